Source: an optimization exercise on an open RTL-to-GDS flow (aim: small area, a short achievable clock period and few clock cycles). Production flows keep margins and buffers that such runs may drop. RTL that was checked went through simulation tests only; none was proved equivalent to the original. The runs stand in the order in which they began. Some may have run side by side, so a run need not build on the results above it, and the first need not be the original design. The series may have gaps, and a smaller design here may also do less where the tests do not look. Only the layout flow was run in runs 2 to 8; the RTL was not checked for function there. No driver is modelled on the clock port, so clocking that relies on it looks cheaper here than on a real chip.

**design/flow/design.v**
```verilog
`timescale 1ns/10ps
`default_nettype none
module mvdm_top (
    input  logic       clk,
    input  logic       rst_n,
    input  logic       in_valid,
    input  logic       in_valid2,
    input  logic [7:0] in_data,
    output logic       out_valid,
    output logic       out_sad
);
    logic       iv_q;
    logic [7:0] d_q;
    logic [8:0] pc;           
    logic [1:0] vc;           
    logic [2:0] x0, x1;
    logic [2:0] cl;
    assign cl = (in_data > 8'd6) ? 3'd6 : in_data[2:0];
    always_ff @(posedge clk or negedge rst_n) begin
        if (!rst_n) begin
            iv_q <= 1'b0;
            pc   <= '0;
            vc   <= '0;
        end else begin
            iv_q <= in_valid;
            if (iv_q) pc <= pc + 9'd1;
            if (in_valid2) vc <= vc + 2'd1;
        end
    end
    always_ff @(posedge clk) begin
        d_q <= in_data;
        if (in_valid2 && vc == 2'd0) x0 <= cl;
        if (in_valid2 && vc == 2'd2) x1 <= cl;
    end
    logic [127:0] r0 [16];
    logic [127:0] r1 [16];
    logic         ld0, ld1, mv0, mv1, rot0, rot1;
    logic [3:0]   ph0, ph1;
    assign ld0 = iv_q & ~pc[8];
    assign ld1 = iv_q &  pc[8];
    assign mv0 = rot0 | (ld0 && pc[3:0] == 4'd0);
    assign mv1 = rot1 | (ld1 && pc[3:0] == 4'd0);
    always_ff @(posedge clk) begin
        for (int s = 0; s < 15; s++) begin
            if (mv0) r0[s] <= r0[s+1];
            if (mv1) r1[s] <= r1[s+1];
        end
        if (ld0)       r0[15] <= {d_q, r0[15][127:8]};
        else if (rot0) r0[15] <= r0[0];
        if (ld1)       r1[15] <= {d_q, r1[15][127:8]};
        else if (rot1) r1[15] <= r1[0];
    end
    logic       srch;
    logic [3:0] tgt0, tgt1;
    logic [1:0] dy, dx;
    logic       sbc, sbr;
    logic       issue, gend, last;
    assign issue = srch && ph0 == tgt0 && ph1 == tgt1;
    assign gend  = sbc && dx == 2'd2;
    assign last  = gend && dy == 2'd2 && sbr;
    assign rot0  = (ph0 != tgt0) | (issue & gend);
    assign rot1  = (ph1 != tgt1) | (issue & gend & dy == 2'd2);
    always_ff @(posedge clk or negedge rst_n) begin
        if (!rst_n) begin
            srch <= 1'b0;
            tgt0 <= '0;
            tgt1 <= '0;
            ph0  <= '0;
            ph1  <= '0;
            dy   <= '0;
            dx   <= '0;
            sbc  <= 1'b0;
            sbr  <= 1'b0;
        end else begin
            if (ld0)       ph0 <= '0;
            else if (rot0) ph0 <= ph0 + 4'd1;
            if (ld1)       ph1 <= '0;
            else if (rot1) ph1 <= ph1 + 4'd1;
            if (in_valid2 && vc == 2'd1) tgt0 <= {1'b0, cl};
            if (in_valid2 && vc == 2'd3) begin
                tgt1 <= {1'b0, cl};
                srch <= 1'b1;
                dy   <= '0;
                dx   <= '0;
                sbc  <= 1'b0;
                sbr  <= 1'b0;
            end else if (issue) begin
                sbc <= ~sbc;
                if (sbc) dx <= (dx == 2'd2) ? 2'd0 : dx + 2'd1;
                if (gend) begin
                    dy <= (dy == 2'd2) ? 2'd0 : dy + 2'd1;
                    if (dy == 2'd2) sbr <= 1'b1;
                    if (last) begin
                        srch <= 1'b0;
                        tgt0 <= '0;
                        tgt1 <= '0;
                    end else begin
                        tgt0 <= tgt0 + ((dy == 2'd2) ? 4'd2 : 4'd1);
                        if (dy == 2'd2) tgt1 <= tgt1 + 4'd4;
                    end
                end
            end
        end
    end
    logic [3:0]   c0, c1;
    logic [1:0]   t1;
    logic [127:0] q0 [4];
    logic [127:0] q1 [4];
    logic [31:0]  w0 [4];
    logic [31:0]  w1 [4];
    logic [8:0]   res [4][4];
    assign c0 = {1'b0, x0} + {2'b00, dx} + {1'b0, sbc, 2'b00};
    assign c1 = {1'b0, x1} + {2'b00, 2'd2 - dx} + {1'b0, sbc, 2'b00};
    assign t1 = 2'd2 - dy;
    always_comb begin
        for (int r = 0; r < 4; r++) begin
            q0[r] = r0[r];
            case (t1)
                2'd0:    q1[r] = r1[r];
                2'd1:    q1[r] = r1[r+1];
                default: q1[r] = r1[r+2];
            endcase
            w0[r] = 32'(q0[r] >> {c0, 3'b000});
            w1[r] = 32'(q1[r] >> {c1, 3'b000});
        end
    end
    logic       v1, v2, v3, v4;
    logic [6:0] tag1, tag2, tag3, tag4;    
    always_ff @(posedge clk) begin
        for (int r = 0; r < 4; r++)
            for (int k = 0; k < 4; k++)
                res[r][k] <= {1'b0, w0[r][8*k +: 8]} - {1'b0, w1[r][8*k +: 8]};
        tag1 <= {last, sbr, sbc, ({2'b00, dx} << 1) + {2'b00, dx} + {2'b00, dy}};
    end
    logic signed [10:0] rh [4][4];
    always_ff @(posedge clk) begin
        for (int r = 0; r < 4; r++) begin
            logic signed [9:0] s01, d01, s23, d23;
            s01 = $signed(res[r][0]) + $signed(res[r][1]);
            d01 = $signed(res[r][0]) - $signed(res[r][1]);
            s23 = $signed(res[r][2]) + $signed(res[r][3]);
            d23 = $signed(res[r][2]) - $signed(res[r][3]);
            rh[r][0] <= s01 + s23;
            rh[r][1] <= d01 + d23;
            rh[r][2] <= s01 - s23;
            rh[r][3] <= d01 - d23;
        end
        tag2 <= tag1;
    end
    logic signed [12:0] ch [4][4];
    always_ff @(posedge clk) begin
        for (int k = 0; k < 4; k++) begin
            logic signed [11:0] s01, d01, s23, d23;
            s01 = rh[0][k] + rh[1][k];
            d01 = rh[0][k] - rh[1][k];
            s23 = rh[2][k] + rh[3][k];
            d23 = rh[2][k] - rh[3][k];
            ch[0][k] <= s01 + s23;
            ch[1][k] <= d01 + d23;
            ch[2][k] <= s01 - s23;
            ch[3][k] <= d01 - d23;
        end
        tag3 <= tag2;
    end
    logic [13:0] sb;
    always_ff @(posedge clk) begin
        logic [13:0] acc;
        acc = '0;
        for (int i = 0; i < 4; i++)
            for (int k = 0; k < 4; k++)
                acc = acc + 14'(ch[i][k][12] ? -ch[i][k] : ch[i][k]);
        sb   <= acc;
        tag4 <= tag3;
    end
    logic [13:0] hold;
    logic [14:0] fifo [9];
    logic [15:0] tot;
    logic [3:0]  tot_s;
    logic        v5, last5;
    logic [14:0] half;
    assign half = {1'b0, hold} + {1'b0, sb};
    always_ff @(posedge clk) begin
        if (v4 && !tag4[4]) hold <= sb;
        if (v4 && tag4[4]) begin
            fifo[0] <= half;
            for (int e = 1; e < 9; e++) fifo[e] <= fifo[e-1];
        end
        tot   <= {1'b0, fifo[8]} + {1'b0, half};
        tot_s <= tag4[3:0];
    end
    logic [15:0] best;
    logic [3:0]  bs;
    logic        first, done6;
    logic [4:0]  ocnt;
    always_ff @(posedge clk or negedge rst_n) begin
        if (!rst_n) begin
            v1 <= 1'b0; v2 <= 1'b0; v3 <= 1'b0; v4 <= 1'b0; v5 <= 1'b0;
            last5     <= 1'b0;
            first     <= 1'b1;
            done6     <= 1'b0;
            ocnt      <= '0;
            out_valid <= 1'b0;
            out_sad   <= 1'b0;
        end else begin
            v1 <= issue;
            v2 <= v1;
            v3 <= v2;
            v4 <= v3;
            v5    <= v4 && tag4[4] && tag4[5];
            last5 <= v4 && tag4[6];
            done6 <= v5 && last5;
            if (v5) first <= last5;
            if (done6) begin
                out_valid <= 1'b1;
                out_sad   <= best[0];
                ocnt      <= 5'd1;
            end else if (out_valid && ocnt != 5'd28) begin
                out_sad   <= (ocnt < 5'd24) ? best[0] : bs[0];
                ocnt      <= ocnt + 5'd1;
            end else begin
                out_valid <= 1'b0;
                out_sad   <= 1'b0;
            end
        end
    end
    always_ff @(posedge clk) begin
        if (v5) begin
            if (first || {tot, tot_s} < {best, bs}) begin
                best <= tot;
                bs   <= tot_s;
            end
        end else if (done6 || out_valid) begin
            if (done6 || ocnt < 5'd24) best <= {1'b0, best[15:1]};
            else                       bs   <= {1'b0, bs[3:1]};
        end
    end
endmodule
`default_nettype wire
```
**design/flow/run.sh**
```bash
#!/bin/bash
# synth_recipe.tcl (not shown) runs the flow's synth.tcl, then flattens the netlist and writes it again
# the make line also repeats each setting of config.mk as NAME=value (left out here)
make -C /OpenROAD-flow-scripts/flow DESIGN_CONFIG=/design/flow/config.mk WORK_HOME=/design/flow/orfs CLKGATE_MAP_FILE= SYNTH_SCRIPT=/design/flow/synth_recipe.tcl finish
```
**design/flow/config.mk**
```make
export PLATFORM = sky130hd
export DESIGN_NAME = mvdm_top
export DESIGN_NICKNAME = mvdm_top
export VERILOG_FILES = /design/flow/design.v
export SDC_FILE = /design/flow/constraint.sdc
export NUM_CORES = 8
export LEC_CHECK = 0
export CAP_MARGIN = 20
export CORE_MARGIN = 2
export CORE_UTILIZATION = 40
export SLEW_MARGIN = 20
```
**design/flow/constraint.sdc**
```tcl
create_clock -name core_clock -period 15.0 [get_ports {clk}]
set_input_delay 3.0000 -clock core_clock [delete_from_list [all_inputs] [get_ports {clk}]]
set_output_delay 3.0000 -clock core_clock [all_outputs]
set_load 0.01 [all_outputs]
```
==> PnR_summary.wiki, run 1 <==
{| class="wikitable"
! Metric !! Value
|-
| Outcome || timing/DRC/antenna clean
|-
| Die footprint || 570800 um^2
|-
| Fraction of the core area covered by cells at the end of the flow || 0.4469
|-
| RSZ-0062 raised after global routing || false
|-
| Smallest hold slack || 0.3260 ns
|-
| Die span in y || 755.5 um
|-
| Slew HR || 0.2150
|-
| Logic depth of the worst path, buffers included || 17
|-
| Max Clock Freq || 0.1326 GHz
|-
| Routed wire length per instance || 26.36 um
|-
| Clock root buffer || clkbuf_16
|-
| Number of synthesized register bits || 4901
|-
| Number of fillers in the final layout || 49863
|-
| Ordered list of cells on the worst path || ha_4 -> inv_1 -> fa_4 -> buf_4 -> buf_12 -> buf_4 -> buf_4 -> mux2i_1 -> a211oi_1 -> a211oi_1 -> a31oi_1 -> ha_1 -> o21ai_0 -> a21boi_0 -> o21ai_0 -> nand2b_1 -> xor2_1
|-
| Die Width || 755.5 um
|-
| Number of DRC violations after detailed-routing iteration 0 || 15738
|-
| Gates resized, CTS repair || 0
|-
| Fraction of final layout cells sized beyond drive strength 1 || 0.1066
|-
| Number of unique standard cell types used by synthesis || 88
|-
| Endpoint required time on the critical path || 15.96 ns
|-
| Largest net degree at the start of global routing || 200
|-
| Yosys warning count || 11
|-
| Worst reg-to-reg setup slack || 7.46 ns
|-
| Worst Setup SP || dx[0]
|-
| Library cell with the highest instance count after synthesis || edfxtp_1
|-
| Cells on worst reg2reg path || 17
|-
| Max-cap viol count || 0
|-
| Total wire length || 630700 um
|-
| P&R area growth vs syn || 11.56%
|-
| Worst Setup End Kind || flop
|-
| Clock Sinks || 4901
|-
| Critical path buffers and inverters || 5
|-
| Port buffer count || 13
|-
| Max H-tree Level || 6
|-
| Fraction of registers with async set or reset after synthesis || 0.01020
|-
| Leading post-synthesis cells by instance count || edfxtp_1, nand2_1, inv_1, ha_1, nor2_1
|-
| Number of antenna violations at the first check in global routing || 51
|-
| Worst setup path category || flop to flop
|-
| HPWL reported at the end of detailed placement || 458500 um
|-
| Slew Viols, Final || 0
|-
| Final setup viols || 0
|-
| Detailed route wirelength on metal2 || 270500 um
|-
| GP Congestion || 0.9570
|-
| EDFF count, synth || 4271
|-
| Post-synthesis net count || 17176
|-
| Most used flip-flop cell after synthesis || edfxtp_1
|-
| Detailed-route vias per instance || 5.545
|-
| Met3 wire length || 46400 um
|-
| Detailed Routing Iterations Pass 1 || 10
|-
| TritonCTS clock tree || done
|-
| Total via count in the routed design || 132647
|-
| HP Class || flop to flop
|-
| Clock transition at the registers of the reported paths || 0.06 ns
|-
| Antenna violation net count after detailed routing || 0
|-
| Final TNS setup || 0 ns
|-
| Site Rows || 276
|-
| Core area || 563900 um^2
|-
| Total routed wire length on the met1 layer || 286900 um
|-
| Post-synth design cell area || 225900 um^2
|-
| Capturing element of the worst setup path || res[15][6]
|-
| # nets final || 17148
|-
| Largest fanout of any net on the critical path || 147
|-
| Hold violation total from the final report || 0
|-
| Effective utilization at floorplan || 0.4006
|-
| Largest cells by area after synthesis || edfxtp_1, mux4_2, dfxtp_1
|-
| Arr. time, crit path || 8.50 ns
|-
| Kind of cell adding the most delay to the critical path || buffers and inverters
|-
| Vias in the first global route || 125028
|-
| First-pass GRT wire length || 899900 um
|-
| Top Layer Used || met5
|-
| Cell repeated most along the worst path || buf_4
|-
| Fraction of post-synthesis cell area in the top cell type by area || 0.5678
|-
| Start of the worst register-to-register path || dx[0]
|-
| Share of the cycle needed by the critical path after routing || 0.5029
|-
| GR Overflow Total || 0
|-
| Sequential-to-total area share from yosys stat || 0.6247
|-
| Yosys top cell by area || edfxtp_1
|-
| Post-CTS Setup Inserts || 0
|-
| Setup crit start kind || flop
|-
| Hold-fix buffers at CTS || 0
|-
| I/O pin count || 14
|-
| Minimum period implied by the final worst setup slack || 7.544 ns
|-
| Syn Area/Cell || 14.11 um^2
|-
| Inserted Clock Buffers || 530
|-
| Slowest cell delay on critical path || 0.88 ns
|-
| Largest clock skew in the final design || 0.1121 ns
|-
| Worst-case clock buffer depth || 4
|-
| Overall routing resource usage || 0.2142
|-
| Latest clock arrival within the worst-skew pair || 1.11 ns
|-
| R2R Path End || res[15][6]
|-
| Transition time at the pin with the least slew margin || 1.174 ns
|-
| DRC errors left || 0
|-
| Synthesized instance count || 16005
|-
| Max stage delay cell, worst path || fa_4
|}
cells by family (layout without fill, tap and decap cells):
family,count (synthesis),after routing,synth area share
buffers and inverters,1713,2109,0.03110
other,0,17,0
multiplexers,1252,1252,0.08539
XOR/XNOR,835,835,0.03241
AO/OA/AOI/OAI,3004,3004,0.09110
AND/OR/NAND/NOR,3141,3141,0.06257
adder cells (fa/ha/maj),1159,1159,0.07274
flip-flops,4901,4901,0.6247
metrics by stage:
stage / setup slack (ns) / cell area [um^2] / instances
after floorplan: -17.16 / 226000 / 16005
after global placement: 7.642 / 234000 / 22950
after detailed placement: 7.636 / 234000 / 22950
after CTS: 7.596 / 251900 / 23906
after global routing: 7.093 / 252000 / 23909
final: 7.456 / 252000 / 23924
worst min-delay path by stage:
stage	startpoint	endpoint	slack (ns)	depth (start not counted)
2_1_floorplan	tag1[0]	tag2[0]	0.31	0
3_3_place_gp	tag1[4]	tag2[4]	0.31	0
3_5_place_dp	tag3[4]	tag4[4]	0.31	0
4_1_cts	tag2[4]	tag3[4]	0.33	0
5_1_grt	tag1[1]	tag2[1]	0.33	0
6_report	tag4[2]	tot_s[2]	0.33	0
metal layers:
metal	vias to the layer above	GRT usage
li1	59831	-
met1	67063	0.3174
met2	4876	0.3124
met3	851	0.03905
met4	26	0.08245
met5	-	0
area by class of cell:
| class | instances | area [um^2] | area share |
|---|---|---|---|
| clock buffer | 653 | 13980 | 0.05548 |
| clock inverter | 303 | 3895 | 0.01546 |
| timing repair buffer | 195 | 1827 | 0.007249 |
| antenna | 17 | 42.54 | 0.0001688 |
| inverter | 958 | 3616 | 0.01435 |
| sequential | 4901 | 141100 | 0.5600 |
| multi-input combinational | 9391 | 78140 | 0.3101 |
| tap | 7506 | 9392 | 0.03727 |
cell usage in the layout, fill, tap and decap left out, types with 49 or more instances in the layout:
cell / n
edfxtp_1: 4271
nand2_1: 1302
inv_1: 954
ha_1: 897
nor2_1: 828
mux2i_1: 658
a21oi_1: 620
xnor2_1: 597
o21ai_0: 587
dfxtp_1: 580
clkbuf_16: 535
mux4_2: 534
a22o_1: 342
fa_1: 255
xor2_1: 234
nor2b_1: 194
a211oi_1: 191
nor3_1: 184
a22oi_1: 179
buf_4: 153
o211ai_1: 143
nand2b_1: 142
or3_1: 138
a31oi_1: 113
clkbuf_1: 103
a21o_1: 95
o21bai_1: 83
nand3_1: 83
clkinv_1: 78
clkinv_2: 77
or2_2: 72
mux2_2: 60
o31ai_1: 59
a221o_1: 54
dfrtp_1: 49
sequential cells by signal, summed over array words and instances, names as in the netlist, 4 cells and up:
name	cells
tag2	7
tgt0	4
r0	2048
sb	14
ph1	4
ocnt	5
r1	2048
tot	16
pc	9
ch	198
ph0	4
bs	4
fifo	135
tag3	7
d_q	8
tgt1	4
res	144
hold	14
tag4	7
tot_s	4
best	16
rh	168
tag1	7
Testbench counts, summed over its fixed seeds: cycles 18,514.
Power of run 1 is left out: the tool's default activity adds up to more than one toggle a clock period on the data nets, which glitch-free logic cannot reach.
==> run 2: changes to the inputs <==
==> design/flow/design.v (replaced) <==
`timescale 1ns/10ps
`default_nettype none
module mvdm_top (
    input  logic       clk,
    input  logic       rst_n,
    input  logic       in_valid,
    input  logic       in_valid2,
    input  logic [7:0] in_data,
    output logic       out_valid,
    output logic       out_sad
);
    logic       iv_q;
    logic [7:0] d_q, d_qq;
    logic [8:0] pc;           
    logic [1:0] vc;           
    logic [2:0] x0, x1, y1;
    logic [2:0] cl;
    logic       sh0, sh1, rm0, rm1;    
    assign cl = (in_data > 8'd6) ? 3'd6 : in_data[2:0];
    always_ff @(posedge clk or negedge rst_n) begin
        if (!rst_n) begin
            iv_q <= 1'b0;
            pc   <= '0;
            vc   <= '0;
            sh0  <= 1'b0;
            sh1  <= 1'b0;
            rm0  <= 1'b0;
            rm1  <= 1'b0;
        end else begin
            iv_q <= in_valid;
            if (iv_q) pc <= pc + 9'd1;
            if (in_valid2) vc <= vc + 2'd1;
            sh0 <= iv_q & ~pc[8];
            sh1 <= iv_q &  pc[8];
            rm0 <= iv_q & ~pc[8] & (pc[3:0] == 4'd0);
            rm1 <= iv_q &  pc[8] & (pc[3:0] == 4'd0);
        end
    end
    always_ff @(posedge clk) begin
        d_q  <= in_data;
        d_qq <= d_q;
        if (in_valid2 && vc == 2'd0) x0 <= cl;
        if (in_valid2 && vc == 2'd2) x1 <= cl;
        if (in_valid2 && vc == 2'd3) y1 <= cl;
    end
    logic [127:0] r0 [16];
    logic [127:0] r1 [16];
    logic         rot0, rot1, mv0, mv1;
    assign mv0 = rot0 | rm0;
    assign mv1 = rot1 | rm1;
    always_ff @(posedge clk) begin
        for (int s = 0; s < 15; s++) begin
            if (mv0) r0[s] <= r0[s+1];
            if (mv1) r1[s] <= r1[s+1];
        end
        if (sh0)       r0[15] <= {d_qq, r0[15][127:8]};
        else if (rot0) r0[15] <= r0[0];
        if (sh1)       r1[15] <= {d_qq, r1[15][127:8]};
        else if (rot1) r1[15] <= r1[0];
    end
    logic       srch, iss;
    logic [3:0] tgt0, tgt1, ph0, ph1;
    logic [1:0] dy, dx;
    logic       sbc, sbr;
    logic [3:0][1:0] q0s;
    logic [3:0][1:0] q1s;
    logic [2:0] t1;
    logic [1:0] dl;
    logic       gend, lastk;
    logic       srch_n, iss_n, rot0_n, rot1_n, sbc_n, sbr_n;
    logic [3:0] tgt0_n, tgt1_n, ph0_n, ph1_n, c0_n, c1_n;
    logic [1:0] dy_n, dx_n, dl_n;
    logic [2:0] t1_n, y1_n;
    logic [3:0] ab_n, d1_n;
    logic [3:0][1:0] q0s_n;
    logic [3:0][1:0] q1s_n;
    assign gend  = sbc && dx == 2'd2;
    assign lastk = gend && dy == 2'd2 && sbr;
    always_comb begin
        srch_n = srch;
        dy_n   = dy;
        dx_n   = dx;
        sbc_n  = sbc;
        sbr_n  = sbr;
        tgt0_n = tgt0;
        tgt1_n = tgt1;
        if (iss) begin
            sbc_n = ~sbc;
            if (sbc) dx_n = (dx == 2'd2) ? 2'd0 : dx + 2'd1;
            if (gend) begin
                dy_n = (dy == 2'd2) ? 2'd0 : dy + 2'd1;
                if (dy == 2'd2) sbr_n = 1'b1;
                if (lastk) begin
                    srch_n = 1'b0;
                    tgt0_n = '0;
                    tgt1_n = '0;
                end else begin
                    tgt0_n = tgt0 + ((dy == 2'd2) ? 4'd2 : 4'd1);
                    if (dy == 2'd2) tgt1_n = tgt1 + 4'd4;
                end
            end
        end
        if (in_valid2 && vc == 2'd1) tgt0_n = {1'b0, cl};
        if (in_valid2 && vc == 2'd3) begin
            tgt1_n = {1'b0, cl};
            srch_n = 1'b1;
            dy_n   = '0;
            dx_n   = '0;
            sbc_n  = 1'b0;
            sbr_n  = 1'b0;
        end
        ph0_n  = sh0 ? 4'd0 : ph0 + {3'd0, rot0};
        ph1_n  = sh1 ? 4'd0 : ph1 + {3'd0, rot1};
        y1_n   = (in_valid2 && vc == 2'd3) ? cl : y1;
        ab_n   = {1'b0, y1_n} + 4'd2 - {2'b00, dy_n} + {1'b0, sbr_n, 2'b00};
        d1_n   = ab_n - ph1_n;
        iss_n  = srch_n && ph0_n == tgt0_n && d1_n <= 4'd4;
        rot0_n = (ph0_n != tgt0_n) || (iss_n && sbc_n && dx_n == 2'd2);
        rot1_n = (ph1_n != tgt1_n) || (iss_n && sbc_n && dx_n == 2'd2 && dy_n == 2'd2);
        c0_n   = {1'b0, x0} + {2'b00, dx_n} + {1'b0, sbc_n, 2'b00};
        c1_n   = {1'b0, x1} + {2'b00, 2'd2 - dx_n} + {1'b0, sbc_n, 2'b00};
        t1_n   = d1_n[2:0];
        dl_n   = 2'(c1_n - c0_n);
        for (int m = 0; m < 4; m++) begin
            q0s_n[m] = 2'((c0_n + 4'(2'(m[1:0] - c0_n[1:0]))) >> 2);
            q1s_n[m] = 2'((c1_n + 4'(2'(m[1:0] - c1_n[1:0]))) >> 2);
        end
    end
    always_ff @(posedge clk or negedge rst_n) begin
        if (!rst_n) begin
            srch <= 1'b0;
            iss  <= 1'b0;
            rot0 <= 1'b0;
            rot1 <= 1'b0;
            tgt0 <= '0;
            tgt1 <= '0;
            ph0  <= '0;
            ph1  <= '0;
            dy   <= '0;
            dx   <= '0;
            sbc  <= 1'b0;
            sbr  <= 1'b0;
        end else begin
            srch <= srch_n;
            iss  <= iss_n;
            rot0 <= rot0_n;
            rot1 <= rot1_n;
            tgt0 <= tgt0_n;
            tgt1 <= tgt1_n;
            ph0  <= ph0_n;
            ph1  <= ph1_n;
            dy   <= dy_n;
            dx   <= dx_n;
            sbc  <= sbc_n;
            sbr  <= sbr_n;
        end
    end
    always_ff @(posedge clk) begin
        q0s <= q0s_n;
        q1s <= q1s_n;
        t1  <= t1_n;
        dl  <= dl_n;
    end
    logic [7:0] a  [4][4];
    logic [7:0] bb [8][4];
    logic [7:0] bt [4][4];
    logic [7:0] b  [4][4];
    logic [8:0] res [4][4];
    always_comb begin
        for (int r = 0; r < 4; r++)
            for (int m = 0; m < 4; m++)
                a[r][m] = r0[r][8 * (4 * q0s[m] + m) +: 8];
        for (int s = 0; s < 8; s++)
            for (int m = 0; m < 4; m++)
                bb[s][m] = r1[s][8 * (4 * q1s[m] + m) +: 8];
        for (int r = 0; r < 4; r++)
            for (int m = 0; m < 4; m++)
                case (t1)
                    3'd0:    bt[r][m] = bb[r][m];
                    3'd1:    bt[r][m] = bb[r+1][m];
                    3'd2:    bt[r][m] = bb[r+2][m];
                    3'd3:    bt[r][m] = bb[r+3][m];
                    default: bt[r][m] = bb[r+4][m];
                endcase
        for (int r = 0; r < 4; r++)
            for (int m = 0; m < 4; m++)
                b[r][m] = bt[r][2'(m + dl)];
    end
    logic       v1, v2, v3, v4;
    logic [2:0] tag1, tag2, tag3, tag4;    
    always_ff @(posedge clk) begin
        for (int r = 0; r < 4; r++)
            for (int k = 0; k < 4; k++)
                res[r][k] <= {1'b0, a[r][k]} - {1'b0, b[r][k]};
        tag1 <= {lastk, sbr, sbc};
    end
    logic signed [10:0] rh [4][4];
    always_ff @(posedge clk) begin
        for (int r = 0; r < 4; r++) begin
            logic signed [9:0] s01, d01, s23, d23;
            s01 = $signed(res[r][0]) + $signed(res[r][1]);
            d01 = $signed(res[r][0]) - $signed(res[r][1]);
            s23 = $signed(res[r][2]) + $signed(res[r][3]);
            d23 = $signed(res[r][2]) - $signed(res[r][3]);
            rh[r][0] <= s01 + s23;
            rh[r][1] <= d01 + d23;
            rh[r][2] <= s01 - s23;
            rh[r][3] <= d01 - d23;
        end
        tag2 <= tag1;
    end
    logic [10:0] mx  [8];
    logic [7:0]  mxc;
    always_ff @(posedge clk) begin
        for (int k = 0; k < 4; k++) begin
            logic signed [11:0] p [4];
            p[0] = rh[0][k] + rh[1][k];
            p[1] = rh[2][k] + rh[3][k];
            p[2] = rh[0][k] - rh[1][k];
            p[3] = rh[2][k] - rh[3][k];
            for (int h = 0; h < 2; h++) begin
                logic [10:0] a, b;
                logic        sa, sb, ge;
                logic [11:0] cmp;
                sa  = p[2*h][11];
                sb  = p[2*h+1][11];
                a   = p[2*h][10:0]   ^ {11{sa}};
                b   = p[2*h+1][10:0] ^ {11{sb}};
                cmp = {1'b0, a} + {1'b0, ~b} + {11'd0, sa};
                ge  = cmp[11];
                mx[2*k+h]  <= ge ? a : b;
                mxc[2*k+h] <= ge ? sa : sb;
            end
        end
        tag3 <= tag2;
    end
    logic [12:0] sb;
    always_ff @(posedge clk) begin
        logic [12:0] acc;
        acc = '0;
        for (int e = 0; e < 8; e++)
            acc = acc + {2'b00, mx[e]} + {12'd0, mxc[e]};
        sb   <= acc;
        tag4 <= tag3;
    end
    logic [12:0] hold;
    logic [13:0] fifo [9];
    logic [13:0] half;
    logic [14:0] tot;
    logic [14:0] best;
    logic [3:0]  bs, ps;
    logic        first, upd, fin, tv;
    logic [4:0]  ocnt;
    assign half = {1'b0, hold} + {1'b0, sb};
    assign tot  = {1'b0, fifo[8]} + {1'b0, half};
    assign tv   = v4 && tag4[1] && tag4[0];            
    assign upd  = first || {tot, ps} < {best, bs};
    always_ff @(posedge clk) begin
        if (v4 && !tag4[0]) hold <= sb;
        if (v4 && tag4[0]) begin
            fifo[0] <= half;
            for (int e = 1; e < 9; e++) fifo[e] <= fifo[e-1];
        end
        if (fin) begin
            best <= upd ? {1'b0, tot[14:1]} : {1'b0, best[14:1]};
            if (upd) bs <= ps;
        end else if (tv && upd) begin
            best <= tot;
            bs   <= ps;
        end else if (out_valid) begin
            if (ocnt < 5'd24) best <= {1'b0, best[14:1]};
            else              bs   <= {1'b0, bs[3:1]};
        end
    end
    always_ff @(posedge clk or negedge rst_n) begin
        if (!rst_n) begin
            ps <= '0;
        end else if (tv) begin
            ps <= (ps == 4'd8) ? 4'd0 : (ps >= 4'd6) ? ps - 4'd5 : ps + 4'd3;
        end
    end
    always_ff @(posedge clk or negedge rst_n) begin
        if (!rst_n) begin
            v1 <= 1'b0; v2 <= 1'b0; v3 <= 1'b0; v4 <= 1'b0;
            first     <= 1'b1;
            fin       <= 1'b0;
            ocnt      <= '0;
            out_valid <= 1'b0;
            out_sad   <= 1'b0;
        end else begin
            v1 <= iss;
            v2 <= v1;
            v3 <= v2;
            v4 <= v3;
            if (tv) first <= tag4[2];
            fin <= v3 && tag3[2];
            if (v3 && tag3[2]) begin
                out_valid <= 1'b1;
                out_sad   <= 1'b0;
                ocnt      <= 5'd1;
            end else if (fin) begin
                out_sad   <= upd ? tot[0] : best[0];
                ocnt      <= 5'd2;
            end else if (out_valid && ocnt != 5'd28) begin
                out_sad   <= (ocnt < 5'd16) ? best[0] : (ocnt < 5'd24) ? 1'b0 : bs[0];
                ocnt      <= ocnt + 5'd1;
            end else begin
                out_valid <= 1'b0;
                out_sad   <= 1'b0;
            end
        end
    end
endmodule
`default_nettype wire
==> PnR_summary.wiki, run 2 <==
{| class="wikitable"
! Metric !! Value
|-
| Number of unique standard cell types used by synthesis || 103 (+17%)
|-
| Inserted Clock Buffers || 476 (-10%)
|-
| DRC errors left || 0 (unchanged)
|-
| Detailed Routing Iterations Pass 1 || 13 (+3)
|-
| RSZ-0062 raised after global routing || false
|-
| Max-cap viol count || 0 (unchanged)
|-
| Highest-count cells in the layout ignoring fill and taps || edfxtp_1, inv_1, ha_1
|-
| Site Rows || 255 (-7.6%)
|-
| Yosys top cell by area || edfxtp_1
|-
| Number of DRC violations after detailed-routing iteration 0 || 10317 (-34%)
|-
| Overall routing resource usage || 0.1757 (-0.03847)
|-
| Fraction of registers with async set or reset after synthesis || 0.01231 (+0.002110)
|-
| Final setup viols || 0 (unchanged)
|-
| Post-synthesis net count || 12339 (-28%)
|-
| Endpoint required time on the critical path || 15.85 ns (-0.11 ns)
|-
| Max Clock Freq || 0.1527 GHz (+15%)
|-
| P&R area growth vs syn || 12.11%
|-
| GR Overflow Total || 0 (unchanged)
|-
| Vias in the first global route || 93926 (-25%)
|-
| Number of synthesized register bits || 4792 (-2.2%)
|-
| Leading post-synthesis cells by instance count || edfxtp_1, ha_1, inv_1, dfxtp_1, xnor2_1
|-
| Outcome || timing/DRC/antenna clean
|-
| Setup crit start kind || primary input
|-
| First-pass GRT wire length || 639100 um (-29%)
|-
| TritonCTS clock tree || done
|-
| Worst setup path category || primary input to flop
|-
| Antenna violation net count after detailed routing || 0 (unchanged)
|-
| Die span in y || 699.9 um (-7.4%)
|-
| Syn Area/Cell || 16.99 um^2 (+20%)
|-
| Final TNS setup || 0 ns (unchanged)
|-
| Fraction of final layout cells sized beyond drive strength 1 || 0.1351 (+0.02849)
|-
| Slowest cell delay on critical path || 0.79 ns (-0.09 ns)
|-
| Worst Setup End Kind || flop
|-
| Arr. time, crit path || 7.40 ns (-1.10 ns)
|-
| Hold-fix buffers at CTS || 0 (unchanged)
|-
| Ordered list of cells on the worst path || clkdlybuf4s50_1 -> or4_1 -> nor3_2 -> buf_4 -> and2_1 -> a21oi_1 -> fa_1 -> inv_1 -> ha_1 -> fa_1 -> xnor2_1 -> xnor2_1 -> a221oi_1 -> and3_1 -> nor3b_1 -> a2111o_1
|-
| Number of antenna violations at the first check in global routing || 29 (-43%)
|-
| HPWL reported at the end of detailed placement || 314200 um (-31%)
|-
| Hold violation total from the final report || 0 (unchanged)
|-
| Slew Viols, Final || 0 (unchanged)
|-
| Max H-tree Level || 5 (-1)
|-
| # nets final || 12605 (-26%)
|-
| Total wire length || 442300 um (-30%)
|-
| Largest net degree at the start of global routing || 211 (+5.5%)
|-
| Clock transition at the registers of the reported paths || 0.07 ns (about the same)
|-
| Routed wire length per instance || 23.91 um (-9.3%)
|-
| Transition time at the pin with the least slew margin || 1.268 ns (+0.09467 ns)
|-
| Detailed-route vias per instance || 5.201 (-6.2%)
|-
| Fraction of post-synthesis cell area in the top cell type by area || 0.6604 (+0.09264)
|-
| Effective utilization at floorplan || 0.4015 (+0.0009638)
|-
| Max stage delay cell, worst path || nor3_2
|-
| Gates resized, CTS repair || 0 (unchanged)
|-
| Critical path buffers and inverters || 3 (-2)
|-
| Largest clock skew in the final design || 0.1362 ns (+0.02404 ns)
|-
| EDFF count, synth || 4260 (-0.26%)
|-
| Library cell with the highest instance count after synthesis || edfxtp_1
|-
| Most used flip-flop cell after synthesis || edfxtp_1
|-
| Smallest hold slack || 0.2973 ns (-0.02875 ns)
|-
| Sequential-to-total area share from yosys stat || 0.7169 (+0.09220)
|-
| Minimum period implied by the final worst setup slack || 6.547 ns (-0.9961 ns)
|-
| Largest registers in the final layout || r0: 2048 flops, r1: 2048 flops, rh: 168 flops
|-
| Kind of cell adding the most delay to the critical path || simple AND/OR/NAND/NOR gates
|-
| Post-synth design cell area || 193700 um^2 (-14%)
|-
| Share of the cycle needed by the critical path after routing || 0.4365 (-0.06641)
|-
| Post-CTS Setup Inserts || 0 (unchanged)
|-
| Total via count in the routed design || 96179 (-27%)
|-
| Worst-case clock buffer depth || 4 (unchanged)
|-
| GP Congestion || 0.9141 (-4.5%)
|-
| Leading cell type in the layout, fill and taps excluded || edfxtp_1
|-
| Largest fanout of any net on the critical path || 4 (-97%)
|-
| Yosys warning count || 15 (+4)
|-
| Slew HR || 0.1471 (-0.06789)
|-
| Number of fillers in the final layout || 41291 (-17%)
|-
| Die Width || 699.9 um (-7.4%)
|-
| Latest clock arrival within the worst-skew pair || 1.06 ns (-0.05 ns)
|-
| Die footprint || 489900 um^2 (-14%)
|-
| I/O pin count || 14 (unchanged)
|-
| Clock root buffer || clkbuf_16
|-
| Largest cells by area after synthesis || edfxtp_1, ha_1, dfxtp_1
|-
| Synthesized instance count || 11402 (-29%)
|-
| HP Class || flop to flop
|-
| Clock Sinks || 4792 (-2.2%)
|-
| Port buffer count || 13 (unchanged)
|-
| Core area || 482400 um^2 (-14%)
|}
## run 2: layer usage
layer	global-route usage	wire length, um	vias to the layer above
li1	-	-	43664
met1	0.2569	204100	49252
met2	0.2699	197600	2614
met3	0.02397	23500	647
met4	0.06222	17050	2
met5	0	7	-
## run 2: cells by family (layout without fill, tap and decap cells)
logic type,after synthesis,count (layout),share of synthesized area
flip-flops,4792,4792,0.7169
AO/OA/AOI/OAI,1750,1750,0.05970
AND/OR/NAND/NOR,1204,1204,0.02894
buffers and inverters,1152,1805,0.02385
adder cells (fa/ha/maj),925,925,0.06529
multiplexers,924,924,0.07571
XOR/XNOR,655,655,0.02962
other,0,13,0
## run 2: final cells by class
| class | count | area, um^2 | share of cell area |
|---|---|---|---|
| flip-flops and latches | 4792 | 138900 | 0.6397 |
| multi-input cells | 5458 | 50360 | 0.2319 |
| diodes | 13 | 32.53 | 0.0001498 |
| well taps | 6425 | 8039 | 0.03702 |
| clock buffers | 597 | 12610 | 0.05808 |
| repair buffers | 153 | 1380 | 0.006355 |
| clock inverters | 268 | 2858 | 0.01316 |
| inverters | 787 | 2954 | 0.01360 |
## run 2: worst reg2reg max path, delay by kind of cell (launching register included)
family,cells,cell delay (ns)
xor gates and xnor gates,2,0.42
buffers and inverters,1,0.05
DFF,1,0.33
AOI/OAI and AO/OA,10,2.84
and+or+nand+nor,4,0.89
adders and majority gates,4,1.14
## run 2: path summary, 6_finish.rpt
kind	start	endpoint	slack [ns]	cells past startpoint
worst max register to register	sb[0]	bs[3]	8.98	21
worst min register to register	tag1[2]	tag2[2]	0.30	0
max in group asynchronous	rst_n	sh1	12.10	2
min in group asynchronous	rst_n	pc[8]	2.26	2
worst min-delay path	tag1[2]	tag2[2]	0.30	0
worst max-delay path	in_data[6]	rot1	8.45	16
## run 2: through the flow
stage | area, um^2 | instances | utilization | worst slack, ns
2_1_floorplan | 193700 | 11402 | - | -9.483
3_5_place_dp | 201500 | 17611 | 0.4178 | 7.411
5_1_grt | 217100 | 18481 | 0.4501 | 8.322
6_report | 217200 | 18493 | 0.4502 | 8.453
3_3_place_gp | 201500 | 17609 | 0.4177 | 7.289
4_1_cts | 217000 | 18476 | 0.4498 | 8.497
Power of run 2 is left out for the same reason.
==> run 3: changes to the inputs <==
--- a/design/flow/design.v
+++ b/design/flow/design.v
@@ -63,18 +63,18 @@
     logic [1:0] dy, dx;
     logic       sbc, sbr;
-    logic [3:0][1:0] q0s;
-    logic [3:0][1:0] q1s;
-    logic [2:0] t1;
-    logic [1:0] dl;
     logic       gend, lastk;
     logic       srch_n, iss_n, rot0_n, rot1_n, sbc_n, sbr_n;
     logic [3:0] tgt0_n, tgt1_n, ph0_n, ph1_n, c0_n, c1_n;
     logic [1:0] dy_n, dx_n, dl_n;
-    logic [2:0] t1_n, y1_n;
+    logic [2:0] t1_n;
     logic [3:0] ab_n, d1_n;
-    logic [3:0][1:0] q0s_n;
-    logic [3:0][1:0] q1s_n;
-    assign gend  = sbc && dx == 2'd2;
-    assign lastk = gend && dy == 2'd2 && sbr;
+    logic       byte_y0, byte_y1, l0ok_n;
+    logic [3:0][1:0] q0s, q1a, q1b, q0s_n, q1s_n;
+    logic [3:0][2:0] tsel;      
+    logic [3:0][1:0] dsel;      
+    assign gend    = sbc && dx == 2'd2;
+    assign lastk   = gend && dy == 2'd2 && sbr;
+    assign byte_y0 = in_valid2 && vc == 2'd1;
+    assign byte_y1 = in_valid2 && vc == 2'd3;
     always_comb begin
         srch_n = srch;
@@ -101,7 +101,18 @@
             end
         end
-        if (in_valid2 && vc == 2'd1) tgt0_n = {1'b0, cl};
-        if (in_valid2 && vc == 2'd3) begin
-            tgt1_n = {1'b0, cl};
+        ph0_n  = sh0 ? 4'd0 : ph0 + {3'd0, rot0};
+        ph1_n  = sh1 ? 4'd0 : ph1 + {3'd0, rot1};
+        l0ok_n = ph0_n == tgt0_n;
+        ab_n   = {1'b0, y1} + 4'd2 - {2'b00, dy_n} + {1'b0, sbr_n, 2'b00};
+        d1_n   = ab_n - ph1_n;
+        iss_n  = srch_n && l0ok_n && d1_n <= 4'd4;
+        rot0_n = !l0ok_n || (iss_n && sbc_n && dx_n == 2'd2);
+        rot1_n = (ph1_n != tgt1_n) || (iss_n && sbc_n && dx_n == 2'd2 && dy_n == 2'd2);
+        t1_n   = d1_n[2:0];
+        if (byte_y0) begin
+            tgt0_n = {1'b0, cl};
+            rot0_n = in_data != 8'd0;
+        end
+        if (byte_y1) begin
             srch_n = 1'b1;
             dy_n   = '0;
@@ -109,16 +120,12 @@
             sbc_n  = 1'b0;
             sbr_n  = 1'b0;
+            tgt1_n = {1'b0, cl};
+            iss_n  = l0ok_n && in_data <= 8'd2;
+            rot0_n = !l0ok_n;
+            rot1_n = in_data != 8'd0;
+            t1_n   = cl + 3'd2;
         end
-        ph0_n  = sh0 ? 4'd0 : ph0 + {3'd0, rot0};
-        ph1_n  = sh1 ? 4'd0 : ph1 + {3'd0, rot1};
-        y1_n   = (in_valid2 && vc == 2'd3) ? cl : y1;
-        ab_n   = {1'b0, y1_n} + 4'd2 - {2'b00, dy_n} + {1'b0, sbr_n, 2'b00};
-        d1_n   = ab_n - ph1_n;
-        iss_n  = srch_n && ph0_n == tgt0_n && d1_n <= 4'd4;
-        rot0_n = (ph0_n != tgt0_n) || (iss_n && sbc_n && dx_n == 2'd2);
-        rot1_n = (ph1_n != tgt1_n) || (iss_n && sbc_n && dx_n == 2'd2 && dy_n == 2'd2);
         c0_n   = {1'b0, x0} + {2'b00, dx_n} + {1'b0, sbc_n, 2'b00};
         c1_n   = {1'b0, x1} + {2'b00, 2'd2 - dx_n} + {1'b0, sbc_n, 2'b00};
-        t1_n   = d1_n[2:0];
         dl_n   = 2'(c1_n - c0_n);
         for (int m = 0; m < 4; m++) begin
@@ -158,7 +165,10 @@
     always_ff @(posedge clk) begin
         q0s <= q0s_n;
-        q1s <= q1s_n;
-        t1  <= t1_n;
-        dl  <= dl_n;
+        q1a <= q1s_n;
+        q1b <= ~q1s_n;
+        for (int r = 0; r < 4; r++) begin
+            tsel[r] <= t1_n + 3'(r);
+            dsel[r] <= dl_n + 2'(r);
+        end
     end
     logic [7:0] a  [4][4];
@@ -171,19 +181,19 @@
             for (int m = 0; m < 4; m++)
                 a[r][m] = r0[r][8 * (4 * q0s[m] + m) +: 8];
-        for (int s = 0; s < 8; s++)
+        for (int s = 0; s < 4; s++)
             for (int m = 0; m < 4; m++)
-                bb[s][m] = r1[s][8 * (4 * q1s[m] + m) +: 8];
-        for (int r = 0; r < 4; r++)
+                bb[s][m] = r1[s][8 * (4 * q1a[m] + m) +: 8];
+        for (int s = 4; s < 8; s++)
             for (int m = 0; m < 4; m++)
-                case (t1)
-                    3'd0:    bt[r][m] = bb[r][m];
-                    3'd1:    bt[r][m] = bb[r+1][m];
-                    3'd2:    bt[r][m] = bb[r+2][m];
-                    3'd3:    bt[r][m] = bb[r+3][m];
-                    default: bt[r][m] = bb[r+4][m];
-                endcase
+                bb[s][m] = r1[s][8 * (4 * (~q1b[m]) + m) +: 8];
+        for (int r = 0; r < 4; r++)
+            for (int m = 0; m < 4; m++) begin
+                bt[r][m] = bb[r][m];
+                for (int k = 1; k < 5; k++)
+                    if (tsel[r] == 3'(r + k)) bt[r][m] = bb[r+k][m];
+            end
         for (int r = 0; r < 4; r++)
             for (int m = 0; m < 4; m++)
-                b[r][m] = bt[r][2'(m + dl)];
+                b[r][m] = bt[r][2'(m + dsel[r] - r)];
     end
     logic       v1, v2, v3, v4;
@@ -195,6 +205,7 @@
         tag1 <= {lastk, sbr, sbc};
     end
-    logic signed [10:0] rh [4][4];
+    logic signed [11:0] pq [4][4];    
     always_ff @(posedge clk) begin
+        logic signed [10:0] rh [4][4];
         for (int r = 0; r < 4; r++) begin
             logic signed [9:0] s01, d01, s23, d23;
@@ -203,8 +214,14 @@
             s23 = $signed(res[r][2]) + $signed(res[r][3]);
             d23 = $signed(res[r][2]) - $signed(res[r][3]);
-            rh[r][0] <= s01 + s23;
-            rh[r][1] <= d01 + d23;
-            rh[r][2] <= s01 - s23;
-            rh[r][3] <= d01 - d23;
+            rh[r][0] = s01 + s23;
+            rh[r][1] = d01 + d23;
+            rh[r][2] = s01 - s23;
+            rh[r][3] = d01 - d23;
+        end
+        for (int k = 0; k < 4; k++) begin
+            pq[k][0] <= rh[0][k] + rh[1][k];
+            pq[k][1] <= rh[2][k] + rh[3][k];
+            pq[k][2] <= rh[0][k] - rh[1][k];
+            pq[k][3] <= rh[2][k] - rh[3][k];
         end
         tag2 <= tag1;
@@ -213,51 +230,43 @@
     logic [7:0]  mxc;
     always_ff @(posedge clk) begin
-        for (int k = 0; k < 4; k++) begin
-            logic signed [11:0] p [4];
-            p[0] = rh[0][k] + rh[1][k];
-            p[1] = rh[2][k] + rh[3][k];
-            p[2] = rh[0][k] - rh[1][k];
-            p[3] = rh[2][k] - rh[3][k];
+        for (int k = 0; k < 4; k++)
             for (int h = 0; h < 2; h++) begin
-                logic [10:0] a, b;
-                logic        sa, sb, ge;
+                logic [10:0] ma, mb;
+                logic        sa, sb2, ge;
                 logic [11:0] cmp;
-                sa  = p[2*h][11];
-                sb  = p[2*h+1][11];
-                a   = p[2*h][10:0]   ^ {11{sa}};
-                b   = p[2*h+1][10:0] ^ {11{sb}};
-                cmp = {1'b0, a} + {1'b0, ~b} + {11'd0, sa};
+                sa  = pq[k][2*h][11];
+                sb2 = pq[k][2*h+1][11];
+                ma  = pq[k][2*h][10:0]   ^ {11{sa}};
+                mb  = pq[k][2*h+1][10:0] ^ {11{sb2}};
+                cmp = {1'b0, ma} + {1'b0, ~mb} + {11'd0, sa};
                 ge  = cmp[11];
-                mx[2*k+h]  <= ge ? a : b;
-                mxc[2*k+h] <= ge ? sa : sb;
+                mx[2*k+h]  <= ge ? ma : mb;
+                mxc[2*k+h] <= ge ? sa : sb2;
             end
-        end
         tag3 <= tag2;
     end
-    logic [12:0] sb;
+    logic [13:0] sb;
     always_ff @(posedge clk) begin
-        logic [12:0] acc;
-        acc = '0;
+        logic [13:0] acc;
+        acc = tag3[0] ? sb : 14'd0;
         for (int e = 0; e < 8; e++)
-            acc = acc + {2'b00, mx[e]} + {12'd0, mxc[e]};
+            acc = acc + {3'b000, mx[e]} + {13'd0, mxc[e]};
         sb   <= acc;
         tag4 <= tag3;
     end
-    logic [12:0] hold;
     logic [13:0] fifo [9];
-    logic [13:0] half;
     logic [14:0] tot;
     logic [14:0] best;
     logic [3:0]  bs, ps;
+    logic [19:0] dif;
     logic        first, upd, fin, tv;
     logic [4:0]  ocnt;
-    assign half = {1'b0, hold} + {1'b0, sb};
-    assign tot  = {1'b0, fifo[8]} + {1'b0, half};
+    assign tot  = {1'b0, fifo[8]} + {1'b0, sb};
+    assign dif  = {1'b0, fifo[8], ps} + {1'b0, sb, 4'd0} - {1'b0, best, bs};
     assign tv   = v4 && tag4[1] && tag4[0];            
-    assign upd  = first || {tot, ps} < {best, bs};
+    assign upd  = first || dif[19];
     always_ff @(posedge clk) begin
-        if (v4 && !tag4[0]) hold <= sb;
         if (v4 && tag4[0]) begin
-            fifo[0] <= half;
+            fifo[0] <= sb;
             for (int e = 1; e < 9; e++) fifo[e] <= fifo[e-1];
         end
==> PnR_summary.wiki, run 3 <==
{| class="wikitable"
! Metric !! Value
|-
| Post-synth design cell area || 188400 um^2 (-2.7%)
|-
| Number of unique standard cell types used by synthesis || 87 (-16%)
|-
| Port buffer count || 13 (unchanged)
|-
| Largest net degree at the start of global routing || 202 (-4.3%)
|-
| Hold-fix buffers at CTS || 0 (unchanged)
|-
| Latest clock arrival within the worst-skew pair || 1.05 ns (about the same)
|-
| Overall routing resource usage || 0.1729 (-0.002825)
|-
| Library cell with the highest instance count after synthesis || edfxtp_1
|-
| Number of fillers in the final layout || 39963 (-3.2%)
|-
| Most used flip-flop cell after synthesis || edfxtp_1
|-
| Fraction of post-synthesis cell area in the top cell type by area || 0.6773 (+0.01693)
|-
| Post-CTS Setup Inserts || 0 (unchanged)
|-
| Die footprint || 476600 um^2 (-2.7%)
|-
| Largest cells by area after synthesis || edfxtp_1, dfxtp_1, ha_1
|-
| Fraction of final layout cells sized beyond drive strength 1 || 0.1236 (-0.01152)
|-
| Worst-case clock buffer depth || 4 (unchanged)
|-
| Leading cell type in the layout, fill and taps excluded || edfxtp_1
|-
| RSZ-0062 raised after global routing || false
|-
| Yosys top cell by area || edfxtp_1
|-
| Share of the cycle needed by the critical path after routing || 0.3619 (-0.07464)
|-
| Area of combinational cells with multiple inputs || 45310 um^2 (-10%)
|-
| Detailed-route vias per instance || 5.095 (-2.0%)
|-
| Gates resized, CTS repair || 0 (unchanged)
|-
| TritonCTS clock tree || done
|-
| Number of DRC violations after detailed-routing iteration 0 || 8590 (-17%)
|-
| Arr. time, crit path || 6.32 ns (-1.08 ns)
|-
| Final setup viols || 0 (unchanged)
|-
| Worst setup path category || primary input to flop
|-
| Antenna violation net count after detailed routing || 0 (unchanged)
|-
| Max-cap viol count || 0 (unchanged)
|-
| Core area || 470100 um^2 (-2.5%)
|-
| Routed wire length per instance || 23.98 um (+0.26%)
|-
| Total via count in the routed design || 90053 (-6.4%)
|-
| Number of synthesized register bits || 4806 (+0.29%)
|-
| Vias in the first global route || 88949 (-5.3%)
|-
| Die span in y || 690.3 um (-1.4%)
|-
| Hold path startpoint || r1[7][66]
|-
| # nets final || 12008 (-4.7%)
|-
| GR Overflow Total || 0 (unchanged)
|-
| Start of the worst register-to-register path || rot1
|-
| P&R area growth vs syn || 12.24%
|-
| Area taken by flip-flops and latches || 139100 um^2 (+0.11%)
|-
| Total wire length || 423800 um (-4.2%)
|-
| Synthesized instance count || 10756 (-5.7%)
|-
| Highest-count cells in the layout ignoring fill and taps || edfxtp_1, ha_1, inv_1
|-
| Outcome || timing/DRC/antenna clean
|-
| Worst Setup End Kind || flop
|-
| Syn Area/Cell || 17.52 um^2 (+3.1%)
|-
| Final TNS setup || 0 ns (unchanged)
|-
| First-pass GRT wire length || 609500 um (-4.6%)
|-
| Hold violation total from the final report || 0 (unchanged)
|-
| Worst Setup SP || in_valid2
|-
| Detailed Routing Iterations Pass 1 || 11 (-2)
|-
| I/O pin count || 14 (unchanged)
|-
| Setup crit start kind || primary input
|-
| EDFF count, synth || 4250 (-0.23%)
|-
| Site Rows || 252 (-1.2%)
|-
| HP Class || flop to flop
|-
| Slew HR || 0.2320 (+0.08490)
|-
| Minimum period implied by the final worst setup slack || 5.428 ns (-1.120 ns)
|-
| Post-synthesis net count || 11726 (-5.0%)
|-
| Largest registers in the final layout || r0: 2048 flops, r1: 2048 flops, pq: 184 flops
|-
| HPWL reported at the end of detailed placement || 302600 um (-3.7%)
|-
| Clock root buffer || clkbuf_16
|-
| Inserted Clock Buffers || 470 (-1.3%)
|-
| Transition time at the pin with the least slew margin || 1.147 ns (-0.1216 ns)
|-
| Max H-tree Level || 5 (unchanged)
|-
| Smallest hold slack || 0.2921 ns (-0.005135 ns)
|-
| Max Clock Freq || 0.1842 GHz (+21%)
|-
| Endpoint required time on the critical path || 15.89 ns (+0.04 ns)
|-
| DRC errors left || 0 (unchanged)
|-
| Largest clock skew in the final design || 0.1394 ns (+0.003266 ns)
|-
| GP Congestion || 0.9207 (+0.72%)
|-
| Sequential-to-total area share from yosys stat || 0.7380 (+0.02106)
|-
| Clock transition at the registers of the reported paths || 0.07 ns (about the same)
|-
| Fraction of registers with async set or reset after synthesis || 0.01228 (-0.00003587)
|-
| Slew Viols, Final || 0 (unchanged)
|-
| Clock Sinks || 4806 (+0.29%)
|-
| Largest fanout of any net on the critical path || 15 (+11)
|-
| Yosys warning count || 12 (-3)
|-
| Effective utilization at floorplan || 0.4008 (-0.0007390)
|-
| Number of antenna violations at the first check in global routing || 33 (+14%)
|-
| Leading post-synthesis cells by instance count || edfxtp_1, ha_1, inv_1, xnor2_1, dfxtp_1
|-
| Die Width || 690.3 um (-1.4%)
|}
## run 3: cell types whose count changed after synthesis, sizes merged, moves of 44 or more
cell and change:
a21o -47, xnor2 +68, nand2b -50, o21ai -207, nor2 -191, mux2i -59
a22o +45, a22oi +44, mux4 -140, a21boi -46, buf -65
## run 3: layout make-up
cell class	count	area share
Timing Repair Buffer	105	0.004810
Tap cell	6223	0.03682
Inverter	786	0.01395
Clock buffer	609	0.05986
Sequential cell	4806	0.6576
Multi-Input combinational cell	4869	0.2143
Antenna cell	13	0.0001538
Clock inverter	264	0.01254
## run 3: routing by layer
layer	track usage	vias up	share of wire
met5	0	-	0.000054
met3	0.02454	666	0.047
met1	0.2421	45961	0.45
met2	0.2714	2346	0.46
li1	-	41076	-
met4	0.07307	4	0.046
## run 3: worst paths after layout
kind	slack, ns	to	cells after the start
worst min register to register	0.29	r1[6][66]	0
worst max register to register	9.73	r1[12][66]	5
max in group asynchronous	12.14	sh1	2
min in group asynchronous	1.78	out_sad	1
worst max-delay path	9.57	q1a[5]	11
worst min-delay path	0.29	r1[6][66]	0
## run 3: stage by stage
step / utilization / setup WS, ns / area, um^2 / cells
after floorplan: - / -9.456 / 188400 / 10756
after global placement: 0.4170 / 8.583 / 196000 / 16784
after detailed placement: 0.4171 / 8.553 / 196100 / 16787
after CTS: 0.4497 / 9.658 / 211400 / 17660
after global routing: 0.4498 / 9.231 / 211500 / 17664
final: 0.4499 / 9.572 / 211500 / 17675
## run 3: worst max-delay path, cell delays in order
cell	delay [ns]
clkdlybuf4s50_1	0.52
nand2_1	0.39
inv_1	0.35
nor2_1	0.40
ha_1	0.23
inv_1	0.06
fa_1	0.41
xnor2_1	0.45
ha_1	0.25
a31oi_1	0.06
xor2_1	0.18
## run 3: cells by family (layout without fill, tap and decap cells)
family	Yosys count	after routing	synth area share
mux	682	682	0.05521
flops	4806	4806	0.7380
xor+xnor	723	723	0.03361
buf+inv	1081	1764	0.02193
fa+ha+maj	985	985	0.07174
simple gates	965	965	0.02479
compound gates	1514	1514	0.05476
other cells	0	13	0
Power of run 3 is left out for the same reason.
==> run 4: changes to the inputs <==
--- a/design/flow/design.v
+++ b/design/flow/design.v
@@ -16,5 +16,5 @@
     logic [2:0] x0, x1, y1;
     logic [2:0] cl;
-    logic       sh0, sh1, rm0, rm1;    
+    logic       sh0, sh1;    
     assign cl = (in_data > 8'd6) ? 3'd6 : in_data[2:0];
     always_ff @(posedge clk or negedge rst_n) begin
@@ -25,6 +25,4 @@
             sh0  <= 1'b0;
             sh1  <= 1'b0;
-            rm0  <= 1'b0;
-            rm1  <= 1'b0;
         end else begin
             iv_q <= in_valid;
@@ -33,6 +31,4 @@
             sh0 <= iv_q & ~pc[8];
             sh1 <= iv_q &  pc[8];
-            rm0 <= iv_q & ~pc[8] & (pc[3:0] == 4'd0);
-            rm1 <= iv_q &  pc[8] & (pc[3:0] == 4'd0);
         end
     end
@@ -46,16 +42,17 @@
     logic [127:0] r0 [16];
     logic [127:0] r1 [16];
-    logic         rot0, rot1, mv0, mv1;
-    assign mv0 = rot0 | rm0;
-    assign mv1 = rot1 | rm1;
+    logic         rot0, rot1;
+    logic [3:0]   mvg0, mvg1;
+    logic [3:0]   phg0 [4];
+    logic [3:0]   phg1 [4];
     always_ff @(posedge clk) begin
         for (int s = 0; s < 15; s++) begin
-            if (mv0) r0[s] <= r0[s+1];
-            if (mv1) r1[s] <= r1[s+1];
+            if (mvg0[s/4]) r0[s] <= r0[s+1];
+            if (mvg1[s/4]) r1[s] <= r1[s+1];
         end
-        if (sh0)       r0[15] <= {d_qq, r0[15][127:8]};
-        else if (rot0) r0[15] <= r0[0];
-        if (sh1)       r1[15] <= {d_qq, r1[15][127:8]};
-        else if (rot1) r1[15] <= r1[0];
+        if (sh0)          r0[15] <= {d_qq, r0[15][127:8]};
+        else if (mvg0[3]) r0[15] <= r0[0];
+        if (sh1)          r1[15] <= {d_qq, r1[15][127:8]};
+        else if (mvg1[3]) r1[15] <= r1[0];
     end
     logic       srch, iss;
@@ -69,5 +66,10 @@
     logic [2:0] t1_n;
     logic [3:0] ab_n, d1_n;
-    logic       byte_y0, byte_y1, l0ok_n;
+    logic       byte_y0, byte_y1, l0ok_n, rm0_n, rm1_n;
+    logic [3:0] mvg0_n, mvg1_n;
+    logic [3:0] phg0_n [4];
+    logic [3:0] phg1_n [4];
+    assign rm0_n = iv_q & ~pc[8] & (pc[3:0] == 4'd0);
+    assign rm1_n = iv_q &  pc[8] & (pc[3:0] == 4'd0);
     logic [3:0][1:0] q0s, q1a, q1b, q0s_n, q1s_n;
     logic [3:0][2:0] tsel;      
@@ -90,5 +92,5 @@
             if (gend) begin
                 dy_n = (dy == 2'd2) ? 2'd0 : dy + 2'd1;
-                if (dy == 2'd2) sbr_n = 1'b1;
+                if (dy == 2'd2) sbr_n = ~sbr;
                 if (lastk) begin
                     srch_n = 1'b0;
@@ -116,13 +118,20 @@
         if (byte_y1) begin
             srch_n = 1'b1;
-            dy_n   = '0;
-            dx_n   = '0;
-            sbc_n  = 1'b0;
-            sbr_n  = 1'b0;
             tgt1_n = {1'b0, cl};
             iss_n  = l0ok_n && in_data <= 8'd2;
             rot0_n = !l0ok_n;
             rot1_n = in_data != 8'd0;
-            t1_n   = cl + 3'd2;
+            t1_n   = {1'b0, in_data[1:0]} + 3'd2;    
+        end
+        for (int g = 0; g < 4; g++) begin
+            logic [3:0] p0, p1;
+            p0 = sh0 ? 4'd0 : phg0[g] + {3'd0, mvg0[g]};
+            p1 = sh1 ? 4'd0 : phg1[g] + {3'd0, mvg1[g]};
+            phg0_n[g] = p0;
+            phg1_n[g] = p1;
+            mvg0_n[g] = (p0 != tgt0_n) || (iss_n && sbc_n && dx_n == 2'd2) || rm0_n;
+            mvg1_n[g] = (p1 != tgt1_n) || (iss_n && sbc_n && dx_n == 2'd2 && dy_n == 2'd2) || rm1_n;
+            if (byte_y0) mvg0_n[g] = in_data != 8'd0;
+            if (byte_y1) mvg1_n[g] = in_data != 8'd0;
         end
         c0_n   = {1'b0, x0} + {2'b00, dx_n} + {1'b0, sbc_n, 2'b00};
@@ -148,5 +157,17 @@
             sbc  <= 1'b0;
             sbr  <= 1'b0;
+            mvg0 <= '0;
+            mvg1 <= '0;
+            for (int g = 0; g < 4; g++) begin
+                phg0[g] <= '0;
+                phg1[g] <= '0;
+            end
         end else begin
+            mvg0 <= mvg0_n;
+            mvg1 <= mvg1_n;
+            for (int g = 0; g < 4; g++) begin
+                phg0[g] <= phg0_n[g];
+                phg1[g] <= phg1_n[g];
+            end
             srch <= srch_n;
             iss  <= iss_n;
@@ -173,12 +194,14 @@
     end
     logic [7:0] a  [4][4];
+    logic [7:0] aa [4][4];
     logic [7:0] bb [8][4];
-    logic [7:0] bt [4][4];
     logic [7:0] b  [4][4];
-    logic [8:0] res [4][4];
     always_comb begin
         for (int r = 0; r < 4; r++)
             for (int m = 0; m < 4; m++)
-                a[r][m] = r0[r][8 * (4 * q0s[m] + m) +: 8];
+                aa[r][m] = r0[r][8 * (4 * q0s[m] + m) +: 8];
+        for (int r = 0; r < 4; r++)
+            for (int m = 0; m < 4; m++)
+                a[r][m] = aa[r][2'(m - dsel[r] + r)];
         for (int s = 0; s < 4; s++)
             for (int m = 0; m < 4; m++)
@@ -189,18 +212,23 @@
         for (int r = 0; r < 4; r++)
             for (int m = 0; m < 4; m++) begin
-                bt[r][m] = bb[r][m];
+                b[r][m] = bb[r][m];
                 for (int k = 1; k < 5; k++)
-                    if (tsel[r] == 3'(r + k)) bt[r][m] = bb[r+k][m];
+                    if (tsel[r] == 3'(r + k)) b[r][m] = bb[r+k][m];
             end
-        for (int r = 0; r < 4; r++)
-            for (int m = 0; m < 4; m++)
-                b[r][m] = bt[r][2'(m + dsel[r] - r)];
     end
     logic       v1, v2, v3, v4;
     logic [2:0] tag1, tag2, tag3, tag4;    
+    logic signed [9:0] lv [4][4];
     always_ff @(posedge clk) begin
-        for (int r = 0; r < 4; r++)
-            for (int k = 0; k < 4; k++)
-                res[r][k] <= {1'b0, a[r][k]} - {1'b0, b[r][k]};
+        for (int r = 0; r < 4; r++) begin
+            lv[r][0] <= $signed({2'b00, a[r][0]}) + $signed({2'b00, a[r][1]})
+                      - $signed({2'b00, b[r][0]}) - $signed({2'b00, b[r][1]});
+            lv[r][1] <= $signed({2'b00, a[r][0]}) - $signed({2'b00, a[r][1]})
+                      - $signed({2'b00, b[r][0]}) + $signed({2'b00, b[r][1]});
+            lv[r][2] <= $signed({2'b00, a[r][2]}) + $signed({2'b00, a[r][3]})
+                      - $signed({2'b00, b[r][2]}) - $signed({2'b00, b[r][3]});
+            lv[r][3] <= $signed({2'b00, a[r][2]}) - $signed({2'b00, a[r][3]})
+                      - $signed({2'b00, b[r][2]}) + $signed({2'b00, b[r][3]});
+        end
         tag1 <= {lastk, sbr, sbc};
     end
@@ -209,13 +237,8 @@
         logic signed [10:0] rh [4][4];
         for (int r = 0; r < 4; r++) begin
-            logic signed [9:0] s01, d01, s23, d23;
-            s01 = $signed(res[r][0]) + $signed(res[r][1]);
-            d01 = $signed(res[r][0]) - $signed(res[r][1]);
-            s23 = $signed(res[r][2]) + $signed(res[r][3]);
-            d23 = $signed(res[r][2]) - $signed(res[r][3]);
-            rh[r][0] = s01 + s23;
-            rh[r][1] = d01 + d23;
-            rh[r][2] = s01 - s23;
-            rh[r][3] = d01 - d23;
+            rh[r][0] = lv[r][0] + lv[r][2];
+            rh[r][1] = lv[r][1] + lv[r][3];
+            rh[r][2] = lv[r][0] - lv[r][2];
+            rh[r][3] = lv[r][1] - lv[r][3];
         end
         for (int k = 0; k < 4; k++) begin
@@ -246,14 +269,16 @@
         tag3 <= tag2;
     end
-    logic [13:0] sb;
+    logic [12:0] sb, sbp;
     always_ff @(posedge clk) begin
-        logic [13:0] acc;
-        acc = tag3[0] ? sb : 14'd0;
+        logic [12:0] acc;
+        acc = '0;
         for (int e = 0; e < 8; e++)
-            acc = acc + {3'b000, mx[e]} + {13'd0, mxc[e]};
+            acc = acc + {2'b00, mx[e]} + {12'd0, mxc[e]};
         sb   <= acc;
+        sbp  <= sb;
         tag4 <= tag3;
     end
     logic [13:0] fifo [9];
+    logic [13:0] half;
     logic [14:0] tot;
     logic [14:0] best;
@@ -262,11 +287,12 @@
     logic        first, upd, fin, tv;
     logic [4:0]  ocnt;
-    assign tot  = {1'b0, fifo[8]} + {1'b0, sb};
-    assign dif  = {1'b0, fifo[8], ps} + {1'b0, sb, 4'd0} - {1'b0, best, bs};
+    assign half = {1'b0, sbp} + {1'b0, sb};
+    assign tot  = {1'b0, fifo[8]} + {2'b00, sbp} + {2'b00, sb};
+    assign dif  = {1'b0, fifo[8], ps} + {2'b00, sbp, 4'd0} + {2'b00, sb, 4'd0} - {1'b0, best, bs};
     assign tv   = v4 && tag4[1] && tag4[0];            
     assign upd  = first || dif[19];
     always_ff @(posedge clk) begin
         if (v4 && tag4[0]) begin
-            fifo[0] <= sb;
+            fifo[0] <= half;
             for (int e = 1; e < 9; e++) fifo[e] <= fifo[e-1];
         end
@@ -277,5 +303,5 @@
             best <= tot;
             bs   <= ps;
-        end else if (out_valid) begin
+        end else if (ocnt != 5'd0) begin
             if (ocnt < 5'd24) best <= {1'b0, best[14:1]};
             else              bs   <= {1'b0, bs[3:1]};
@@ -311,5 +337,5 @@
                 out_sad   <= upd ? tot[0] : best[0];
                 ocnt      <= 5'd2;
-            end else if (out_valid && ocnt != 5'd28) begin
+            end else if (ocnt != 5'd0 && ocnt != 5'd28) begin
                 out_sad   <= (ocnt < 5'd16) ? best[0] : (ocnt < 5'd24) ? 1'b0 : bs[0];
                 ocnt      <= ocnt + 5'd1;
@@ -317,4 +343,5 @@
                 out_valid <= 1'b0;
                 out_sad   <= 1'b0;
+                ocnt      <= 5'd0;
             end
         end
==> PnR_summary.wiki, run 4 <==
{| class="wikitable"
! Metric !! Value
|-
| Final TNS setup || 0 ns (unchanged)
|-
| Setup crit start kind || flop
|-
| Slew HR || 0.1833 (-0.04867)
|-
| Area of combinational cells with multiple inputs || 49610 um^2 (+9.5%)
|-
| Worst Setup SP || dsel[6]
|-
| Overall routing resource usage || 0.1816 (+0.008704)
|-
| Largest registers in the final layout || r0: 2048 flops, r1: 2048 flops, pq: 184 flops
|-
| Number of antenna violations at the first check in global routing || 54 (+64%)
|-
| # nets final || 12947 (+7.8%)
|-
| Worst-case clock buffer depth || 4 (unchanged)
|-
| Number of unique standard cell types used by synthesis || 95 (+9.2%)
|-
| Gates resized, CTS repair || 0 (unchanged)
|-
| Leading cell type in the layout, fill and taps excluded || edfxtp_1
|-
| Endpoint required time on the critical path || 15.91 ns (+0.02 ns)
|-
| Largest cells by area after synthesis || edfxtp_1, dfxtp_1, ha_1
|-
| Total via count in the routed design || 94831 (+5.3%)
|-
| Transition time at the pin with the least slew margin || 1.225 ns (+0.07805 ns)
|-
| R2R Path End || lv[7][8]
|-
| Worst setup path category || flop to flop
|-
| Worst reg-to-reg setup slack || 9.11 ns (-0.62 ns)
|-
| Final setup viols || 0 (unchanged)
|-
| I/O pin count || 14 (unchanged)
|-
| Vias in the first global route || 95236 (+7.1%)
|-
| Library cell with the highest instance count after synthesis || edfxtp_1
|-
| Detailed Routing Iterations Pass 1 || 6 (-5)
|-
| Capturing element of the worst setup path || lv[7][8]
|-
| TritonCTS clock tree || done
|-
| Clock root buffer || clkbuf_16
|-
| Post-CTS Setup Inserts || 0 (unchanged)
|-
| Highest-count cells in the layout ignoring fill and taps || edfxtp_1, inv_1, ha_1
|-
| Largest clock skew in the final design || 0.1048 ns (-0.03466 ns)
|-
| Clock transition at the registers of the reported paths || 0.07 ns (about the same)
|-
| Site Rows || 256 (+1.6%)
|-
| Post-synthesis net count || 12631 (+7.7%)
|-
| Fraction of registers with async set or reset after synthesis || 0.01991 (+0.007633)
|-
| Fraction of post-synthesis cell area in the top cell type by area || 0.6539 (-0.02346)
|-
| Latest clock arrival within the worst-skew pair || 1.04 ns (about the same)
|-
| Number of DRC violations after detailed-routing iteration 0 || 9078 (+5.7%)
|-
| Total wire length || 455700 um (+7.5%)
|-
| Largest net degree at the start of global routing || 187 (-7.4%)
|-
| Syn Area/Cell || 17.00 um^2 (-3.0%)
|-
| Fraction of final layout cells sized beyond drive strength 1 || 0.1179 (-0.005758)
|-
| Yosys warning count || 16 (+4)
|-
| Hold violation total from the final report || 0 (unchanged)
|-
| Die Width || 702.5 um (+1.8%)
|-
| Arr. time, crit path || 6.80 ns (+0.48 ns)
|-
| Antenna violation net count after detailed routing || 0 (unchanged)
|-
| Detailed-route vias per instance || 5.080 (-0.29%)
|-
| HPWL reported at the end of detailed placement || 329800 um (+9.0%)
|-
| HP Class || flop to flop
|-
| Port buffer count || 13 (unchanged)
|-
| Hold-fix buffers at CTS || 0 (unchanged)
|-
| DRC errors left || 0 (unchanged)
|-
| Post-synth design cell area || 195200 um^2 (+3.6%)
|-
| EDFF count, synth || 4250 (unchanged)
|-
| Max H-tree Level || 5 (unchanged)
|-
| RSZ-0062 raised after global routing || false
|-
| First-pass GRT wire length || 657400 um (+7.9%)
|-
| Routed wire length per instance || 24.42 um (+1.8%)
|-
| Cells on worst reg2reg path || 20 (+15)
|-
| Die footprint || 493600 um^2 (+3.6%)
|-
| Inserted Clock Buffers || 479 (+1.9%)
|-
| Minimum period implied by the final worst setup slack || 5.888 ns (+0.4604 ns)
|-
| P&R area growth vs syn || 12.18% (about the same)
|-
| Sequential-to-total area share from yosys stat || 0.7201 (-0.01782)
|-
| Slew Viols, Final || 0 (unchanged)
|-
| Worst Setup End Kind || flop
|-
| Largest fanout of any net on the critical path || 34 (+19)
|-
| Effective utilization at floorplan || 0.4017 (+0.0008907)
|-
| Number of fillers in the final layout || 41447 (+3.7%)
|-
| Area taken by flip-flops and latches || 140600 um^2 (+1.1%)
|-
| Leading post-synthesis cells by instance count || edfxtp_1, inv_1, ha_1, dfxtp_1, xnor2_1
|-
| Core area || 485900 um^2 (+3.4%)
|-
| Outcome || timing/DRC/antenna clean
|-
| Yosys top cell by area || edfxtp_1
|-
| Synthesized instance count || 11484 (+6.8%)
|-
| Clock Sinks || 4872 (+1.4%)
|-
| Max-cap viol count || 0 (unchanged)
|-
| Number of synthesized register bits || 4872 (+1.4%)
|-
| Max Clock Freq || 0.1698 GHz (-7.8%)
|-
| Share of the cycle needed by the critical path after routing || 0.3926 (+0.03070)
|-
| GR Overflow Total || 0 (unchanged)
|-
| Start of the worst register-to-register path || dsel[6]
|-
| Die span in y || 702.5 um (+1.8%)
|-
| GP Congestion || 0.9263 (+0.61%)
|-
| Most used flip-flop cell after synthesis || edfxtp_1
|}
==> run 4: cell types whose count changed in the layout (fill, tap and decap cells not counted), moves of 66 or more <==
cell | before | now
nor2_1 | 220 | 367
inv_1 | 784 | 1027
o21bai_1 | 148 | 81
nand2_1 | 317 | 383
fa_1 | 168 | 349
o21ai_0 | 187 | 119
o21ai_1 | 22 | 123
==> run 4: routing by layer <==
| metal | global-route usage | share of wire |
|---|---|---|
| met2 | 0.2796 | 0.45 |
| met4 | 0.06892 | 0.042 |
| met1 | 0.2625 | 0.46 |
| met5 | 0 | 0.000068 |
| met3 | 0.02518 | 0.053 |
==> run 4: critical path, stage by stage (launching register included) <==
cell      delay [ns]
dfxtp_1         0.53
inv_1           0.16
ha_1            0.23
buf_4           0.25
nor4_4          0.71
a21oi_1         0.09
a41oi_1         0.83
ha_1            0.37
nor2b_1         0.12
o21ai_0         0.24
a21oi_1         0.17
nand2b_1        0.20
fa_1            0.55
inv_1           0.05
ha_1            0.32
inv_1           0.09
o21bai_1        0.11
a21o_1          0.22
a21oi_1         0.24
o21ai_0         0.16
xor2_1          0.17
==> run 4: cells by family after synthesis <==
kind of cell / count (synthesis) / synth area share
buffers and inverters: 1325 / 0.02614
AND/OR/NAND/NOR: 1257 / 0.03081
multiplexers: 735 / 0.05604
AO/OA/AOI/OAI: 1467 / 0.04955
adder cells (fa/ha/maj): 1135 / 0.08618
XOR/XNOR: 693 / 0.03114
flip-flops: 4872 / 0.7201
==> run 4: cell type report <==
| type | instances | area share |
|---|---|---|
| multi-input cells | 5287 | 0.2266 |
| inverters | 1035 | 0.01774 |
| clock inverters | 295 | 0.01289 |
| diodes | 6 | 0.00006857 |
| well taps | 6450 | 0.03686 |
| clock buffers | 596 | 0.05813 |
| repair buffers | 125 | 0.005463 |
| flip-flops and latches | 4872 | 0.6423 |
==> run 4: worst min path at each step <==
| stage | slack (ns) | cells after the start | end | startpoint |
|---|---|---|---|---|
| floorplan | 0.31 | 0 | d_qq[0] | d_q[0] |
| finish | 0.32 | 0 | d_qq[1] | d_q[1] |
| global route | 0.34 | 0 | tag4[0] | tag3[0] |
| CTS | 0.33 | 0 | d_qq[1] | d_q[1] |
| global placement | 0.32 | 0 | d_qq[7] | d_q[7] |
| detailed placement | 0.32 | 0 | d_qq[1] | d_q[1] |
==> run 4: stage by stage <==
stage	utilization	cell area, um^2	setup WS, ns	cells	hold slack, ns
after floorplan	-	195200	1.999	11484	0.3096
after global placement	0.4181	203200	8.841	17759	0.3158
after detailed placement	0.4184	203300	8.644	17766	0.3192
after CTS	0.4504	218900	8.669	18657	0.3296
after global routing	0.4506	218900	8.710	18661	0.3432
final	0.4506	219000	9.112	18666	0.3216
Power of run 4 is left out for the same reason.
==> run 5: changes to the inputs <==
--- a/design/flow/design.v
+++ b/design/flow/design.v
@@ -73,6 +73,6 @@
     assign rm1_n = iv_q &  pc[8] & (pc[3:0] == 4'd0);
     logic [3:0][1:0] q0s, q1a, q1b, q0s_n, q1s_n;
-    logic [3:0][2:0] tsel;      
-    logic [3:0][1:0] dsel;      
+    logic [3:0][4:0] th;        
+    logic [3:0][3:0] rh1;       
     assign gend    = sbc && dx == 2'd2;
     assign lastk   = gend && dy == 2'd2 && sbr;
@@ -189,19 +189,17 @@
         q1b <= ~q1s_n;
         for (int r = 0; r < 4; r++) begin
-            tsel[r] <= t1_n + 3'(r);
-            dsel[r] <= dl_n + 2'(r);
+            for (int k = 0; k < 5; k++) th[r][k] <= t1_n == 3'(k);
+            for (int j = 0; j < 4; j++) rh1[r][j] <= 2'(dl_n + 2'(r)) == 2'(j);
         end
     end
     logic [7:0] a  [4][4];
-    logic [7:0] aa [4][4];
     logic [7:0] bb [8][4];
+    logic [7:0] bt [4][4];
     logic [7:0] b  [4][4];
+    logic [8:0] res [4][4];
     always_comb begin
         for (int r = 0; r < 4; r++)
             for (int m = 0; m < 4; m++)
-                aa[r][m] = r0[r][8 * (4 * q0s[m] + m) +: 8];
-        for (int r = 0; r < 4; r++)
-            for (int m = 0; m < 4; m++)
-                a[r][m] = aa[r][2'(m - dsel[r] + r)];
+                a[r][m] = r0[r][8 * (4 * q0s[m] + m) +: 8];
         for (int s = 0; s < 4; s++)
             for (int m = 0; m < 4; m++)
@@ -212,23 +210,21 @@
         for (int r = 0; r < 4; r++)
             for (int m = 0; m < 4; m++) begin
-                b[r][m] = bb[r][m];
-                for (int k = 1; k < 5; k++)
-                    if (tsel[r] == 3'(r + k)) b[r][m] = bb[r+k][m];
+                bt[r][m] = '0;
+                for (int k = 0; k < 5; k++)
+                    bt[r][m] = bt[r][m] | (bb[r+k][m] & {8{th[r][k]}});
+            end
+        for (int r = 0; r < 4; r++)
+            for (int m = 0; m < 4; m++) begin
+                b[r][m] = '0;
+                for (int j = 0; j < 4; j++)
+                    b[r][m] = b[r][m] | (bt[r][(m + j - r) & 3] & {8{rh1[r][j]}});
             end
     end
     logic       v1, v2, v3, v4;
     logic [2:0] tag1, tag2, tag3, tag4;    
-    logic signed [9:0] lv [4][4];
     always_ff @(posedge clk) begin
-        for (int r = 0; r < 4; r++) begin
-            lv[r][0] <= $signed({2'b00, a[r][0]}) + $signed({2'b00, a[r][1]})
-                      - $signed({2'b00, b[r][0]}) - $signed({2'b00, b[r][1]});
-            lv[r][1] <= $signed({2'b00, a[r][0]}) - $signed({2'b00, a[r][1]})
-                      - $signed({2'b00, b[r][0]}) + $signed({2'b00, b[r][1]});
-            lv[r][2] <= $signed({2'b00, a[r][2]}) + $signed({2'b00, a[r][3]})
-                      - $signed({2'b00, b[r][2]}) - $signed({2'b00, b[r][3]});
-            lv[r][3] <= $signed({2'b00, a[r][2]}) - $signed({2'b00, a[r][3]})
-                      - $signed({2'b00, b[r][2]}) + $signed({2'b00, b[r][3]});
-        end
+        for (int r = 0; r < 4; r++)
+            for (int k = 0; k < 4; k++)
+                res[r][k] <= {1'b0, a[r][k]} - {1'b0, b[r][k]};
         tag1 <= {lastk, sbr, sbc};
     end
@@ -237,8 +233,13 @@
         logic signed [10:0] rh [4][4];
         for (int r = 0; r < 4; r++) begin
-            rh[r][0] = lv[r][0] + lv[r][2];
-            rh[r][1] = lv[r][1] + lv[r][3];
-            rh[r][2] = lv[r][0] - lv[r][2];
-            rh[r][3] = lv[r][1] - lv[r][3];
+            logic signed [9:0] s01, d01, s23, d23;
+            s01 = $signed(res[r][0]) + $signed(res[r][1]);
+            d01 = $signed(res[r][0]) - $signed(res[r][1]);
+            s23 = $signed(res[r][2]) + $signed(res[r][3]);
+            d23 = $signed(res[r][2]) - $signed(res[r][3]);
+            rh[r][0] = s01 + s23;
+            rh[r][1] = d01 + d23;
+            rh[r][2] = s01 - s23;
+            rh[r][3] = d01 - d23;
         end
         for (int k = 0; k < 4; k++) begin
==> PnR_summary.wiki, run 5 <==
{| class="wikitable"
! Metric !! Value
|-
| Post-Layout Inst Area || 212100 um^2 (-3.1%)
|-
| Library cell with the highest instance count after synthesis || edfxtp_1
|-
| Largest registers in the final layout || r0: 2048 flops, r1: 2048 flops, pq: 184 flops
|-
| TritonCTS clock tree || done
|-
| Effective utilization at floorplan || 0.4011 (-0.0005689)
|-
| Instance area after placement || 196600 um^2 (-3.3%)
|-
| DRC errors left || 0 (unchanged)
|-
| Sequential-to-total area share from yosys stat || 0.7425 (+0.02230)
|-
| Yosys warning count || 16 (unchanged)
|-
| Transition time at the pin with the least slew margin || 1.397 ns (+0.1720 ns)
|-
| Total wire length || 415500 um (-8.8%)
|-
| Number of DRC violations after detailed-routing iteration 0 || 8965 (-1.2%)
|-
| Number of antenna violations at the first check in global routing || 37 (-31%)
|-
| Number of unique standard cell types used by synthesis || 73 (-23%)
|-
| Total via count in the routed design || 89831 (-5.3%)
|-
| Final setup viols || 0 (unchanged)
|-
| I/O pin count || 14 (unchanged)
|-
| # nets final || 12005 (-7.3%)
|-
| Clock Sinks || 4849 (-0.47%)
|-
| Slew HR || 0.06865 (-0.1147)
|-
| Largest fanout of any net on the critical path || 6 (-82%)
|-
| Largest cells by area after synthesis || edfxtp_1, ha_1, dfxtp_1
|-
| Slew Viols, Final || 0 (unchanged)
|-
| Ordered list of cells on the worst path || inv_1 -> ha_1 -> nor2b_1 -> o21ai_0 -> a21boi_0 -> o21ai_0 -> a21boi_0 -> nor2_1 -> ha_1 -> inv_1 -> a21oi_1 -> o21bai_1 -> a21oi_1 -> xor2_1 -> ha_1 -> inv_1 -> a2111oi_0 -> o21ai_0 -> a22o_1
|-
| Largest clock skew in the final design || 0.1534 ns (+0.04861 ns)
|-
| RSZ-0062 raised after global routing || false
|-
| Hold violation total from the final report || 0 (unchanged)
|-
| EDFF count, synth || 4250 (unchanged)
|-
| Fraction of registers with async set or reset after synthesis || 0.02000 (+0.00009444)
|-
| Yosys top cell by area || edfxtp_1
|-
| Max stage delay cell, worst path || a2111oi_0
|-
| Gates resized, CTS repair || 0 (unchanged)
|-
| Setup crit start kind || flop
|-
| GR Overflow Total || 0 (unchanged)
|-
| Post-CTS Setup Inserts || 0 (unchanged)
|-
| Post-synth design cell area || 188700 um^2 (-3.3%)
|-
| Max-cap viol count || 0 (unchanged)
|-
| Port buffer count || 13 (unchanged)
|-
| Arr. time, crit path || 6.25 ns (-0.55 ns)
|-
| Leading post-synthesis cells by instance count || edfxtp_1, inv_1, ha_1, xnor2_1, dfxtp_1
|-
| Largest net degree at the start of global routing || 203 (+8.6%)
|-
| Outcome || timing/DRC/antenna clean
|-
| Most used flip-flop cell after synthesis || edfxtp_1
|-
| Die Width || 690.8 um (-1.7%)
|-
| Fraction of post-synthesis cell area in the top cell type by area || 0.6763 (+0.02247)
|-
| Leading cell type in the layout, fill and taps excluded || edfxtp_1
|-
| Detailed-route vias per instance || 5.093 (+0.25%)
|-
| GP Congestion || 0.9035 (-2.5%)
|-
| Minimum period implied by the final worst setup slack || 5.404 ns (-0.4843 ns)
|-
| Max Clock Freq || 0.1850 GHz (+9.0%)
|-
| Inserted Clock Buffers || 475 (-0.84%)
|-
| Worst-case clock buffer depth || 4 (unchanged)
|-
| Final TNS setup || 0 ns (unchanged)
|-
| Max H-tree Level || 5 (unchanged)
|-
| First-pass GRT wire length || 600900 um (-8.6%)
|-
| Core area || 470400 um^2 (-3.2%)
|-
| Number of synthesized register bits || 4849 (-0.47%)
|-
| Slowest cell delay on critical path || 0.69 ns (-0.14 ns)
|-
| Clock root buffer || clkbuf_16
|-
| P&R area growth vs syn || 12.38%
|-
| Post-synthesis net count || 11672 (-7.6%)
|-
| Die span in y || 690.8 um (-1.7%)
|-
| Clock transition at the registers of the reported paths || 0.06 ns (about the same)
|-
| Vias in the first global route || 89206 (-6.3%)
|-
| Antenna violation net count after detailed routing || 0 (unchanged)
|-
| Overall routing resource usage || 0.1690 (-0.01253)
|-
| HP Class || flop to flop
|-
| Worst Setup End Kind || flop
|-
| Site Rows || 252 (-1.6%)
|-
| Syn Area/Cell || 17.68 um^2 (+4.0%)
|-
| Synthesized instance count || 10673 (-7.1%)
|-
| Share of the cycle needed by the critical path after routing || 0.3603 (-0.03229)
|-
| Hold-fix buffers at CTS || 0 (unchanged)
|-
| Endpoint required time on the critical path || 15.85 ns (-0.06 ns)
|-
| Die footprint || 477300 um^2 (-3.3%)
|-
| Fraction of the core area covered by cells at the end of the flow || 0.4508 (about the same)
|-
| Detailed Routing Iterations Pass 1 || 8 (+2)
|-
| HPWL reported at the end of detailed placement || 294300 um (-11%)
|-
| Highest-count cells in the layout ignoring fill and taps || edfxtp_1, inv_1, ha_1
|-
| Fraction of final layout cells sized beyond drive strength 1 || 0.1232 (+0.005316)
|-
| Worst setup path category || flop to flop
|-
| Routed wire length per instance || 23.56 um (-3.5%)
|-
| Latest clock arrival within the worst-skew pair || 1.08 ns (+0.04 ns)
|}
run 5: changes by cell type in the layout (fill, tap and decap cells not counted), sizes merged, moves of 51 or more:
cell    delta
mux2i     -96
a22o     +123
fa       -167
nor2     -169
a21o      -65
inv      -214
nand2     -84
o21bai   +124
nand2b    -51
xnor2     +58
a221oi   +108
o21ai     -52
run 5: per-stage QoR:
| stage | setup slack (ns) | cells | hold slack [ns] |
|---|---|---|---|
| finish | 9.596 | 17638 | 0.3048 |
| global placement | 8.859 | 16745 | 0.3184 |
| detailed placement | 8.830 | 16750 | 0.3121 |
| global route | 9.187 | 17632 | 0.3023 |
| CTS | 9.562 | 17628 | 0.2845 |
| floorplan | 1.988 | 10673 | 0.3096 |
run 5: final cells by class:
class                           count  area (um^2)
Fill cell                       39984       258400
Sequential cell                  4849       140200
Multi-Input combinational cell   4732        44500
Clock buffer                      593        12450
Tap cell                         6223         7786
Inverter                          819         3074
Clock inverter                    285         2908
Timing Repair Buffer              129         1139
Antenna cell                        8        20.02
run 5: layer usage:
metal  GRT usage  wire, um
met5           0        60
met2      0.2651    189700
met1      0.2472    192700
met4     0.04978     12510
met3     0.02175     20520
run 5: path summary, 6_finish.rpt:
path	startpoint	to	slack, ns	cells past startpoint
min reg2reg	r0[13][86]	r0[12][86]	0.30	0
max in group asynchronous	rst_n	mvg0[0]	11.81	2
max	res[1][1]	pq[12][11]	9.60	19
max reg2reg	res[1][1]	pq[12][11]	9.60	19
min in group asynchronous	rst_n	out_sad	2.02	1
min	r0[13][86]	r0[12][86]	0.30	0
run 5: critical path, delay by kind of cell (launching register included):
kind                     cells  cell delay, ns
AND/OR/NAND/NOR              2            0.29
XOR/XNOR                     1            0.65
buffers and inverters        3            0.28
AO/OA/AOI/OAI               10            2.63
adder cells (fa/ha/maj)      3            1.02
flip-flops                   1            0.37
run 5: cell families (layout without fill, tap and decap cells):
family,Yosys count,count (layout),synth area share
AOI/OAI and AO/OA,1556,1556,0.05608
xor gates and xnor gates,758,758,0.03518
adders and majority gates,987,987,0.07269
buffers and inverters,1092,1826,0.02186
DFF,4849,4849,0.7425
muxes,628,628,0.05213
other,0,8,0
and+or+nand+nor,803,803,0.01961
Power of run 5 is left out for the same reason.
==> run 6: changes to the inputs <==
==> design/flow/flow/run.sh (new file) <==
#!/bin/bash
# Standard layout (standard.sh), with two extra steps:
#  - after placement, the buffers on the output ports become buf_2 (the
#    standard flow puts a delay cell, clkdlybuf4s50_1, there);
#  - after clock tree synthesis, one more setup repair pass that works to a
#    setup margin, since the design runs well below the 15 ns period.
# Every tool's output goes to a log file of its own in this folder.
set -euo pipefail
bash standard.sh synth floorplan place > flow_1_synth_place.log 2>&1
openroad -no_init -exit flow/ports.tcl > flow_2_ports.log 2>&1
bash standard.sh cts > flow_3_cts.log 2>&1
openroad -no_init -exit flow/repair.tcl > flow_4_repair.log 2>&1
bash standard.sh > flow_5_route_finish.log 2>&1
==> design/flow/flow/ports.tcl (new file) <==
# output port buffers of the placed design become buf_2, then legalize
set r orfs/results/sky130hd/mvdm_top/base
read_liberty $::env(FLOW_HOME)/platforms/sky130hd/lib/sky130_fd_sc_hd__tt_025C_1v80.lib
read_db $r/3_place.odb
set block [ord::get_db_block]
foreach bterm [$block getBTerms] {
  if {[$bterm getIoType] != "OUTPUT"} { continue }
  foreach iterm [[$bterm getNet] getITerms] {
    if {[$iterm isOutputSignal]} {
      set inst [$iterm getInst]
      puts "port [$bterm getName]: [$inst getName] [[$inst getMaster] getName] -> sky130_fd_sc_hd__buf_2"
      replace_cell [get_cells [$inst getName]] sky130_fd_sc_hd__buf_2
    }
  }
}
detailed_placement
check_placement -verbose
write_db $r/3_place.odb
==> design/flow/flow/repair.tcl (new file) <==
# one more setup repair pass on the clock tree stage result, to a margin
set r orfs/results/sky130hd/mvdm_top/base
read_liberty $::env(FLOW_HOME)/platforms/sky130hd/lib/sky130_fd_sc_hd__tt_025C_1v80.lib
read_db $r/4_cts.odb
read_sdc $r/4_cts.sdc
source $::env(FLOW_HOME)/platforms/sky130hd/setRC.tcl
set_propagated_clock [all_clocks]
set_dont_use {sky130_fd_sc_hd__probe_p_8 sky130_fd_sc_hd__probec_p_8 sky130_fd_sc_hd__lpflow_*}
estimate_parasitics -placement
report_worst_slack
report_design_area
repair_timing -setup -setup_margin 10.4 -repair_tns 100 -verbose
detailed_placement
check_placement -verbose
estimate_parasitics -placement
report_worst_slack
report_worst_slack -min
report_design_area
write_db $r/4_cts.odb
==> design/flow/standard.sh (new file) <==
#!/bin/bash
# synth_recipe.tcl (not shown) runs the flow's synth.tcl, then flattens the netlist and writes it again
# the make line also repeats each setting of config.mk as NAME=value (left out here)
make -C /OpenROAD-flow-scripts/flow DESIGN_CONFIG=/design/flow/config.mk WORK_HOME=/design/flow/orfs CLKGATE_MAP_FILE= SYNTH_SCRIPT=/design/flow/synth_recipe.tcl "${@:-finish}"
removed: design/flow/run.sh
==> PnR_summary.wiki, run 6 <==
{| class="wikitable"
! Metric !! Value
|-
| Worst setup path category || flop to flop
|-
| Post-synthesis net count || 11672 (unchanged)
|-
| Detailed Routing Iterations Pass 1 || 6 (-2)
|-
| Total wire length || 412800 um (-0.65%)
|-
| Number of synthesized register bits || 4849 (unchanged)
|-
| Site Rows || 252 (unchanged)
|-
| Leading post-synthesis cells by instance count || edfxtp_1, inv_1, ha_1, xnor2_1, dfxtp_1
|-
| Post-Layout Inst Area || 212900 um^2 (+0.41%)
|-
| Total via count in the routed design || 89660 (-0.19%)
|-
| Final setup viols || 0 (unchanged)
|-
| Final setup slack of the worst path || 10.08 ns (+0.4828 ns)
|-
| First-pass GRT wire length || 598000 um (-0.49%)
|-
| Clock Sinks || 4849 (unchanged)
|-
| Max Clock Freq || 0.2032 GHz (+9.8%)
|-
| GR Overflow Total || 0 (unchanged)
|-
| Detailed-route vias per instance || 5.077 (-0.32%)
|-
| Hold path startpoint || d_q[5]
|-
| Worst setup slack before clock tree synthesis || 8.830 ns (unchanged)
|-
| Library cell with the highest instance count after synthesis || edfxtp_1
|-
| Slew Viols, Final || 0 (unchanged)
|-
| Die span in y || 690.8 um (unchanged)
|-
| Effective utilization at floorplan || 0.4011 (unchanged)
|-
| Clock root buffer || clkbuf_16
|-
| RSZ-0062 raised after global routing || false
|-
| Leading cell type in the layout, fill and taps excluded || edfxtp_1
|-
| Latest clock arrival within the worst-skew pair || 1.07 ns (about the same)
|-
| EDFF count, synth || 4250 (unchanged)
|-
| Arr. time, crit path || 5.76 ns (-0.49 ns)
|-
| Worst Setup SP || res[9][1]
|-
| DRC errors left || 0 (unchanged)
|-
| Worst-case clock buffer depth || 4 (unchanged)
|-
| Largest cells by area after synthesis || edfxtp_1, ha_1, dfxtp_1
|-
| Syn Area/Cell || 17.68 um^2 (unchanged)
|-
| Largest fanout of any net on the critical path || 6 (unchanged)
|-
| Final TNS setup || 0 ns (unchanged)
|-
| Minimum period implied by the final worst setup slack || 4.921 ns (-0.4828 ns)
|-
| Overall routing resource usage || 0.1681 (-0.0009338)
|-
| Start of the worst register-to-register path || res[9][1]
|-
| Inserted Clock Buffers || 475 (unchanged)
|-
| Largest registers in the final layout || r0: 2048 flops, r1: 2048 flops, pq: 184 flops
|-
| Vias in the first global route || 89045 (-0.18%)
|-
| Instance area after placement || 196600 um^2 (unchanged)
|-
| GP Congestion || 0.9035 (unchanged)
|-
| Number of DRC violations after detailed-routing iteration 0 || 8823 (-1.6%)
|-
| Post-synth design cell area || 188700 um^2 (unchanged)
|-
| Die Width || 690.8 um (unchanged)
|-
| Endpoint required time on the critical path || 15.84 ns (about the same)
|-
| Worst Setup End Kind || flop
|-
| I/O pin count || 14 (unchanged)
|-
| Sequential-to-total area share from yosys stat || 0.7425 (unchanged)
|-
| HP Class || flop to flop
|-
| HPWL reported at the end of detailed placement || 294300 um (unchanged)
|-
| Yosys top cell by area || edfxtp_1
|-
| Antenna violation net count after detailed routing || 0 (unchanged)
|-
| Clock transition at the registers of the reported paths || 0.06 ns (about the same)
|-
| Post-CTS Setup Inserts || 0 (unchanged)
|-
| Largest clock skew in the final design || 0.1606 ns (+0.007213 ns)
|-
| Worst reg-to-reg setup slack || 10.08 ns (+0.48 ns)
|-
| TritonCTS clock tree || done
|-
| Routed wire length per instance || 23.38 um (-0.78%)
|-
| Largest net degree at the start of global routing || 203 (unchanged)
|-
| Highest-count cells in the layout ignoring fill and taps || edfxtp_1, inv_1, ha_1
|-
| Gates resized, CTS repair || 0 (unchanged)
|-
| Synthesized instance count || 10673 (unchanged)
|-
| Fraction of registers with async set or reset after synthesis || 0.02000 (unchanged)
|-
| Setup crit start kind || flop
|-
| Port buffer count || 13 (unchanged)
|-
| Fraction of post-synthesis cell area in the top cell type by area || 0.6763 (unchanged)
|-
| Most used flip-flop cell after synthesis || edfxtp_1
|-
| Hold-fix buffers at CTS || 0 (unchanged)
|-
| Max H-tree Level || 5 (unchanged)
|-
| Die footprint || 477300 um^2 (unchanged)
|-
| Max-cap viol count || 0 (unchanged)
|-
| Hold violation total from the final report || 0 (unchanged)
|-
| Yosys warning count || 16 (unchanged)
|-
| # nets final || 12017 (+0.10%)
|-
| Share of the cycle needed by the critical path after routing || 0.3281 (-0.03219)
|-
| Core area || 470400 um^2 (unchanged)
|-
| Fraction of final layout cells sized beyond drive strength 1 || 0.1297 (+0.006554)
|-
| Outcome || timing/DRC/antenna clean
|-
| Number of antenna violations at the first check in global routing || 40 (+8.1%)
|-
| Number of unique standard cell types used by synthesis || 73 (unchanged)
|-
| P&R area growth vs syn || 12.84%
|-
| Slew HR || 0.1979 (+0.1293)
|-
| Fraction of the core area covered by cells at the end of the flow || 0.4526 (+0.001830)
|-
| Transition time at the pin with the least slew margin || 1.203 ns (-0.1939 ns)
|}
[run 6: area by class of cell]
type | instances | area [um^2]
repair buffers | 141 | 1276
well taps | 6223 | 7786
flip-flops and latches | 4849 | 140200
fillers | 39951 | 257500
multi-input cells | 4732 | 44860
clock buffers | 590 | 12630
diodes | 6 | 15.01
clock inverters | 301 | 3099
inverters | 819 | 3074
[run 6: worst paths after layout]
kind,end,cells past startpoint
setup / recovery,pq[15][10],17
hold / removal,d_qq[5],0
setup reg to reg,pq[15][10],17
hold reg to reg,d_qq[5],0
max in group asynchronous,mvg1[0],2
min in group asynchronous,ocnt[4],1
[run 6: cell families (layout without fill, tap and decap cells)]
group                    count (synthesis)  count (layout)  synth area share
flip-flops                            4849            4849            0.7425
AO/OA/AOI/OAI                         1556            1556           0.05608
buffers and inverters                 1092            1851           0.02186
adder cells (fa/ha/maj)                987             987           0.07269
AND/OR/NAND/NOR                        803             803           0.01961
XOR/XNOR                               758             758           0.03518
multiplexers                           628             628           0.05213
other                                    0               6                 0
[run 6: metal layers]
layer | vias up | part of all wire | global-route usage
met5 | - | 0.000063 | 0
met4 | 4 | 0.030 | 0.05163
met3 | 529 | 0.048 | 0.02028
met2 | 2282 | 0.46 | 0.2641
met1 | 46063 | 0.46 | 0.2456
li1 | 40782 | - | -
[run 6: worst max-delay path: stages (launching register included)]
cell and delay [ns]:
dfxtp_1 0.39, inv_1 0.10, ha_1 0.29, nor2b_1 0.14, o21ai_0 0.20, a21boi_0 0.16, o21ai_0 0.25, a21boi_0 0.17
o21a_1 0.20, nor2_1 0.19, xnor2_1 0.25, ha_1 0.36, xnor2_1 0.64, ha_1 0.45, o31ai_1 0.49, a21oi_1 0.18
o21bai_1 0.20, xnor2_1 0.17
[run 6: per-stage QoR]
stage               hold slack [ns]  cells
floorplan                    0.3096  10673
global placement             0.3184  16745
detailed placement           0.3121  16750
CTS                          0.3245  17641
global route                 0.3306  17657
finish                       0.3258  17661
Power of run 6 is left out for the same reason.
==> run 7: changes to the inputs <==
--- a/design/flow/design.v
+++ b/design/flow/design.v
@@ -61,5 +61,5 @@
     logic       sbc, sbr;
     logic       gend, lastk;
-    logic       srch_n, iss_n, rot0_n, rot1_n, sbc_n, sbr_n;
+    logic       srch_n, iss_n, iss_i, rot0_n, rot1_n, sbc_n, sbr_n;
     logic [3:0] tgt0_n, tgt1_n, ph0_n, ph1_n, c0_n, c1_n;
     logic [1:0] dy_n, dx_n, dl_n;
@@ -108,11 +108,22 @@
         ab_n   = {1'b0, y1} + 4'd2 - {2'b00, dy_n} + {1'b0, sbr_n, 2'b00};
         d1_n   = ab_n - ph1_n;
-        iss_n  = srch_n && l0ok_n && d1_n <= 4'd4;
-        rot0_n = !l0ok_n || (iss_n && sbc_n && dx_n == 2'd2);
-        rot1_n = (ph1_n != tgt1_n) || (iss_n && sbc_n && dx_n == 2'd2 && dy_n == 2'd2);
+        iss_i  = srch_n && l0ok_n && d1_n <= 4'd4;
+        rot0_n = !l0ok_n || (iss_i && sbc_n && dx_n == 2'd2);
+        rot1_n = (ph1_n != tgt1_n) || (iss_i && sbc_n && dx_n == 2'd2 && dy_n == 2'd2);
         t1_n   = d1_n[2:0];
+        for (int g = 0; g < 4; g++) begin
+            logic [3:0] p0, p1;
+            p0 = sh0 ? 4'd0 : phg0[g] + {3'd0, mvg0[g]};
+            p1 = sh1 ? 4'd0 : phg1[g] + {3'd0, mvg1[g]};
+            phg0_n[g] = p0;
+            phg1_n[g] = p1;
+            mvg0_n[g] = (p0 != tgt0_n) || (iss_i && sbc_n && dx_n == 2'd2) || rm0_n;
+            mvg1_n[g] = (p1 != tgt1_n) || (iss_i && sbc_n && dx_n == 2'd2 && dy_n == 2'd2) || rm1_n;
+        end
+        iss_n  = iss_i;
         if (byte_y0) begin
             tgt0_n = {1'b0, cl};
             rot0_n = in_data != 8'd0;
+            for (int g = 0; g < 4; g++) mvg0_n[g] = in_data != 8'd0;
         end
         if (byte_y1) begin
@@ -120,18 +131,7 @@
             tgt1_n = {1'b0, cl};
             iss_n  = l0ok_n && in_data <= 8'd2;
-            rot0_n = !l0ok_n;
             rot1_n = in_data != 8'd0;
             t1_n   = {1'b0, in_data[1:0]} + 3'd2;    
-        end
-        for (int g = 0; g < 4; g++) begin
-            logic [3:0] p0, p1;
-            p0 = sh0 ? 4'd0 : phg0[g] + {3'd0, mvg0[g]};
-            p1 = sh1 ? 4'd0 : phg1[g] + {3'd0, mvg1[g]};
-            phg0_n[g] = p0;
-            phg1_n[g] = p1;
-            mvg0_n[g] = (p0 != tgt0_n) || (iss_n && sbc_n && dx_n == 2'd2) || rm0_n;
-            mvg1_n[g] = (p1 != tgt1_n) || (iss_n && sbc_n && dx_n == 2'd2 && dy_n == 2'd2) || rm1_n;
-            if (byte_y0) mvg0_n[g] = in_data != 8'd0;
-            if (byte_y1) mvg1_n[g] = in_data != 8'd0;
+            for (int g = 0; g < 4; g++) mvg1_n[g] = in_data != 8'd0;
         end
         c0_n   = {1'b0, x0} + {2'b00, dx_n} + {1'b0, sbc_n, 2'b00};
@@ -195,5 +195,5 @@
     logic [7:0] a  [4][4];
     logic [7:0] bb [8][4];
-    logic [7:0] bt [4][4];
+    logic [7:0] aa [4][4];
     logic [7:0] b  [4][4];
     logic [8:0] res [4][4];
@@ -201,5 +201,11 @@
         for (int r = 0; r < 4; r++)
             for (int m = 0; m < 4; m++)
-                a[r][m] = r0[r][8 * (4 * q0s[m] + m) +: 8];
+                aa[r][m] = r0[r][8 * (4 * q0s[m] + m) +: 8];
+        for (int r = 0; r < 4; r++)
+            for (int m = 0; m < 4; m++) begin
+                a[r][m] = '0;
+                for (int j = 0; j < 4; j++)
+                    a[r][m] = a[r][m] | (aa[r][(m - j + r) & 3] & {8{rh1[r][j]}});
+            end
         for (int s = 0; s < 4; s++)
             for (int m = 0; m < 4; m++)
@@ -210,13 +216,7 @@
         for (int r = 0; r < 4; r++)
             for (int m = 0; m < 4; m++) begin
-                bt[r][m] = '0;
-                for (int k = 0; k < 5; k++)
-                    bt[r][m] = bt[r][m] | (bb[r+k][m] & {8{th[r][k]}});
-            end
-        for (int r = 0; r < 4; r++)
-            for (int m = 0; m < 4; m++) begin
                 b[r][m] = '0;
-                for (int j = 0; j < 4; j++)
-                    b[r][m] = b[r][m] | (bt[r][(m + j - r) & 3] & {8{rh1[r][j]}});
+                for (int k = 0; k < 5; k++)
+                    b[r][m] = b[r][m] | (bb[r+k][m] & {8{th[r][k]}});
             end
     end
@@ -229,7 +229,6 @@
         tag1 <= {lastk, sbr, sbc};
     end
-    logic signed [11:0] pq [4][4];    
+    logic signed [10:0] rh [4][4];
     always_ff @(posedge clk) begin
-        logic signed [10:0] rh [4][4];
         for (int r = 0; r < 4; r++) begin
             logic signed [9:0] s01, d01, s23, d23;
@@ -238,14 +237,8 @@
             s23 = $signed(res[r][2]) + $signed(res[r][3]);
             d23 = $signed(res[r][2]) - $signed(res[r][3]);
-            rh[r][0] = s01 + s23;
-            rh[r][1] = d01 + d23;
-            rh[r][2] = s01 - s23;
-            rh[r][3] = d01 - d23;
-        end
-        for (int k = 0; k < 4; k++) begin
-            pq[k][0] <= rh[0][k] + rh[1][k];
-            pq[k][1] <= rh[2][k] + rh[3][k];
-            pq[k][2] <= rh[0][k] - rh[1][k];
-            pq[k][3] <= rh[2][k] - rh[3][k];
+            rh[r][0] <= s01 + s23;
+            rh[r][1] <= d01 + d23;
+            rh[r][2] <= s01 - s23;
+            rh[r][3] <= d01 - d23;
         end
         tag2 <= tag1;
@@ -254,13 +247,18 @@
     logic [7:0]  mxc;
     always_ff @(posedge clk) begin
-        for (int k = 0; k < 4; k++)
+        for (int k = 0; k < 4; k++) begin
+            logic signed [11:0] pq [4];
+            pq[0] = rh[0][k] + rh[1][k];
+            pq[1] = rh[2][k] + rh[3][k];
+            pq[2] = rh[0][k] - rh[1][k];
+            pq[3] = rh[2][k] - rh[3][k];
             for (int h = 0; h < 2; h++) begin
                 logic [10:0] ma, mb;
                 logic        sa, sb2, ge;
                 logic [11:0] cmp;
-                sa  = pq[k][2*h][11];
-                sb2 = pq[k][2*h+1][11];
-                ma  = pq[k][2*h][10:0]   ^ {11{sa}};
-                mb  = pq[k][2*h+1][10:0] ^ {11{sb2}};
+                sa  = pq[2*h][11];
+                sb2 = pq[2*h+1][11];
+                ma  = pq[2*h][10:0]   ^ {11{sa}};
+                mb  = pq[2*h+1][10:0] ^ {11{sb2}};
                 cmp = {1'b0, ma} + {1'b0, ~mb} + {11'd0, sa};
                 ge  = cmp[11];
@@ -268,4 +266,5 @@
                 mxc[2*k+h] <= ge ? sa : sb2;
             end
+        end
         tag3 <= tag2;
     end
--- a/design/flow/flow/repair.tcl
+++ b/design/flow/flow/repair.tcl
@@ -10,5 +10,5 @@
 report_worst_slack
 report_design_area
-repair_timing -setup -setup_margin 10.4 -repair_tns 100 -verbose
+repair_timing -setup -setup_margin 10.7 -repair_tns 100 -verbose
 detailed_placement
 check_placement -verbose
==> PnR_summary.wiki, run 7 <==
{| class="wikitable"
! Metric !! Value
|-
| Outcome || timing/DRC/antenna clean
|-
| Area taken by flip-flops and latches || 139900 um^2 (-0.20%)
|-
| Max H-tree Level || 5 (unchanged)
|-
| Post-CTS Setup Inserts || 0 (unchanged)
|-
| Share of the cycle needed by the critical path after routing || 0.3035 (-0.02453)
|-
| Antenna violation net count after detailed routing || 0 (unchanged)
|-
| Number of fillers in the final layout || 40109 (+0.40%)
|-
| Hold path startpoint || d_q[5]
|-
| First-pass GRT wire length || 625100 um (+4.5%)
|-
| Overall routing resource usage || 0.1761 (+0.008022)
|-
| Syn Area/Cell || 17.24 um^2 (-2.5%)
|-
| Die span in y || 693.3 um (+0.35%)
|-
| Kind of cell adding the most delay to the critical path || flip-flops
|-
| Slew Viols, Final || 0 (unchanged)
|-
| R2R Path End || sb[12]
|-
| Clock transition at the registers of the reported paths || 0.06 ns (about the same)
|-
| Clock Sinks || 4833 (-0.33%)
|-
| Minimum period implied by the final worst setup slack || 4.553 ns (-0.3680 ns)
|-
| Worst reg-to-reg setup slack || 10.46 ns (+0.38 ns)
|-
| Final setup viols || 0 (unchanged)
|-
| Clock root buffer || clkbuf_16
|-
| Largest clock skew in the final design || 0.1565 ns (-0.004042 ns)
|-
| Die Width || 693.3 um (+0.35%)
|-
| Routed wire length per instance || 24.08 um (+3.0%)
|-
| Layer with the highest usage after global routing || met2
|-
| Largest fanout of any net on the critical path || 1 (-5)
|-
| Vias in the first global route || 91529 (+2.8%)
|-
| Critical path buffers and inverters || 1 (unchanged)
|-
| Number of DRC violations after detailed-routing iteration 0 || 9665 (+9.5%)
|-
| Worst setup slack before clock tree synthesis || 9.188 ns (+0.3577 ns)
|-
| Arr. time, crit path || 1.55 ns (-4.21 ns)
|-
| Most used flip-flop cell after synthesis || edfxtp_1
|-
| Number of antenna violations at the first check in global routing || 48 (+20%)
|-
| Port buffer count || 13 (unchanged)
|-
| Post-synthesis net count || 12016 (+2.9%)
|-
| Fraction of registers with async set or reset after synthesis || 0.02007 (+0.00006623)
|-
| GR Overflow Total || 0 (unchanged)
|-
| Smallest hold slack || 0.2637 ns (-0.06209 ns)
|-
| Die footprint || 480600 um^2 (+0.70%)
|-
| HP Class || flop to flop
|-
| Area of combinational cells with multiple inputs || 46650 um^2 (+4.0%)
|-
| Detailed Routing Iterations Pass 1 || 6 (unchanged)
|-
| Slowest cell delay on critical path || 0.44 ns (-0.20 ns)
|-
| Core area || 473900 um^2 (+0.73%)
|-
| P&R area growth vs syn || 12.84% (about the same)
|-
| Yosys warning count || 19 (+3)
|-
| Worst Setup End Kind || output port
|-
| Post-Layout Inst Area || 214400 um^2 (+0.71%)
|-
| GR met2 Demand/Resource || 0.2675 (+0.003398)
|-
| Hold-fix buffers at CTS || 0 (unchanged)
|-
| HPWL reported at the end of detailed placement || 310300 um (+5.4%)
|-
| Cell count of the worst hold path || 0 (unchanged)
|-
| RSZ-0062 raised after global routing || false
|-
| Max Clock Freq || 0.2196 GHz (+8.1%)
|-
| Sequential-to-total area share from yosys stat || 0.7356 (-0.006882)
|-
| # nets final || 12388 (+3.1%)
|-
| Max stage delay cell, worst path || dfrtp_2
|-
| Largest cells by area after synthesis || edfxtp_1, ha_1, dfxtp_1
|-
| Leading cell type in the layout, fill and taps excluded || edfxtp_1
|-
| Largest registers in the final layout || r0: 2048 flops, r1: 2048 flops, rh: 168 flops
|-
| Met3 track demand over resource in global routing || 0.02121 (+0.0009301)
|-
| Total via count in the routed design || 92842 (+3.5%)
|-
| Latest clock arrival within the worst-skew pair || 1.08 ns (about the same)
|-
| Effective utilization at floorplan || 0.4010 (about the same)
|-
| Largest net degree at the start of global routing || 192 (-5.4%)
|-
| Endpoint required time on the critical path || 12.00 ns (-3.84 ns)
|-
| Total wire length || 434900 um (+5.3%)
|-
| TritonCTS clock tree || done
|-
| Final TNS setup || 0 ns (unchanged)
|-
| Global Route met1 Usage || 0.2557 (+0.01016)
|-
| Logic depth of the worst path, buffers included || 1 (-16)
|-
| Synthesized instance count || 11025 (+3.3%)
|-
| Leading post-synthesis cells by instance count || edfxtp_1, inv_1, ha_1, dfxtp_1, xnor2_1
|-
| Instance area after placement || 197700 um^2 (+0.53%)
|-
| Inserted Clock Buffers || 470 (-1.1%)
|-
| Post-synth design cell area || 190000 um^2 (+0.70%)
|-
| DRC errors left || 0 (unchanged)
|-
| Yosys top cell by area || edfxtp_1
|-
| Site Rows || 253 (+0.40%)
|-
| Detailed-route vias per instance || 5.142 (+1.3%)
|-
| Worst-case clock buffer depth || 4 (unchanged)
|-
| Cells on worst reg2reg path || 17 (unchanged)
|-
| Ordered list of cells on the worst path || buf_6
|-
| Transition time at the pin with the least slew margin || 1.077 ns (-0.1260 ns)
|-
| GP Congestion || 0.9304 (+3.0%)
|-
| Capture endpoint of the worst hold path || d_qq[5]
|-
| Fraction of post-synthesis cell area in the top cell type by area || 0.6716 (-0.004734)
|-
| I/O pin count || 14 (unchanged)
|-
| Start of the worst register-to-register path || mxc[1]
|-
| Fraction of final layout cells sized beyond drive strength 1 || 0.1368 (+0.007052)
|-
| Slew HR || 0.2820 (+0.08402)
|-
| Setup crit start kind || flop
|-
| Gates resized, CTS repair || 0 (unchanged)
|-
| Number of unique standard cell types used by synthesis || 104 (+42%)
|-
| Final setup slack of the worst path || 10.45 ns (+0.3680 ns)
|-
| Number of synthesized register bits || 4833 (-0.33%)
|-
| Worst setup path category || flop to output port
|-
| Hold violation total from the final report || 0 (unchanged)
|-
| Library cell with the highest instance count after synthesis || edfxtp_1
|-
| Highest-count cells in the layout ignoring fill and taps || edfxtp_1, inv_1, ha_1
|-
| EDFF count, synth || 4250 (unchanged)
|-
| Max-cap viol count || 0 (unchanged)
|}
run 7: final cells by class:
type	instances	share of cell area
Sequential cell	4833	0.6524
Multi-Input combinational cell	5038	0.2176
Clock buffer	596	0.05798
Tap cell	6247	0.03645
Inverter	860	0.01507
Clock inverter	272	0.01211
Timing Repair Buffer	194	0.008227
Antenna cell	16	0.0001867
run 7: worst max-delay path by stage:
stage / slack, ns / start / to
floorplan: 1.99 / mvg1[1] / mvg1[1]
global placement: 9.03 / rh[5][1] / mxc[2]
detailed placement: 9.19 / in_data[5] / mvg0[2]
CTS: 9.33 / rh[5][1] / mxc[2]
global route: 10.21 / rh[12][3] / mx[1][7]
finish: 10.45 / out_sad / out_sad
run 7: routing by layer:
layer  routed length, um  share of wire
met5                   0              0
met4               20760          0.048
met3               20240          0.047
met2              192900           0.44
met1              201000           0.46
run 7: kinds of logic (layout without fill, tap and decap cells):
kind of cell | count (synthesis) | count (layout) | share of synthesized area
xor+xnor | 693 | 693 | 0.03194
fa+ha+maj | 979 | 979 | 0.07161
mux | 629 | 629 | 0.05186
compound gates | 1604 | 1604 | 0.05711
buf+inv | 1155 | 1922 | 0.02352
flops | 4833 | 4833 | 0.7356
other cells | 0 | 16 | 0
simple gates | 1132 | 1133 | 0.02838
run 7: stage by stage:
step	cells	utilization
final	18056	0.4525
after global routing	18046	0.4525
after CTS	17964	0.4488
after detailed placement	17096	0.4172
after global placement	17095	0.4171
after floorplan	11025	-
Power of run 7 is left out for the same reason.
==> run 8: changes to the inputs <==
--- a/design/flow/config.mk
+++ b/design/flow/config.mk
@@ -9,3 +9,5 @@
 export CORE_MARGIN = 2
 export CORE_UTILIZATION = 40
+export CTS_CLUSTER_DIAMETER = 60
+export CTS_CLUSTER_SIZE = 26
 export SLEW_MARGIN = 20
==> PnR_summary.wiki, run 8 <==
{| class="wikitable"
! Metric !! Value
|-
| Outcome || timing/DRC/antenna clean
|-
| Minimum period implied by the final worst setup slack || 4.559 ns (+0.005500 ns)
|-
| Largest registers in the final layout || r0: 2048 flops, r1: 2048 flops, rh: 168 flops
|-
| Max H-tree Level || 5 (unchanged)
|-
| Hold-fix buffers at CTS || 0 (unchanged)
|-
| Largest cells by area after synthesis || edfxtp_1, ha_1, dfxtp_1
|-
| Clock root buffer || clkbuf_16
|-
| Global Route met1 Usage || 0.2557 (about the same)
|-
| Inserted Clock Buffers || 361 (-23%)
|-
| HP Class || flop to flop
|-
| Die span in y || 693.3 um (unchanged)
|-
| I/O pin count || 14 (unchanged)
|-
| GR Overflow Total || 0 (unchanged)
|-
| Leading cell type in the layout, fill and taps excluded || edfxtp_1
|-
| Max stage delay cell, worst path || dfrtp_2
|-
| RSZ-0062 raised after global routing || false
|-
| Vias in the first global route || 90490 (-1.1%)
|-
| Number of synthesized register bits || 4833 (unchanged)
|-
| Effective utilization at floorplan || 0.4010 (unchanged)
|-
| Ordered list of cells on the worst path || buf_6
|-
| Layer with the highest usage after global routing || met2
|-
| Overall routing resource usage || 0.1748 (-0.001263)
|-
| Most used flip-flop cell after synthesis || edfxtp_1
|-
| Sequential-to-total area share from yosys stat || 0.7356 (unchanged)
|-
| Clock Sinks || 4833 (unchanged)
|-
| Number of antenna violations at the first check in global routing || 49 (+2.1%)
|-
| Total wire length || 431700 um (-0.71%)
|-
| HPWL reported at the end of detailed placement || 310300 um (unchanged)
|-
| Fraction of post-synthesis cell area in the top cell type by area || 0.6716 (unchanged)
|-
| Die footprint || 480600 um^2 (unchanged)
|-
| Max-cap viol count || 0 (unchanged)
|-
| Leading post-synthesis cells by instance count || edfxtp_1, inv_1, ha_1, dfxtp_1, xnor2_1
|-
| Total via count in the routed design || 92429 (-0.44%)
|-
| Hold violation total from the final report || 0 (unchanged)
|-
| Worst setup path category || flop to output port
|-
| Site Rows || 253 (unchanged)
|-
| Detailed Routing Iterations Pass 1 || 7 (+1)
|-
| Number of unique standard cell types used by synthesis || 104 (unchanged)
|-
| Final setup viols || 0 (unchanged)
|-
| Largest fanout of any net on the critical path || 2 (+1)
|-
| Synthesized instance count || 11025 (unchanged)
|-
| Setup crit start kind || flop
|-
| Library cell with the highest instance count after synthesis || edfxtp_1
|-
| Yosys top cell by area || edfxtp_1
|-
| Smallest hold slack || 0.3308 ns (+0.06710 ns)
|-
| Port buffer count || 13 (unchanged)
|-
| Fraction of final layout cells sized beyond drive strength 1 || 0.1392 (+0.002448)
|-
| Slowest cell delay on critical path || 0.46 ns (+0.02 ns)
|-
| P&R area growth vs syn || 11.85%
|-
| Fraction of registers with async set or reset after synthesis || 0.02007 (unchanged)
|-
| GP Congestion || 0.9304 (unchanged)
|-
| Instance area after placement || 197700 um^2 (unchanged)
|-
| EDFF count, synth || 4250 (unchanged)
|-
| Number of fillers in the final layout || 40237 (+0.32%)
|-
| Detailed-route vias per instance || 5.176 (+0.66%)
|-
| Endpoint required time on the critical path || 12.00 ns (about the same)
|-
| Slew HR || 0.2513 (-0.03069)
|-
| Core area || 473900 um^2 (unchanged)
|-
| Share of the cycle needed by the critical path after routing || 0.3039 (+0.0003667)
|-
| TritonCTS clock tree || done
|-
| Number of DRC violations after detailed-routing iteration 0 || 9732 (+0.69%)
|-
| DRC errors left || 0 (unchanged)
|-
| Routed wire length per instance || 24.18 um (+0.39%)
|-
| Max Clock Freq || 0.2194 GHz (-0.12%)
|-
| Final TNS setup || 0 ns (unchanged)
|-
| Yosys warning count || 19 (unchanged)
|-
| Post-synthesis net count || 12016 (unchanged)
|-
| Latest clock arrival within the worst-skew pair || 1.04 ns (-0.04 ns)
|-
| Slew Viols, Final || 0 (unchanged)
|-
| Post-CTS Setup Inserts || 0 (unchanged)
|-
| Kind of cell adding the most delay to the critical path || flip-flops
|-
| Largest net degree at the start of global routing || 192 (unchanged)
|-
| Clock transition at the registers of the reported paths || 0.09 ns (+0.03 ns)
|-
| Largest clock skew in the final design || 0.1169 ns (-0.03969 ns)
|-
| Highest-count cells in the layout ignoring fill and taps || edfxtp_1, inv_1, ha_1
|-
| GR met2 Demand/Resource || 0.2667 (-0.0007902)
|-
| Met3 track demand over resource in global routing || 0.01861 (-0.002605)
|-
| # nets final || 12284 (-0.84%)
|-
| Worst Setup End Kind || output port
|-
| First-pass GRT wire length || 620000 um (-0.82%)
|-
| Antenna violation net count after detailed routing || 0 (unchanged)
|-
| Die Width || 693.3 um (unchanged)
|-
| Post-Layout Inst Area || 212600 um^2 (-0.88%)
|-
| Transition time at the pin with the least slew margin || 1.123 ns (+0.04604 ns)
|-
| Gates resized, CTS repair || 0 (unchanged)
|-
| Critical path buffers and inverters || 1 (unchanged)
|-
| Arr. time, crit path || 1.56 ns (about the same)
|-
| Syn Area/Cell || 17.24 um^2 (unchanged)
|-
| Worst-case clock buffer depth || 4 (unchanged)
|-
| Post-synth design cell area || 190000 um^2 (unchanged)
|}
run 8: cell types whose count changed in the layout (fill, tap and decap cells not counted), sizes merged:
cell      previous run  this run
diode               16        11
inv                875       980
clkinv             211       129
clkbuf             596       375
bufinv              30        23
buf                184       189
clkinvlp            16        23
run 8: layer usage:
metal	wire, um	vias to the layer above
li1	-	41855
met4	20370	2
met2	192700	2559
met3	19580	616
met5	327	-
met1	198800	47397
run 8: kinds of logic after synthesis:
logic type / Yosys count / share of synthesized area
AND/OR/NAND/NOR: 1132 / 0.02838
AO/OA/AOI/OAI: 1604 / 0.05711
XOR/XNOR: 693 / 0.03194
adder cells (fa/ha/maj): 979 / 0.07161
buffers and inverters: 1155 / 0.02352
flip-flops: 4833 / 0.7356
multiplexers: 629 / 0.05186
run 8: area by class of cell:
class	instances	area [um^2]	share of cell area
Sequential cell	4833	139900	0.6582
Multi-Input combinational cell	5038	46670	0.2196
Clock buffer	375	9117	0.04290
Tap cell	6247	7816	0.03677
Clock inverter	295	3996	0.01880
Inverter	860	3228	0.01519
Timing Repair Buffer	199	1789	0.008418
Antenna cell	11	27.53	0.0001295
run 8: final timing paths:
| kind | start | end | slack [ns] | cells past startpoint |
|---|---|---|---|---|
| max | out_valid | out_valid | 10.44 | 1 |
| min | tag2[1] | tag3[1] | 0.33 | 0 |
| max reg2reg | mxc[1] | sb[12] | 10.50 | 17 |
| min reg2reg | tag2[1] | tag3[1] | 0.33 | 0 |
| max in group asynchronous | rst_n | sh1 | 11.71 | 2 |
| min in group asynchronous | rst_n | out_sad | 1.95 | 1 |
run 8: metrics by stage:
step	instances	util	worst slack (ns)
after global placement	17095	0.4171	9.031
after detailed placement	17096	0.4172	9.188
after CTS	17766	0.4448	9.320
final	17858	0.4485	10.44
after global routing	17853	0.4485	10.25
after floorplan	11025	-	1.990
Power of run 8 is left out for the same reason.
==> run 9: changes to the inputs <==
--- a/design/flow/design.v
+++ b/design/flow/design.v
@@ -43,16 +43,17 @@
     logic [127:0] r1 [16];
     logic         rot0, rot1;
-    logic [3:0]   mvg0, mvg1;
+    logic [3:0]   mvg0, mvg1, hdg0, hdg1;
+    logic         rt0, rt1, h150, h151;
     logic [3:0]   phg0 [4];
     logic [3:0]   phg1 [4];
     always_ff @(posedge clk) begin
         for (int s = 0; s < 15; s++) begin
-            if (mvg0[s/4]) r0[s] <= r0[s+1];
-            if (mvg1[s/4]) r1[s] <= r1[s+1];
+            r0[s] <= (r0[s+1] & {128{mvg0[s/4]}}) | (r0[s] & {128{hdg0[s/4]}});
+            r1[s] <= (r1[s+1] & {128{mvg1[s/4]}}) | (r1[s] & {128{hdg1[s/4]}});
         end
-        if (sh0)          r0[15] <= {d_qq, r0[15][127:8]};
-        else if (mvg0[3]) r0[15] <= r0[0];
-        if (sh1)          r1[15] <= {d_qq, r1[15][127:8]};
-        else if (mvg1[3]) r1[15] <= r1[0];
+        r0[15] <= ({d_qq, r0[15][127:8]} & {128{sh0}}) | (r0[0] & {128{rt0}})
+                | (r0[15] & {128{h150}});
+        r1[15] <= ({d_qq, r1[15][127:8]} & {128{sh1}}) | (r1[0] & {128{rt1}})
+                | (r1[15] & {128{h151}});
     end
     logic       srch, iss;
@@ -68,4 +69,7 @@
     logic       byte_y0, byte_y1, l0ok_n, rm0_n, rm1_n;
     logic [3:0] mvg0_n, mvg1_n;
+    logic       rt0_n, rt1_n, sh0_n, sh1_n;
+    assign sh0_n = iv_q & ~pc[8];
+    assign sh1_n = iv_q &  pc[8];
     logic [3:0] phg0_n [4];
     logic [3:0] phg1_n [4];
@@ -135,4 +139,6 @@
             for (int g = 0; g < 4; g++) mvg1_n[g] = in_data != 8'd0;
         end
+        rt0_n = mvg0_n[3] && !rm0_n;
+        rt1_n = mvg1_n[3] && !rm1_n;
         c0_n   = {1'b0, x0} + {2'b00, dx_n} + {1'b0, sbc_n, 2'b00};
         c1_n   = {1'b0, x1} + {2'b00, 2'd2 - dx_n} + {1'b0, sbc_n, 2'b00};
@@ -159,4 +165,10 @@
             mvg0 <= '0;
             mvg1 <= '0;
+            hdg0 <= '1;
+            hdg1 <= '1;
+            rt0  <= 1'b0;
+            rt1  <= 1'b0;
+            h150 <= 1'b1;
+            h151 <= 1'b1;
             for (int g = 0; g < 4; g++) begin
                 phg0[g] <= '0;
@@ -166,4 +178,10 @@
             mvg0 <= mvg0_n;
             mvg1 <= mvg1_n;
+            hdg0 <= ~mvg0_n;
+            hdg1 <= ~mvg1_n;
+            rt0  <= rt0_n;
+            rt1  <= rt1_n;
+            h150 <= ~(rt0_n | sh0_n);
+            h151 <= ~(rt1_n | sh1_n);
             for (int g = 0; g < 4; g++) begin
                 phg0[g] <= phg0_n[g];
@@ -195,4 +213,7 @@
     logic [7:0] a  [4][4];
     logic [7:0] bb [8][4];
+    logic [1:0] q1bn [4];
+    always_comb
+        for (int m = 0; m < 4; m++) q1bn[m] = ~q1b[m];
     logic [7:0] aa [4][4];
     logic [7:0] b  [4][4];
@@ -213,5 +234,5 @@
         for (int s = 4; s < 8; s++)
             for (int m = 0; m < 4; m++)
-                bb[s][m] = r1[s][8 * (4 * (~q1b[m]) + m) +: 8];
+                bb[s][m] = r1[s][8 * {q1bn[m], 2'(m)} +: 8];
         for (int r = 0; r < 4; r++)
             for (int m = 0; m < 4; m++) begin
--- a/design/flow/config.mk
+++ b/design/flow/config.mk
@@ -9,5 +9,5 @@
 export CORE_MARGIN = 2
 export CORE_UTILIZATION = 40
-export CTS_CLUSTER_DIAMETER = 60
-export CTS_CLUSTER_SIZE = 26
+export CTS_CLUSTER_DIAMETER = 70
+export CTS_CLUSTER_SIZE = 30
 export SLEW_MARGIN = 20
==> PnR_summary.wiki, run 9 <==
{| class="wikitable"
! Metric !! Value
|-
| Fraction of the core area covered by cells at the end of the flow || 0.4386 (-0.009968)
|-
| Number of fillers in the final layout || 44207 (+9.9%)
|-
| Largest cells by area after synthesis || dfxtp_1, a22o_1, ha_1
|-
| Arr. time, crit path || 5.36 ns (+3.80 ns)
|-
| HP Class || flop to flop
|-
| I/O pin count || 14 (unchanged)
|-
| Outcome || timing/DRC/antenna clean
|-
| # nets final || 16820 (+37%)
|-
| Slew HR || 0.1737 (-0.07752)
|-
| Post-CTS Setup Inserts || 0 (unchanged)
|-
| Antenna violation net count after detailed routing || 0 (unchanged)
|-
| Slew Viols, Final || 0 (unchanged)
|-
| Post-synth design cell area || 192200 um^2 (+1.1%)
|-
| HPWL reported at the end of detailed placement || 358600 um (+16%)
|-
| Max-cap viol count || 0 (unchanged)
|-
| Detailed-route vias per instance || 5.754 (+11%)
|-
| Effective utilization at floorplan || 0.4015 (+0.0005254)
|-
| Share of the cycle needed by the critical path after routing || 0.3001 (-0.003840)
|-
| Die Width || 697.1 um (+0.56%)
|-
| Sequential-to-total area share from yosys stat || 0.5166 (-0.2190)
|-
| P&R area growth vs syn || 9.222%
|-
| GR Overflow Total || 0 (unchanged)
|-
| Detailed Routing Iterations Pass 1 || 13 (+6)
|-
| Final TNS setup || 0 ns (unchanged)
|-
| Clock transition at the registers of the reported paths || 0.11 ns (+0.02 ns)
|-
| Largest registers in the final layout || r0: 2048 flops, r1: 2048 flops, rh: 168 flops
|-
| Largest fanout of any net on the critical path || 12 (+10)
|-
| Leading cell type in the layout, fill and taps excluded || dfxtp_1
|-
| Site Rows || 254 (+0.40%)
|-
| EDFF count, synth || 154 (-96%)
|-
| Routed wire length per instance || 22.93 um (-5.2%)
|-
| Transition time at the pin with the least slew margin || 1.239 ns (+0.1163 ns)
|-
| Gates resized, CTS repair || 0 (unchanged)
|-
| Fraction of post-synthesis cell area in the top cell type by area || 0.4782 (-0.1934)
|-
| Highest-count cells in the layout ignoring fill and taps || dfxtp_1, a22o_1, inv_1
|-
| Die footprint || 486000 um^2 (+1.1%)
|-
| Number of DRC violations after detailed-routing iteration 0 || 12907 (+33%)
|-
| Yosys warning count || 20 (+1)
|-
| Most used flip-flop cell after synthesis || dfxtp_1
|-
| Worst setup path category || flop to flop
|-
| Number of synthesized register bits || 4854 (+0.43%)
|-
| Largest clock skew in the final design || 0.07874 ns (-0.03811 ns)
|-
| Post-synthesis net count || 17518 (+46%)
|-
| Library cell with the highest instance count after synthesis || dfxtp_1
|-
| Port buffer count || 13 (unchanged)
|-
| First-pass GRT wire length || 777100 um (+25%)
|-
| RSZ-0062 raised after global routing || false
|-
| Max H-tree Level || 5 (unchanged)
|-
| Area taken by flip-flops and latches || 99440 um^2 (-29%)
|-
| Worst-case clock buffer depth || 4 (unchanged)
|-
| Total via count in the routed design || 129455 (+40%)
|-
| Core area || 478600 um^2 (+1.0%)
|-
| TritonCTS clock tree || done
|-
| Hold-fix buffers at CTS || 0 (unchanged)
|-
| Fraction of registers with async set or reset after synthesis || 0.02246 (+0.002385)
|-
| Number of unique standard cell types used by synthesis || 100 (-3.8%)
|-
| Leading post-synthesis cells by instance count || dfxtp_1, a22o_1, inv_1, clkbuf_1, ha_1
|-
| Syn Area/Cell || 11.63 um^2 (-33%)
|-
| Die span in y || 697.1 um (+0.56%)
|-
| Clock root buffer || clkbuf_16
|-
| Total wire length || 515900 um (+19%)
|-
| Hold violation total from the final report || 0 (unchanged)
|-
| Latest clock arrival within the worst-skew pair || 1.02 ns (-0.02 ns)
|-
| Synthesized instance count || 16527 (+50%)
|-
| Max Clock Freq || 0.2222 GHz (+1.3%)
|-
| Setup crit start kind || flop
|-
| GP Congestion || 0.9075 (-2.5%)
|-
| Vias in the first global route || 120920 (+34%)
|-
| DRC errors left || 0 (unchanged)
|-
| Overall routing resource usage || 0.2024 (+0.02757)
|-
| Clock Sinks || 4854 (+0.43%)
|-
| Inserted Clock Buffers || 307 (-15%)
|-
| Final setup viols || 0 (unchanged)
|-
| Yosys top cell by area || dfxtp_1
|-
| Endpoint required time on the critical path || 15.86 ns (+3.86 ns)
|-
| Fraction of final layout cells sized beyond drive strength 1 || 0.08891 (-0.05032)
|-
| Area of combinational cells with multiple inputs || 84410 um^2 (+81%)
|-
| Worst Setup End Kind || flop
|-
| Minimum period implied by the final worst setup slack || 4.501 ns (-0.05760 ns)
|-
| Largest net degree at the start of global routing || 205 (+6.8%)
|-
| Number of antenna violations at the first check in global routing || 18 (-63%)
|}
-- run 9: changes by cell type after synthesis, moves of 26 or more --
| cell | delta |
|---|---|
| nand2_1 | +38 |
| dfxtp_1 | +4105 |
| mux4_2 | +128 |
| edfxtp_1 | -4096 |
| buf_1 | +67 |
| a222oi_1 | +328 |
| mux2_2 | -265 |
| inv_1 | +283 |
| a221oi_1 | +73 |
| clkbuf_1 | +928 |
| xnor2_1 | -26 |
| a22o_1 | +3809 |
-- run 9: logic make-up after synthesis --
family,after synthesis,synth area share
multiplexers,493,0.05087
buffers and inverters,2426,0.04789
AND/OR/NAND/NOR,1225,0.03021
adder cells (fa/ha/maj),980,0.07086
AO/OA/AOI/OAI,5858,0.2521
flip-flops,4854,0.5166
XOR/XNOR,691,0.03149
-- run 9: critical path, stage by stage (launching register included) --
cell       delay (ns)
dfxtp_1          0.40
inv_1            0.10
ha_1             0.29
nor2b_1          0.17
o21ai_0          0.16
nand3_1          0.17
o21ai_0          0.18
o41ai_2          0.49
o31a_4           0.22
xnor2_1          0.16
ha_1             0.30
a2111oi_0        0.49
o21ai_0          0.18
o211ai_1         0.13
a21oi_1          0.12
a2111oi_2        0.34
a31oi_1          0.12
buf_4            0.22
mux2i_1          0.13
-- run 9: final timing paths --
check | startpoint | end | depth (start not counted) | slack, ns
min in group asynchronous | rst_n | v2 | 1 | 1.95
hold reg to reg | d_q[0] | d_qq[0] | 0 | 0.32
hold / removal | d_q[0] | d_qq[0] | 0 | 0.32
setup / recovery | rh[14][1] | mx[4][10] | 18 | 10.50
max in group asynchronous | rst_n | mvg0[1] | 2 | 11.43
setup reg to reg | rh[14][1] | mx[4][10] | 18 | 10.50
-- run 9: metal layers --
layer / part of all wire / global-route usage / vias up
met5: 0.000048 / 0 / -
met4: 0.042 / 0.07757 / 4
met3: 0.050 / 0.02111 / 629
met2: 0.44 / 0.3133 / 3273
met1: 0.47 / 0.2909 / 64846
li1: - / - / 60703
-- run 9: area by class of cell --
| class | count | area share |
|---|---|---|
| Sequential cell | 4854 | 0.4737 |
| Antenna cell | 13 | 0.0001550 |
| Clock buffer | 339 | 0.03850 |
| Timing Repair Buffer | 276 | 0.01119 |
| Multi-Input combinational cell | 9247 | 0.4021 |
| Clock inverter | 225 | 0.01570 |
| Tap cell | 6400 | 0.03815 |
| Inverter | 1143 | 0.02044 |
-- run 9: per-stage QoR --
step | std cells | hold WS [ns] | worst slack [ns] | area (um^2)
after floorplan | 16527 | 0.3096 | 10.03 | 192200
after global routing | 22485 | 0.3258 | 10.13 | 209900
final | 22497 | 0.3219 | 10.50 | 209900
after CTS | 22437 | 0.3233 | 9.648 | 208900
after global placement | 21871 | 0.3137 | 9.147 | 197500
after detailed placement | 21873 | 0.3121 | 9.126 | 197500
Testbench counts for the RTL of run 9, summed over its fixed seeds: cycles 17,711.
Power of run 9 is not shown: the default activity estimate is doubtful for this run.
==> run 10: changes to the inputs <==
--- a/design/flow/config.mk
+++ b/design/flow/config.mk
@@ -9,5 +9,5 @@
 export CORE_MARGIN = 2
 export CORE_UTILIZATION = 40
-export CTS_CLUSTER_DIAMETER = 70
-export CTS_CLUSTER_SIZE = 30
+export CTS_CLUSTER_DIAMETER = 60
+export CTS_CLUSTER_SIZE = 26
 export SLEW_MARGIN = 20
==> PnR_summary.wiki, run 10 <==
{| class="wikitable"
! Metric !! Value
|-
| HP Class || flop to flop
|-
| Slowest cell delay on critical path || 0.38 ns (-0.11 ns)
|-
| Effective utilization at floorplan || 0.4015 (unchanged)
|-
| Max stage delay cell, worst path || dfrtp_1
|-
| Critical path buffers and inverters || 1 (-1)
|-
| Share of the cycle needed by the critical path after routing || 0.2994 (-0.0006667)
|-
| Ordered list of cells on the worst path || buf_2
|-
| Yosys top cell by area || dfxtp_1
|-
| Latest clock arrival within the worst-skew pair || 1.03 ns (about the same)
|-
| Largest registers in the final layout || r0: 2048 flops, r1: 2048 flops, rh: 168 flops
|-
| Fraction of post-synthesis cell area in the top cell type by area || 0.4782 (unchanged)
|-
| Fraction of registers with async set or reset after synthesis || 0.02246 (unchanged)
|-
| Largest fanout of any net on the critical path || 2 (-10)
|-
| Routed wire length per instance || 22.82 um (-0.48%)
|-
| Slew HR || 0.1814 (+0.007627)
|-
| Fraction of the core area covered by cells at the end of the flow || 0.4431 (+0.004573)
|-
| Hold violation total from the final report || 0 (unchanged)
|-
| Endpoint required time on the critical path || 12.00 ns (-3.86 ns)
|-
| Number of synthesized register bits || 4854 (unchanged)
|-
| Largest net degree at the start of global routing || 205 (unchanged)
|-
| Antenna violation net count after detailed routing || 0 (unchanged)
|-
| Clock root buffer || clkbuf_16
|-
| # nets final || 16889 (+0.41%)
|-
| Clock Sinks || 4854 (unchanged)
|-
| Total via count in the routed design || 129707 (+0.19%)
|-
| Capturing element of the worst setup path || out_valid
|-
| Worst-case clock buffer depth || 4 (unchanged)
|-
| Site Rows || 254 (unchanged)
|-
| Detailed-route vias per instance || 5.731 (-0.41%)
|-
| HPWL reported at the end of detailed placement || 358600 um (unchanged)
|-
| Logic depth of the worst path, buffers included || 1 (-17)
|-
| Outcome || timing/DRC/antenna clean
|-
| Sequential-to-total area share from yosys stat || 0.5166 (unchanged)
|-
| Total wire length || 516500 um (+0.12%)
|-
| DRC errors left || 0 (unchanged)
|-
| Die span in y || 697.1 um (unchanged)
|-
| Core area || 478600 um^2 (unchanged)
|-
| Minimum period implied by the final worst setup slack || 4.491 ns (-0.01000 ns)
|-
| Vias in the first global route || 121537 (+0.51%)
|-
| GP Congestion || 0.9075 (unchanged)
|-
| Library cell with the highest instance count after synthesis || dfxtp_1
|-
| Leading cell type in the layout, fill and taps excluded || dfxtp_1
|-
| Arr. time, crit path || 1.49 ns (-3.87 ns)
|-
| Hold-fix buffers at CTS || 0 (unchanged)
|-
| Synthesized instance count || 16527 (unchanged)
|-
| Die Width || 697.1 um (unchanged)
|-
| Max Clock Freq || 0.2227 GHz (+0.22%)
|-
| Post-synthesis net count || 17518 (unchanged)
|-
| Number of antenna violations at the first check in global routing || 24 (+6)
|-
| I/O pin count || 14 (unchanged)
|-
| Port buffer count || 13 (unchanged)
|-
| Inserted Clock Buffers || 376 (+22%)
|-
| Worst setup path category || flop to output port
|-
| Worst Setup End Kind || output port
|-
| Number of unique standard cell types used by synthesis || 100 (unchanged)
|-
| Leading post-synthesis cells by instance count || dfxtp_1, a22o_1, inv_1, clkbuf_1, ha_1
|-
| Gates resized, CTS repair || 0 (unchanged)
|-
| TritonCTS clock tree || done
|-
| Die footprint || 486000 um^2 (unchanged)
|-
| Cells on worst reg2reg path || 14 (-4)
|-
| Max-cap viol count || 0 (unchanged)
|-
| Slew Viols, Final || 0 (unchanged)
|-
| Detailed Routing Iterations Pass 1 || 9 (-4)
|-
| Number of DRC violations after detailed-routing iteration 0 || 12802 (-0.81%)
|-
| Smallest hold slack || 0.3204 ns (-0.001523 ns)
|-
| Worst Setup SP || out_valid
|-
| Largest cells by area after synthesis || dfxtp_1, a22o_1, ha_1
|-
| GR Overflow Total || 0 (unchanged)
|-
| Clock transition at the registers of the reported paths || 0.07 ns (-0.04 ns)
|-
| First-pass GRT wire length || 779200 um (+0.27%)
|-
| Transition time at the pin with the least slew margin || 1.228 ns (-0.01144 ns)
|-
| R2R Path End || res[0][7]
|-
| Kind of cell adding the most delay to the critical path || flip-flops
|-
| Syn Area/Cell || 11.63 um^2 (unchanged)
|-
| Most used flip-flop cell after synthesis || dfxtp_1
|-
| Largest clock skew in the final design || 0.09144 ns (+0.01270 ns)
|-
| Max H-tree Level || 5 (unchanged)
|-
| P&R area growth vs syn || 10.36%
|-
| Start of the worst register-to-register path || th[15]
|-
| Fraction of final layout cells sized beyond drive strength 1 || 0.09671 (+0.007800)
|-
| Final TNS setup || 0 ns (unchanged)
|-
| Setup crit start kind || flop
|-
| Highest-count cells in the layout ignoring fill and taps || dfxtp_1, a22o_1, inv_1
|-
| Yosys warning count || 20 (unchanged)
|-
| Final setup viols || 0 (unchanged)
|-
| Post-synth design cell area || 192200 um^2 (unchanged)
|-
| Overall routing resource usage || 0.2030 (+0.0005704)
|-
| Worst reg-to-reg setup slack || 10.56 ns (+0.06 ns)
|-
| EDFF count, synth || 154 (unchanged)
|-
| RSZ-0062 raised after global routing || false
|-
| Post-CTS Setup Inserts || 0 (unchanged)
|}
## run 10: cell counts after synthesis
Identical to the previous run, type by type.
## run 10: kinds of logic after synthesis
kind of cell / after synthesis / synth area share
AOI/OAI and AO/OA: 5858 / 0.2521
xor gates and xnor gates: 691 / 0.03149
adders and majority gates: 980 / 0.07086
buffers and inverters: 2426 / 0.04789
DFF: 4854 / 0.5166
muxes: 493 / 0.05087
and+or+nand+nor: 1225 / 0.03021
## run 10: worst min path at each step
stage               startpoint       to  slack (ns)  cells past startpoint
floorplan               d_q[0]  d_qq[0]        0.31                      0
CTS                    tag3[1]  tag4[1]        0.32                      0
global placement        d_q[1]  d_qq[1]        0.31                      0
detailed placement     tag3[1]  tag4[1]        0.31                      0
global route           tag3[1]  tag4[1]        0.33                      0
finish                 tag3[1]  tag4[1]        0.32                      0
## run 10: cell type report
type,count,area (um^2)
multi-input combinational,9247,84400
clock buffer,421,9915
tap,6400,8008
clock inverter,283,3654
timing repair buffer,276,2361
antenna,9,22.52
fill,44041,266500
inverter,1143,4290
sequential,4854,99440
## run 10: layer usage
| metal | routed length [um] | vias to the layer above | track usage |
|---|---|---|---|
| li1 | - | 60926 | - |
| met1 | 241100 | 64787 | 0.2910 |
| met2 | 226900 | 3310 | 0.3138 |
| met3 | 26120 | 680 | 0.02235 |
| met4 | 22280 | 4 | 0.07852 |
| met5 | 28 | - | 0 |
## run 10: metrics by stage
stage | std cells | instance area (um^2) | setup WS, ns
2_1_floorplan | 16527 | 192200 | 10.03
3_3_place_gp | 21871 | 197500 | 9.147
3_5_place_dp | 21873 | 197500 | 9.126
4_1_cts | 22577 | 211100 | 9.660
5_1_grt | 22625 | 212100 | 10.18
6_report | 22633 | 212100 | 10.51
Power of run 10 is not shown: the default activity estimate is doubtful for this run.
==> run 11: changes to the inputs <==
==> design/flow/run.sh (new file) <==
#!/bin/bash
# synth_recipe.tcl (not shown) runs the flow's synth.tcl, then flattens the netlist and writes it again
# the make line also repeats each setting of config.mk as NAME=value (left out here)
make -C /OpenROAD-flow-scripts/flow DESIGN_CONFIG=/design/flow/config.mk WORK_HOME=/design/flow/orfs CLKGATE_MAP_FILE= SYNTH_SCRIPT=/design/flow/synth_recipe.tcl finish
removed: design/flow/flow/run.sh
removed: design/flow/flow/ports.tcl
removed: design/flow/flow/repair.tcl
removed: design/flow/standard.sh
==> PnR_summary.wiki, run 11 <==
{| class="wikitable"
! Metric !! Value
|-
| Library cell with the highest instance count after synthesis || dfxtp_1
|-
| Fraction of final layout cells sized beyond drive strength 1 || 0.08798 (-0.008730)
|-
| Inserted Clock Buffers || 368 (-2.1%)
|-
| Yosys top cell by area || dfxtp_1
|-
| Final setup slack of the worst path || 9.715 ns (-0.7939 ns)
|-
| Slew Viols, Final || 0 (unchanged)
|-
| GP Congestion || 0.9075 (unchanged)
|-
| Total wire length || 516600 um (about the same)
|-
| Detailed Routing Iterations Pass 1 || 10 (+1)
|-
| Largest cells by area after synthesis || dfxtp_1, a22o_1, ha_1
|-
| HP Class || flop to flop
|-
| EDFF count, synth || 154 (unchanged)
|-
| Share of the cycle needed by the critical path after routing || 0.3523 (+0.05293)
|-
| Final TNS setup || 0 ns (unchanged)
|-
| Transition time at the pin with the least slew margin || 1.275 ns (+0.04676 ns)
|-
| GR Overflow Total || 0 (unchanged)
|-
| Leading post-synthesis cells by instance count || dfxtp_1, a22o_1, inv_1, clkbuf_1, ha_1
|-
| Post-CTS Setup Inserts || 0 (unchanged)
|-
| Largest clock skew in the final design || 0.07133 ns (-0.02010 ns)
|-
| Clock root buffer || clkbuf_16
|-
| Arr. time, crit path || 6.18 ns (+4.69 ns)
|-
| Post-synthesis net count || 17518 (unchanged)
|-
| Fraction of registers with async set or reset after synthesis || 0.02246 (unchanged)
|-
| Effective utilization at floorplan || 0.4015 (unchanged)
|-
| First-pass GRT wire length || 778400 um (-0.10%)
|-
| Max-cap viol count || 0 (unchanged)
|-
| Minimum period implied by the final worst setup slack || 5.285 ns (+0.7939 ns)
|-
| Latest clock arrival within the worst-skew pair || 1.00 ns (-0.03 ns)
|-
| Sequential-to-total area share from yosys stat || 0.5166 (unchanged)
|-
| Site Rows || 254 (unchanged)
|-
| Number of unique standard cell types used by synthesis || 100 (unchanged)
|-
| Worst setup path category || flop to flop
|-
| Largest registers in the final layout || r0: 2048 flops, r1: 2048 flops, rh: 168 flops
|-
| Slew HR || 0.1502 (-0.03118)
|-
| Number of antenna violations at the first check in global routing || 28 (+17%)
|-
| Max Clock Freq || 0.1892 GHz (-15%)
|-
| Hold violation total from the final report || 0 (unchanged)
|-
| Cell count of the worst hold path || 0 (unchanged)
|-
| Final setup viols || 0 (unchanged)
|-
| Highest-count cells in the layout ignoring fill and taps || dfxtp_1, a22o_1, inv_1
|-
| # nets final || 16835 (-0.32%)
|-
| Post-synth design cell area || 192200 um^2 (unchanged)
|-
| Number of fillers in the final layout || 44112 (+0.16%)
|-
| RSZ-0062 raised after global routing || false
|-
| Yosys warning count || 20 (unchanged)
|-
| TritonCTS clock tree || done
|-
| Die footprint || 486000 um^2 (unchanged)
|-
| Die Width || 697.1 um (unchanged)
|-
| Cells on worst reg2reg path || 19 (+5)
|-
| Leading cell type in the layout, fill and taps excluded || dfxtp_1
|-
| Antenna violation net count after detailed routing || 0 (unchanged)
|-
| Number of DRC violations after detailed-routing iteration 0 || 13213 (+3.2%)
|-
| Core area || 478600 um^2 (unchanged)
|-
| P&R area growth vs syn || 9.910%
|-
| Worst-case clock buffer depth || 4 (unchanged)
|-
| Syn Area/Cell || 11.63 um^2 (unchanged)
|-
| Number of synthesized register bits || 4854 (unchanged)
|-
| Clock Sinks || 4854 (unchanged)
|-
| HPWL reported at the end of detailed placement || 358600 um (unchanged)
|-
| Fraction of post-synthesis cell area in the top cell type by area || 0.4782 (unchanged)
|-
| Synthesized instance count || 16527 (unchanged)
|-
| Gates resized, CTS repair || 0 (unchanged)
|-
| Largest fanout of any net on the critical path || 11 (+9)
|-
| Max H-tree Level || 5 (unchanged)
|-
| Setup crit start kind || flop
|-
| Worst setup slack before clock tree synthesis || 9.126 ns (unchanged)
|-
| Clock transition at the registers of the reported paths || 0.08 ns (about the same)
|-
| Outcome || timing/DRC/antenna clean
|-
| Routed wire length per instance || 22.85 um (+0.12%)
|-
| Largest net degree at the start of global routing || 205 (unchanged)
|-
| Port buffer count || 13 (unchanged)
|-
| Die span in y || 697.1 um (unchanged)
|-
| Detailed-route vias per instance || 5.748 (+0.30%)
|-
| DRC errors left || 0 (unchanged)
|-
| Worst Setup End Kind || flop
|-
| Vias in the first global route || 121142 (-0.33%)
|-
| Overall routing resource usage || 0.2027 (-0.0002947)
|-
| I/O pin count || 14 (unchanged)
|-
| Total via count in the routed design || 129970 (+0.20%)
|-
| Endpoint required time on the critical path || 15.89 ns (+3.89 ns)
|-
| Most used flip-flop cell after synthesis || dfxtp_1
|-
| Hold-fix buffers at CTS || 0 (unchanged)
|}
run 11: cell counts after synthesis:
Identical to the previous run, type by type.
run 11: path summary, 6_finish.rpt:
path,slack [ns],startpoint,end
max,9.72,rh[12][1],mx[1][10]
min,0.33,d_q[2],d_qq[2]
min reg2reg,0.33,d_q[2],d_qq[2]
max reg2reg,9.72,rh[12][1],mx[1][10]
min in group asynchronous,1.94,rst_n,ps[2]
max in group asynchronous,11.42,rst_n,mvg0[1]
run 11: through the flow:
stage          cell area, um^2    util  hold slack [ns]  std cells
3_5_place_dp            197500  0.4127           0.3121      21873
3_3_place_gp            197500  0.4126           0.3137      21871
2_1_floorplan           192200       -           0.3096      16527
5_1_grt                 211100  0.4411           0.3387      22564
4_1_cts                 211100  0.4410           0.3285      22562
6_report                211200  0.4413           0.3281      22612
run 11: worst max-delay path, cell delays in order (launching register included):
cell and delay, ns:
dfxtp_1 0.38, inv_1 0.10, ha_1 0.29, nor2b_1 0.15, o31a_1 0.27, o41a_1 0.39, o41ai_4 0.35, nor2b_1 0.12
o21a_1 0.40, xnor2_1 0.25, ha_1 0.35, a21oi_1 0.13, nand2_1 0.08, a211oi_1 0.23, nor2_1 0.08, o21ai_0 0.17
nand2b_1 0.09, a221oi_2 0.72, buf_4 0.30, mux2_2 0.34
run 11: routing by layer:
layer	global-route usage	share of wire
met1	0.2917	0.47
met2	0.3126	0.44
met3	0.02154	0.053
met4	0.07831	0.042
met5	0	0.00015
run 11: kinds of logic (layout without fill, tap and decap cells):
kind of cell | after synthesis | count (layout) | synth area share
and+or+nand+nor | 1225 | 1225 | 0.03021
xor gates and xnor gates | 691 | 691 | 0.03149
DFF | 4854 | 4854 | 0.5166
AOI/OAI and AO/OA | 5858 | 5858 | 0.2521
other | 0 | 49 | 0
muxes | 493 | 493 | 0.05087
adders and majority gates | 980 | 980 | 0.07086
buffers and inverters | 2426 | 2062 | 0.04789
run 11: area by class of cell:
cell class | instances | area [um^2] | area share
timing repair buffer | 230 | 1909 | 0.009039
clock buffer | 403 | 9593 | 0.04542
multi-input combinational | 9247 | 83890 | 0.3972
inverter | 1143 | 4290 | 0.02031
tap | 6400 | 8008 | 0.03791
antenna | 49 | 122.6 | 0.0005805
sequential | 4854 | 99420 | 0.4707
clock inverter | 286 | 3989 | 0.01888
Power of run 11 is not shown: the default activity estimate is doubtful for this run.
==> run 12: changes to the inputs <==
==> design/flow/flow/run.sh (new file) <==
#!/bin/bash
# Standard layout (standard.sh), with two extra steps:
#  - after placement, the buffers on the output ports become buf_2 (the
#    standard flow puts a delay cell, clkdlybuf4s50_1, there);
#  - after clock tree synthesis, one more setup repair pass that works to a
#    setup margin, since the design runs well below the 15 ns period.
# Every tool's output goes to a log file of its own in this folder.
set -euo pipefail
bash standard.sh synth floorplan place > flow_1_synth_place.log 2>&1
openroad -no_init -exit flow/ports.tcl > flow_2_ports.log 2>&1
bash standard.sh cts > flow_3_cts.log 2>&1
openroad -no_init -exit flow/repair.tcl > flow_4_repair.log 2>&1
bash standard.sh > flow_5_route_finish.log 2>&1
==> design/flow/flow/ports.tcl (new file) <==
# output port buffers of the placed design become buf_2, then legalize
set r orfs/results/sky130hd/mvdm_top/base
read_liberty $::env(FLOW_HOME)/platforms/sky130hd/lib/sky130_fd_sc_hd__tt_025C_1v80.lib
read_db $r/3_place.odb
set block [ord::get_db_block]
foreach bterm [$block getBTerms] {
  if {[$bterm getIoType] != "OUTPUT"} { continue }
  foreach iterm [[$bterm getNet] getITerms] {
    if {[$iterm isOutputSignal]} {
      set inst [$iterm getInst]
      puts "port [$bterm getName]: [$inst getName] [[$inst getMaster] getName] -> sky130_fd_sc_hd__buf_2"
      replace_cell [get_cells [$inst getName]] sky130_fd_sc_hd__buf_2
    }
  }
}
detailed_placement
check_placement -verbose
write_db $r/3_place.odb
==> design/flow/flow/repair.tcl (new file) <==
# one more setup repair pass on the clock tree stage result, to a margin
set r orfs/results/sky130hd/mvdm_top/base
read_liberty $::env(FLOW_HOME)/platforms/sky130hd/lib/sky130_fd_sc_hd__tt_025C_1v80.lib
read_db $r/4_cts.odb
read_sdc $r/4_cts.sdc
source $::env(FLOW_HOME)/platforms/sky130hd/setRC.tcl
set_propagated_clock [all_clocks]
set_dont_use {sky130_fd_sc_hd__probe_p_8 sky130_fd_sc_hd__probec_p_8 sky130_fd_sc_hd__lpflow_*}
estimate_parasitics -placement
report_worst_slack
report_design_area
repair_timing -setup -setup_margin 11.0 -repair_tns 100 -verbose
detailed_placement
check_placement -verbose
estimate_parasitics -placement
report_worst_slack
report_worst_slack -min
report_design_area
write_db $r/4_cts.odb
==> design/flow/standard.sh (new file) <==
#!/bin/bash
# synth_recipe.tcl (not shown) runs the flow's synth.tcl, then flattens the netlist and writes it again
# the make line also repeats each setting of config.mk as NAME=value (left out here)
make -C /OpenROAD-flow-scripts/flow DESIGN_CONFIG=/design/flow/config.mk WORK_HOME=/design/flow/orfs CLKGATE_MAP_FILE= SYNTH_SCRIPT=/design/flow/synth_recipe.tcl "${@:-finish}"
removed: design/flow/run.sh
==> PnR_summary.wiki, run 12 <==
{| class="wikitable"
! Metric !! Value
|-
| GP Congestion || 0.9075 (unchanged)
|-
| Largest registers in the final layout || r0: 2048 flops, r1: 2048 flops, rh: 168 flops
|-
| Port buffer count || 13 (unchanged)
|-
| Arr. time, crit path || 1.49 ns (-4.69 ns)
|-
| Global Route met1 Usage || 0.2922 (+0.0005191)
|-
| Post-synthesis net count || 17518 (unchanged)
|-
| Sequential-to-total area share from yosys stat || 0.5166 (unchanged)
|-
| GR met2 Demand/Resource || 0.3164 (+0.003830)
|-
| Leading post-synthesis cells by instance count || dfxtp_1, a22o_1, inv_1, clkbuf_1, ha_1
|-
| Core area || 478600 um^2 (unchanged)
|-
| Critical path buffers and inverters || 1 (-1)
|-
| Effective utilization at floorplan || 0.4015 (unchanged)
|-
| Number of fillers in the final layout || 43886 (-0.51%)
|-
| Library cell with the highest instance count after synthesis || dfxtp_1
|-
| Start of the worst register-to-register path || mx[3][2]
|-
| Overall routing resource usage || 0.2040 (+0.001308)
|-
| # nets final || 16970 (+0.80%)
|-
| TritonCTS clock tree || done
|-
| Hold path startpoint || tag3[1]
|-
| EDFF count, synth || 154 (unchanged)
|-
| Setup crit start kind || flop
|-
| Number of unique standard cell types used by synthesis || 100 (unchanged)
|-
| GR Overflow Total || 0 (unchanged)
|-
| Gates resized, CTS repair || 0 (unchanged)
|-
| Largest net degree at the start of global routing || 205 (unchanged)
|-
| Largest fanout of any net on the critical path || 2 (-9)
|-
| Final TNS setup || 0 ns (unchanged)
|-
| Largest clock skew in the final design || 0.08913 ns (+0.01779 ns)
|-
| Fraction of registers with async set or reset after synthesis || 0.02246 (unchanged)
|-
| Fraction of final layout cells sized beyond drive strength 1 || 0.1111 (+0.02309)
|-
| Site Rows || 254 (unchanged)
|-
| Met3 track demand over resource in global routing || 0.02149 (-0.00005229)
|-
| Smallest hold slack || 0.3206 ns (-0.007524 ns)
|-
| Worst setup path category || flop to output port
|-
| Leading cell type in the layout, fill and taps excluded || dfxtp_1
|-
| Worst reg-to-reg setup slack || 10.63 ns (+0.91 ns)
|-
| Max-cap viol count || 0 (unchanged)
|-
| Area taken by flip-flops and latches || 99460 um^2 (about the same)
|-
| Ordered list of cells on the worst path || buf_2
|-
| Final setup viols || 0 (unchanged)
|-
| Yosys warning count || 20 (unchanged)
|-
| Slowest cell delay on critical path || 0.38 ns (-0.34 ns)
|-
| Die span in y || 697.1 um (unchanged)
|-
| Endpoint required time on the critical path || 12.00 ns (-3.89 ns)
|-
| Cells on worst reg2reg path || 15 (-4)
|-
| RSZ-0062 raised after global routing || false
|-
| Total via count in the routed design || 130339 (+0.28%)
|-
| Die footprint || 486000 um^2 (unchanged)
|-
| HP Class || flop to flop
|-
| Detailed-route vias per instance || 5.738 (-0.18%)
|-
| Hold-fix buffers at CTS || 0 (unchanged)
|-
| Area of combinational cells with multiple inputs || 85500 um^2 (+1.9%)
|-
| Number of DRC violations after detailed-routing iteration 0 || 12745 (-3.5%)
|-
| Max Clock Freq || 0.2225 GHz (+18%)
|-
| Kind of cell adding the most delay to the critical path || flip-flops
|-
| R2R Path End || sb[12]
|-
| P&R area growth vs syn || 11.37%
|-
| Slew HR || 0.1755 (+0.02534)
|-
| Clock Sinks || 4854 (unchanged)
|-
| Synthesized instance count || 16527 (unchanged)
|-
| Max stage delay cell, worst path || dfrtp_1
|-
| Hold violation total from the final report || 0 (unchanged)
|-
| Share of the cycle needed by the critical path after routing || 0.2996 (-0.05275)
|-
| Detailed Routing Iterations Pass 1 || 12 (+2)
|-
| Worst Setup End Kind || output port
|-
| Transition time at the pin with the least slew margin || 1.237 ns (-0.03801 ns)
|-
| Max H-tree Level || 5 (unchanged)
|-
| Largest cells by area after synthesis || dfxtp_1, a22o_1, ha_1
|-
| First-pass GRT wire length || 783400 um (+0.65%)
|-
| Fraction of post-synthesis cell area in the top cell type by area || 0.4782 (unchanged)
|-
| Inserted Clock Buffers || 376 (+2.2%)
|-
| Syn Area/Cell || 11.63 um^2 (unchanged)
|-
| Vias in the first global route || 122435 (+1.1%)
|-
| Yosys top cell by area || dfxtp_1
|-
| Cell count of the worst hold path || 0 (unchanged)
|-
| Latest clock arrival within the worst-skew pair || 1.04 ns (+0.04 ns)
|-
| Clock transition at the registers of the reported paths || 0.07 ns (about the same)
|-
| Clock root buffer || clkbuf_16
|-
| DRC errors left || 0 (unchanged)
|-
| Total wire length || 518800 um (+0.43%)
|-
| Slew Viols, Final || 0 (unchanged)
|-
| Most used flip-flop cell after synthesis || dfxtp_1
|-
| Highest-count cells in the layout ignoring fill and taps || dfxtp_1, a22o_1, inv_1
|-
| HPWL reported at the end of detailed placement || 358600 um (unchanged)
|-
| Minimum period implied by the final worst setup slack || 4.494 ns (-0.7913 ns)
|-
| Layer with the highest usage after global routing || met2
|-
| Worst-case clock buffer depth || 4 (unchanged)
|-
| Number of antenna violations at the first check in global routing || 22 (-21%)
|-
| Post-synth design cell area || 192200 um^2 (unchanged)
|-
| Number of synthesized register bits || 4854 (unchanged)
|-
| Routed wire length per instance || 22.84 um (about the same)
|-
| Capture endpoint of the worst hold path || tag4[1]
|-
| Antenna violation net count after detailed routing || 0 (unchanged)
|-
| Outcome || timing/DRC/antenna clean
|-
| I/O pin count || 14 (unchanged)
|-
| Post-CTS Setup Inserts || 0 (unchanged)
|-
| Die Width || 697.1 um (unchanged)
|}
[run 12: cell counts after synthesis]
Identical to the previous run, type by type.
[run 12: per-layer routing]
layer  part of all wire  routed length (um)
met4              0.042               21610
met5           0.000025                  13
met3              0.048               24900
met1               0.47              243200
met2               0.44              229100
[run 12: cells by family (layout without fill, tap and decap cells)]
family	after synthesis	count (layout)	share of synthesized area
AOI/OAI and AO/OA	5858	5859	0.2521
DFF	4854	4854	0.5166
buffers and inverters	2426	2203	0.04789
and+or+nand+nor	1225	1225	0.03021
adders and majority gates	980	980	0.07086
xor gates and xnor gates	691	691	0.03149
muxes	493	493	0.05087
other	0	11	0
[run 12: how the worst max path moves through the flow]
stage,from,endpoint,slack [ns],cells after the start
4_1_cts,rh[12][1],mx[1][10],9.66,19
3_3_place_gp,in_data[6],rt0,9.15,6
2_1_floorplan,in_data[6],rt0,10.03,6
3_5_place_dp,in_data[6],rt0,9.13,6
6_report,out_valid,out_valid,10.51,1
5_1_grt,out_valid,out_valid,10.43,1
[run 12: layout make-up]
class	count	share of cell area
antenna	11	0.0001286
inverter	1143	0.02006
clock buffer	421	0.04632
tap	6400	0.03741
timing repair buffer	356	0.01480
multi-input combinational	9248	0.3995
clock inverter	283	0.01707
sequential	4854	0.4647
[run 12: through the flow]
stage	setup slack, ns	instance area (um^2)	cells	utilization
floorplan	10.03	192200	16527	-
global placement	9.147	197500	21871	0.4126
detailed placement	9.126	197500	21873	0.4127
CTS	9.660	211100	22577	0.4410
global route	10.43	214000	22706	0.4471
finish	10.51	214000	22716	0.4472
Power of run 12 is left out: the tool's default activity adds up to more than one toggle a clock period on the data nets, which glitch-free logic cannot reach.
==> run 13: changes to the inputs <==
--- a/design/flow/config.mk
+++ b/design/flow/config.mk
@@ -8,6 +8,7 @@
 export CAP_MARGIN = 20
 export CORE_MARGIN = 2
-export CORE_UTILIZATION = 40
+export CORE_UTILIZATION = 52
 export CTS_CLUSTER_DIAMETER = 60
 export CTS_CLUSTER_SIZE = 26
+export PLACE_DENSITY = 0.68
 export SLEW_MARGIN = 20
==> PnR_summary.wiki, run 13 <==
{| class="wikitable"
! Metric !! Value
|-
| Worst-case clock buffer depth || 4 (unchanged)
|-
| Post-synthesis net count || 17518 (unchanged)
|-
| Site Rows || 223 (-12%)
|-
| Post-synth design cell area || 192200 um^2 (unchanged)
|-
| P&R area growth vs syn || 9.682%
|-
| Capture endpoint of the worst hold path || d_qq[7]
|-
| Yosys warning count || 20 (unchanged)
|-
| Detailed-route vias per instance || 6.230 (+8.6%)
|-
| Most used flip-flop cell after synthesis || dfxtp_1
|-
| Total wire length || 499000 um (-3.8%)
|-
| Port buffer count || 13 (unchanged)
|-
| GR Overflow Total || 0 (unchanged)
|-
| Yosys top cell by area || dfxtp_1
|-
| Largest fanout of any net on the critical path || 2 (unchanged)
|-
| Number of unique standard cell types used by synthesis || 100 (unchanged)
|-
| HP Class || flop to flop
|-
| Cells on worst reg2reg path || 21 (+6)
|-
| Routed wire length per instance || 23.69 um (+3.7%)
|-
| RSZ-0062 raised after global routing || false
|-
| I/O pin count || 14 (unchanged)
|-
| Number of fillers in the final layout || 30187 (-31%)
|-
| Transition time at the pin with the least slew margin || 1.323 ns (+0.08659 ns)
|-
| Minimum period implied by the final worst setup slack || 4.533 ns (+0.03960 ns)
|-
| Largest clock skew in the final design || 0.1065 ns (+0.01739 ns)
|-
| Arr. time, crit path || 1.53 ns (+0.04 ns)
|-
| HPWL reported at the end of detailed placement || 342000 um (-4.6%)
|-
| Post-CTS Setup Inserts || 0 (unchanged)
|-
| # nets final || 16922 (-0.28%)
|-
| TritonCTS clock tree || done
|-
| Max Clock Freq || 0.2206 GHz (-0.88%)
|-
| Detailed Routing Iterations Pass 1 || 11 (-1)
|-
| Sequential-to-total area share from yosys stat || 0.5166 (unchanged)
|-
| Worst reg-to-reg setup slack || 10.74 ns (+0.11 ns)
|-
| Largest net degree at the start of global routing || 203 (-0.98%)
|-
| Worst setup path category || flop to output port
|-
| First-pass GRT wire length || 759700 um (-3.0%)
|-
| Leading cell type in the layout, fill and taps excluded || dfxtp_1
|-
| Gates resized, CTS repair || 0 (unchanged)
|-
| Largest registers in the final layout || r0: 2048 flops, r1: 2048 flops, rh: 168 flops
|-
| Cell count of the worst hold path || 0 (unchanged)
|-
| Total via count in the routed design || 131244 (+0.69%)
|-
| Antenna violation net count after detailed routing || 0 (unchanged)
|-
| Fraction of post-synthesis cell area in the top cell type by area || 0.4782 (unchanged)
|-
| Hold violation total from the final report || 0 (unchanged)
|-
| Final setup viols || 0 (unchanged)
|-
| Die footprint || 374500 um^2 (-23%)
|-
| Largest cells by area after synthesis || dfxtp_1, a22o_1, ha_1
|-
| Slew Viols, Final || 0 (unchanged)
|-
| Leading post-synthesis cells by instance count || dfxtp_1, a22o_1, inv_1, clkbuf_1, ha_1
|-
| Effective utilization at floorplan || 0.5218 (+0.1203)
|-
| Max H-tree Level || 5 (unchanged)
|-
| Ordered list of cells on the worst path || buf_2
|-
| Library cell with the highest instance count after synthesis || dfxtp_1
|-
| Number of antenna violations at the first check in global routing || 27 (+23%)
|-
| Number of DRC violations after detailed-routing iteration 0 || 13633 (+7.0%)
|-
| Synthesized instance count || 16527 (unchanged)
|-
| Core area || 368300 um^2 (-23%)
|-
| Max-cap viol count || 0 (unchanged)
|-
| R2R Path End || mx[1][0]
|-
| Hold path startpoint || d_q[7]
|-
| Slew HR || 0.1178 (-0.05773)
|-
| Overall routing resource usage || 0.2578 (+0.05383)
|-
| Outcome || timing/DRC/antenna clean
|-
| Latest clock arrival within the worst-skew pair || 1.03 ns (about the same)
|-
| Number of synthesized register bits || 4854 (unchanged)
|-
| Fraction of final layout cells sized beyond drive strength 1 || 0.1041 (-0.007001)
|-
| Highest-count cells in the layout ignoring fill and taps || dfxtp_1, a22o_1, inv_1
|-
| Slowest cell delay on critical path || 0.44 ns (+0.06 ns)
|-
| Final TNS setup || 0 ns (unchanged)
|-
| Inserted Clock Buffers || 342 (-9.0%)
|-
| Kind of cell adding the most delay to the critical path || flip-flops
|-
| Clock Sinks || 4854 (unchanged)
|-
| Die Width || 611.9 um (-12%)
|-
| Start of the worst register-to-register path || rh[12][1]
|-
| Fraction of registers with async set or reset after synthesis || 0.02246 (unchanged)
|-
| Hold-fix buffers at CTS || 0 (unchanged)
|-
| GP Congestion || 0.9430 (+3.9%)
|-
| Clock root buffer || clkbuf_16
|-
| EDFF count, synth || 154 (unchanged)
|-
| Setup crit start kind || flop
|-
| Critical path buffers and inverters || 1 (unchanged)
|-
| DRC errors left || 0 (unchanged)
|-
| Vias in the first global route || 120808 (-1.3%)
|-
| Share of the cycle needed by the critical path after routing || 0.3022 (+0.002640)
|-
| Endpoint required time on the critical path || 12.00 ns (about the same)
|-
| Syn Area/Cell || 11.63 um^2 (unchanged)
|-
| Max stage delay cell, worst path || dfrtp_1
|-
| Worst Setup End Kind || output port
|-
| Die span in y || 611.9 um (-12%)
|-
| Clock transition at the registers of the reported paths || 0.08 ns (about the same)
|}
==> run 13: final cells by class <==
| type | instances | area (um^2) | area share |
|---|---|---|---|
| multi-input combinational | 9247 | 85310 | 0.4047 |
| clock buffer | 361 | 8772 | 0.04162 |
| clock inverter | 272 | 3933 | 0.01866 |
| timing repair buffer | 343 | 2953 | 0.01401 |
| sequential | 4854 | 99460 | 0.4718 |
| tap | 4837 | 6052 | 0.02871 |
| inverter | 1143 | 4293 | 0.02037 |
| antenna | 8 | 20.02 | 0.00009497 |
==> run 13: logic make-up (layout without fill, tap and decap cells) <==
logic type	count (synthesis)	count (layout)	share of synthesized area
adder cells (fa/ha/maj)	980	980	0.07086
multiplexers	493	493	0.05087
XOR/XNOR	691	691	0.03149
buffers and inverters	2426	2119	0.04789
flip-flops	4854	4854	0.5166
AND/OR/NAND/NOR	1225	1225	0.03021
other	0	8	0
AO/OA/AOI/OAI	5858	5858	0.2521
==> run 13: worst max path at each step <==
| stage | start | end | slack, ns | cells past startpoint |
|---|---|---|---|---|
| 2_1_floorplan | in_data[6] | rt0 | 10.03 | 6 |
| 3_3_place_gp | in_data[6] | rt0 | 9.28 | 6 |
| 3_5_place_dp | in_data[6] | rt0 | 9.20 | 6 |
| 4_1_cts | rh[4][1] | mxc[0] | 9.79 | 18 |
| 5_1_grt | out_valid | out_valid | 10.41 | 1 |
| 6_report | out_valid | out_valid | 10.47 | 1 |
==> run 13: metrics by stage <==
stage	instance area (um^2)	hold slack, ns	util	worst slack (ns)	std cells
after floorplan	192200	0.3096	-	10.03	16527
after global placement	195500	0.3108	0.5307	9.283	20300
final	210800	0.3318	0.5723	10.47	21065
after CTS	208200	0.3324	0.5652	9.794	20934
after detailed placement	195500	0.3121	0.5307	9.200	20301
after global routing	210800	0.3220	0.5723	10.41	21058
==> run 13: layer usage <==
metal  part of all wire  up-vias  global-route usage  routed length (um)
li1                   -    61045                   -                   -
met1               0.46    65313              0.3808              231800
met2               0.42     4081              0.3760              210000
met3              0.067      789             0.03587               33250
met4              0.048       16              0.1099               23880
met5            0.00020        -                   0                  98
Power of run 13 is left out for the same reason.
==> run 14: changes to the inputs <==
--- a/design/flow/flow/repair.tcl
+++ b/design/flow/flow/repair.tcl
@@ -10,5 +10,5 @@
 report_worst_slack
 report_design_area
-repair_timing -setup -setup_margin 11.0 -repair_tns 100 -verbose
+repair_timing -setup -setup_margin 10.7 -repair_tns 100 -verbose
 detailed_placement
 check_placement -verbose
--- a/design/flow/config.mk
+++ b/design/flow/config.mk
@@ -9,6 +9,7 @@
 export CORE_MARGIN = 2
 export CORE_UTILIZATION = 52
-export CTS_CLUSTER_DIAMETER = 60
-export CTS_CLUSTER_SIZE = 26
+export CTS_BUF_LIST = sky130_fd_sc_hd__clkbuf_8 sky130_fd_sc_hd__clkbuf_16
+export CTS_CLUSTER_DIAMETER = 50
+export CTS_CLUSTER_SIZE = 20
 export PLACE_DENSITY = 0.68
 export SLEW_MARGIN = 20
==> PnR_summary.wiki, run 14 <==
{| class="wikitable"
! Metric !! Value
|-
| Yosys warning count || 20 (unchanged)
|-
| Yosys top cell by area || dfxtp_1
|-
| Capture endpoint of the worst hold path || d_qq[7]
|-
| Total wire length || 498300 um (-0.16%)
|-
| Vias in the first global route || 120833 (+0.021%)
|-
| Transition time at the pin with the least slew margin || 1.319 ns (-0.004448 ns)
|-
| Number of unique standard cell types used by synthesis || 100 (unchanged)
|-
| Area of combinational cells with multiple inputs || 84250 um^2 (-1.2%)
|-
| Slowest cell delay on critical path || 0.45 ns (about the same)
|-
| Start of the worst register-to-register path || q1a[6]
|-
| HP Class || flop to flop
|-
| Core area || 368300 um^2 (unchanged)
|-
| # nets final || 16931 (+0.053%)
|-
| GP Congestion || 0.9430 (unchanged)
|-
| Max-cap viol count || 0 (unchanged)
|-
| Number of synthesized register bits || 4854 (unchanged)
|-
| Routed wire length per instance || 23.55 um (-0.60%)
|-
| Sequential-to-total area share from yosys stat || 0.5166 (unchanged)
|-
| Final setup viols || 0 (unchanged)
|-
| Cells on worst reg2reg path || 12 (-43%)
|-
| Slew HR || 0.1208 (+0.002965)
|-
| Hold violation total from the final report || 0 (unchanged)
|-
| Final setup slack of the worst path || 10.38 ns (-0.08690 ns)
|-
| Largest fanout of any net on the critical path || 2 (unchanged)
|-
| Layer with the highest usage after global routing || met1
|-
| Worst-case clock buffer depth || 4 (unchanged)
|-
| Inserted Clock Buffers || 427 (+25%)
|-
| Minimum period implied by the final worst setup slack || 4.620 ns (+0.08690 ns)
|-
| Synthesized instance count || 16527 (unchanged)
|-
| Overall routing resource usage || 0.2571 (-0.0007570)
|-
| Max H-tree Level || 5 (unchanged)
|-
| Post-CTS Setup Inserts || 0 (unchanged)
|-
| Number of DRC violations after detailed-routing iteration 0 || 13970 (+2.5%)
|-
| Max Clock Freq || 0.2164 GHz (-1.9%)
|-
| DRC errors left || 0 (unchanged)
|-
| Antenna violation net count after detailed routing || 0 (unchanged)
|-
| Outcome || timing/DRC/antenna clean
|-
| Ordered list of cells on the worst path || buf_2
|-
| Total via count in the routed design || 131206 (-0.029%)
|-
| TritonCTS clock tree || done
|-
| Endpoint required time on the critical path || 12.00 ns (about the same)
|-
| Kind of cell adding the most delay to the critical path || flip-flops
|-
| Detailed-route vias per instance || 6.201 (-0.47%)
|-
| Post-Layout Inst Area || 211700 um^2 (+0.43%)
|-
| Worst reg-to-reg setup slack || 10.53 ns (-0.21 ns)
|-
| Largest net degree at the start of global routing || 203 (unchanged)
|-
| Arr. time, crit path || 1.62 ns (+0.09 ns)
|-
| Fraction of the core area covered by cells at the end of the flow || 0.5748 (+0.002477)
|-
| Slew Viols, Final || 0 (unchanged)
|-
| Instance area after placement || 195500 um^2 (unchanged)
|-
| Port buffer count || 13 (unchanged)
|-
| Syn Area/Cell || 11.63 um^2 (unchanged)
|-
| Site Rows || 223 (unchanged)
|-
| Final TNS setup || 0 ns (unchanged)
|-
| Fraction of post-synthesis cell area in the top cell type by area || 0.4782 (unchanged)
|-
| Clock transition at the registers of the reported paths || 0.07 ns (about the same)
|-
| Worst setup path category || flop to output port
|-
| P&R area growth vs syn || 10.16%
|-
| RSZ-0062 raised after global routing || false
|-
| First-pass GRT wire length || 757400 um (-0.30%)
|-
| Area taken by flip-flops and latches || 99420 um^2 (about the same)
|-
| Die span in y || 611.9 um (unchanged)
|-
| Hold path startpoint || d_q[7]
|-
| Setup crit start kind || flop
|-
| Highest-count cells in the layout ignoring fill and taps || dfxtp_1, a22o_1, inv_1
|-
| Leading cell type in the layout, fill and taps excluded || dfxtp_1
|-
| Worst setup slack before clock tree synthesis || 9.200 ns (unchanged)
|-
| Largest cells by area after synthesis || dfxtp_1, a22o_1, ha_1
|-
| Critical path buffers and inverters || 1 (unchanged)
|-
| Post-synthesis net count || 17518 (unchanged)
|-
| Latest clock arrival within the worst-skew pair || 1.01 ns (-0.02 ns)
|-
| Fraction of final layout cells sized beyond drive strength 1 || 0.09899 (-0.005074)
|-
| Hold-fix buffers at CTS || 0 (unchanged)
|-
| Gates resized, CTS repair || 0 (unchanged)
|-
| Post-synth design cell area || 192200 um^2 (unchanged)
|-
| Met3 track demand over resource in global routing || 0.04039 (+0.004522)
|-
| GR Overflow Total || 0 (unchanged)
|-
| Library cell with the highest instance count after synthesis || dfxtp_1
|-
| Most used flip-flop cell after synthesis || dfxtp_1
|-
| R2R Path End || res[3][7]
|-
| Number of antenna violations at the first check in global routing || 26 (-3.7%)
|-
| Share of the cycle needed by the critical path after routing || 0.3080 (+0.005793)
|-
| Effective utilization at floorplan || 0.5218 (unchanged)
|-
| Detailed Routing Iterations Pass 1 || 10 (-1)
|-
| Cell count of the worst hold path || 0 (unchanged)
|-
| GR met2 Demand/Resource || 0.3738 (-0.002220)
|-
| Max stage delay cell, worst path || dfrtp_1
|-
| Fraction of registers with async set or reset after synthesis || 0.02246 (unchanged)
|-
| Die footprint || 374500 um^2 (unchanged)
|-
| Clock Sinks || 4854 (unchanged)
|-
| I/O pin count || 14 (unchanged)
|-
| Largest registers in the final layout || r0: 2048 flops, r1: 2048 flops, rh: 168 flops
|-
| EDFF count, synth || 154 (unchanged)
|-
| Number of fillers in the final layout || 30146 (-0.14%)
|-
| Logic depth of the worst path, buffers included || 1 (unchanged)
|-
| Global Route met1 Usage || 0.3799 (-0.0008697)
|-
| Clock root buffer || clkbuf_16
|-
| HPWL reported at the end of detailed placement || 342000 um (unchanged)
|-
| Largest clock skew in the final design || 0.06666 ns (-0.03986 ns)
|-
| Die Width || 611.9 um (unchanged)
|-
| Leading post-synthesis cells by instance count || dfxtp_1, a22o_1, inv_1, clkbuf_1, ha_1
|-
| Worst Setup End Kind || output port
|}
run 14: cell counts after synthesis:
No cell type changed its count.
run 14: cell families after synthesis:
kind of cell    after synthesis  synth area share
mux                         493           0.05087
flops                      4854            0.5166
fa+ha+maj                   980           0.07086
buf+inv                    2426           0.04789
xor+xnor                    691           0.03149
simple gates               1225           0.03021
compound gates             5858            0.2521
run 14: worst max path at each step:
stage	from	endpoint	slack, ns
global route	rh[10][0]	mx[5][2]	10.26
CTS	rh[4][1]	mxc[0]	9.78
finish	out_valid	out_valid	10.38
global placement	in_data[6]	rt0	9.28
detailed placement	in_data[6]	rt0	9.20
floorplan	in_data[6]	rt0	10.03
run 14: through the flow:
step / hold slack, ns / std cells
3_5_place_dp: 0.3121 / 20301
6_report: 0.3283 / 21159
2_1_floorplan: 0.3096 / 16527
3_3_place_gp: 0.3108 / 20300
5_1_grt: 0.3339 / 21152
4_1_cts: 0.3273 / 21104
run 14: cell type report:
type	count	area share
diodes	8	0.00009456
inverters	1143	0.02027
clock buffers	462	0.05296
repair buffers	267	0.01040
clock inverters	341	0.02005
flip-flops and latches	4854	0.4697
well taps	4837	0.02859
multi-input cells	9247	0.3980
run 14: routing by layer:
layer,up-vias,share of wire
met1,65278,0.47
met4,12,0.043
met5,-,0.00016
li1,61110,-
met2,4084,0.42
met3,722,0.069
Power of run 14 is left out for the same reason.
==> run 15: changes to the inputs <==
--- a/design/flow/config.mk
+++ b/design/flow/config.mk
@@ -9,7 +9,6 @@
 export CORE_MARGIN = 2
 export CORE_UTILIZATION = 52
-export CTS_BUF_LIST = sky130_fd_sc_hd__clkbuf_8 sky130_fd_sc_hd__clkbuf_16
-export CTS_CLUSTER_DIAMETER = 50
-export CTS_CLUSTER_SIZE = 20
+export CTS_CLUSTER_DIAMETER = 60
+export CTS_CLUSTER_SIZE = 26
 export PLACE_DENSITY = 0.68
 export SLEW_MARGIN = 20
==> PnR_summary.wiki, run 15 <==
{| class="wikitable"
! Metric !! Value
|-
| Outcome || timing/DRC/antenna clean
|-
| Routed wire length per instance || 23.67 um (+0.53%)
|-
| Sequential-to-total area share from yosys stat || 0.5166 (unchanged)
|-
| TritonCTS clock tree || done
|-
| Largest fanout of any net on the critical path || 2 (unchanged)
|-
| Kind of cell adding the most delay to the critical path || flip-flops
|-
| Number of DRC violations after detailed-routing iteration 0 || 14081 (+0.79%)
|-
| Synthesized instance count || 16527 (unchanged)
|-
| Largest clock skew in the final design || 0.1135 ns (+0.04688 ns)
|-
| Share of the cycle needed by the critical path after routing || 0.3016 (-0.006460)
|-
| Die footprint || 374500 um^2 (unchanged)
|-
| Total via count in the routed design || 130580 (-0.48%)
|-
| Largest registers in the final layout || r0: 2048 flops, r1: 2048 flops, rh: 168 flops
|-
| Final setup viols || 0 (unchanged)
|-
| Max stage delay cell, worst path || dfrtp_1
|-
| Max Clock Freq || 0.2211 GHz (+2.1%)
|-
| Post-synthesis net count || 17518 (unchanged)
|-
| Cells on worst reg2reg path || 20 (+8)
|-
| Largest net degree at the start of global routing || 203 (unchanged)
|-
| Site Rows || 223 (unchanged)
|-
| Worst-case clock buffer depth || 4 (unchanged)
|-
| Transition time at the pin with the least slew margin || 1.286 ns (-0.03285 ns)
|-
| Fraction of post-synthesis cell area in the top cell type by area || 0.4782 (unchanged)
|-
| Smallest hold slack || 0.3321 ns (+0.003735 ns)
|-
| Post-synth design cell area || 192200 um^2 (unchanged)
|-
| Post-Layout Inst Area || 208900 um^2 (-1.3%)
|-
| Number of unique standard cell types used by synthesis || 100 (unchanged)
|-
| Slew HR || 0.1427 (+0.02190)
|-
| EDFF count, synth || 154 (unchanged)
|-
| Number of fillers in the final layout || 30407 (+0.87%)
|-
| Leading post-synthesis cells by instance count || dfxtp_1, a22o_1, inv_1, clkbuf_1, ha_1
|-
| I/O pin count || 14 (unchanged)
|-
| Setup crit start kind || flop
|-
| Gates resized, CTS repair || 0 (unchanged)
|-
| Arr. time, crit path || 1.52 ns (-0.10 ns)
|-
| Core area || 368300 um^2 (unchanged)
|-
| Antenna violation net count after detailed routing || 0 (unchanged)
|-
| Hold-fix buffers at CTS || 0 (unchanged)
|-
| Detailed-route vias per instance || 6.223 (+0.36%)
|-
| Instance area after placement || 195500 um^2 (unchanged)
|-
| Overall routing resource usage || 0.2563 (-0.0007480)
|-
| Inserted Clock Buffers || 342 (-20%)
|-
| # nets final || 16842 (-0.53%)
|-
| Library cell with the highest instance count after synthesis || dfxtp_1
|-
| Port buffer count || 13 (unchanged)
|-
| Effective utilization at floorplan || 0.5218 (unchanged)
|-
| Cell count of the worst hold path || 0 (unchanged)
|-
| Yosys warning count || 20 (unchanged)
|-
| Clock Sinks || 4854 (unchanged)
|-
| Minimum period implied by the final worst setup slack || 4.523 ns (-0.09690 ns)
|-
| Critical path buffers and inverters || 1 (unchanged)
|-
| Fraction of registers with async set or reset after synthesis || 0.02246 (unchanged)
|-
| Highest-count cells in the layout ignoring fill and taps || dfxtp_1, a22o_1, inv_1
|-
| Max-cap viol count || 0 (unchanged)
|-
| Die span in y || 611.9 um (unchanged)
|-
| Total wire length || 496700 um (-0.31%)
|-
| Syn Area/Cell || 11.63 um^2 (unchanged)
|-
| DRC errors left || 0 (unchanged)
|-
| Total routed wire length on the met1 layer || 230400 um (-0.55%)
|-
| Leading cell type in the layout, fill and taps excluded || dfxtp_1
|-
| Post-CTS Setup Inserts || 0 (unchanged)
|-
| Met3 wire length || 33460 um (-2.9%)
|-
| Max H-tree Level || 5 (unchanged)
|-
| GR Overflow Total || 0 (unchanged)
|-
| Slew Viols, Final || 0 (unchanged)
|-
| GP Congestion || 0.9430 (unchanged)
|-
| Worst Setup End Kind || output port
|-
| Yosys top cell by area || dfxtp_1
|-
| HPWL reported at the end of detailed placement || 342000 um (unchanged)
|-
| Largest cells by area after synthesis || dfxtp_1, a22o_1, ha_1
|-
| HP Class || flop to flop
|-
| RSZ-0062 raised after global routing || false
|-
| Logic depth of the worst path, buffers included || 1 (unchanged)
|-
| Final TNS setup || 0 ns (unchanged)
|-
| Fraction of final layout cells sized beyond drive strength 1 || 0.09033 (-0.008660)
|-
| Latest clock arrival within the worst-skew pair || 1.03 ns (+0.02 ns)
|-
| Hold violation total from the final report || 0 (unchanged)
|-
| Die Width || 611.9 um (unchanged)
|-
| Worst setup path category || flop to output port
|-
| Number of antenna violations at the first check in global routing || 31 (+19%)
|-
| First-pass GRT wire length || 755100 um (-0.31%)
|-
| Most used flip-flop cell after synthesis || dfxtp_1
|-
| Ordered list of cells on the worst path || buf_2
|-
| Slowest cell delay on critical path || 0.44 ns (about the same)
|-
| Detailed Routing Iterations Pass 1 || 14 (+4)
|-
| Top Layer Used || met5
|-
| Clock transition at the registers of the reported paths || 0.08 ns (about the same)
|-
| P&R area growth vs syn || 8.716%
|-
| Number of synthesized register bits || 4854 (unchanged)
|-
| Detailed route wirelength on metal2 || 208900 um (-0.69%)
|-
| Clock root buffer || clkbuf_16
|-
| Fraction of the core area covered by cells at the end of the flow || 0.5673 (-0.007518)
|-
| Vias in the first global route || 119963 (-0.72%)
|-
| Endpoint required time on the critical path || 12.00 ns (about the same)
|}
==> run 15: changes by cell type in the layout (fill, tap and decap cells not counted), sizes merged <==
| cell | before | now |
|---|---|---|
| clkinvlp | 44 | 16 |
| diode | 8 | 5 |
| clkbuf | 462 | 361 |
| buf | 257 | 253 |
| inv | 1287 | 1269 |
| clkinv | 114 | 113 |
| bufinv | 39 | 17 |
==> run 15: path summary, 6_finish.rpt <==
check                      startpoint        end  slack, ns
max                         out_valid  out_valid      10.48
min                            d_q[7]    d_qq[7]       0.33
max reg2reg                  rh[5][4]   mx[3][6]      10.62
min reg2reg                    d_q[7]    d_qq[7]       0.33
max in group asynchronous       rst_n      ps[3]      11.59
min in group asynchronous       rst_n    mvg0[0]       1.96
==> run 15: worst register-to-register path, cell delays in order, from the launching register on <==
cell,delay (ns)
dfxtp_1,0.34
inv_1,0.05
ha_2,0.32
or4_1,0.52
o21ai_0,0.09
o21bai_1,0.20
o21ai_2,0.15
a21oi_1,0.17
a21oi_1,0.05
buf_4,0.20
xor2_1,0.32
inv_1,0.08
ha_1,0.30
a21o_1,0.16
a21o_1,0.17
a21oi_1,0.15
o21ai_0,0.09
a41o_1,0.24
a31oi_4,0.19
buf_6,0.19
mux2i_2,0.30
==> run 15: kinds of logic after synthesis <==
kind of cell | count (synthesis) | synth area share
xor+xnor | 691 | 0.03149
flops | 4854 | 0.5166
fa+ha+maj | 980 | 0.07086
compound gates | 5858 | 0.2521
simple gates | 1225 | 0.03021
mux | 493 | 0.05087
buf+inv | 2426 | 0.04789
==> run 15: cell type report <==
type	instances	area (um^2)	share of cell area
clock buffers	361	8772	0.04199
inverters	1143	4290	0.02054
flip-flops and latches	4854	99430	0.4759
well taps	4837	6052	0.02897
diodes	5	12.51	0.00005989
clock inverters	272	3933	0.01882
repair buffers	263	2178	0.01043
multi-input cells	9247	84260	0.4033
==> run 15: per-stage QoR <==
step           setup slack (ns)  std cells
2_1_floorplan             10.03      16527
5_1_grt                   10.29      20978
6_report                  10.48      20982
4_1_cts                   9.794      20934
3_3_place_gp              9.283      20300
3_5_place_dp              9.200      20301
==> run 15: layer usage <==
layer  vias to the layer above  track usage
met2                      3967       0.3730
li1                      60835            -
met3                       748      0.03696
met1                     65016       0.3787
met4                        14       0.1083
met5                         -            0
Power of run 15 is left out for the same reason.
==> run 16: changes to the inputs <==
--- a/design/flow/flow/run.sh
+++ b/design/flow/flow/run.sh
@@ -3,4 +3,5 @@
 #  - after placement, the buffers on the output ports become buf_2 (the
 #    standard flow puts a delay cell, clkdlybuf4s50_1, there);
+#  - clock tree synthesis drives its leaf clusters with clkbuf_8;
 #  - after clock tree synthesis, one more setup repair pass that works to a
 #    setup margin, since the design runs well below the 15 ns period.
@@ -9,5 +10,6 @@
 bash standard.sh synth floorplan place > flow_1_synth_place.log 2>&1
 openroad -no_init -exit flow/ports.tcl > flow_2_ports.log 2>&1
-bash standard.sh cts > flow_3_cts.log 2>&1
+CTS_ARGS="-sink_clustering_enable -repair_clock_nets -sink_clustering_size 16 -sink_clustering_max_diameter 45 -sink_clustering_buffer sky130_fd_sc_hd__clkbuf_8 -buf_list sky130_fd_sc_hd__clkbuf_16" \
+  bash standard.sh cts > flow_3_cts.log 2>&1
 openroad -no_init -exit flow/repair.tcl > flow_4_repair.log 2>&1
 bash standard.sh > flow_5_route_finish.log 2>&1
==> PnR_summary.wiki, run 16 <==
{| class="wikitable"
! Metric !! Value
|-
| Outcome || timing/DRC/antenna clean
|-
| Hold path startpoint || tag3[1]
|-
| GR met2 Demand/Resource || 0.3738 (+0.0007968)
|-
| Final TNS setup || 0 ns (unchanged)
|-
| Die span in y || 611.9 um (unchanged)
|-
| Worst Setup End Kind || output port
|-
| Gates resized, CTS repair || 0 (unchanged)
|-
| Worst-case clock buffer depth || 4 (unchanged)
|-
| R2R Path End || mxc[0]
|-
| Vias in the first global route || 120531 (+0.47%)
|-
| Leading post-synthesis cells by instance count || dfxtp_1, a22o_1, inv_1, clkbuf_1, ha_1
|-
| Leading cell type in the layout, fill and taps excluded || dfxtp_1
|-
| Clock Sinks || 4854 (unchanged)
|-
| Synthesized-area fraction occupied by xor and xnor cells || 0.03149 (unchanged)
|-
| Largest registers in the final layout || r0: 2048 flops, r1: 2048 flops, rh: 168 flops
|-
| Start of the worst register-to-register path || rh[4][1]
|-
| Mux contribution to synthesized area || 0.05087 (unchanged)
|-
| Slew HR || 0.1459 (+0.003188)
|-
| GP Congestion || 0.9430 (unchanged)
|-
| GR Overflow Total || 0 (unchanged)
|-
| Worst reg-to-reg setup slack || 10.58 ns (-0.04 ns)
|-
| Post-CTS Setup Inserts || 0 (unchanged)
|-
| Max stage delay cell, worst path || dfrtp_1
|-
| Number of DRC violations after detailed-routing iteration 0 || 13379 (-5.0%)
|-
| Largest fanout of any net on the critical path || 2 (unchanged)
|-
| Synthesized-area fraction occupied by adder cells || 0.07086 (unchanged)
|-
| Most used flip-flop cell after synthesis || dfxtp_1
|-
| Port buffer count || 13 (unchanged)
|-
| Hold-fix buffers at CTS || 0 (unchanged)
|-
| First-pass GRT wire length || 754300 um (about the same)
|-
| Met3 track demand over resource in global routing || 0.03862 (+0.001661)
|-
| Capture endpoint of the worst hold path || tag4[1]
|-
| Sequential-to-total area share from yosys stat || 0.5166 (unchanged)
|-
| Post-synth design cell area || 192200 um^2 (unchanged)
|-
| Critical path buffers and inverters || 1 (unchanged)
|-
| Slew Viols, Final || 0 (unchanged)
|-
| HPWL reported at the end of detailed placement || 342000 um (unchanged)
|-
| Highest-count cells in the layout ignoring fill and taps || dfxtp_1, a22o_1, inv_1
|-
| Cells on worst reg2reg path || 18 (-10%)
|-
| # nets final || 16959 (+0.69%)
|-
| EDFF count, synth || 154 (unchanged)
|-
| Number of unique standard cell types used by synthesis || 100 (unchanged)
|-
| Post-Layout Inst Area || 206800 um^2 (-1.0%)
|-
| RSZ-0062 raised after global routing || false
|-
| Instance area after placement || 195500 um^2 (unchanged)
|-
| Kind of cell adding the most delay to the critical path || flip-flops
|-
| Fraction of post-synthesis cell area in the top cell type by area || 0.4782 (unchanged)
|-
| Synthesized-area fraction occupied by ao, oa, aoi and oai cells || 0.2521 (unchanged)
|-
| Arr. time, crit path || 1.57 ns (+0.05 ns)
|-
| Hold violation total from the final report || 0 (unchanged)
|-
| Max H-tree Level || 5 (unchanged)
|-
| Dominant combinational cell family by area after synthesis || compound AO/OA/AOI/OAI gates
|-
| Post-synthesis net count || 17518 (unchanged)
|-
| Clock transition at the registers of the reported paths || 0.09 ns (about the same)
|-
| Total wire length || 496600 um (about the same)
|-
| I/O pin count || 14 (unchanged)
|-
| Core area || 368300 um^2 (unchanged)
|-
| Number of antenna violations at the first check in global routing || 26 (-16%)
|-
| Final setup viols || 0 (unchanged)
|-
| Share of the cycle needed by the critical path after routing || 0.3047 (+0.003127)
|-
| Synthesized instance count || 16527 (unchanged)
|-
| Yosys warning count || 20 (unchanged)
|-
| Inserted Clock Buffers || 458 (+34%)
|-
| Layer with the highest usage after global routing || met1
|-
| Largest cells by area after synthesis || dfxtp_1, a22o_1, ha_1
|-
| # placed instances || 20301 (unchanged)
|-
| Library cell with the highest instance count after synthesis || dfxtp_1
|-
| Max Clock Freq || 0.2188 GHz (-1.0%)
|-
| Minimum period implied by the final worst setup slack || 4.570 ns (+0.04690 ns)
|-
| Antenna violation net count after detailed routing || 0 (unchanged)
|-
| Fraction of registers with async set or reset after synthesis || 0.02246 (unchanged)
|-
| Slowest cell delay on critical path || 0.45 ns (about the same)
|-
| Effective utilization at floorplan || 0.5218 (unchanged)
|-
| Total via count in the routed design || 131134 (+0.42%)
|-
| Cell count of the worst hold path || 0 (unchanged)
|-
| Routed wire length per instance || 23.46 um (-0.90%)
|-
| Ordered list of cells on the worst path || buf_2
|-
| Worst setup path category || flop to output port
|-
| Number of synthesized register bits || 4854 (unchanged)
|-
| P&R area growth vs syn || 7.630%
|-
| Fraction of final layout cells sized beyond drive strength 1 || 0.09678 (+0.006450)
|-
| Die footprint || 374500 um^2 (unchanged)
|-
| Clock root buffer || clkbuf_16
|-
| Setup crit start kind || flop
|-
| Finished Layout Cells || 21168 (+0.89%)
|-
| Post-synthesis simple-gate area fraction || 0.03021 (unchanged)
|-
| HP Class || flop to flop
|-
| TritonCTS clock tree || done
|-
| Syn Area/Cell || 11.63 um^2 (unchanged)
|-
| Transition time at the pin with the least slew margin || 1.281 ns (-0.004783 ns)
|-
| DRC errors left || 0 (unchanged)
|-
| Site Rows || 223 (unchanged)
|-
| Yosys top cell by area || dfxtp_1
|-
| Detailed-route vias per instance || 6.195 (-0.46%)
|-
| Overall routing resource usage || 0.2560 (-0.0003307)
|-
| Endpoint required time on the critical path || 12.00 ns (about the same)
|-
| Detailed Routing Iterations Pass 1 || 10 (-4)
|-
| Latest clock arrival within the worst-skew pair || 0.97 ns (-0.06 ns)
|-
| Die Width || 611.9 um (unchanged)
|-
| Global Route met1 Usage || 0.3797 (+0.0009798)
|-
| Largest net degree at the start of global routing || 203 (unchanged)
|-
| Largest clock skew in the final design || 0.05732 ns (-0.05622 ns)
|-
| Max-cap viol count || 0 (unchanged)
|}
[run 16: cell counts after synthesis]
Identical to the previous run, type by type.
[run 16: worst register-to-register path: cells and delay by family (launching register included)]
family	cells	cell delay [ns]
flops	1	0.36
fa+ha+maj	2	0.58
simple gates	2	0.22
mux	1	0.32
xor+xnor	1	0.21
compound gates	10	2.51
buf+inv	2	0.13
[run 16: logic make-up (layout without fill, tap and decap cells)]
logic type                 after synthesis  in the layout
AOI/OAI and AO/OA                     5858           5858
xor gates and xnor gates               691            691
adders and majority gates              980            980
buffers and inverters                 2426           2224
DFF                                   4854           4854
muxes                                  493            493
other                                    0              6
and+or+nand+nor                       1225           1225
[run 16: layout make-up]
class,count,area [um^2]
antenna,6,15.01
clock buffer,462,6820
fill,30726,161500
sequential,4854,99430
timing repair buffer,264,2203
clock inverter,355,3792
multi-input combinational,9247,84240
inverter,1143,4290
tap,4837,6052
[run 16: routing by layer]
metal / part of all wire / wire length [um] / up-vias
li1: - / - / 61066
met2: 0.42 / 209800 / 4078
met1: 0.47 / 231900 / 65246
met4: 0.042 / 20780 / 14
met5: 0.00017 / 86 / -
met3: 0.068 / 33970 / 730
[run 16: worst max-delay path by stage]
stage	start	endpoint	depth (start not counted)
after floorplan	in_data[6]	rt0	6
after global placement	in_data[6]	rt0	6
after detailed placement	in_data[6]	rt0	6
after CTS	rh[4][1]	mxc[0]	18
after global routing	rh[6][1]	mx[4][6]	18
final	out_valid	out_valid	1
[run 16: stage by stage]
step / utilization / hold slack (ns) / worst slack, ns
2_1_floorplan: - / 0.3096 / 10.03
3_3_place_gp: 0.5307 / 0.3108 / 9.283
3_5_place_dp: 0.5307 / 0.3121 / 9.200
4_1_cts: 0.5595 / 0.3316 / 9.779
5_1_grt: 0.5616 / 0.3375 / 10.26
6_report: 0.5616 / 0.3310 / 10.43
Power of run 16 is left out for the same reason.

## afterwards: timing with drivers on the ports
The results above use ideal ports. As a check the final layouts listed here were re-extracted and re-timed, cells and wires unchanged.
Step 1 assumes that a clkbuf_16 drives the clock port and a buf_2 every other input.
Step 2 times the ports against the registers' clock, not the clock port: input delays grow and output delays shrink by t, the midpoint of the rising clock arrivals with the driver on.
Slacks: ideal ports / drivers / drivers and shift; pairs: ideal ports / drivers.
run | t, ns | setup slack, ns | pins driven straight from the clock port
run 1 | 1.177 | 7.456 / 7.456 / 7.456 | 1
run 2 | 1.099 | 8.453 / 8.541 / 7.442 | 1
run 3 | 1.087 | 9.572 / 9.654 / 8.567 | 1
run 4 | 1.105 | 9.112 / 9.112 / 9.112 | 1
run 5 | 1.120 | 9.596 / 9.596 / 8.738 | 1
run 6 | 1.106 | 10.079 / 10.079 / 9.271 | 1
run 7 | 1.129 | 10.447 / 10.318 / 9.556 | 1
run 8 | 1.087 | 10.441 / 10.319 / 9.604 | 1
run 9 | 1.093 | 10.499 / 10.392 / 9.629 | 1
run 10 | 1.097 | 10.509 / 10.399 / 9.600 | 1
run 11 | 1.083 | 9.715 / 9.715 / 9.097 | 1
run 12 | 1.102 | 10.506 / 10.394 / 9.895 | 1
run 13 | 1.072 | 10.467 / 10.360 / 9.925 | 1
run 14 | 1.082 | 10.380 / 10.274 / 9.705 | 1
run 15 | 1.067 | 10.477 / 10.375 / 9.714 | 1
run 16 | 1.047 | 10.430 / 10.319 / 9.708 | 1
After both steps setup and hold are still met in every run listed. The setup slack of run 2, which loses most, moves by +0.088 ns with the drivers and by -1.011 ns with both steps.
